What follows belongs to an exercise in optimizing a design on an open flow for small area, a short achievable clock period and few clock cycles; a production flow would make more cautious choices.
Where RTL was checked, it was by simulation tests only, not by an equivalence proof against the original.
Runs are listed by start time; runs that overlapped did not see each other's results, and the first one shown may already differ from the original design.
The series may have gaps, and a smaller design here may also do less where the tests do not look.
Function not checked in runs 7 and 8: the RTL went through the layout flow alone.

File: run.sh
#!/bin/bash
# synth_recipe.tcl (not shown) runs the flow's synth.tcl, then flattens the netlist and writes it again
# the make line also repeats each setting of config.mk as NAME=value (left out here)
make -C /OpenROAD-flow-scripts/flow DESIGN_CONFIG=/design/flow/config.mk WORK_HOME=/design/flow/orfs CLKGATE_MAP_FILE= SYNTH_SCRIPT=/design/flow/synth_recipe.tcl finish
File: design.v
package lmsd_pkg;
	localparam int WORD_W   = 16;
	localparam int LED_W    = 8;
	localparam int SCHED_W  = 6;
	localparam int LEVELS   = 4;
	localparam int CMD_W    = 2;
	localparam int REG_W    = 2;
	localparam int PANEL_W  = 3;
	localparam int ROW_W    = 3;
	localparam int COLOR_W  = 2;
	localparam int S_TDATA_W = 32;
	localparam int S_TUSER_W = 2;
	localparam int M_TDATA_W = 16;
	localparam int M_TUSER_W = 5;
	localparam int DEF_PANELS         = 5;
	localparam int DEF_ROWS           = 8;
	localparam int DEF_LEDS_PER_ROW   = 8;
	localparam int DEF_COLORS         = 3;
	localparam int DEF_REFRESH_CYCLES = 6;
	typedef enum logic [CMD_W-1:0] {
		CMD_TICK       = 2'd0,
		CMD_WRITE      = 2'd1,
		CMD_SWAP_DEFER = 2'd2,
		CMD_SWAP_NOW   = 2'd3
	} cmd_t;
	typedef enum logic [REG_W-1:0] {
		REG_SCHED_L0 = 2'd0,
		REG_SCHED_L1 = 2'd1,
		REG_SCHED_L2 = 2'd2,
		REG_SCHED_L3 = 2'd3
	} reg_idx_t;
	typedef enum logic {
		ST_IDLE  = 1'b0,
		ST_SWEEP = 1'b1
	} state_t;
	typedef logic [SCHED_W-1:0] sched_t;
	localparam sched_t SCHED_RST_L0 = 6'h00;
	localparam sched_t SCHED_RST_L1 = 6'h20;
	localparam sched_t SCHED_RST_L2 = 6'h24;
	localparam sched_t SCHED_RST_L3 = 6'h3f;
endpackage
module lmsd_ram #(
	parameter int WIDTH = 16,
	parameter int DEPTH = 240
) (
	input  logic                     clk,
	input  logic                     we,
	input  logic [$clog2(DEPTH)-1:0] waddr,
	input  logic [WIDTH-1:0]         wdata,
	input  logic                     re,
	input  logic [$clog2(DEPTH)-1:0] raddr,
	output logic [WIDTH-1:0]         rdata
);
	logic [WIDTH-1:0] mem_q [DEPTH];
	logic [WIDTH-1:0] rdata_q;
	always_ff @(posedge clk) begin
		if (we) begin
			mem_q[waddr] <= wdata;
		end
		if (re) begin
			rdata_q <= mem_q[raddr];
		end
	end
	assign rdata = rdata_q;
endmodule
module led_matrix_scan_dimmer_unit #(
	parameter int PANELS         = lmsd_pkg::DEF_PANELS,
	parameter int ROWS           = lmsd_pkg::DEF_ROWS,
	parameter int LEDS_PER_ROW   = lmsd_pkg::DEF_LEDS_PER_ROW,
	parameter int COLORS         = lmsd_pkg::DEF_COLORS,
	parameter int REFRESH_CYCLES = lmsd_pkg::DEF_REFRESH_CYCLES
) (
	input  logic                            clk,
	input  logic                            arst_n,
	input  logic                            s_tvalid,
	output logic                            s_tready,
	input  logic [lmsd_pkg::S_TDATA_W-1:0]  s_tdata,
	input  logic [lmsd_pkg::S_TUSER_W-1:0]  s_tuser,
	output logic                            m_tvalid,
	input  logic                            m_tready,
	output logic [lmsd_pkg::M_TDATA_W-1:0]  m_tdata,
	output logic [lmsd_pkg::M_TUSER_W-1:0]  m_tuser,
	output logic                            m_tlast,
	input  logic                            cfg_valid,
	output logic                            cfg_ready,
	input  logic [lmsd_pkg::REG_W-1:0]      cfg_index,
	input  logic [lmsd_pkg::SCHED_W-1:0]    cfg_data
);
	localparam int DEPTH  = 2 * PANELS * ROWS * COLORS;
	localparam int AW     = $clog2(DEPTH);
	localparam int P_W    = (PANELS > 1) ? $clog2(PANELS) : 1;
	localparam int C_W    = (COLORS > 1) ? $clog2(COLORS) : 1;
	localparam int R_W    = $clog2(ROWS);
	localparam int RC_W   = (REFRESH_CYCLES > 1) ? $clog2(REFRESH_CYCLES) : 1;
	localparam int NLED   = (LEDS_PER_ROW < lmsd_pkg::LED_W) ? LEDS_PER_ROW : lmsd_pkg::LED_W;
	lmsd_pkg::cmd_t                 in_cmd;
	logic                           in_hidden;
	logic [lmsd_pkg::PANEL_W-1:0]   in_panel;
	logic [lmsd_pkg::ROW_W-1:0]     in_row;
	logic [lmsd_pkg::COLOR_W-1:0]   in_color;
	logic [lmsd_pkg::WORD_W-1:0]    in_word;
	assign in_cmd    = lmsd_pkg::cmd_t'(s_tuser[1:0]);
	assign in_hidden = s_tdata[0];
	assign in_panel  = s_tdata[3:1];
	assign in_row    = s_tdata[6:4];
	assign in_color  = s_tdata[8:7];
	assign in_word   = s_tdata[24:9];
	lmsd_pkg::state_t state_q, state_nx;
	lmsd_pkg::sched_t sched_q [lmsd_pkg::LEVELS];
	logic [R_W-1:0]   row_q;
	logic [RC_W-1:0]  rc_q;
	logic             shown_q;
	logic             pend_q;
	logic [lmsd_pkg::LEVELS-1:0] lvl_on_q;
	logic [P_W-1:0]   p_q;
	logic [C_W-1:0]   c_q;
	logic [DEPTH-1:0] vld_q;
	logic             rd_vld_s1;
	logic             vbit_s1;
	logic [P_W-1:0]   p_s1;
	logic [C_W-1:0]   c_s1;
	logic [lmsd_pkg::LED_W-1:0]  led_q;
	logic [lmsd_pkg::ROW_W-1:0]  orow_q;
	logic [lmsd_pkg::PANEL_W-1:0] opanel_q;
	logic [lmsd_pkg::COLOR_W-1:0] ocolor_q;
	logic             olast_q;
	logic             ovld_q;
	logic             in_xfer;
	logic             tick;
	logic             wr_en;
	logic [AW-1:0]    waddr;
	logic             issue;
	logic             last_issue;
	logic [AW-1:0]    raddr;
	logic [lmsd_pkg::WORD_W-1:0] rdata;
	logic [lmsd_pkg::WORD_W-1:0] word_s1;
	logic             load;
	logic [R_W-1:0]   row_nx;
	logic [RC_W-1:0]  rc_nx;
	logic             shown_nx;
	logic             pend_nx;
	logic [lmsd_pkg::LEVELS-1:0] lvl_on_nx;
	logic [lmsd_pkg::LED_W-1:0]  led_nx;
	assign in_xfer    = s_tvalid && s_tready;
	assign tick       = in_xfer && (in_cmd == lmsd_pkg::CMD_TICK);
	assign load       = rd_vld_s1 && (!ovld_q || m_tready);
	assign last_issue = (int'(p_q) == PANELS - 1) && (int'(c_q) == COLORS - 1);
	assign cfg_ready  = 1'b1;
	always_comb begin
		state_nx = state_q;
		case (state_q)
			lmsd_pkg::ST_IDLE: begin
				if (tick) begin
					state_nx = lmsd_pkg::ST_SWEEP;
				end
			end
			lmsd_pkg::ST_SWEEP: begin
				if (issue && last_issue) begin
					state_nx = lmsd_pkg::ST_IDLE;
				end
			end
			default: state_nx = lmsd_pkg::ST_IDLE;
		endcase
	end
	always_comb begin
		s_tready = 1'b0;
		issue    = 1'b0;
		case (state_q)
			lmsd_pkg::ST_IDLE:  s_tready = !rd_vld_s1;
			lmsd_pkg::ST_SWEEP: issue    = !rd_vld_s1 || load;
			default: begin
				s_tready = 1'b0;
				issue    = 1'b0;
			end
		endcase
	end
	assign wr_en = in_xfer && (in_cmd == lmsd_pkg::CMD_WRITE)
		&& (int'(in_panel) < PANELS) && (int'(in_row) < ROWS) && (int'(in_color) < COLORS);
	assign waddr = AW'((((int'(shown_q ^ in_hidden) * PANELS + int'(in_panel)) * ROWS
		+ int'(in_row)) * COLORS) + int'(in_color));
	assign raddr = AW'((((int'(shown_q) * PANELS + int'(p_q)) * ROWS
		+ int'(row_q)) * COLORS) + int'(c_q));
	lmsd_ram #(
		.WIDTH (lmsd_pkg::WORD_W),
		.DEPTH (DEPTH)
	) u_frame (
		.clk   (clk),
		.we    (wr_en),
		.waddr (waddr),
		.wdata (in_word),
		.re    (issue),
		.raddr (raddr),
		.rdata (rdata)
	);
	always_comb begin
		row_nx   = row_q + R_W'(1);
		rc_nx    = rc_q;
		shown_nx = shown_q;
		pend_nx  = pend_q;
		if (int'(row_q) == ROWS - 1) begin
			row_nx = '0;
			if (int'(rc_q) == REFRESH_CYCLES - 1) begin
				rc_nx = '0;
				if (pend_q) begin
					shown_nx = !shown_q;
					pend_nx  = 1'b0;
				end
			end else begin
				rc_nx = rc_q + RC_W'(1);
			end
		end
	end
	always_comb begin
		lvl_on_nx = '0;
		for (int l = 0; l < lmsd_pkg::LEVELS; l++) begin
			for (int j = 0; j < lmsd_pkg::SCHED_W; j++) begin
				if (int'(rc_nx) == j) begin
					lvl_on_nx[l] = sched_q[l][j];
				end
			end
		end
	end
	assign word_s1 = vbit_s1 ? rdata : '0;
	always_comb begin
		led_nx = '0;
		for (int k = 0; k < NLED; k++) begin
			led_nx[k] = lvl_on_q[word_s1[2*k +: 2]];
		end
	end
	always_ff @(posedge clk or negedge arst_n) begin
		if (!arst_n) begin
			state_q   <= lmsd_pkg::ST_IDLE;
			sched_q[0] <= lmsd_pkg::SCHED_RST_L0;
			sched_q[1] <= lmsd_pkg::SCHED_RST_L1;
			sched_q[2] <= lmsd_pkg::SCHED_RST_L2;
			sched_q[3] <= lmsd_pkg::SCHED_RST_L3;
			row_q     <= '0;
			rc_q      <= '0;
			shown_q   <= 1'b1;
			pend_q    <= 1'b0;
			lvl_on_q  <= '0;
			p_q       <= '0;
			c_q       <= '0;
			vld_q     <= '0;
			rd_vld_s1 <= 1'b0;
			ovld_q    <= 1'b0;
		end else begin
			state_q <= state_nx;
			if (cfg_valid && cfg_ready) begin
				case (cfg_index)
					lmsd_pkg::REG_SCHED_L0: sched_q[0] <= cfg_data;
					lmsd_pkg::REG_SCHED_L1: sched_q[1] <= cfg_data;
					lmsd_pkg::REG_SCHED_L2: sched_q[2] <= cfg_data;
					lmsd_pkg::REG_SCHED_L3: sched_q[3] <= cfg_data;
					default: ;
				endcase
			end
			if (wr_en) begin
				vld_q[waddr] <= 1'b1;
			end
			if (in_xfer && (in_cmd == lmsd_pkg::CMD_SWAP_DEFER)) begin
				pend_q <= 1'b1;
			end
			if (in_xfer && (in_cmd == lmsd_pkg::CMD_SWAP_NOW)) begin
				shown_q <= !shown_q;
			end
			if (tick) begin
				row_q    <= row_nx;
				rc_q     <= rc_nx;
				shown_q  <= shown_nx;
				pend_q   <= pend_nx;
				lvl_on_q <= lvl_on_nx;
				p_q      <= '0;
				c_q      <= '0;
			end
			if (issue) begin
				if (int'(c_q) == COLORS - 1) begin
					c_q <= '0;
					p_q <= p_q + P_W'(1);
				end else begin
					c_q <= c_q + C_W'(1);
				end
				rd_vld_s1 <= 1'b1;
			end else if (load) begin
				rd_vld_s1 <= 1'b0;
			end
			if (load) begin
				ovld_q <= 1'b1;
			end else if (m_tready) begin
				ovld_q <= 1'b0;
			end
		end
	end
	always_ff @(posedge clk) begin
		if (issue) begin
			vbit_s1 <= vld_q[raddr];
			p_s1    <= p_q;
			c_s1    <= c_q;
		end
		if (load) begin
			led_q    <= led_nx;
			orow_q   <= lmsd_pkg::ROW_W'(int'(row_q));
			opanel_q <= lmsd_pkg::PANEL_W'(int'(p_s1));
			ocolor_q <= lmsd_pkg::COLOR_W'(int'(c_s1));
			olast_q  <= (int'(p_s1) == PANELS - 1) && (int'(c_s1) == COLORS - 1);
		end
	end
	assign m_tvalid = ovld_q;
	assign m_tdata  = {5'b0, led_q, orow_q};
	assign m_tuser  = {ocolor_q, opanel_q};
	assign m_tlast  = olast_q;
endmodule
File: config.mk
export PLATFORM = sky130hd
export DESIGN_NAME = led_matrix_scan_dimmer_unit
export DESIGN_NICKNAME = led_matrix_scan_dimmer_unit
export VERILOG_FILES = /design/flow/design.v
export SDC_FILE = /design/flow/constraint.sdc
export NUM_CORES = 4
export LEC_CHECK = 0
export CAP_MARGIN = 20
export CORE_MARGIN = 2
export CORE_UTILIZATION = 40
export SLEW_MARGIN = 20
File: constraint.sdc
create_clock -name core_clock -period 6.0 [get_ports {clk}]
set_input_delay 1.2000 -clock core_clock [delete_from_list [all_inputs] [get_ports {clk}]]
set_output_delay 1.2000 -clock core_clock [all_outputs]
set_load 0.01 [all_outputs]
==> out/results.txt, run 1 <==
Chip Height: 643 um
Area growth syn-to-layout: 16.3%
RSZ-0062 raised after global routing: false
Mapped Cells: 7692
ANT nets after route: 0
Syn avg cell area: 21.2 um^2
Fraction of layout cells with a size suffix above 1: 28.7%
Outcome: no timing/DRC/antenna violations
# IOs: 72
Core area: 406000 um^2
Yosys top cell area share: 71.4%
Tot GR Track Use: 20.3%
Die Width: 643 um
Crit Reg-Reg Startpoint: shown_q
CP Max Fanout: 18
Final hold viol count: 0
Crit Path Category: reg -> reg
Max-cap check violation count: 0
Fin nets: 8404
Fill cells: 33300
Largest net degree at the start of global routing: 177
CTS Sinks: 4163
Hold WC Path Type: in -> async
Dominant cell type by area after synthesis: edfxtp_1
Clock transition at path regs: 0.06 ns
Slew HR: 15.8%
TritonCTS clock tree: done
Post-synth top cells: edfxtp_1, mux4_2, nand2_1
CTS root buffer: clkbuf_16
CP startpoint: shown_q
First-pass GRT wire length: 609000 um
Die area: 413000 um^2
Worst Setup End Kind: register
Fin area: 190000 um^2
Seq/Total Area, Yosys: 75.7%
Std cell rows: 234
Yosys warns: 3
Grt ovf: 0
Ranking of synthesized cells by area: edfxtp_1, mux4_2, dfrtp_1, mux2i_1, nand2_1
Measured slew at the worst slew-check pin: 1.26 ns
Clock buffer depth: 4
DR pass1 iterations: 7
Final worst-path cycle share: 87.6%
Vias: 81800
TritonCTS Buffers: 417
Fmax achieved: 190 MHz
Setup-violating endpoint count in the final report: 0
Vias in the first global route: 82700
Worst-Skew Late Latency: 0.99 ns
Worst reg2reg setup slack: 0.74 ns
Worst-path cell chain: ha_1, ha_1, xor2_1, inv_1, ha_1, inv_1, ha_1, inv_1, nor3_1, a211o_1, o21ai_2, a311oi_1, nor3_1
Most common cell in the synthesized netlist: edfxtp_1
IO Port Bufs: 58
Post-synth ARST share: 6.82%
Final Max Slew Viols: 0
DRC: 0
Cell mode on critical path: ha_1
Max stage delay on crit path: 0.83 ns
WL/cell: 30.2 um
Number of DRC markers in iteration 0: 10000
Post-DP Area: 176000 um^2
WP data arrival: 5.94 ns
HPWL Detailed: 256000 um
Routed vias/inst: 5.80
Startpoint type of the worst setup path: register
CTS resizes: 0
Initial Util: 40.2%
Hold-fix buffers, CTS: 0
Final min period: 5.26 ns
Postcts setup bufs: 0
Data required, critical path: 6.68 ns
#FFs+latches synth: 4163
Clk_skew: 0.0671 ns
Final WL: 426000 um
Crit-path slowest cell: a211o_1
RePlAce Congestion: 0.887
Synth Cell Area: 163000 um^2
Initial antenna violation count: 22
Yosys cell types: 85
Number of synthesized flops with an enable pin: 3879
H-Tree Level Count: 5
Ys flop type: edfxtp_1
registers in the layout, summed over array words and instances (netlist names), 4 cells and up:
register	flops
u_frame.mem_q	3840
vld_q	240
led_q	8
lvl_on_q	4
sched_q	24
u_frame.rdata_q	16
cell type report:
| cell class | instances | area [um^2] | share of cell area (%) |
|---|---|---|---|
| Tap cell | 5428 | 6790 | 3.58 |
| Sequential cell | 4163 | 124000 | 65.1 |
| Clock inverter | 271 | 2720 | 1.43 |
| Inverter | 20 | 75.1 | 0.0395 |
| Antenna cell | 6 | 15.0 | 0.00791 |
| Multi-Input combinational cell | 3055 | 37400 | 19.7 |
| Clock buffer | 501 | 11000 | 5.79 |
| Timing Repair Buffer | 660 | 8230 | 4.34 |
placed cells by master (no fill, tap or decap), drive strengths merged, types with 11 or more instances in the layout:
cell type | netlist | routed
mux2i | 312 | 312
nand3 | 37 | 37
a22o | 11 | 11
clkdlybuf4s50 | 0 | 41
a21o | 101 | 101
a31oi | 17 | 17
nor2 | 308 | 308
a31o | 77 | 77
a21oi | 86 | 86
o21ai | 110 | 110
o21bai | 64 | 64
bufinv | 0 | 40
mux2 | 35 | 35
inv | 19 | 34
clkinvlp | 0 | 19
ha | 36 | 36
a32oi | 60 | 60
a22oi | 71 | 71
nor2b | 11 | 11
buf | 273 | 615
o221a | 12 | 12
a41o | 13 | 13
a311oi | 36 | 36
edfxtp | 3879 | 3879
a221oi | 100 | 100
nand2 | 336 | 336
clkbuf | 185 | 505
dfrtp | 274 | 274
mux4 | 1035 | 1035
nor3 | 45 | 45
and3 | 11 | 11
clkinv | 1 | 198
metrics by stage:
stage / utilization [%] / instances / TNS (ns) / setup WS [ns] / hold WS [ns]
after floorplan: - / 7696 / 0 / 0.804 / 0.419
final: 46.7 / 14100 / 0 / 0.742 / 0.207
after CTS: 46.7 / 14100 / 0 / 0.802 / 0.168
after global placement: 43.3 / 13300 / -14.27 / -0.105 / 0.428
after detailed placement: 43.4 / 13300 / -21.84 / -0.167 / 0.435
after global routing: 46.7 / 14100 / 0 / 0.371 / 0.222
logic make-up after synthesis:
logic type | Yosys count | share of synthesized area [%]
xor+xnor | 20 | 0.121
flops | 4163 | 75.7
buf+inv | 478 | 1.57
compound gates | 810 | 3.74
mux | 1382 | 16.4
simple gates | 797 | 2.07
fa+ha+maj | 40 | 0.325
other cells | 2 | 0.00460
worst max-delay path: cells and delay by family (launching register included):
kind,cells,cell delay (ns)
adders and majority gates,4,0.99
DFF,1,0.59
buffers and inverters,3,0.26
AOI/OAI and AO/OA,3,2.00
xor gates and xnor gates,1,0.53
and+or+nand+nor,2,0.55
metal layers:
| layer | part of all wire [%] | GRT usage, % |
|---|---|---|
| met5 | 0.012 | 0 |
| met4 | 3.2 | 6.12 |
| met3 | 8.2 | 3.62 |
| met2 | 47 | 32.3 |
| met1 | 41 | 28.6 |
path summary, 6_finish.rpt:
path,end,depth (start not counted)
max,u_frame.rdata_q[7],13
min in group core_clock,opanel_q[1],0
max reg2reg,u_frame.rdata_q[7],13
min reg2reg,opanel_q[1],0
max in group asynchronous,vld_q[71],2
min,sched_q[0][5],1
Testbench counts, summed over its fixed seeds: cycles 15,227.
Power of run 1 is not shown: default switching activity piles up to over one toggle a cycle in this logic, so the estimate is an artifact.
==> run 2, diff against run 1 <==
==> design.v (replaced) <==
package lmsd_pkg;
	localparam int WORD_W   = 16;
	localparam int LED_W    = 8;
	localparam int SCHED_W  = 6;
	localparam int LEVELS   = 4;
	localparam int CMD_W    = 2;
	localparam int REG_W    = 2;
	localparam int PANEL_W  = 3;
	localparam int ROW_W    = 3;
	localparam int COLOR_W  = 2;
	localparam int S_TDATA_W = 32;
	localparam int S_TUSER_W = 2;
	localparam int M_TDATA_W = 16;
	localparam int M_TUSER_W = 5;
	localparam int DEF_PANELS         = 5;
	localparam int DEF_ROWS           = 8;
	localparam int DEF_LEDS_PER_ROW   = 8;
	localparam int DEF_COLORS         = 3;
	localparam int DEF_REFRESH_CYCLES = 6;
	typedef enum logic [CMD_W-1:0] {
		CMD_TICK       = 2'd0,
		CMD_WRITE      = 2'd1,
		CMD_SWAP_DEFER = 2'd2,
		CMD_SWAP_NOW   = 2'd3
	} cmd_t;
	typedef enum logic [REG_W-1:0] {
		REG_SCHED_L0 = 2'd0,
		REG_SCHED_L1 = 2'd1,
		REG_SCHED_L2 = 2'd2,
		REG_SCHED_L3 = 2'd3
	} reg_idx_t;
	typedef enum logic {
		ST_IDLE  = 1'b0,
		ST_SWEEP = 1'b1
	} state_t;
	typedef logic [SCHED_W-1:0] sched_t;
	localparam sched_t SCHED_RST_L0 = 6'h00;
	localparam sched_t SCHED_RST_L1 = 6'h20;
	localparam sched_t SCHED_RST_L2 = 6'h24;
	localparam sched_t SCHED_RST_L3 = 6'h3f;
endpackage
module lmsd_ram #(
	parameter int WIDTH = 16,
	parameter int NRING = 16,
	parameter int LEN   = 15,
	parameter int STEP  = 3
) (
	input  logic                           clk,
	input  logic [NRING*(LEN/STEP)-1:0]    ins,
	input  logic [WIDTH-1:0]               wdata,
	output logic [NRING*WIDTH-1:0]        tap
);
	localparam int NPT = LEN / STEP;
	for (genvar g = 0; g < NRING; g++) begin : g_ring
		logic [LEN*WIDTH-1:0] s_q;
		always_ff @(posedge clk) begin
			for (int j = 0; j < LEN; j++) begin
				if ((j % STEP == 0) && ins[g*NPT + j/STEP]) begin
					s_q[j*WIDTH +: WIDTH] <= wdata;
				end else begin
					s_q[j*WIDTH +: WIDTH] <= s_q[((j + LEN - 1) % LEN)*WIDTH +: WIDTH];
				end
			end
		end
		assign tap[g*WIDTH +: WIDTH] = s_q[WIDTH-1:0];
	end
endmodule
module led_matrix_scan_dimmer_unit #(
	parameter int PANELS         = lmsd_pkg::DEF_PANELS,
	parameter int ROWS           = lmsd_pkg::DEF_ROWS,
	parameter int LEDS_PER_ROW   = lmsd_pkg::DEF_LEDS_PER_ROW,
	parameter int COLORS         = lmsd_pkg::DEF_COLORS,
	parameter int REFRESH_CYCLES = lmsd_pkg::DEF_REFRESH_CYCLES
) (
	input  logic                            clk,
	input  logic                            arst_n,
	input  logic                            s_tvalid,
	output logic                            s_tready,
	input  logic [lmsd_pkg::S_TDATA_W-1:0]  s_tdata,
	input  logic [lmsd_pkg::S_TUSER_W-1:0]  s_tuser,
	output logic                            m_tvalid,
	input  logic                            m_tready,
	output logic [lmsd_pkg::M_TDATA_W-1:0]  m_tdata,
	output logic [lmsd_pkg::M_TUSER_W-1:0]  m_tuser,
	output logic                            m_tlast,
	input  logic                            cfg_valid,
	output logic                            cfg_ready,
	input  logic [lmsd_pkg::REG_W-1:0]      cfg_index,
	input  logic [lmsd_pkg::SCHED_W-1:0]    cfg_data
);
	localparam int NRING = 2 * ROWS;
	localparam int NPT   = 5;
	localparam int LEN   = 15;
	localparam int RC_W  = 3;
	logic [1:0]   in_cmd;
	logic         in_hidden;
	logic [2:0]   in_panel;
	logic [2:0]   in_row;
	logic [1:0]   in_color;
	logic [15:0]  in_word;
	assign in_cmd    = s_tuser[1:0];
	assign in_hidden = s_tdata[0];
	assign in_panel  = s_tdata[3:1];
	assign in_row    = s_tdata[6:4];
	assign in_color  = s_tdata[8:7];
	assign in_word   = s_tdata[24:9];
	lmsd_pkg::sched_t sched_q [lmsd_pkg::LEVELS];
	logic [2:0]   row_q;
	logic [RC_W-1:0] rc_q;
	logic         shown_q;
	logic         pend_q;
	logic [2:0]   q_q, nq_q;
	logic [1:0]   c_q, nc_q;
	logic [2:0]   q_nx, nq_nx;
	logic [1:0]   c_nx, nc_nx;
	logic [1:0]   clr_q;
	logic         clearing, clearing_nx;
	logic         cr_v;
	logic         cr_b;
	logic [2:0]   cr_r;
	logic [2:0]   cr_p;
	logic [1:0]   cr_c;
	logic [15:0]  cr_w;
	logic         rdy_q;
	logic         act_v, pnd_v;
	logic         act_b, pnd_b;
	logic [2:0]   act_r, pnd_r;
	logic [3:0]   act_l, pnd_l;
	logic [2:0]   e_p;
	logic [1:0]   e_c;
	logic         ovld_q;
	logic [7:0]   led_q;
	logic [2:0]   orow_q;
	logic [2:0]   opanel_q;
	logic [1:0]   ocolor_q;
	logic         olast_q;
	logic         in_xfer;
	logic         tick;
	logic         wr_ok;
	logic         in_b;
	logic         commit;
	logic         ld;
	logic         act_done;
	logic         act_free;
	logic         pnd_v_nx;
	logic         cr_v_nx;
	logic         pred;
	logic [2:0]   ins_m;
	logic [NRING*NPT-1:0] ins;
	logic [15:0]  ins_data;
	logic [NRING*16-1:0] tap;
	logic [15:0]  word;
	logic [7:0]   led_nx;
	logic [2:0]   row_nx;
	logic [RC_W-1:0] rc_nx;
	logic         shown_nx;
	logic         pend_nx;
	logic [3:0]   lvl_on_nx;
	assign cfg_ready = 1'b1;
	assign s_tready  = rdy_q;
	assign in_xfer   = s_tvalid && rdy_q;
	assign tick      = in_xfer && (in_cmd == lmsd_pkg::CMD_TICK);
	assign wr_ok     = in_xfer && (in_cmd == lmsd_pkg::CMD_WRITE)
		&& (in_panel < 3'(PANELS)) && (in_color < 2'(COLORS));
	assign in_b      = shown_q ^ in_hidden;
	logic         cr_busy, in_busy;
	assign cr_busy = (act_v && (act_b == cr_b) && (act_r == cr_r))
		|| (pnd_v && (pnd_b == cr_b) && (pnd_r == cr_r));
	assign in_busy = (act_v && (act_b == in_b) && (act_r == in_row))
		|| (pnd_v && (pnd_b == in_b) && (pnd_r == in_row));
	always_comb begin
		c_nx  = nc_q;
		q_nx  = nq_q;
		nc_nx = (nc_q == 2'd2) ? 2'd0 : nc_q + 2'd1;
		nq_nx = nq_q;
		if (nc_q == 2'd2) begin
			nq_nx = (nq_q == 3'd4) ? 3'd0 : nq_q + 3'd1;
		end
	end
	assign clearing    = (clr_q != 2'd3);
	assign clearing_nx = (clr_q < 2'd2);
	assign commit = cr_v && (nc_q == cr_c) && !clearing
		&& !cr_busy;
	always_comb begin
		ins_m = (nq_q >= cr_p) ? (nq_q - cr_p) : (nq_q + 3'd5 - cr_p);
	end
	always_comb begin
		for (int g = 0; g < NRING; g++) begin
			for (int m = 0; m < NPT; m++) begin
				ins[g*NPT + m] = clearing
					|| (commit && (4'(g) == {cr_b, cr_r}) && (ins_m == 3'(m)));
			end
		end
	end
	assign ins_data = clearing ? 16'h0 : cr_w;
	lmsd_ram #(
		.WIDTH (16),
		.NRING (NRING),
		.LEN   (LEN),
		.STEP  (3)
	) u_frame (
		.clk   (clk),
		.ins   (ins),
		.wdata (ins_data),
		.tap   (tap)
	);
	always_comb begin
		row_nx   = row_q + 3'd1;
		rc_nx    = rc_q;
		shown_nx = shown_q;
		pend_nx  = pend_q;
		if (row_q == 3'(ROWS - 1)) begin
			row_nx = '0;
			if (rc_q == RC_W'(REFRESH_CYCLES - 1)) begin
				rc_nx = '0;
				if (pend_q) begin
					shown_nx = !shown_q;
					pend_nx  = 1'b0;
				end
			end else begin
				rc_nx = rc_q + RC_W'(1);
			end
		end
	end
	always_comb begin
		lvl_on_nx = '0;
		for (int l = 0; l < lmsd_pkg::LEVELS; l++) begin
			for (int j = 0; j < lmsd_pkg::SCHED_W; j++) begin
				if (int'(rc_nx) == j) begin
					lvl_on_nx[l] = sched_q[l][j];
				end
			end
		end
	end
	assign word = tap[{act_b, act_r}*16 +: 16];
	always_comb begin
		for (int k = 0; k < 8; k++) begin
			led_nx[k] = act_l[word[2*k +: 2]];
		end
	end
	assign ld       = act_v && (q_q == e_p) && (c_q == e_c) && (!ovld_q || m_tready);
	assign act_done = ld && (e_p == 3'd4) && (e_c == 2'd2);
	assign act_free = !act_v || act_done;
	assign pnd_v_nx = (tick && !act_free) || (pnd_v && !act_done);
	assign cr_v_nx  = wr_ok || (cr_v && !commit);
	always_comb begin
		if (wr_ok) begin
			pred = (in_color == nc_nx) && !clearing_nx
				&& !in_busy;
		end else begin
			pred = (cr_c == nc_nx) && !clearing_nx
				&& !cr_busy;
		end
	end
	always_ff @(posedge clk or negedge arst_n) begin
		if (!arst_n) begin
			sched_q[0] <= lmsd_pkg::SCHED_RST_L0;
			sched_q[1] <= lmsd_pkg::SCHED_RST_L1;
			sched_q[2] <= lmsd_pkg::SCHED_RST_L2;
			sched_q[3] <= lmsd_pkg::SCHED_RST_L3;
			row_q   <= '0;
			rc_q    <= '0;
			shown_q <= 1'b1;
			pend_q  <= 1'b0;
			q_q     <= 3'd0;
			c_q     <= 2'd0;
			nq_q    <= 3'd0;
			nc_q    <= 2'd1;
			clr_q   <= 2'd0;
			cr_v    <= 1'b0;
			rdy_q   <= 1'b1;
			act_v   <= 1'b0;
			pnd_v   <= 1'b0;
			e_p     <= 3'd0;
			e_c     <= 2'd0;
			ovld_q  <= 1'b0;
		end else begin
			q_q  <= q_nx;
			c_q  <= c_nx;
			nq_q <= nq_nx;
			nc_q <= nc_nx;
			if (clearing) begin
				clr_q <= clr_q + 2'd1;
			end
			if (cfg_valid) begin
				case (cfg_index)
					lmsd_pkg::REG_SCHED_L0: sched_q[0] <= cfg_data;
					lmsd_pkg::REG_SCHED_L1: sched_q[1] <= cfg_data;
					lmsd_pkg::REG_SCHED_L2: sched_q[2] <= cfg_data;
					lmsd_pkg::REG_SCHED_L3: sched_q[3] <= cfg_data;
					default: ;
				endcase
			end
			if (in_xfer && (in_cmd == lmsd_pkg::CMD_SWAP_DEFER)) begin
				pend_q <= 1'b1;
			end
			if (in_xfer && (in_cmd == lmsd_pkg::CMD_SWAP_NOW)) begin
				shown_q <= !shown_q;
			end
			if (tick) begin
				row_q   <= row_nx;
				rc_q    <= rc_nx;
				shown_q <= shown_nx;
				pend_q  <= pend_nx;
			end
			cr_v  <= cr_v_nx;
			rdy_q <= !pnd_v_nx && (!cr_v_nx || pred);
			if (act_done) begin
				act_v <= pnd_v;
				pnd_v <= 1'b0;
			end
			if (tick) begin
				if (act_free) begin
					act_v <= 1'b1;
				end else begin
					pnd_v <= 1'b1;
				end
			end
			if (ld) begin
				if (e_c == 2'd2) begin
					e_c <= 2'd0;
					e_p <= (e_p == 3'd4) ? 3'd0 : e_p + 3'd1;
				end else begin
					e_c <= e_c + 2'd1;
				end
				ovld_q <= 1'b1;
			end else if (m_tready) begin
				ovld_q <= 1'b0;
			end
		end
	end
	always_ff @(posedge clk) begin
		if (wr_ok) begin
			cr_b <= in_b;
			cr_r <= in_row;
			cr_p <= in_panel;
			cr_c <= in_color;
			cr_w <= in_word;
		end
		if (act_done) begin
			act_b <= pnd_b;
			act_r <= pnd_r;
			act_l <= pnd_l;
		end
		if (tick) begin
			if (act_free) begin
				act_b <= shown_nx;
				act_r <= row_nx;
				act_l <= lvl_on_nx;
			end else begin
				pnd_b <= shown_nx;
				pnd_r <= row_nx;
				pnd_l <= lvl_on_nx;
			end
		end
		if (ld) begin
			led_q    <= led_nx;
			orow_q   <= act_r;
			opanel_q <= e_p;
			ocolor_q <= e_c;
			olast_q  <= (e_p == 3'd4) && (e_c == 2'd2);
		end
	end
	assign m_tvalid = ovld_q;
	assign m_tdata  = {5'b0, led_q, orow_q};
	assign m_tuser  = {ocolor_q, opanel_q};
	assign m_tlast  = olast_q;
endmodule
==> run 2 against run 1 <==
  * Still clean on timing, DRC and antenna
  * Count of clock-buffer cells in the layout grew 14
  * Routed wire length shrank 49%
  * Core utilization shrank 0.84 points
  * Synthesized cell count shrank 2.5%
  * Worst setup slack gained 1.1 ns
  * Via count shrank 37%
  * Critical path type unchanged
  * Cell count shrank 19%
  * Non-clock buffer count shrank 557
  * Clock skew shrank 0.019 ns
  * Critical endpoint is now u_frame.g_ring[10].s_q[150]
==> out/results.txt, run 2 <==
Outcome: no timing/DRC/antenna violations
TritonCTS Buffers: 360
Worst Setup End Kind: register
WP data arrival: 4.86 ns
Area growth syn-to-layout: 14.5%
# IOs: 72
Postcts setup bufs: 0
Mapped Cells: 7500
Ranking of synthesized cells by area: dfxtp_1, mux2i_1, nand2_1, edfxtp_1, mux4_2
TritonCTS clock tree: done
Setup-violating endpoint count in the final report: 0
Slew HR: 25.4%
Hold path endpoint: u_frame.g_ring[7].s_q[38]
Largest net degree at the start of global routing: 190
Startpoint type of the worst setup path: register
Tot GR Track Use: 15.8%
CTS resizes: 0
Grt ovf: 0
DRC: 0
Most common cell in the synthesized netlist: dfxtp_1
Yosys cell types: 76
Fraction of layout cells with a size suffix above 1: 11.0%
Number of synthesized flops with an enable pin: 50
Post-synth top cells: dfxtp_1, nand2_1, mux2i_1
Worst reg2reg setup slack: 1.89 ns
Final worst-path cycle share: 68.5%
Clock buffer depth: 4
Initial Util: 40.1%
Measured slew at the worst slew-check pin: 1.12 ns
Syn avg cell area: 14.1 um^2
Yosys warns: 3
Crit Reg-Reg Startpoint: nq_q[0]
Vias: 51500
H-Tree Level Count: 5
Initial antenna violation count: 20
R2R cell count: 10
Flip-flop count of the largest register after layout: 3840
Post-synth ARST share: 1.37%
RSZ-0062 raised after global routing: false
CP Max Fanout: 23
Most common cell after layout, fill and taps aside: dfxtp_1
Chip Height: 519 um
IO Port Bufs: 58
CTS Sinks: 3952
Fin nets: 7606
Hold Startpoint: u_frame.g_ring[7].s_q[22]
Setup TNS: 0 ns
Post-DP Area: 109000 um^2
Core area: 265000 um^2
Max-cap check violation count: 0
Clk_skew: 0.0481 ns
Seq/Total Area, Yosys: 75.3%
Worst r2r dst: u_frame.g_ring[10].s_q[150]
Final min period: 4.11 ns
Die Width: 519 um
Std cell rows: 189
Hold WC Path Type: reg -> reg
Vias in the first global route: 51600
Yosys top cell area share: 72.6%
Final Max Slew Viols: 0
Crit Path Category: reg -> reg
First-pass GRT wire length: 327000 um
HPWL Detailed: 123000 um
Fin area: 121000 um^2
Die area: 269000 um^2
#FFs+latches synth: 3952
Reg with most FFs: u_frame.g_ring.s_q
CTS root buffer: clkbuf_16
RePlAce Congestion: 0.804
Worst-Skew Late Latency: 0.89 ns
Final WL: 217000 um
Largest registers: u_frame.g_ring.s_q: 3840 flops, sched_q: 24 flops, cr_w: 16 flops
Synth Cell Area: 106000 um^2
Clock transition at path regs: 0.07 ns
Number of DRC markers in iteration 0: 3102
ANT nets after route: 0
Final hold viol count: 0
WHS Path Cells: 0
Fmax achieved: 243 MHz
Most frequent cells in the layout: dfxtp_1, nand2_1, mux2i_1
Routed vias/inst: 4.53
WL/cell: 19.1 um
Hold-fix buffers, CTS: 0
DR pass1 iterations: 7
Data required, critical path: 6.75 ns
Dominant cell type by area after synthesis: dfxtp_1
Ys flop type: dfxtp_1
[run 2: cells by family after synthesis]
logic type,synth area share (%)
compound gates,0.756
xor+xnor,0.237
fa+ha+maj,0.200
buf+inv,2.50
flops,75.3
mux,14.0
other cells,0.00708
simple gates,6.97
[run 2: worst max path at each step]
stage | from | to | slack, ns
2_1_floorplan | s_tdata[2] | rdy_q | 0.64
3_3_place_gp | nq_q[1] | u_frame.g_ring[10].s_q[105] | 1.79
3_5_place_dp | nq_q[0] | u_frame.g_ring[13].s_q[54] | 1.92
4_1_cts | nq_q[0] | u_frame.g_ring[15].s_q[61] | 1.89
5_1_grt | nq_q[1] | u_frame.g_ring[10].s_q[200] | 1.72
6_report | nq_q[0] | u_frame.g_ring[10].s_q[150] | 1.89
[run 2: metal layers]
layer | global-route usage (%) | wire length [um]
met4 | 4.64 | 5140
met3 | 2.53 | 8730
met5 | 0 | 0
met1 | 23.4 | 110000
met2 | 23.5 | 92700
[run 2: layout make-up]
type | instances | area (um^2)
diodes | 5 | 12.5
clock buffers | 515 | 10600
clock inverters | 132 | 1710
fillers | 23100 | 143000
inverters | 25 | 98.8
multi-input cells | 3103 | 23700
flip-flops and latches | 3952 | 79900
well taps | 3533 | 4420
repair buffers | 103 | 988
[run 2: critical path: stages (launching register included)]
cell,delay [ns]
dfrtp_1,0.44
inv_1,0.10
ha_1,0.18
inv_1,0.07
fa_1,0.43
or2_2,0.35
a211oi_1,0.26
or3_4,0.72
buf_4,0.48
nand4_4,0.52
mux2i_1,0.35
[run 2: through the flow]
step,cells,hold WS (ns),setup slack [ns],utilization [%]
2_1_floorplan,7504,0.310,0.645,-
3_3_place_gp,10700,0.310,1.79,41.2
3_5_place_dp,10700,0.312,1.92,41.2
4_1_cts,11400,0.291,1.89,45.9
5_1_grt,11400,0.293,1.72,45.9
6_report,11400,0.297,1.89,45.9
Testbench counts for the RTL of run 2, summed over its fixed seeds: cycles 12,695.
Power of run 2 is not shown: the default activity estimate is doubtful for this run.
==> run 3, diff against run 2 <==
--- a/design.v
+++ b/design.v
@@ -43,5 +43,7 @@
 	parameter int WIDTH = 16,
-	parameter int NRING = 16,
-	parameter int LEN   = 15,
-	parameter int STEP  = 3
+	parameter int NRING = 10,
+	parameter int LEN   = 24,
+	parameter int STEP  = 6,
+	parameter int NTAP  = 5,
+	parameter int TSTEP = 3
 ) (
@@ -50,5 +52,7 @@
 	input  logic [WIDTH-1:0]               wdata,
-	output logic [NRING*WIDTH-1:0]        tap
+	output logic [NRING*WIDTH-1:0]         tap
 );
 	localparam int NPT = LEN / STEP;
+	logic [WIDTH-1:0] wdata_n;
+	assign wdata_n = ~wdata;
 	for (genvar g = 0; g < NRING; g++) begin : g_ring
@@ -57,4 +61,6 @@
 			for (int j = 0; j < LEN; j++) begin
-				if ((j % STEP == 0) && ins[g*NPT + j/STEP]) begin
-					s_q[j*WIDTH +: WIDTH] <= wdata;
+				if (j % STEP == 0) begin
+					s_q[j*WIDTH +: WIDTH] <= ~(ins[g*NPT + j/STEP]
+						? (((j / STEP) % 2 == 1) ? wdata : wdata_n)
+						: s_q[((j + LEN - 1) % LEN)*WIDTH +: WIDTH]);
 				end else begin
@@ -64,3 +70,3 @@
 		end
-		assign tap[g*WIDTH +: WIDTH] = s_q[WIDTH-1:0];
+		assign tap[g*WIDTH +: WIDTH] = s_q[((g % NTAP) * TSTEP)*WIDTH +: WIDTH];
 	end
@@ -90,5 +96,8 @@
 );
-	localparam int NRING = 2 * ROWS;
-	localparam int NPT   = 5;
-	localparam int LEN   = 15;
+	localparam int NPAN  = 5;
+	localparam int NRING = 2 * NPAN;
+	localparam int LEN   = 24;
+	localparam int STEP  = 6;
+	localparam int NPT   = LEN / STEP;
+	localparam int QD    = 2;
 	localparam int RC_W  = 3;
@@ -106,2 +115,24 @@
 	assign in_word   = s_tdata[24:9];
+	function automatic logic [4:0] row_base(input logic [2:0] r);
+		logic [4:0] v;
+		case (r)
+			3'd0: v = 5'd0;
+			3'd1: v = 5'd15;
+			3'd2: v = 5'd6;
+			3'd3: v = 5'd21;
+			3'd4: v = 5'd12;
+			3'd5: v = 5'd3;
+			3'd6: v = 5'd18;
+			default: v = 5'd9;
+		endcase
+		row_base = v;
+	endfunction
+	function automatic logic [4:0] sub24(input logic [4:0] a, input logic [4:0] b);
+		logic [5:0] t;
+		t = {1'b0, a} - {1'b0, b};
+		if (t[5]) begin
+			t = t + 6'd24;
+		end
+		sub24 = t[4:0];
+	endfunction
 	lmsd_pkg::sched_t sched_q [lmsd_pkg::LEVELS];
@@ -111,7 +142,4 @@
 	logic         pend_q;
-	logic [2:0]   q_q, nq_q;
-	logic [1:0]   c_q, nc_q;
-	logic [2:0]   q_nx, nq_nx;
-	logic [1:0]   c_nx, nc_nx;
-	logic [1:0]   clr_q;
+	logic [4:0]   ph_q, nph_q, nph_nx;
+	logic [3:0]   clr_q;
 	logic         clearing, clearing_nx;
@@ -123,9 +151,16 @@
 	logic [15:0]  cr_w;
+	logic [1:0]   cr_m;
+	logic [2:0]   cr_rem;
 	logic         rdy_q;
-	logic         act_v, pnd_v;
-	logic         act_b, pnd_b;
-	logic [2:0]   act_r, pnd_r;
-	logic [3:0]   act_l, pnd_l;
+	logic         act_v;
+	logic         act_b;
+	logic [2:0]   act_r;
+	logic [3:0]   act_l;
+	logic [4:0]   tgt_q;
 	logic [2:0]   e_p;
 	logic [1:0]   e_c;
+	logic [QD-1:0] pv;
+	logic         pb [QD];
+	logic [2:0]   pr [QD];
+	logic [3:0]   pl [QD];
 	logic         ovld_q;
@@ -143,7 +178,6 @@
 	logic         act_done;
-	logic         act_free;
-	logic         pnd_v_nx;
 	logic         cr_v_nx;
 	logic         pred;
-	logic [2:0]   ins_m;
+	logic [4:0]   in_d1;
+	logic [3:0]   lvl_eff;
 	logic [NRING*NPT-1:0] ins;
@@ -153,2 +187,3 @@
 	logic [7:0]   led_nx;
+	logic         cr_busy, in_busy;
 	logic [2:0]   row_nx;
@@ -158,2 +193,11 @@
 	logic [3:0]   lvl_on_nx;
+	logic         a_v;
+	logic         a_b;
+	logic [2:0]   a_r;
+	logic [3:0]   a_l;
+	logic         a_new;
+	logic [QD-1:0] qv;
+	logic         qb [QD];
+	logic [2:0]   qr [QD];
+	logic [3:0]   ql [QD];
 	assign cfg_ready = 1'b1;
@@ -165,28 +209,22 @@
 	assign in_b      = shown_q ^ in_hidden;
-	logic         cr_busy, in_busy;
-	assign cr_busy = (act_v && (act_b == cr_b) && (act_r == cr_r))
-		|| (pnd_v && (pnd_b == cr_b) && (pnd_r == cr_r));
-	assign in_busy = (act_v && (act_b == in_b) && (act_r == in_row))
-		|| (pnd_v && (pnd_b == in_b) && (pnd_r == in_row));
 	always_comb begin
-		c_nx  = nc_q;
-		q_nx  = nq_q;
-		nc_nx = (nc_q == 2'd2) ? 2'd0 : nc_q + 2'd1;
-		nq_nx = nq_q;
-		if (nc_q == 2'd2) begin
-			nq_nx = (nq_q == 3'd4) ? 3'd0 : nq_q + 3'd1;
+		cr_busy = act_v && (act_b == cr_b) && (act_r == cr_r) && ({cr_p, cr_c} >= {e_p, e_c});
+		in_busy = act_v && (act_b == in_b) && (act_r == in_row) && ({in_panel, in_color} >= {e_p, e_c});
+		for (int i = 0; i < QD; i++) begin
+			cr_busy = cr_busy || (pv[i] && (pb[i] == cr_b) && (pr[i] == cr_r));
+			in_busy = in_busy || (pv[i] && (pb[i] == in_b) && (pr[i] == in_row));
 		end
 	end
-	assign clearing    = (clr_q != 2'd3);
-	assign clearing_nx = (clr_q < 2'd2);
-	assign commit = cr_v && (nc_q == cr_c) && !clearing
-		&& !cr_busy;
-	always_comb begin
-		ins_m = (nq_q >= cr_p) ? (nq_q - cr_p) : (nq_q + 3'd5 - cr_p);
-	end
+	assign nph_nx = (nph_q == 5'd23) ? 5'd0 : nph_q + 5'd1;
+	assign clearing    = (clr_q != 4'(STEP));
+	assign clearing_nx = (clr_q < 4'(STEP - 1));
+	assign in_d1  = sub24(nph_nx, row_base(in_row) + 5'(in_color));
+	assign commit = cr_v && (cr_rem == 3'd0) && !clearing && !cr_busy;
 	always_comb begin
-		for (int g = 0; g < NRING; g++) begin
-			for (int m = 0; m < NPT; m++) begin
-				ins[g*NPT + m] = clearing
-					|| (commit && (4'(g) == {cr_b, cr_r}) && (ins_m == 3'(m)));
+		for (int p = 0; p < NPAN; p++) begin
+			for (int b = 0; b < 2; b++) begin
+				for (int m = 0; m < NPT; m++) begin
+					ins[(b*NPAN + p)*NPT + m] = clearing
+						|| (commit && (cr_b == 1'(b)) && (cr_p == 3'(p)) && (cr_m == 2'(m)));
+				end
 			end
@@ -194,3 +232,3 @@
 	end
-	assign ins_data = clearing ? 16'h0 : cr_w;
+	assign ins_data = cr_w;
 	lmsd_ram #(
@@ -199,3 +237,5 @@
 		.LEN   (LEN),
-		.STEP  (3)
+		.STEP  (STEP),
+		.NTAP  (NPAN),
+		.TSTEP (3)
 	) u_frame (
@@ -234,20 +274,67 @@
 	end
-	assign word = tap[{act_b, act_r}*16 +: 16];
+	assign word = tap[(act_b ? 5'(NPAN) + 5'(e_p) : 5'(e_p))*16 +: 16];
 	always_comb begin
+		lvl_eff = act_l;
+		for (int p = 0; p < NPAN; p++) begin
+			if ((e_p == 3'(p)) && (((3 * p) / STEP) % 2 == 1)) begin
+				lvl_eff = {act_l[0], act_l[1], act_l[2], act_l[3]};
+			end
+		end
 		for (int k = 0; k < 8; k++) begin
-			led_nx[k] = act_l[word[2*k +: 2]];
+			led_nx[k] = lvl_eff[word[2*k +: 2]];
 		end
 	end
-	assign ld       = act_v && (q_q == e_p) && (c_q == e_c) && (!ovld_q || m_tready);
+	assign ld       = act_v && (ph_q == tgt_q) && (!ovld_q || m_tready);
 	assign act_done = ld && (e_p == 3'd4) && (e_c == 2'd2);
-	assign act_free = !act_v || act_done;
-	assign pnd_v_nx = (tick && !act_free) || (pnd_v && !act_done);
-	assign cr_v_nx  = wr_ok || (cr_v && !commit);
+	always_comb begin
+		a_v   = act_v;
+		a_b   = act_b;
+		a_r   = act_r;
+		a_l   = act_l;
+		a_new = 1'b0;
+		qv    = pv;
+		for (int i = 0; i < QD; i++) begin
+			qb[i] = pb[i];
+			qr[i] = pr[i];
+			ql[i] = pl[i];
+		end
+		if (act_done) begin
+			a_v   = pv[0];
+			a_b   = pb[0];
+			a_r   = pr[0];
+			a_l   = pl[0];
+			a_new = 1'b1;
+			for (int i = 0; i < QD - 1; i++) begin
+				qv[i] = pv[i+1];
+				qb[i] = pb[i+1];
+				qr[i] = pr[i+1];
+				ql[i] = pl[i+1];
+			end
+			qv[QD-1] = 1'b0;
+		end
+		if (tick) begin
+			if (!a_v) begin
+				a_v   = 1'b1;
+				a_b   = shown_nx;
+				a_r   = row_nx;
+				a_l   = lvl_on_nx;
+				a_new = 1'b1;
+			end else begin
+				for (int i = QD - 1; i >= 0; i--) begin
+					if (!qv[i] && (i == 0 || qv[i-1])) begin
+						qv[i] = 1'b1;
+						qb[i] = shown_nx;
+						qr[i] = row_nx;
+						ql[i] = lvl_on_nx;
+					end
+				end
+			end
+		end
+	end
+	assign cr_v_nx = wr_ok || (cr_v && !commit);
 	always_comb begin
 		if (wr_ok) begin
-			pred = (in_color == nc_nx) && !clearing_nx
-				&& !in_busy;
+			pred = (in_d1 % STEP == 0) && !clearing_nx && !in_busy;
 		end else begin
-			pred = (cr_c == nc_nx) && !clearing_nx
-				&& !cr_busy;
+			pred = (cr_rem == 3'(STEP - 1)) && !clearing_nx && !cr_busy;
 		end
@@ -264,11 +351,9 @@
 			pend_q  <= 1'b0;
-			q_q     <= 3'd0;
-			c_q     <= 2'd0;
-			nq_q    <= 3'd0;
-			nc_q    <= 2'd1;
-			clr_q   <= 2'd0;
+			ph_q    <= 5'd0;
+			nph_q   <= 5'd1;
+			clr_q   <= 4'd0;
 			cr_v    <= 1'b0;
-			rdy_q   <= 1'b1;
+			rdy_q   <= 1'b0;
 			act_v   <= 1'b0;
-			pnd_v   <= 1'b0;
+			pv      <= '0;
 			e_p     <= 3'd0;
@@ -276,9 +361,22 @@
 			ovld_q  <= 1'b0;
+			cr_w    <= 16'h0;
+			cr_m    <= 2'd0;
+			cr_rem  <= 3'd0;
 		end else begin
-			q_q  <= q_nx;
-			c_q  <= c_nx;
-			nq_q <= nq_nx;
-			nc_q <= nc_nx;
+			if (wr_ok) begin
+				cr_w <= in_word;
+			end
+			if (wr_ok) begin
+				cr_m   <= 2'(in_d1 / STEP);
+				cr_rem <= 3'(in_d1 % STEP);
+			end else if (cr_rem == 3'(STEP - 1)) begin
+				cr_rem <= 3'd0;
+				cr_m   <= (cr_m == 2'(NPT - 1)) ? 2'd0 : cr_m + 2'd1;
+			end else begin
+				cr_rem <= cr_rem + 3'd1;
+			end
+			ph_q  <= nph_q;
+			nph_q <= nph_nx;
 			if (clearing) begin
-				clr_q <= clr_q + 2'd1;
+				clr_q <= clr_q + 4'd1;
 			end
@@ -306,18 +404,12 @@
 			cr_v  <= cr_v_nx;
-			rdy_q <= !pnd_v_nx && (!cr_v_nx || pred);
-			if (act_done) begin
-				act_v <= pnd_v;
-				pnd_v <= 1'b0;
-			end
-			if (tick) begin
-				if (act_free) begin
-					act_v <= 1'b1;
-				end else begin
-					pnd_v <= 1'b1;
-				end
-			end
-			if (ld) begin
+			rdy_q <= !qv[QD-1] && (!cr_v_nx || pred) && !clearing_nx;
+			act_v <= a_v;
+			pv    <= qv;
+			if (a_new) begin
+				e_p <= 3'd0;
+				e_c <= 2'd0;
+			end else if (ld) begin
 				if (e_c == 2'd2) begin
 					e_c <= 2'd0;
-					e_p <= (e_p == 3'd4) ? 3'd0 : e_p + 3'd1;
+					e_p <= e_p + 3'd1;
 				end else begin
@@ -325,2 +417,4 @@
 				end
+			end
+			if (ld) begin
 				ovld_q <= 1'b1;
@@ -337,19 +431,15 @@
 			cr_c <= in_color;
-			cr_w <= in_word;
-		end
-		if (act_done) begin
-			act_b <= pnd_b;
-			act_r <= pnd_r;
-			act_l <= pnd_l;
 		end
-		if (tick) begin
-			if (act_free) begin
-				act_b <= shown_nx;
-				act_r <= row_nx;
-				act_l <= lvl_on_nx;
-			end else begin
-				pnd_b <= shown_nx;
-				pnd_r <= row_nx;
-				pnd_l <= lvl_on_nx;
-			end
+		act_b <= a_b;
+		act_r <= a_r;
+		act_l <= a_l;
+		for (int i = 0; i < QD; i++) begin
+			pb[i] <= qb[i];
+			pr[i] <= qr[i];
+			pl[i] <= ql[i];
+		end
+		if (a_new) begin
+			tgt_q <= row_base(a_r);
+		end else if (ld) begin
+			tgt_q <= (tgt_q == 5'd23) ? 5'd0 : tgt_q + 5'd1;
 		end
==> run 3 against run 2 <==
  * Count of clock-buffer cells in the layout up 40
  * Maximum frequency decreased by 13%
  * Largest cell class unchanged
  * Highest routed layer unchanged
  * Global-route usage shrank 2.1 points
  * Register-to-register slack got worse by 0.03 ns
  * Critical path type is now in -> reg
==> out/results.txt, run 3 <==
Final WL: 160000 um
CP Max Fanout: 8
Final min period: 4.72 ns
DR pass1 iterations: 7
Setup-violating endpoint count in the final report: 0
Data required, critical path: 6.82 ns
Worst Setup End Kind: register
Crit Reg-Reg Startpoint: e_p[0]
Fraction of layout cells with a size suffix above 1: 11.8%
DRC: 0
Most common cell in the synthesized netlist: dfxtp_1
Worst-Skew Late Latency: 0.94 ns
Std cell rows: 177
Worst reg2reg setup slack: 1.86 ns
Die area: 236000 um^2
Flip-flop count of the largest register after layout: 3840
Slew HR: 21.8%
Mapped Cells: 5864
Hold WC Path Type: reg -> reg
Worst r2r dst: tgt_q[2]
ANT nets after route: 0
FF/Latch Area: 80400 um^2
Metal-1 WL: 77800 um
Hold_ws: 0.274 ns
TritonCTS clock tree: done
Yosys cell types: 66
Post-DP Area: 97200 um^2
Largest net degree at the start of global routing: 49
Grt ovf: 0
Area growth syn-to-layout: 17.5%
H-Tree Level Count: 5
Seq/Total Area, Yosys: 86.3%
Met2 Wirelength: 70100 um
Met3 WL: 6400 um
Fill cells: 19400
Vias: 40200
Fin nets: 6240
Initial Util: 40.1%
Largest registers: u_frame.g_ring.s_q: 3840 flops, sched_q: 24 flops, cr_w: 16 flops
Clock buffer depth: 4
RSZ-0062 raised after global routing: false
CTS resizes: 0
WL/cell: 16.9 um
Finished Layout Cells: 9465
Most frequent cells in the layout: dfxtp_1, mux2i_1, clkbuf_16
Fin area: 109000 um^2
Chip Height: 486 um
Postcts setup bufs: 0
IO Port Bufs: 58
Final hold viol count: 0
Ranking of synthesized cells by area: dfxtp_1, mux2i_1, a21oi_1, dfrtp_1, nor2_1
Post-synth ARST share: 1.96%
Most common cell after layout, fill and taps aside: dfxtp_1
R2R cell count: 13
Clock transition at path regs: 0.06 ns
Final Max Slew Viols: 0
CTS root buffer: clkbuf_16
# IOs: 72
#FFs+latches synth: 3973
Setup TNS: 0 ns
HPWL Detailed: 92500 um
Routed vias/inst: 4.25
TritonCTS Buffers: 371
Syn avg cell area: 15.9 um^2
Ys flop type: dfxtp_1
Max-cap check violation count: 0
Post-synth top cells: dfxtp_1, mux2i_1, a21oi_1
Final worst-path cycle share: 78.6%
CP startpoint: s_tdata[4]
Initial antenna violation count: 12
Yosys top cell area share: 83.0%
Die Width: 486 um
Tot GR Track Use: 13.6%
Vias in the first global route: 40700
Cells after DPL: 8821
Yosys warns: 10
First-pass GRT wire length: 245000 um
Core area: 232000 um^2
Outcome: no timing/DRC/antenna violations
Clk_skew: 0.0786 ns
CTS Sinks: 3973
WP data arrival: 5.54 ns
Hold-fix buffers, CTS: 0
DR top layer: met4
Number of DRC markers in iteration 0: 2047
Reg with most FFs: u_frame.g_ring.s_q
RePlAce Congestion: 0.821
Measured slew at the worst slew-check pin: 1.17 ns
Fmax achieved: 212 MHz
Dominant cell type by area after synthesis: dfxtp_1
Crit Path Category: in -> reg
Area occupied by multi-input gates: 11800 um^2
Worst setup path end: rdy_q
Startpoint type of the worst setup path: input pin
Synth Cell Area: 93000 um^2
Number of synthesized flops with an enable pin: 39
run 3: cell types whose count changed in the layout (fill, tap and decap cells not counted), moves of 18 or more:
cell and delta:
nand2_1 -1222, mux2i_1 -918, nor2_1 +340, a21oi_1 +321, nand4_4 -45, o21ai_0 +32
mux4_2 -31, ha_1 +27, clkbuf_1 +24, nand2_4 -21, nand3_4 -19, clkinv_2 -18
run 3: how the worst min path moves through the flow:
stage / from / slack, ns / end / cells after the start
after global routing: arst_n / 0.27 / pv[1] / 1
after CTS: arst_n / 0.21 / pv[1] / 1
after floorplan: u_frame.g_ring[0].s_q[96] / 0.31 / u_frame.g_ring[0].s_q[112] / 0
after detailed placement: u_frame.g_ring[1].s_q[111] / 0.31 / u_frame.g_ring[1].s_q[127] / 0
after global placement: u_frame.g_ring[2].s_q[159] / 0.31 / u_frame.g_ring[2].s_q[175] / 0
final: u_frame.g_ring[6].s_q[204] / 0.27 / u_frame.g_ring[6].s_q[220] / 0
run 3: area by class of cell:
class | instances | share of cell area, %
sequential | 3973 | 73.5
multi-input combinational | 1650 | 10.8
clock buffer | 555 | 10.1
tap | 3043 | 3.48
timing repair buffer | 115 | 1.01
clock inverter | 81 | 0.924
inverter | 41 | 0.141
antenna | 7 | 0.0160
run 3: stage by stage:
stage                     util (%)  setup WS (ns)
after floorplan                  -          0.983
after global placement        41.9          0.349
after global routing          47.1          0.987
after CTS                     47.1           1.42
after detailed placement      41.9          0.436
final                         47.1           1.28
run 3: per-layer routing:
metal / track usage [%] / vias to the layer above
met5: 0 / -
met4: 5.86 / 0
met3: 2.66 / 321
met2: 20.7 / 695
met1: 18.9 / 19600
li1: - / 19700
run 3: critical path, cell delays in order:
cell,delay (ns)
clkdlybuf4s50_1,0.46
buf_4,0.20
ha_1,0.21
fa_1,0.40
xnor2_1,0.20
xnor2_1,0.15
ha_1,0.30
a21oi_1,0.31
a2111oi_0,0.16
a31oi_1,0.27
nand3_1,0.14
mux2i_1,0.26
ha_1,0.30
nor2_1,0.10
nand2_1,0.08
or3_1,0.32
o32ai_1,0.14
o31ai_1,0.11
a211oi_1,0.24
run 3: cells by family after synthesis:
kind of cell	synth area share, %
DFF	86.3
and+or+nand+nor	2.59
AOI/OAI and AO/OA	3.47
muxes	5.41
buffers and inverters	1.20
xor gates and xnor gates	0.424
adders and majority gates	0.568
other	0.00807
Testbench counts for the RTL of run 3, summed over its fixed seeds: cycles 12,776.
Power of run 3 is not shown: the default activity estimate is doubtful for this run.
==> run 4, diff against run 3 <==
--- a/design.v
+++ b/design.v
@@ -115,2 +115,16 @@
 	assign in_word   = s_tdata[24:9];
+	function automatic logic [1:0] row_q6(input logic [2:0] r);
+		logic [1:0] v;
+		case (r)
+			3'd0: v = 2'd0;
+			3'd1: v = 2'd2;
+			3'd2: v = 2'd1;
+			3'd3: v = 2'd3;
+			3'd4: v = 2'd2;
+			3'd5: v = 2'd0;
+			3'd6: v = 2'd3;
+			default: v = 2'd1;
+		endcase
+		row_q6 = v;
+	endfunction
 	function automatic logic [4:0] row_base(input logic [2:0] r);
@@ -129,10 +143,2 @@
 	endfunction
-	function automatic logic [4:0] sub24(input logic [4:0] a, input logic [4:0] b);
-		logic [5:0] t;
-		t = {1'b0, a} - {1'b0, b};
-		if (t[5]) begin
-			t = t + 6'd24;
-		end
-		sub24 = t[4:0];
-	endfunction
 	lmsd_pkg::sched_t sched_q [lmsd_pkg::LEVELS];
@@ -142,3 +148,7 @@
 	logic         pend_q;
-	logic [4:0]   ph_q, nph_q, nph_nx;
+	logic [4:0]   ph_q;
+	logic [2:0]   n6r_q;
+	logic [1:0]   n3_q, n3_nx;
+	logic         n2_q;
+	logic [1:0]   n6_q;
 	logic [3:0]   clr_q;
@@ -152,3 +162,3 @@
 	logic [1:0]   cr_m;
-	logic [2:0]   cr_rem;
+	logic [15:0]  bmask;
 	logic         rdy_q;
@@ -180,3 +190,2 @@
 	logic         pred;
-	logic [4:0]   in_d1;
 	logic [3:0]   lvl_eff;
@@ -211,13 +220,22 @@
 		cr_busy = act_v && (act_b == cr_b) && (act_r == cr_r) && ({cr_p, cr_c} >= {e_p, e_c});
-		in_busy = act_v && (act_b == in_b) && (act_r == in_row) && ({in_panel, in_color} >= {e_p, e_c});
 		for (int i = 0; i < QD; i++) begin
 			cr_busy = cr_busy || (pv[i] && (pb[i] == cr_b) && (pr[i] == cr_r));
-			in_busy = in_busy || (pv[i] && (pb[i] == in_b) && (pr[i] == in_row));
 		end
+		for (int h = 0; h < 2; h++) begin
+			for (int r = 0; r < 8; r++) begin
+				bmask[h*8 + r] = act_v && ((act_b ^ shown_q) == 1'(h)) && (act_r == 3'(r));
+				for (int i = 0; i < QD; i++) begin
+					bmask[h*8 + r] = bmask[h*8 + r]
+						|| (pv[i] && ((pb[i] ^ shown_q) == 1'(h)) && (pr[i] == 3'(r)));
+				end
+			end
+		end
+		in_busy = bmask[{in_hidden, in_row}];
 	end
-	assign nph_nx = (nph_q == 5'd23) ? 5'd0 : nph_q + 5'd1;
+	assign n3_nx = (n3_q == 2'd2) ? 2'd0 : n3_q + 2'd1;
 	assign clearing    = (clr_q != 4'(STEP));
 	assign clearing_nx = (clr_q < 4'(STEP - 1));
-	assign in_d1  = sub24(nph_nx, row_base(in_row) + 5'(in_color));
-	assign commit = cr_v && (cr_rem == 3'd0) && !clearing && !cr_busy;
+	assign commit = cr_v && (n3_q == cr_c) && (n2_q == (cr_r[0] ^ cr_c[0]))
+		&& !clearing && !cr_busy;
+	assign cr_m = n6_q - row_q6(cr_r);
 	always_comb begin
@@ -336,5 +354,7 @@
 		if (wr_ok) begin
-			pred = (in_d1 % STEP == 0) && !clearing_nx && !in_busy;
+			pred = (in_color == n3_nx) && ((in_row[0] ^ in_color[0]) != n2_q)
+				&& !clearing_nx && !in_busy;
 		end else begin
-			pred = (cr_rem == 3'(STEP - 1)) && !clearing_nx && !cr_busy;
+			pred = (cr_c == n3_nx) && ((cr_r[0] ^ cr_c[0]) != n2_q)
+				&& !clearing_nx && !cr_busy;
 		end
@@ -352,3 +372,6 @@
 			ph_q    <= 5'd0;
-			nph_q   <= 5'd1;
+			n6r_q   <= 3'd1;
+			n3_q    <= 2'd1;
+			n2_q    <= 1'b1;
+			n6_q    <= 2'd0;
 			clr_q   <= 4'd0;
@@ -362,4 +385,2 @@
 			cr_w    <= 16'h0;
-			cr_m    <= 2'd0;
-			cr_rem  <= 3'd0;
 		end else begin
@@ -368,13 +389,11 @@
 			end
-			if (wr_ok) begin
-				cr_m   <= 2'(in_d1 / STEP);
-				cr_rem <= 3'(in_d1 % STEP);
-			end else if (cr_rem == 3'(STEP - 1)) begin
-				cr_rem <= 3'd0;
-				cr_m   <= (cr_m == 2'(NPT - 1)) ? 2'd0 : cr_m + 2'd1;
+			ph_q <= (ph_q == 5'd23) ? 5'd0 : ph_q + 5'd1;
+			n3_q <= n3_nx;
+			n2_q <= !n2_q;
+			if (n6r_q == 3'd5) begin
+				n6r_q <= 3'd0;
+				n6_q  <= n6_q + 2'd1;
 			end else begin
-				cr_rem <= cr_rem + 3'd1;
+				n6r_q <= n6r_q + 3'd1;
 			end
-			ph_q  <= nph_q;
-			nph_q <= nph_nx;
 			if (clearing) begin
--- a/config.mk
+++ b/config.mk
@@ -9,3 +9,6 @@
 export CORE_MARGIN = 2
-export CORE_UTILIZATION = 40
+export CORE_UTILIZATION = 55
+export CTS_CLUSTER_DIAMETER = 80
+export CTS_CLUSTER_SIZE = 30
+export SETUP_SLACK_MARGIN = 3.0
 export SLEW_MARGIN = 20
==> run 4 against run 3 <==
  * Clock skew fell by 0.045 ns
  * Still clean
  * Global-route usage up 5.2 points
  * Register-to-register slack improved by 1.2 ns
  * Worst setup slack better by 1.7 ns
  * Cell area is 6.7% lower
  * Count of clock-buffer cells in the layout is 377 lower
  * First-iteration DRC count grew 6.0%
  * Sequential share of layout area increased by 5.2 points
  * Non-clock buffer count grew 101
==> out/results.txt, run 4 <==
Slew HR: 28.2%
Initial Util: 55.2%
Yosys top cell area share: 82.8%
Fin nets: 5771
RSZ-0062 raised after global routing: true
Final min period: 2.98 ns
Die Width: 416 um
TritonCTS Buffers: 153
Final WL: 163000 um
ANT nets after route: 0
Most frequent cells in the layout: dfxtp_1, mux2i_1, clkbuf_16
Grt ovf: 0
Ranking of synthesized cells by area: dfxtp_1, mux2i_1, dfrtp_1, edfxtp_1, mux4_2
Number of DRC markers in iteration 0: 2169
Flip-flop count of the largest register after layout: 3840
First-pass GRT wire length: 238000 um
Worst reg2reg setup slack: 3.03 ns
Post-synth ARST share: 1.91%
Core area: 169000 um^2
DRC: 0
Hold path endpoint: u_frame.g_ring[5].s_q[319]
TritonCTS clock tree: done
Most used routing layer: met1
Fraction of layout cells with a size suffix above 1: 9.63%
Max stage delay on crit path: 0.51 ns
Most common cell after layout, fill and taps aside: dfxtp_1
CP Max Fanout: 7
Mapped Cells: 5495
Post-synth top cells: dfxtp_1, mux2i_1, clkbuf_1
Clk_skew: 0.0331 ns
Most common cell in the synthesized netlist: dfxtp_1
Chip Height: 416 um
Initial antenna violation count: 4
Ys flop type: dfxtp_1
WL/cell: 20.5 um
Number of synthesized flops with an enable pin: 39
Tot GR Track Use: 18.8%
DR pass1 iterations: 5
Startpoint type of the worst setup path: input pin
Crit Path Category: in -> reg
Worst r2r dst: led_q[7]
WHS Path Cells: 0
Seq/Total Area, Yosys: 86.1%
IO Port Bufs: 58
Die area: 173000 um^2
Fmax achieved: 336 MHz
Yosys warns: 10
H-Tree Level Count: 4
Max-cap check violation count: 0
Crit-path slowest cell: or3_4
Largest registers: u_frame.g_ring.s_q: 3840 flops, sched_q: 24 flops, cr_w: 16 flops
Setup TNS: 0 ns
Setup-violating endpoint count in the final report: 0
Synth Cell Area: 93300 um^2
Worst Setup End Kind: register
Measured slew at the worst slew-check pin: 1.08 ns
Crit Reg-Reg Startpoint: e_p[1]
Final worst-path cycle share: 49.6%
Clock buffer depth: 3
Clock transition at path regs: 0.10 ns
Final Max Slew Viols: 0
Met3 Track Usage GR: 2.83%
Syn avg cell area: 17.0 um^2
Area growth syn-to-layout: 9.33%
CTS Sinks: 3971
WP data arrival: 3.53 ns
Vias: 37300
Yosys cell types: 71
Reg with most FFs: u_frame.g_ring.s_q
CTS root buffer: clkbuf_16
HPWL Detailed: 94100 um
Largest net degree at the start of global routing: 58
WP buf/inv: 1
Data required, critical path: 6.55 ns
Post-Place Worst Slack: 1.61 ns
R2R cell count: 6
Vias in the first global route: 36500
GRT met2 Usage: 27.7%
#FFs+latches synth: 3971
RePlAce Congestion: 0.785
Hold Startpoint: u_frame.g_ring[5].s_q[303]
# IOs: 72
Routed vias/inst: 4.69
Std cell rows: 151
Top delay family on crit path: simple AND/OR/NAND/NOR gates
Worst-path cell chain: clkdlybuf4s50_1, or3_4, nor2_2, a21oi_4, nor2_1, a21oi_4, ha_2, or3_1, mux2i_1, mux2i_1
Worst-Skew Late Latency: 0.81 ns
Dominant cell type by area after synthesis: dfxtp_1
Final hold viol count: 0
Hold WC Path Type: reg -> reg
Outcome: no timing/DRC/antenna violations
Setup ws final: 3.02 ns
GRT met1 Usage: 28.8%
## run 4: cell count changes after synthesis, moves of 13 or more
cell	delta
mux2_2	+28
clkbuf_1	-38
ha_1	-18
a2111oi_0	-13
nor2_1	-291
a21oi_2	+20
nand2_1	-26
mux2i_1	+301
buf_6	+20
buf_2	-22
a21oi_1	-338
## run 4: how the worst max path moves through the flow
stage	start	endpoint	slack (ns)	cells past startpoint
finish	s_tuser[1]	tgt_q[2]	3.02	10
global route	s_tuser[1]	tgt_q[2]	2.96	10
floorplan	m_tready	tgt_q[2]	2.70	12
global placement	s_tuser[1]	tgt_q[2]	1.65	11
CTS	e_p[1]	led_q[0]	2.85	7
detailed placement	s_tuser[1]	tgt_q[2]	1.61	11
## run 4: cell type report
class / instances / area, um^2
fill: 12700 / 66900
antenna: 2 / 5.00
clock buffer: 178 / 4070
tap: 2218 / 2780
inverter: 48 / 184
multi-input combinational: 1313 / 12300
clock inverter: 16 / 226
sequential: 3971 / 80300
timing repair buffer: 216 / 2080
## run 4: kinds of logic after synthesis
family          after synthesis  share of synthesized area (%)
compound gates              196                           1.67
xor+xnor                     46                          0.432
fa+ha+maj                    21                          0.282
buf+inv                     215                           1.24
flops                      3971                           86.1
mux                         785                           8.94
other cells                   2                        0.00805
simple gates                259                           1.36
## run 4: repair_timing
item / in CTS / in global routing
cloned: 2 / 0
pin swaps: 33 / 6
setup buffers: 49 / 30
hold buffers: 0 / 0
endpoints found under the setup margin: 590 / 256
resized for setup: 82 / 45
## run 4: through the flow
step | hold WS (ns) | instance area, um^2 | instances | utilization, %
3_5_place_dp | 0.312 | 96500 | 7685 | 57.2
6_report | 0.301 | 102000 | 7962 | 60.4
2_1_floorplan | 0.310 | 93400 | 5499 | -
5_1_grt | 0.299 | 102000 | 7960 | 60.4
4_1_cts | 0.305 | 102000 | 7930 | 60.1
3_3_place_gp | 0.310 | 96500 | 7684 | 57.1
## run 4: worst reg2reg max path, cell delays in order, from the launching register on
cell	delay, ns
dfrtp_2	0.44
buf_4	0.17
ha_1	0.19
ha_1	0.34
or4b_4	0.79
o21ai_1	0.63
mux2i_1	0.15
## run 4: routing by layer
metal  share of wire (%)  wire, um  vias to the layer above
li1                    -         -                    18200
met1                  52     84300                    18400
met2                  42     68900                      501
met3                 3.2      5180                      226
met4                 2.7      4380                        2
met5               0.011        18                        -
Testbench counts for the RTL of run 4, summed over its fixed seeds: cycles 12,776.
Power of run 4 is not shown: the default activity estimate is doubtful for this run.
==> run 5, diff against run 4 <==
--- a/config.mk
+++ b/config.mk
@@ -12,3 +12,3 @@
 export CTS_CLUSTER_SIZE = 30
-export SETUP_SLACK_MARGIN = 3.0
+export SETUP_SLACK_MARGIN = 4.0
 export SLEW_MARGIN = 20
==> run 5 against run 4 <==
  * Cell count grew 1.7%
  * Critical endpoint unchanged
  * Critical path depth increased by 4
  * Register-to-register slack better by 0.08 ns
  * Largest cell class unchanged
  * Core utilization increased by 2.1 points
  * Die area did not move
==> out/results.txt, run 5 <==
Most frequent cells in the layout: dfxtp_1, mux2i_1, clkbuf_16
Worst-Skew Late Latency: 0.83 ns
Simple-gate share of the synthesized area: 1.36%
Measured slew at the worst slew-check pin: 1.12 ns
Max stage delay on crit path: 0.40 ns
IO Port Bufs: 58
Largest registers: u_frame.g_ring.s_q: 3840 flops, sched_q: 24 flops, cr_w: 16 flops
Critical path depth in cells: 14
Core area: 169000 um^2
Largest net degree at the start of global routing: 56
Initial Util: 55.2%
Worst Setup End Kind: register
WP data arrival: 3.45 ns
Post-synth ARST share: 1.91%
Vias: 38200
Max-cap check violation count: 0
Adder-cell share of the synthesized area: 0.282%
Worst-path cell chain: inv_2, ha_4, and4b_2, nand2_2, nor4_4, buf_6, a21oi_4, nor2_2, a21oi_4, inv_2, ha_4, or3_1, mux2i_1, mux2i_1
DR pass1 iterations: 5
Ys flop type: dfxtp_1
Top delay family on crit path: simple AND/OR/NAND/NOR gates
Final WL: 172000 um
Vias in the first global route: 37400
Fraction of the mapped netlist area in compound gates: 1.67%
Reg with most FFs: u_frame.g_ring.s_q
Flip-flop count of the largest register after layout: 3840
Yosys top cell area share: 82.8%
CTS root buffer: clkbuf_16
Most common cell in the synthesized netlist: dfxtp_1
Setup TNS: 0 ns
Seq/Total Area, Yosys: 86.1%
Die area: 173000 um^2
Chip Height: 416 um
Hold-fix buffers, CTS: 0
WP buf/inv: 3
CP startpoint: e_p[1]
Setup-violating endpoint count in the final report: 0
Fin nets: 5897
Clock buffer depth: 3
Area growth syn-to-layout: 13.1%
Grt ovf: 0
Final hold viol count: 0
RSZ-0062 raised after global routing: true
Number of DRC markers in iteration 0: 2341
TritonCTS clock tree: done
Dominant cell type by area after synthesis: dfxtp_1
Std cell rows: 151
Worst r2r dst: tgt_q[2]
R2R cell count: 14
HPWL Detailed: 93500 um
Final min period: 2.89 ns
Die Width: 416 um
Tot GR Track Use: 19.5%
Fill cells: 12100
Clk_skew: 0.0298 ns
# IOs: 72
Syn avg cell area: 17.0 um^2
Yosys cell types: 71
Routed vias/inst: 4.71
First-pass GRT wire length: 246000 um
Slew HR: 25.1%
Startpoint type of the worst setup path: register
Ranking of synthesized cells by area: dfxtp_1, mux2i_1, dfrtp_1, edfxtp_1, mux4_2
Yosys warns: 10
Fmax achieved: 346 MHz
Most common cell after layout, fill and taps aside: dfxtp_1
#FFs+latches synth: 3971
Crit-path slowest cell: dfrtp_2
Crit Reg-Reg Startpoint: e_p[1]
Worst reg2reg setup slack: 3.11 ns
TritonCTS Buffers: 155
Initial antenna violation count: 5
Mapped Cells: 5495
ANT nets after route: 0
Final Max Slew Viols: 0
Xor/xnor share of the synthesized area: 0.432%
Worst setup path end: tgt_q[2]
Fin area: 105000 um^2
Post-DP Area: 96700 um^2
Number of synthesized flops with an enable pin: 39
WL/cell: 21.2 um
Fraction of layout cells with a size suffix above 1: 13.8%
Largest family of logic cells by synthesized area: multiplexers
Synth Cell Area: 93300 um^2
Crit Path Category: reg -> reg
Final worst-path cycle share: 48.2%
Hold_ws: 0.315 ns
Hold WC Path Type: reg -> reg
CTS Sinks: 3971
Multiplexer area fraction after synthesis: 8.94%
Clock transition at path regs: 0.10 ns
Post-synth top cells: dfxtp_1, mux2i_1, clkbuf_1
Outcome: no timing/DRC/antenna violations
Data required, critical path: 6.55 ns
RePlAce Congestion: 0.770
Fin util: 62.5%
CP Max Fanout: 6
H-Tree Level Count: 4
DRC: 0
run 5: cell counts after synthesis:
No cell type changed its count.
run 5: layer usage:
| layer | wire length [um] | track usage (%) | vias up |
|---|---|---|---|
| li1 | - | - | 18500 |
| met1 | 89600 | 30.3 | 19000 |
| met2 | 73300 | 28.6 | 502 |
| met3 | 5040 | 2.67 | 213 |
| met4 | 3750 | 5.25 | 0 |
| met5 | 0 | 0 | - |
run 5: repair_timing:
action,in CTS,in global routing
setup buffers,145,43
resized for setup,502,110
setup endpoints to repair,763,741
cloned,16,9
pin swaps,57,58
run 5: cell families after synthesis:
kind of cell	Yosys count
AO/OA/AOI/OAI	196
XOR/XNOR	46
adder cells (fa/ha/maj)	21
buffers and inverters	215
flip-flops	3971
multiplexers	785
other	2
AND/OR/NAND/NOR	259
run 5: area by class of cell:
cell class,count,area [um^2],area share (%)
Multi-Input combinational cell,1313,13200,12.5
Inverter,48,194,0.184
Timing Repair Buffer,340,4650,4.41
Clock inverter,22,310,0.294
Tap cell,2218,2780,2.63
Clock buffer,179,4080,3.86
Sequential cell,3971,80300,76.1
Antenna cell,3,7.51,0.00712
run 5: how the worst min path moves through the flow:
stage	end	slack (ns)	from	cells after the start
floorplan	u_frame.g_ring[0].s_q[112]	0.31	u_frame.g_ring[0].s_q[96]	0
global placement	u_frame.g_ring[2].s_q[346]	0.31	u_frame.g_ring[2].s_q[330]	0
detailed placement	u_frame.g_ring[2].s_q[179]	0.31	u_frame.g_ring[2].s_q[163]	0
CTS	u_frame.g_ring[1].s_q[356]	0.31	u_frame.g_ring[1].s_q[340]	0
global route	u_frame.g_ring[9].s_q[113]	0.32	u_frame.g_ring[9].s_q[97]	0
finish	u_frame.g_ring[2].s_q[63]	0.32	u_frame.g_ring[2].s_q[47]	0
run 5: per-stage QoR:
stage / worst slack, ns / cells
after floorplan: 2.71 / 5499
after global placement: 1.48 / 7677
after detailed placement: 1.43 / 7677
after CTS: 3.13 / 8039
after global routing: 3.03 / 8092
final: 3.11 / 8094
Power of run 5 is not shown: the default activity estimate is doubtful for this run.
==> run 6, diff against run 5 <==
--- a/config.mk
+++ b/config.mk
@@ -9,6 +9,6 @@
 export CORE_MARGIN = 2
-export CORE_UTILIZATION = 55
+export CORE_UTILIZATION = 60
 export CTS_CLUSTER_DIAMETER = 80
 export CTS_CLUSTER_SIZE = 30
-export SETUP_SLACK_MARGIN = 4.0
+export SETUP_SLACK_MARGIN = 5.0
 export SLEW_MARGIN = 20
==> run 6 against run 5 <==
  * Maximum frequency down 1.0%
  * Synthesized cell count did not move
  * Synthesized area is the same
  * Still clean on timing, DRC and antenna
  * Cell area up 0.15%
  * Largest cell class unchanged
==> out/results.txt, run 6 <==
Ys flop type: dfxtp_1
Max stage delay on crit path: 0.62 ns
Clock buffer depth: 3
TritonCTS clock tree: done
Worst-Skew Late Latency: 0.81 ns
RSZ-0062 raised after global routing: true
Outcome: no timing/DRC/antenna violations
Routed vias/inst: 4.78
CP Max Fanout: 8
Syn avg cell area: 17.0 um^2
Largest registers: u_frame.g_ring.s_q: 3840 flops, sched_q: 24 flops, cr_w: 16 flops
CP startpoint: e_p[0]
Slew HR: 39.3%
Most frequent cells in the layout: dfxtp_1, mux2i_1, clkbuf_16
Number of DRC markers in iteration 0: 2210
DR pass1 iterations: 6
Dominant cell type by area after synthesis: dfxtp_1
Top delay family on crit path: multiplexers
Number of synthesized flops with an enable pin: 39
DRC: 0
Std cell rows: 144
CTS root buffer: clkbuf_16
Final hold viol count: 0
H-Tree Level Count: 4
Post-synth top cells: dfxtp_1, mux2i_1, clkbuf_1
CTS Sinks: 3971
Measured slew at the worst slew-check pin: 0.903 ns
Chip Height: 398 um
Vias in the first global route: 37200
Final min period: 2.92 ns
Most common cell after layout, fill and taps aside: dfxtp_1
RePlAce Congestion: 0.784
R2R cell count: 10
Initial antenna violation count: 2
Synth Cell Area: 93300 um^2
Fmax achieved: 342 MHz
TritonCTS Buffers: 154
Fin nets: 5926
Worst Setup End Kind: register
Final WL: 169000 um
Fraction of layout cells with a size suffix above 1: 14.8%
Startpoint type of the worst setup path: register
Most common cell in the synthesized netlist: dfxtp_1
Setup TNS: 0 ns
# IOs: 72
Reg with most FFs: u_frame.g_ring.s_q
ANT nets after route: 0
Data required, critical path: 6.62 ns
Seq/Total Area, Yosys: 86.1%
Final worst-path cycle share: 48.7%
Core area: 154000 um^2
Setup-violating endpoint count in the final report: 0
WP buf/inv: 4
Grt ovf: 0
WP data arrival: 3.55 ns
Ranking of synthesized cells by area: dfxtp_1, mux2i_1, dfrtp_1, edfxtp_1, mux4_2
First-pass GRT wire length: 243000 um
Die Width: 398 um
#FFs+latches synth: 3971
Crit Path Category: reg -> reg
Hold WC Path Type: in -> async
Yosys warns: 10
Worst r2r dst: led_q[1]
Max-cap check violation count: 0
Crit Reg-Reg Startpoint: e_p[0]
Mapped Cells: 5495
IO Port Bufs: 58
Hold-fix buffers, CTS: 0
Clk_skew: 0.0360 ns
Flip-flop count of the largest register after layout: 3840
Crit-path slowest cell: mux4_2
Worst-path cell chain: inv_4, ha_4, mux2i_4, buf_12, buf_16, buf_4, mux4_2, a22oi_2, o21ai_2, mux2i_2
Largest net degree at the start of global routing: 43
Worst reg2reg setup slack: 3.08 ns
Yosys top cell area share: 82.8%
HPWL Detailed: 89800 um
Area growth syn-to-layout: 13.3%
Die area: 159000 um^2
Final Max Slew Viols: 0
Initial Util: 60.5%
Tot GR Track Use: 21.2%
Vias: 38000
Yosys cell types: 71
Post-synth ARST share: 1.91%
WL/cell: 21.3 um
Clock transition at path regs: 0.11 ns
[run 6: cell families after synthesis]
| kind of cell | synth area share [%] |
|---|---|
| buffers and inverters | 1.24 |
| muxes | 8.94 |
| and+or+nand+nor | 1.36 |
| DFF | 86.1 |
| xor gates and xnor gates | 0.432 |
| adders and majority gates | 0.282 |
| other | 0.00805 |
| AOI/OAI and AO/OA | 1.67 |
[run 6: through the flow]
stage,std cells,worst slack [ns],util [%],hold WS [ns],instance area [um^2]
after detailed placement,7515,1.52,62.7,0.312,96700
final,7942,3.08,68.5,0.303,106000
after CTS,7874,3.07,67.8,0.254,105000
after global routing,7935,2.99,68.5,0.264,106000
after floorplan,5499,2.71,-,0.310,94100
after global placement,7514,1.52,62.7,0.309,96700
[run 6: cell type report]
type                       count  area [um^2]
sequential                  3971        80300
antenna                        7         17.5
clock buffer                 173         4070
tap                         2044         2560
fill                       10400        48600
multi-input combinational   1314        13400
clock inverter                16          241
timing repair buffer         369         4830
inverter                      48          201
[run 6: routing by layer]
metal	part of all wire, %	global-route usage (%)	up-vias
met3	3.5	3.42	217
met1	50	31.8	18700
met2	44	31.7	558
met4	2.7	6.87	0
met5	0	0	-
li1	-	-	18500
[run 6: worst register-to-register path, delay by kind of cell (launching register included)]
kind                       cells  cell delay [ns]
adders and majority gates      1             0.21
muxes                          3             1.14
buffers and inverters          4             0.61
AOI/OAI and AO/OA              2             0.33
DFF                            1             0.45
[run 6: what timing repair did]
action,CTS,global route
pin swaps,61,68
hold endpoints to repair,0,0
cloned,25,4
endpoints found under the setup margin,853,811
setup buffers,145,57
resized for setup,504,135
[run 6: worst max-delay path by stage]
stage                           to  cells after the start
after floorplan           tgt_q[2]                     12
after global placement    tgt_q[2]                     11
after detailed placement  tgt_q[2]                     11
after CTS                 led_q[2]                     11
after global routing      led_q[3]                     11
final                     led_q[1]                     10
Power of run 6 is not shown: the default activity estimate is doubtful for this run.
==> run 7, diff against run 6 <==
--- a/design.v
+++ b/design.v
@@ -168,3 +168,8 @@
 	logic [3:0]   act_l;
-	logic [4:0]   tgt_q;
+	logic [4:0]   tgt_q, tgt_nx;
+	logic         hit_q;
+	logic [NRING-1:0] rsel_q, rsel_nx;
+	logic [3:0]   leff_q, leff_nx;
+	logic [2:0]   e_p_nx;
+	logic         new_idle;
 	logic [2:0]   e_p;
@@ -190,3 +195,2 @@
 	logic         pred;
-	logic [3:0]   lvl_eff;
 	logic [NRING*NPT-1:0] ins;
@@ -292,15 +296,12 @@
 	end
-	assign word = tap[(act_b ? 5'(NPAN) + 5'(e_p) : 5'(e_p))*16 +: 16];
 	always_comb begin
-		lvl_eff = act_l;
-		for (int p = 0; p < NPAN; p++) begin
-			if ((e_p == 3'(p)) && (((3 * p) / STEP) % 2 == 1)) begin
-				lvl_eff = {act_l[0], act_l[1], act_l[2], act_l[3]};
-			end
+		word = '0;
+		for (int g = 0; g < NRING; g++) begin
+			word = word | (tap[g*16 +: 16] & {16{rsel_q[g]}});
 		end
 		for (int k = 0; k < 8; k++) begin
-			led_nx[k] = lvl_eff[word[2*k +: 2]];
+			led_nx[k] = leff_q[word[2*k +: 2]];
 		end
 	end
-	assign ld       = act_v && (ph_q == tgt_q) && (!ovld_q || m_tready);
+	assign ld       = act_v && hit_q && (!ovld_q || m_tready);
 	assign act_done = ld && (e_p == 3'd4) && (e_c == 2'd2);
@@ -351,2 +352,27 @@
 	end
+	assign new_idle = tick && (!act_v || (act_done && !pv[0]));
+	always_comb begin
+		if (new_idle) begin
+			tgt_nx = row_base(row_nx);
+		end else if (ld) begin
+			tgt_nx = (tgt_q == 5'd23) ? 5'd0 : tgt_q + 5'd1;
+		end else begin
+			tgt_nx = tgt_q;
+		end
+		e_p_nx  = e_p;
+		rsel_nx = rsel_q;
+		if (a_new) begin
+			e_p_nx  = 3'd0;
+			rsel_nx = a_b ? NRING'(1 << NPAN) : NRING'(1);
+		end else if (ld && (e_c == 2'd2)) begin
+			e_p_nx  = e_p + 3'd1;
+			rsel_nx = {rsel_q[NRING-2:0], 1'b0};
+		end
+		leff_nx = a_l;
+		for (int p = 0; p < NPAN; p++) begin
+			if ((e_p_nx == 3'(p)) && (((3 * p) / STEP) % 2 == 1)) begin
+				leff_nx = {a_l[0], a_l[1], a_l[2], a_l[3]};
+			end
+		end
+	end
 	assign cr_v_nx = wr_ok || (cr_v && !commit);
@@ -426,12 +452,7 @@
 			pv    <= qv;
+			e_p <= e_p_nx;
 			if (a_new) begin
-				e_p <= 3'd0;
 				e_c <= 2'd0;
 			end else if (ld) begin
-				if (e_c == 2'd2) begin
-					e_c <= 2'd0;
-					e_p <= e_p + 3'd1;
-				end else begin
-					e_c <= e_c + 2'd1;
-				end
+				e_c <= (e_c == 2'd2) ? 2'd0 : e_c + 2'd1;
 			end
@@ -459,7 +480,6 @@
 		end
-		if (a_new) begin
-			tgt_q <= row_base(a_r);
-		end else if (ld) begin
-			tgt_q <= (tgt_q == 5'd23) ? 5'd0 : tgt_q + 5'd1;
-		end
+		tgt_q  <= tgt_nx;
+		hit_q  <= (((ph_q == 5'd23) ? 5'd0 : ph_q + 5'd1) == tgt_nx);
+		rsel_q <= rsel_nx;
+		leff_q <= leff_nx;
 		if (ld) begin
--- a/config.mk
+++ b/config.mk
@@ -9,6 +9,6 @@
 export CORE_MARGIN = 2
-export CORE_UTILIZATION = 60
+export CORE_UTILIZATION = 55
 export CTS_CLUSTER_DIAMETER = 80
 export CTS_CLUSTER_SIZE = 30
-export SETUP_SLACK_MARGIN = 5.0
+export SETUP_SLACK_MARGIN = 3.5
 export SLEW_MARGIN = 20
==> run 7 against run 6 <==
  * Clock skew is essentially flat
  * Global-route usage fell by 0.95 points
  * Synthesized area rose by 0.19%
  * Still clean on timing, DRC and antenna
  * Critical path depth up 3
  * Via count grew 2.4%
  * Count of clock-buffer cells in the layout is 6 higher
==> out/results.txt, run 7 <==
Startpoint type of the worst setup path: register
Slew HR: 31.5%
Reg with most FFs: u_frame.g_ring.s_q
Clock transition at path regs: 0.11 ns
RSZ-0062 raised after global routing: true
Hold Startpoint: u_frame.g_ring[5].s_q[266]
Post-synth ARST share: 1.91%
Worst-Skew Late Latency: 0.85 ns
Grt ovf: 0
Die area: 173000 um^2
Final WL: 181000 um
DRC: 0
Crit Path Category: reg -> reg
Initial Util: 55.3%
Max stage delay on crit path: 0.41 ns
Most common cell after layout, fill and taps aside: dfxtp_1
H-Tree Level Count: 4
Fin area: 106000 um^2
Setup-violating endpoint count in the final report: 0
# IOs: 72
IO Port Bufs: 58
Fill cells: 12200
Yosys top cell area share: 82.8%
Vias in the first global route: 37900
TritonCTS Buffers: 156
Most used routing layer: met1
Final min period: 2.81 ns
Number of DRC markers in iteration 0: 2386
Hold-fix buffers, CTS: 0
Largest registers: u_frame.g_ring.s_q: 3840 flops, sched_q: 24 flops, cr_w: 16 flops
Dominant cell type by area after synthesis: dfxtp_1
Routed vias/inst: 4.78
Hold WC Path Type: reg -> reg
Final Max Slew Viols: 0
WL/cell: 22.3 um
CP Max Fanout: 5
Fmax achieved: 355 MHz
TritonCTS clock tree: done
Fin nets: 5940
Worst-path cell chain: inv_2, ha_4, a21oi_2, o21ai_2, a31oi_4, o21ai_4, buf_6, buf_6, or2_4, o31ai_4, buf_4, buf_12, mux2i_1
Setup TNS: 0 ns
Most frequent cells in the layout: dfxtp_1, mux2i_1, clkbuf_16
Crit Reg-Reg Startpoint: e_p[0]
Vias: 38900
Die Width: 416 um
Max-cap check violation count: 0
Largest net degree at the start of global routing: 41
Data required, critical path: 6.75 ns
Cell mode on critical path: buf_6
Ranking of synthesized cells by area: dfxtp_1, mux2i_1, dfrtp_1, edfxtp_1, mux2_2
Yosys warns: 10
Worst Setup End Kind: register
WP data arrival: 3.56 ns
Synth Cell Area: 93500 um^2
Fraction of layout cells with a size suffix above 1: 12.8%
Final worst-path cycle share: 46.9%
DR pass1 iterations: 5
Met3 Track Usage GR: 2.74%
Outcome: no timing/DRC/antenna violations
Flip-flop count of the largest register after layout: 3840
FF/Latch Area: 80600 um^2
CTS root buffer: clkbuf_16
Syn avg cell area: 16.9 um^2
Area growth syn-to-layout: 13.1%
Initial antenna violation count: 2
Crit-path slowest cell: dfrtp_1
Fin util: 62.5%
Clk_skew: 0.0364 ns
Chip Height: 416 um
Clock buffer depth: 3
Ys flop type: dfxtp_1
GRT met1 Usage: 30.7%
Final hold viol count: 0
Seq/Total Area, Yosys: 86.3%
GRT met2 Usage: 30.4%
Worst r2r dst: u_frame.g_ring[3].s_q[14]
R2R cell count: 13
Measured slew at the worst slew-check pin: 1.03 ns
Tot GR Track Use: 20.3%
First-pass GRT wire length: 254000 um
Post-synth top cells: dfxtp_1, mux2i_1, clkbuf_1
Std cell rows: 151
ANT nets after route: 0
#FFs+latches synth: 3986
HPWL Detailed: 97900 um
Worst reg2reg setup slack: 3.19 ns
Yosys cell types: 74
Area occupied by multi-input gates: 12800 um^2
WHS Path Cells: 0
CP startpoint: e_p[0]
Post-DP Area: 96800 um^2
Hold path endpoint: u_frame.g_ring[5].s_q[282]
Mapped Cells: 5526
RePlAce Congestion: 0.803
CTS Sinks: 3986
Core area: 169000 um^2
Number of synthesized flops with an enable pin: 44
Most common cell in the synthesized netlist: dfxtp_1
run 7: cell count changes after synthesis, sizes merged, moves of 14 or more:
cell,before,now
a221oi,1,27
a22o,1,26
a22oi,16,37
clkbuf,90,106
mux2i,691,671
mux4,32,0
nor2,65,51
o21ai,68,33
o31ai,3,27
run 7: worst max-delay path by stage:
| stage | endpoint | slack (ns) | depth (start not counted) |
|---|---|---|---|
| after floorplan | hit_q | 3.36 | 8 |
| after global placement | u_frame.g_ring[7].s_q[204] | 1.67 | 9 |
| after detailed placement | u_frame.g_ring[7].s_q[204] | 1.60 | 9 |
| after CTS | m_tdata[4] | 3.21 | 1 |
| after global routing | u_frame.g_ring[3].s_q[14] | 3.13 | 13 |
| final | u_frame.g_ring[3].s_q[14] | 3.19 | 13 |
run 7: critical path: cells and delay by family, from the launching register on:
kind / cells / cell delay [ns]
compound gates: 5 / 0.91
fa+ha+maj: 1 / 0.22
buf+inv: 5 / 0.68
flops: 1 / 0.41
mux: 1 / 0.19
simple gates: 1 / 0.28
run 7: area by class of cell:
cell class                 instances  area share (%)
tap                             2218            2.63
sequential                      3986            76.3
clock buffer                     179            3.88
antenna                            3         0.00710
timing repair buffer             361            4.61
multi-input combinational       1325            12.1
clock inverter                    23           0.281
inverter                          43           0.156
timing repair inverter             1         0.00474
run 7: cells by family (layout without fill, tap and decap cells):
group / after synthesis / in the layout / share of synthesized area [%]
XOR/XNOR: 47 / 47 / 0.448
AO/OA/AOI/OAI: 243 / 244 / 2.31
flip-flops: 3986 / 3986 / 86.3
multiplexers: 727 / 727 / 7.86
AND/OR/NAND/NOR: 275 / 279 / 1.50
adder cells (fa/ha/maj): 22 / 22 / 0.287
other: 2 / 9 / 0.00804
buffers and inverters: 224 / 607 / 1.31
run 7: metrics by stage:
step | hold WS, ns | worst slack, ns | std cells
after global placement | 0.310 | 1.67 | 7711
after floorplan | 0.310 | 3.36 | 5530
after global routing | 0.300 | 3.13 | 8136
after detailed placement | 0.312 | 1.60 | 7712
final | 0.297 | 3.19 | 8139
after CTS | 0.300 | 3.21 | 8084
run 7: routing by layer:
layer | share of wire [%] | up-vias
li1 | - | 18700
met1 | 51 | 19400
met2 | 43 | 598
met3 | 3.1 | 251
met4 | 3.0 | 0
met5 | 0 | -
run 7: timing repair:
item | CTS | global route
gates resized for setup | 410 | 101
setup endpoints to repair | 736 | 688
pin swaps | 43 | 33
hold endpoints to repair | 0 | 0
setup buffers | 143 | 42
gates cloned | 27 | 10
Power of run 7 is not shown: the default activity estimate is doubtful for this run.
==> run 8, diff against run 7 <==
--- a/config.mk
+++ b/config.mk
@@ -10,2 +10,3 @@
 export CORE_UTILIZATION = 55
+export CTS_BUF_LIST = sky130_fd_sc_hd__clkbuf_8 sky130_fd_sc_hd__clkbuf_16
 export CTS_CLUSTER_DIAMETER = 80
==> run 8 against run 7 <==
  * Synthesized cell count is the same
  * Non-clock buffer count is the same
  * Routed wire length is essentially flat
  * Via count shrank 0.11%
  * Cell count is essentially flat
  * Die area is the same
  * Cell area is essentially flat
  * Global-route usage is the same
  * First-iteration DRC count grew 6.5%
  * Largest cell class unchanged
  * Highest routed layer unchanged
==> out/results.txt, run 8 <==
Outcome: no timing/DRC/antenna violations
Std cell rows: 151
H-Tree Level Count: 4
Setup-violating endpoint count in the final report: 0
Die Width: 416 um
WP data arrival: 3.54 ns
DR pass1 iterations: 5
TritonCTS Buffers: 156
Worst-Skew Late Latency: 0.85 ns
WL/cell: 22.3 um
Chip Height: 416 um
Fmax achieved: 358 MHz
Data required, critical path: 6.75 ns
Mapped Cells: 5526
Largest net degree at the start of global routing: 41
Most common cell in the synthesized netlist: dfxtp_1
RePlAce Congestion: 0.803
Post-DP Area: 96800 um^2
Flip-flop count of the largest register after layout: 3840
Hold WC Path Type: reg -> reg
Syn avg cell area: 16.9 um^2
Setup TNS: 0 ns
Cell mode on critical path: buf_6
Worst setup path end: u_frame.g_ring[3].s_q[14]
Synth Cell Area: 93500 um^2
Crit Reg-Reg Startpoint: e_p[0]
Final WL: 181000 um
Final worst-path cycle share: 46.6%
Most used routing layer: met1
Initial antenna violation count: 2
CTS root buffer: clkbuf_16
Clock transition at path regs: 0.10 ns
Worst Setup End Kind: register
Final min period: 2.80 ns
Worst-path cell chain: inv_2, ha_4, a21oi_2, o21ai_2, a31oi_4, o21ai_4, buf_6, buf_6, or2_4, o31ai_4, buf_4, buf_12, mux2i_1
Fraction of layout cells with a size suffix above 1: 12.8%
Startpoint type of the worst setup path: register
Dominant cell type by area after synthesis: dfxtp_1
Routed vias/inst: 4.77
HPWL Detailed: 97900 um
Yosys warns: 10
CTS Sinks: 3986
IO Port Bufs: 58
Met3 Track Usage GR: 2.74%
Number of synthesized flops with an enable pin: 44
Worst reg2reg setup slack: 3.20 ns
Slew HR: 29.9%
Max-cap check violation count: 0
CP startpoint: e_p[0]
Measured slew at the worst slew-check pin: 1.05 ns
DRC: 0
Seq/Total Area, Yosys: 86.3%
# IOs: 72
Ys flop type: dfxtp_1
Worst r2r dst: u_frame.g_ring[3].s_q[14]
RSZ-0062 raised after global routing: true
GRT met1 Usage: 30.7%
TritonCTS clock tree: done
Clk_skew: 0.0348 ns
First-pass GRT wire length: 254000 um
R2R cell count: 13
Area growth syn-to-layout: 13.1%
Max stage delay on crit path: 0.40 ns
Post-synth ARST share: 1.91%
Reg with most FFs: u_frame.g_ring.s_q
Tot GR Track Use: 20.3%
Fin nets: 5940
Largest registers: u_frame.g_ring.s_q: 3840 flops, sched_q: 24 flops, cr_w: 16 flops
Initial Util: 55.3%
Crit Path Category: reg -> reg
Crit-path slowest cell: dfrtp_1
Fin area: 106000 um^2
Clock buffer depth: 3
Most frequent cells in the layout: dfxtp_1, mux2i_1, clkbuf_16
GRT met2 Usage: 30.4%
#FFs+latches synth: 3986
Final Max Slew Viols: 0
Grt ovf: 0
Fill cells: 12200
Die area: 173000 um^2
Vias: 38800
Post-synth top cells: dfxtp_1, mux2i_1, clkbuf_1
Core area: 169000 um^2
Number of DRC markers in iteration 0: 2540
Ranking of synthesized cells by area: dfxtp_1, mux2i_1, dfrtp_1, edfxtp_1, mux2_2
Yosys top cell area share: 82.8%
Most common cell after layout, fill and taps aside: dfxtp_1
Vias in the first global route: 37900
Yosys cell types: 74
CP Max Fanout: 5
Final hold viol count: 0
ANT nets after route: 0
## run 8: layout make-up
cell class | instances | area (um^2) | share of cell area [%]
flip-flops and latches | 3986 | 80600 | 76.3
well taps | 2218 | 2780 | 2.63
inverters | 43 | 165 | 0.156
clock buffers | 161 | 4030 | 3.81
multi-input cells | 1325 | 12800 | 12.1
repair buffers | 361 | 4880 | 4.61
repair inverters | 1 | 5.00 | 0.00474
clock inverters | 41 | 364 | 0.345
diodes | 2 | 5.00 | 0.00474
## run 8: worst min path at each step
stage                                     from                         end  slack, ns  cells after the start
floorplan            u_frame.g_ring[0].s_q[96]  u_frame.g_ring[0].s_q[112]       0.31                      0
global placement    u_frame.g_ring[4].s_q[297]  u_frame.g_ring[4].s_q[313]       0.31                      0
detailed placement  u_frame.g_ring[0].s_q[108]  u_frame.g_ring[0].s_q[124]       0.31                      0
CTS                 u_frame.g_ring[5].s_q[266]  u_frame.g_ring[5].s_q[282]       0.30                      0
global route        u_frame.g_ring[5].s_q[266]  u_frame.g_ring[5].s_q[282]       0.30                      0
finish              u_frame.g_ring[5].s_q[266]  u_frame.g_ring[5].s_q[282]       0.30                      0
## run 8: worst max-delay path: cells and delay by family (launching register included)
kind                     cells  cell delay, ns
AO/OA/AOI/OAI                5            0.90
adder cells (fa/ha/maj)      1            0.22
buffers and inverters        5            0.69
flip-flops                   1            0.40
multiplexers                 1            0.19
AND/OR/NAND/NOR              1            0.28
## run 8: routing by layer
metal  wire length [um]  vias up
li1                   -    18700
met2              78300      574
met5                  0        -
met3               5280      247
met4               5320        0
met1              92500    19300
## run 8: what timing repair did
action | in CTS | in global routing
gates resized for setup | 410 | 101
hold buffers | 0 | 0
endpoints found under the setup margin | 736 | 688
gates cloned | 27 | 10
setup buffers | 143 | 42
pin swaps | 43 | 33
## run 8: kinds of logic (layout without fill, tap and decap cells)
kind of cell,after synthesis,after routing,synth area share [%]
flip-flops,3986,3986,86.3
multiplexers,727,727,7.86
AND/OR/NAND/NOR,275,279,1.50
AO/OA/AOI/OAI,243,244,2.31
buffers and inverters,224,607,1.31
XOR/XNOR,47,47,0.448
adder cells (fa/ha/maj),22,22,0.287
other,2,8,0.00804
## run 8: per-stage QoR
step / cells / setup slack, ns / util, % / hold slack (ns)
after floorplan: 5530 / 3.36 / - / 0.310
after global routing: 8136 / 3.13 / 62.5 / 0.300
after CTS: 8084 / 3.21 / 61.8 / 0.300
after detailed placement: 7712 / 1.60 / 57.3 / 0.312
final: 8138 / 3.20 / 62.5 / 0.301
after global placement: 7711 / 1.67 / 57.3 / 0.310
Power of run 8 is not shown: the default activity estimate is doubtful for this run.
==> run 9, diff against run 8 <==
--- a/design.v
+++ b/design.v
@@ -162,2 +162,6 @@
 	logic [1:0]   cr_m;
+	logic         cmt_q;
+	logic         clr_q1;
+	logic         e_last_q;
+	logic [1:0]   e_c_nx;
 	logic [15:0]  bmask;
@@ -239,7 +243,5 @@
 	assign n3_nx = (n3_q == 2'd2) ? 2'd0 : n3_q + 2'd1;
-	assign clearing    = (clr_q != 4'(STEP));
+	assign clearing    = clr_q1;
 	assign clearing_nx = (clr_q < 4'(STEP - 1));
-	assign commit = cr_v && (n3_q == cr_c) && (n2_q == (cr_r[0] ^ cr_c[0]))
-		&& !clearing && !cr_busy;
-	assign cr_m = n6_q - row_q6(cr_r);
+	assign commit = cr_v && cmt_q;
 	always_comb begin
@@ -306,3 +308,3 @@
 	assign ld       = act_v && hit_q && (!ovld_q || m_tready);
-	assign act_done = ld && (e_p == 3'd4) && (e_c == 2'd2);
+	assign act_done = ld && e_last_q;
 	always_comb begin
@@ -362,4 +364,10 @@
 		e_p_nx  = e_p;
+		e_c_nx  = e_c;
 		rsel_nx = rsel_q;
 		if (a_new) begin
+			e_c_nx = 2'd0;
+		end else if (ld) begin
+			e_c_nx = (e_c == 2'd2) ? 2'd0 : e_c + 2'd1;
+		end
+		if (a_new) begin
 			e_p_nx  = 3'd0;
@@ -409,2 +417,5 @@
 			e_c     <= 2'd0;
+			e_last_q <= 1'b0;
+			cmt_q   <= 1'b0;
+			clr_q1  <= 1'b1;
 			ovld_q  <= 1'b0;
@@ -450,2 +461,4 @@
 			rdy_q <= !qv[QD-1] && (!cr_v_nx || pred) && !clearing_nx;
+			cmt_q <= pred;
+			clr_q1 <= clearing_nx;
 			act_v <= a_v;
@@ -453,7 +466,4 @@
 			e_p <= e_p_nx;
-			if (a_new) begin
-				e_c <= 2'd0;
-			end else if (ld) begin
-				e_c <= (e_c == 2'd2) ? 2'd0 : e_c + 2'd1;
-			end
+			e_c <= e_c_nx;
+			e_last_q <= (e_p_nx == 3'd4) && (e_c_nx == 2'd2);
 			if (ld) begin
@@ -481,3 +491,10 @@
 		tgt_q  <= tgt_nx;
-		hit_q  <= (((ph_q == 5'd23) ? 5'd0 : ph_q + 5'd1) == tgt_nx);
+		if (new_idle) begin
+			hit_q <= (((ph_q == 5'd23) ? 5'd0 : ph_q + 5'd1) == row_base(row_nx));
+		end else if (ld) begin
+			hit_q <= 1'b1;
+		end else begin
+			hit_q <= (((ph_q == 5'd23) ? 5'd0 : ph_q + 5'd1) == tgt_q);
+		end
+		cr_m <= ((n6r_q == 3'd5) ? n6_q + 2'd1 : n6_q) - row_q6(wr_ok ? in_row : cr_r);
 		rsel_q <= rsel_nx;
--- a/config.mk
+++ b/config.mk
@@ -10,6 +10,5 @@
 export CORE_UTILIZATION = 55
-export CTS_BUF_LIST = sky130_fd_sc_hd__clkbuf_8 sky130_fd_sc_hd__clkbuf_16
 export CTS_CLUSTER_DIAMETER = 80
 export CTS_CLUSTER_SIZE = 30
-export SETUP_SLACK_MARGIN = 3.5
+export SETUP_SLACK_MARGIN = 4.2
 export SLEW_MARGIN = 20
==> run 9 against run 8 <==
  * Die area shrank 0.87%
  * Routed wire length grew 6.1%
  * Worst setup slack lost 0.0035 ns
  * Largest cell class unchanged
  * Highest routed layer is now met5
  * Critical path depth shrank 12
  * Non-clock buffer count grew 87
  * Critical endpoint is now m_tdata[4]
  * Core utilization grew 3.5 points
  * Cell count grew 5.9%
  * Critical path type is now reg -> out
  * Sequential cell count grew 5
==> out/results.txt, run 9 <==
CTS root buffer: clkbuf_16
Initial Util: 55.4%
Clock transition at path regs: 0.11 ns
DR pass1 iterations: 5
Most common cell after layout, fill and taps aside: dfxtp_1
Final hold viol count: 0
Crit Path Category: reg -> out
DRC: 0
Worst-Skew Late Latency: 0.84 ns
Chip Height: 414 um
RSZ-0062 raised after global routing: true
Slew HR: 23.5%
Reg with most FFs: u_frame.g_ring.s_q
CTS Sinks: 3991
Clk_skew: 0.0437 ns
Crit-path slowest cell: edfxtp_1
Hold WC Path Type: reg -> reg
Yosys cell types: 61
Setup TNS: 0 ns
Tot GR Track Use: 19.9%
Area growth syn-to-layout: 19.2%
Vias in the first global route: 39600
Post-synth ARST share: 1.98%
Number of DRC markers in iteration 0: 2777
RePlAce Congestion: 0.814
Vias: 42000
Final WL: 193000 um
Seq/Total Area, Yosys: 87.2%
IO Port Bufs: 58
Largest net degree at the start of global routing: 43
Measured slew at the worst slew-check pin: 1.15 ns
H-Tree Level Count: 4
Data required, critical path: 4.80 ns
Grt ovf: 0
Top delay family on crit path: flip-flops
Fraction of layout cells with a size suffix above 1: 22.2%
TritonCTS clock tree: done
Dominant cell type by area after synthesis: dfxtp_1
First-pass GRT wire length: 254000 um
Die area: 172000 um^2
Final Max Slew Viols: 0
Mapped Cells: 6003
WL/cell: 22.3 um
HPWL Detailed: 91600 um
Startpoint type of the worst setup path: register
Max stage delay on crit path: 0.57 ns
Synth Cell Area: 92600 um^2
Most frequent cells in the layout: dfxtp_1, mux2i_1, a21oi_2
Ranking of synthesized cells by area: dfxtp_1, mux2i_1, a21oi_1, dfrtp_1, nor2_1
CP Max Fanout: 2
Final worst-path cycle share: 46.7%
Clock buffer depth: 3
Initial antenna violation count: 6
Yosys top cell area share: 83.5%
Setup-violating endpoint count in the final report: 0
Max-cap check violation count: 0
Fin nets: 6435
Std cell rows: 150
# IOs: 72
Die Width: 414 um
Ys flop type: dfxtp_1
Largest registers: u_frame.g_ring.s_q: 3840 flops, sched_q: 24 flops, cr_w: 16 flops
Worst Setup End Kind: output port
Fmax achieved: 357 MHz
Syn avg cell area: 15.4 um^2
Worst-path cell chain: buf_2
Core area: 167000 um^2
Outcome: no timing/DRC/antenna violations
WP data arrival: 1.60 ns
Most common cell in the synthesized netlist: dfxtp_1
Post-synth top cells: dfxtp_1, a21oi_1, nor2_1
Routed vias/inst: 4.87
#FFs+latches synth: 3991
Final min period: 2.80 ns
Yosys warns: 10
Flip-flop count of the largest register after layout: 3840
TritonCTS Buffers: 157
WP buf/inv: 1
ANT nets after route: 0
Worst reg2reg setup slack: 3.61 ns
Number of synthesized flops with an enable pin: 46
## run 9: final cells by class
type / count / area (um^2)
timing repair buffer: 448 / 6590
fill: 11500 / 56800
multi-input combinational: 1735 / 15700
antenna: 4 / 10.0
clock inverter: 17 / 184
tap: 2204 / 2760
clock buffer: 184 / 4270
sequential: 3991 / 80800
inverter: 36 / 151
timing repair inverter: 1 / 7.51
## run 9: repair_timing
action,4_1_cts,5_1_grt
hold buffers,0,0
pin swaps,85,210
gates cloned,47,60
endpoints found under the setup margin,796,722
setup buffers,137,83
gates resized for setup,628,823
## run 9: worst paths after layout
path	from	depth (start not counted)	end
min in group asynchronous	arst_n	1	cr_w[14]
max reg2reg	row_q[1]	10	pl[1][1]
max in group asynchronous	arst_n	2	act_v
max	led_q[1]	1	m_tdata[4]
min	u_frame.g_ring[1].s_q[214]	0	u_frame.g_ring[1].s_q[230]
min reg2reg	u_frame.g_ring[1].s_q[214]	0	u_frame.g_ring[1].s_q[230]
## run 9: per-layer routing
| layer | GRT usage [%] | vias to the layer above | wire [um] |
|---|---|---|---|
| met2 | 30.6 | 637 | 88100 |
| met5 | 0 | - | 13 |
| met1 | 29.4 | 21000 | 94300 |
| li1 | - | 20100 | - |
| met4 | 5.57 | 2 | 4150 |
| met3 | 2.77 | 212 | 5910 |
## run 9: kinds of logic (layout without fill, tap and decap cells)
family / count (synthesis) / after routing / synth area share, %
other: 2 / 10 / 0.00811
AO/OA/AOI/OAI: 608 / 612 / 3.76
adder cells (fa/ha/maj): 20 / 20 / 0.265
AND/OR/NAND/NOR: 694 / 698 / 3.21
buffers and inverters: 289 / 686 / 1.25
XOR/XNOR: 52 / 52 / 0.507
multiplexers: 347 / 347 / 3.80
flip-flops: 3991 / 3991 / 87.2
## run 9: metrics by stage
step	setup slack (ns)	utilization, %	hold WS (ns)	area (um^2)	instances
3_5_place_dp	1.77	57.4	0.312	96000	8088
2_1_floorplan	3.44	-	0.310	93300	6007
4_1_cts	3.13	62.8	0.280	105000	8473
6_report	3.20	66.0	0.290	110000	8620
3_3_place_gp	1.80	57.4	0.310	96000	8087
5_1_grt	3.17	66.0	0.277	110000	8617
Testbench counts for the RTL of run 9, summed over its fixed seeds: cycles 12,776.
Power of run 9 is not shown: the default activity estimate is doubtful for this run.
==> run 10, diff against run 9 <==
--- a/config.mk
+++ b/config.mk
@@ -12,3 +12,3 @@
 export CTS_CLUSTER_SIZE = 30
-export SETUP_SLACK_MARGIN = 4.2
+export SETUP_SLACK_MARGIN = 3.5
 export SLEW_MARGIN = 20
==> run 10 against run 9 <==
  * Synthesized area did not move
  * Cell area is 8.7% lower
  * Die area did not move
  * Critical path depth unchanged
  * Core utilization decreased by 5.8 points
  * Synthesized cell count is the same
==> out/results.txt, run 10 <==
Setup ws final: 3.21 ns
Synth Cell Area: 92600 um^2
RePlAce Congestion: 0.818
Chip Height: 414 um
Most common cell in the synthesized netlist: dfxtp_1
H-Tree Level Count: 4
Yosys warns: 10
Final worst-path cycle share: 46.5%
Worst reg2reg setup slack: 3.43 ns
Seq/Total Area, Yosys: 87.2%
#FFs+latches synth: 3991
Clk_skew: 0.0332 ns
Initial antenna violation count: 6
Outcome: no timing/DRC/antenna violations
Worst-Skew Late Latency: 0.84 ns
CP Max Fanout: 1
CTS Sinks: 3991
Max-cap check violation count: 0
Ranking of synthesized cells by area: dfxtp_1, mux2i_1, a21oi_1, dfrtp_1, nor2_1
Std cell rows: 150
Most common cell after layout, fill and taps aside: dfxtp_1
Core area: 167000 um^2
RSZ-0062 raised after global routing: true
Clock buffer depth: 3
Startpoint type of the worst setup path: register
First-pass GRT wire length: 237000 um
IO Port Bufs: 58
TritonCTS clock tree: done
Vias: 39200
Setup-violating endpoint count in the final report: 0
Hold WC Path Type: reg -> reg
Syn avg cell area: 15.4 um^2
Yosys cell types: 61
DRC: 0
Post-synth top cells: dfxtp_1, a21oi_1, nor2_1
WL/cell: 19.2 um
Post-Place Worst Slack: 1.84 ns
Grt ovf: 0
Crit Path Category: reg -> out
Measured slew at the worst slew-check pin: 1.02 ns
HPWL Detailed: 92900 um
Final hold viol count: 0
Vias in the first global route: 37600
Largest net degree at the start of global routing: 52
Final WL: 160000 um
Fmax achieved: 359 MHz
Clock transition at path regs: 0.11 ns
# IOs: 72
Fill cells: 12700
Setup TNS: 0 ns
Top delay family on crit path: flip-flops
Yosys top cell area share: 83.5%
Worst-path cell chain: buf_6
Post-synth ARST share: 1.98%
Hold Startpoint: u_frame.g_ring[8].s_q[314]
Hold-fix buffers, CTS: 0
Reg with most FFs: u_frame.g_ring.s_q
ANT nets after route: 0
Routed vias/inst: 4.71
Worst Setup End Kind: output port
Number of synthesized flops with an enable pin: 46
TritonCTS Buffers: 155
Ys flop type: dfxtp_1
Fin util: 60.3%
Largest registers: u_frame.g_ring.s_q: 3840 flops, sched_q: 24 flops, cr_w: 16 flops
Most frequent cells in the layout: dfxtp_1, nor2_1, a21oi_1
Die area: 172000 um^2
Data required, critical path: 4.80 ns
Fin nets: 6141
Crit-path slowest cell: edfxtp_1
Max stage delay on crit path: 0.56 ns
DR pass1 iterations: 5
WP data arrival: 1.59 ns
Final Max Slew Viols: 0
Final min period: 2.79 ns
Initial Util: 55.4%
Crit Reg-Reg Startpoint: cr_b
WP buf/inv: 1
CP startpoint: led_q[4]
Area growth syn-to-layout: 8.81%
CTS root buffer: clkbuf_16
Number of DRC markers in iteration 0: 2365
Tot GR Track Use: 18.4%
Hold_ws: 0.304 ns
Die Width: 414 um
Slew HR: 32.0%
Dominant cell type by area after synthesis: dfxtp_1
Flip-flop count of the largest register after layout: 3840
Fraction of layout cells with a size suffix above 1: 7.80%
Mapped Cells: 6003
## run 10: cell counts after synthesis
Identical to the previous run, type by type.
## run 10: area by class of cell
type,instances,area [um^2],area share (%)
diodes,3,7.51,0.00745
clock buffers,176,4050,4.02
clock inverters,21,363,0.360
inverters,36,139,0.138
multi-input cells,1728,11300,11.2
flip-flops and latches,3991,80800,80.2
well taps,2204,2760,2.74
repair buffers,163,1350,1.34
repair inverters,1,5.00,0.00497
## run 10: repair_timing
item	in CTS	in global routing
pin swaps	2	4
gates cloned	1	1
endpoints found under the setup margin	283	245
gates resized for setup	113	39
setup buffers	9	18
## run 10: final timing paths
kind | to | cells past startpoint
max reg2reg | u_frame.g_ring[3].s_q[194] | 5
min in group asynchronous | ovld_q | 1
min reg2reg | u_frame.g_ring[8].s_q[330] | 0
min | u_frame.g_ring[8].s_q[330] | 0
max | m_tdata[7] | 1
max in group asynchronous | rdy_q | 2
## run 10: metal layers
metal | part of all wire, % | GRT usage, % | up-vias
li1 | - | - | 19400
met5 | 0 | 0 | -
met1 | 52 | 28.0 | 19200
met4 | 2.3 | 5.05 | 0
met3 | 3.2 | 2.65 | 207
met2 | 43 | 27.6 | 466
## run 10: kinds of logic after synthesis
family          Yosys count  synth area share, %
fa+ha+maj                20                0.265
other cells               2              0.00811
simple gates            694                 3.21
buf+inv                 289                 1.25
mux                     347                 3.80
xor+xnor                 52                0.507
flops                  3991                 87.2
compound gates          608                 3.76
## run 10: per-stage QoR
| stage | area [um^2] | instances |
|---|---|---|
| 2_1_floorplan | 92800 | 6007 |
| 5_1_grt | 101000 | 8320 |
| 4_1_cts | 100000 | 8300 |
| 3_5_place_dp | 95800 | 8093 |
| 3_3_place_gp | 95800 | 8092 |
| 6_report | 101000 | 8323 |
Power of run 10 is not shown: the default activity estimate is doubtful for this run.
==> run 11, diff against run 10 <==
--- a/config.mk
+++ b/config.mk
@@ -9,5 +9,5 @@
 export CORE_MARGIN = 2
-export CORE_UTILIZATION = 55
-export CTS_CLUSTER_DIAMETER = 80
-export CTS_CLUSTER_SIZE = 30
+export CORE_UTILIZATION = 62
+export CTS_CLUSTER_DIAMETER = 70
+export CTS_CLUSTER_SIZE = 36
 export SETUP_SLACK_MARGIN = 3.5
==> run 11 against run 10 <==
  * Worst hold slack got worse by 0.0033 ns
  * Sequential cell count is the same
  * Synthesized cell count stayed put
  * Non-clock buffer count did not move
  * Critical endpoint is now m_tdata[9]
  * Still clean on timing, DRC and antenna
  * Sequential share of layout area barely moved
  * Maximum frequency fell by 0.35%
==> out/results.txt, run 11 <==
Yosys cell types: 61
Synth Cell Area: 92600 um^2
CP Max Fanout: 1
Final WL: 162000 um
Fraction of layout cells with a size suffix above 1: 8.38%
Number of synthesized flops with an enable pin: 46
Worst-Skew Late Latency: 0.81 ns
Core area: 148000 um^2
Area growth syn-to-layout: 8.78%
Worst Setup End Kind: output port
H-Tree Level Count: 4
Worst reg2reg setup slack: 3.50 ns
DRC: 0
Setup-violating endpoint count in the final report: 0
IO Port Bufs: 58
Yosys warns: 10
Syn avg cell area: 15.4 um^2
Hold WC Path Type: reg -> reg
Flip-flop count of the largest register after layout: 3840
Max stage delay on crit path: 0.58 ns
Data required, critical path: 4.80 ns
Final min period: 2.80 ns
Measured slew at the worst slew-check pin: 1.26 ns
R2R cell count: 7
Die Width: 391 um
HPWL Detailed: 95700 um
Routed vias/inst: 4.90
Clock buffer depth: 3
TritonCTS clock tree: done
Yosys top cell area share: 83.5%
Final hold viol count: 0
Worst r2r dst: led_q[7]
Post-synth ARST share: 1.98%
First-pass GRT wire length: 239000 um
Post-synth top cells: dfxtp_1, a21oi_1, nor2_1
Top delay family on crit path: flip-flops
WL/cell: 20.1 um
Most frequent cells in the layout: dfxtp_1, nor2_1, a21oi_1
Vias: 39600
CTS Sinks: 3991
Die area: 153000 um^2
Critical path depth in cells: 1
Dominant cell type by area after synthesis: dfxtp_1
Finished Layout Cells: 8079
Reg with most FFs: u_frame.g_ring.s_q
Crit-path slowest cell: edfxtp_1
Slew HR: 15.7%
Fmax achieved: 357 MHz
Initial antenna violation count: 11
Cells after DPL: 7813
Fin nets: 6130
Seq/Total Area, Yosys: 87.2%
Ys flop type: dfxtp_1
CTS root buffer: clkbuf_16
Chip Height: 391 um
WP buf/inv: 1
ANT nets after route: 0
Final worst-path cycle share: 46.6%
# IOs: 72
Crit Reg-Reg Startpoint: rsel_q[0]
Startpoint type of the worst setup path: register
Grt ovf: 0
Setup TNS: 0 ns
#FFs+latches synth: 3991
Ranking of synthesized cells by area: dfxtp_1, mux2i_1, a21oi_1, dfrtp_1, nor2_1
RSZ-0062 raised after global routing: true
Mapped Cells: 6003
Most common cell in the synthesized netlist: dfxtp_1
Std cell rows: 141
Number of DRC markers in iteration 0: 2168
Vias in the first global route: 38000
Tot GR Track Use: 21.3%
Fin util: 68.1%
RePlAce Congestion: 0.784
Most common cell after layout, fill and taps aside: dfxtp_1
TritonCTS Buffers: 141
Worst setup path end: m_tdata[9]
Final Max Slew Viols: 0
Largest net degree at the start of global routing: 42
Initial Util: 62.6%
Outcome: no timing/DRC/antenna violations
Worst-path cell chain: buf_2
Clock transition at path regs: 0.12 ns
Max-cap check violation count: 0
Crit Path Category: reg -> out
CP startpoint: led_q[6]
Hold-fix buffers, CTS: 0
Clk_skew: 0.0440 ns
WP data arrival: 1.60 ns
DR pass1 iterations: 5
Largest registers: u_frame.g_ring.s_q: 3840 flops, sched_q: 24 flops, cr_w: 16 flops
-- run 11: layout make-up --
type	instances	area [um^2]
well taps	1930	2410
inverters	36	143
repair buffers	163	1350
fillers	10300	47200
multi-input cells	1731	11400
repair inverters	1	5.00
clock inverters	51	669
clock buffers	173	4030
flip-flops and latches	3991	80800
diodes	3	7.51
-- run 11: kinds of logic after synthesis --
family,share of synthesized area [%]
other cells,0.00811
mux,3.80
fa+ha+maj,0.265
flops,87.2
buf+inv,1.25
xor+xnor,0.507
simple gates,3.21
compound gates,3.76
-- run 11: layer usage --
layer	share of wire, %	global-route usage (%)	vias to the layer above
met3	3.1	2.61	203
met4	2.0	5.03	2
li1	-	-	19500
met5	0.0080	0	-
met2	43	31.6	564
met1	52	33.4	19400
-- run 11: timing repair --
action                                  4_1_cts  5_1_grt
resized for setup                           116       37
endpoints found under the setup margin      239      156
gates cloned                                  2        3
pin swaps                                     4        7
setup buffers                                13       21
-- run 11: how the worst min path moves through the flow --
| stage | start | to | cells after the start |
|---|---|---|---|
| 2_1_floorplan | u_frame.g_ring[0].s_q[96] | u_frame.g_ring[0].s_q[112] | 0 |
| 3_3_place_gp | u_frame.g_ring[2].s_q[134] | u_frame.g_ring[2].s_q[150] | 0 |
| 3_5_place_dp | u_frame.g_ring[0].s_q[64] | u_frame.g_ring[0].s_q[80] | 0 |
| 4_1_cts | u_frame.g_ring[8].s_q[362] | u_frame.g_ring[8].s_q[378] | 0 |
| 5_1_grt | u_frame.g_ring[8].s_q[362] | u_frame.g_ring[8].s_q[378] | 0 |
| 6_report | u_frame.g_ring[8].s_q[362] | u_frame.g_ring[8].s_q[378] | 0 |
-- run 11: stage by stage --
stage,hold WS [ns],area [um^2],worst slack [ns]
final,0.301,101000,3.20
after global routing,0.305,101000,3.14
after CTS,0.312,100000,3.15
after detailed placement,0.312,95500,1.78
after global placement,0.310,95400,1.86
after floorplan,0.310,92800,3.44
Power of run 11 is not shown: the default activity estimate is doubtful for this run.
==> run 12, diff against run 11 <==
--- a/design.v
+++ b/design.v
@@ -190,2 +190,5 @@
 	logic         olast_q;
+	logic [16:0]  oport_q;
+	logic         ovld_o;
+	logic         rdy_o;
 	logic         in_xfer;
@@ -220,3 +223,3 @@
 	assign cfg_ready = 1'b1;
-	assign s_tready  = rdy_q;
+	assign s_tready  = rdy_o;
 	assign in_xfer   = s_tvalid && rdy_q;
@@ -413,2 +416,4 @@
 			rdy_q   <= 1'b0;
+			rdy_o   <= 1'b0;
+			ovld_o  <= 1'b0;
 			act_v   <= 1'b0;
@@ -461,2 +466,4 @@
 			rdy_q <= !qv[QD-1] && (!cr_v_nx || pred) && !clearing_nx;
+			rdy_o <= !qv[QD-1] && (!cr_v_nx || pred) && !clearing_nx;
+			ovld_o <= ld || (ovld_q && !m_tready);
 			cmt_q <= pred;
@@ -508,7 +515,9 @@
 		end
+		oport_q <= ld ? {(e_p == 3'd4) && (e_c == 2'd2), e_c, e_p, led_nx, act_r}
+			: {olast_q, ocolor_q, opanel_q, led_q, orow_q};
 	end
-	assign m_tvalid = ovld_q;
-	assign m_tdata  = {5'b0, led_q, orow_q};
-	assign m_tuser  = {ocolor_q, opanel_q};
-	assign m_tlast  = olast_q;
+	assign m_tvalid = ovld_o;
+	assign m_tdata  = {5'b0, oport_q[10:0]};
+	assign m_tuser  = oport_q[15:11];
+	assign m_tlast  = oport_q[16];
 endmodule
--- a/config.mk
+++ b/config.mk
@@ -9,5 +9,5 @@
 export CORE_MARGIN = 2
-export CORE_UTILIZATION = 62
-export CTS_CLUSTER_DIAMETER = 70
-export CTS_CLUSTER_SIZE = 36
+export CORE_UTILIZATION = 55
+export CTS_CLUSTER_DIAMETER = 80
+export CTS_CLUSTER_SIZE = 30
 export SETUP_SLACK_MARGIN = 3.5
==> run 12 against run 11 <==
  * Still clean
  * Routed wire length up 1.4%
  * Global-route usage decreased by 2.3 points
  * Via count is 0.33% lower
  * Die area is 13% higher
  * Cell area is 0.32% higher
  * Worst hold slack worse by 0.033 ns
==> out/results.txt, run 12 <==
Outcome: no timing/DRC/antenna violations
Clock transition at path regs: 0.11 ns
Grt ovf: 0
R2R cell count: 7
Ranking of synthesized cells by area: dfxtp_1, mux2i_1, a21oi_1, dfrtp_1, nor2_1
DRC: 0
Yosys warns: 10
IO Port Bufs: 58
Max-cap check violation count: 0
Final min period: 2.62 ns
WP buf/inv: 1
Hold WC Path Type: in -> async
Final hold viol count: 0
ANT nets after route: 0
Yosys cell types: 75
Core area: 169000 um^2
FF/Latch Area: 81200 um^2
CTS Sinks: 4009
Setup-violating endpoint count in the final report: 0
Yosys top cell area share: 83.3%
Fill cells: 13100
Chip Height: 416 um
Most common cell in the synthesized netlist: dfxtp_1
Largest net degree at the start of global routing: 63
Area growth syn-to-layout: 8.37%
Tot GR Track Use: 19.0%
Top delay family on crit path: flip-flops
WP data arrival: 1.42 ns
Initial Util: 55.2%
Fmax achieved: 382 MHz
TritonCTS clock tree: done
Fraction of layout cells with a size suffix above 1: 7.30%
Startpoint type of the worst setup path: register
TritonCTS Buffers: 157
Flip-flop count of the largest register after layout: 3840
Final WL: 165000 um
Number of synthesized flops with an enable pin: 46
Data required, critical path: 4.80 ns
RePlAce Congestion: 0.839
DR pass1 iterations: 5
Post-synth top cells: dfxtp_1, a21oi_1, nor2_1
First-pass GRT wire length: 243000 um
Routed vias/inst: 4.73
Critical path depth in cells: 1
Clk_skew: 0.0337 ns
Crit-path slowest cell: dfrtp_2
Crit Reg-Reg Startpoint: rsel_q[3]
Most frequent cells in the layout: dfxtp_1, nor2_1, a21oi_1
Most common cell after layout, fill and taps aside: dfxtp_1
Setup TNS: 0 ns
Die area: 173000 um^2
Mapped Cells: 6052
Final worst-path cycle share: 43.6%
Std cell rows: 151
WL/cell: 19.7 um
Worst-Skew Late Latency: 0.82 ns
CP Max Fanout: 3
Number of DRC markers in iteration 0: 2507
Final Max Slew Viols: 0
Ys flop type: dfxtp_1
Post-synth ARST share: 2.00%
Max stage delay on crit path: 0.48 ns
Reg with most FFs: u_frame.g_ring.s_q
Vias: 39500
Worst Setup End Kind: output port
CTS root buffer: clkbuf_16
Dominant cell type by area after synthesis: dfxtp_1
Die Width: 416 um
Clock buffer depth: 3
# IOs: 72
H-Tree Level Count: 4
Fin nets: 6169
#FFs+latches synth: 4009
Seq/Total Area, Yosys: 87.0%
Vias in the first global route: 37800
Measured slew at the worst slew-check pin: 1.01 ns
Initial antenna violation count: 4
Area occupied by multi-input gates: 11400 um^2
Synth Cell Area: 93300 um^2
Crit Path Category: reg -> out
Slew HR: 32.6%
Largest registers: u_frame.g_ring.s_q: 3840 flops, sched_q: 24 flops, oport_q: 17 flops
RSZ-0062 raised after global routing: true
HPWL Detailed: 96900 um
CP startpoint: rdy_o
Worst-path cell chain: buf_6
Syn avg cell area: 15.4 um^2
Hold_ws: 0.269 ns
## run 12: cell count changes in the layout (fill, tap and decap cells not counted), sizes merged, moves of 8 or more
cell      previous run  this run
nor2               402       415
nor3                39        21
inv                 55        41
nand2              132       156
mux2                38        28
dfxtp             3866      3883
a22oi               33        19
buf                125       105
o21ai               50        41
clkinv              18        10
clkinvlp             9         1
mux2i              309       322
and3                22        30
## run 12: layout make-up
class / count / area share [%]
Antenna cell: 3 / 0.00743
Clock buffer: 176 / 4.06
Clock inverter: 17 / 0.313
Inverter: 35 / 0.134
Multi-Input combinational cell: 1756 / 11.2
Sequential cell: 4009 / 80.3
Tap cell: 2218 / 2.75
Timing Repair Buffer: 143 / 1.19
## run 12: path summary, 6_finish.rpt
kind	slack, ns	end
setup / recovery	3.38	s_tready
hold / removal	0.27	n3_q[1]
setup reg to reg	3.52	led_q[4]
hold reg to reg	0.31	u_frame.g_ring[6].s_q[245]
max in group asynchronous	4.43	cr_w[11]
min in group core_clock	0.31	u_frame.g_ring[6].s_q[245]
## run 12: what timing repair did
| item | in CTS | in global routing |
|---|---|---|
| hold endpoints to repair | 0 | 0 |
| setup buffers | 18 | 4 |
| pin swaps | 2 | 2 |
| hold buffers | 0 | 0 |
| endpoints found under the setup margin | 157 | 161 |
| gates cloned | 2 | 0 |
| resized for setup | 140 | 20 |
## run 12: per-layer routing
metal / part of all wire, % / track usage (%) / wire [um]
met2: 43 / 28.8 / 71500
met5: 0 / 0 / 0
met4: 3.0 / 6.07 / 4950
met1: 51 / 28.0 / 83300
met3: 3.0 / 2.84 / 4870
## run 12: cell families (layout without fill, tap and decap cells)
family                     after synthesis  after routing  share of synthesized area, %
DFF                                   4009           4009                          87.0
and+or+nand+nor                        714            716                          3.27
other                                    2              9                       0.00805
AOI/OAI and AO/OA                      608            608                          3.76
muxes                                  351            351                          3.82
adders and majority gates               23             23                         0.300
buffers and inverters                  293            371                          1.35
xor gates and xnor gates                52             52                         0.519
## run 12: worst reg2reg max path: stages, from the launching register on
cell      delay, ns
edfxtp_1       0.37
buf_4          0.19
buf_4          0.18
a22o_1         0.33
a221oi_1       0.51
and3_1         0.29
mux2i_1        0.20
mux2i_1        0.14
## run 12: through the flow
step	setup slack (ns)	util [%]	instance area (um^2)	cells
global placement	1.74	57.0	96300	8137
floorplan	3.51	-	93400	6056
detailed placement	1.74	57.0	96300	8137
global route	3.31	59.8	101000	8354
finish	3.38	59.9	101000	8357
CTS	3.29	59.8	101000	8350
Testbench counts for the RTL of run 12, summed over its fixed seeds: cycles 12,776.
Power of run 12 is not shown: the default activity estimate is doubtful for this run.
==> run 13, diff against run 12 <==
--- a/config.mk
+++ b/config.mk
@@ -12,3 +12,3 @@
 export CTS_CLUSTER_SIZE = 30
-export SETUP_SLACK_MARGIN = 3.5
+export SETUP_SLACK_MARGIN = 3.75
 export SLEW_MARGIN = 20
==> run 13 against run 12 <==
  * Cell count grew 0.81%
  * Via count is essentially flat
  * Non-clock buffer count grew 54
  * Sequential share of layout area shrank 0.87 points
  * Cell area grew 1.1%
  * Still clean on timing, DRC and antenna
  * Highest routed layer unchanged
  * Worst hold slack lost 0.048 ns
  * Die area is the same
  * Clock skew is essentially flat
  * Core utilization grew 0.67 points
  * Register-to-register slack gained 0.12 ns
==> out/results.txt, run 13 <==
CTS root buffer: clkbuf_16
RSZ-0062 raised after global routing: true
Final WL: 164000 um
CP Max Fanout: 3
Worst-path cell chain: buf_6
Measured slew at the worst slew-check pin: 1.01 ns
CP startpoint: rdy_o
Max stage delay on crit path: 0.47 ns
Outcome: no timing/DRC/antenna violations
Syn avg cell area: 15.4 um^2
Hold-fix buffers, CTS: 0
Crit-path slowest cell: dfrtp_2
Setup-violating endpoint count in the final report: 0
Most common cell in the synthesized netlist: dfxtp_1
TritonCTS clock tree: done
Final worst-path cycle share: 43.7%
HPWL Detailed: 96700 um
Top delay family on crit path: flip-flops
Tot GR Track Use: 18.9%
Fraction of layout cells with a size suffix above 1: 9.38%
Worst-Skew Late Latency: 0.84 ns
# IOs: 72
Fin nets: 6226
First-pass GRT wire length: 242000 um
Fmax achieved: 382 MHz
Ranking of synthesized cells by area: dfxtp_1, mux2i_1, a21oi_1, dfrtp_1, nor2_1
WP buf/inv: 1
Reg with most FFs: u_frame.g_ring.s_q
Routed vias/inst: 4.69
IO Port Bufs: 58
Final min period: 2.62 ns
WL/cell: 19.5 um
Number of DRC markers in iteration 0: 2549
Max-cap check violation count: 0
CTS Sinks: 4009
Area growth syn-to-layout: 9.58%
Core area: 169000 um^2
Vias in the first global route: 38100
Final Max Slew Viols: 0
Met3 WL: 5230 um
Most frequent cells in the layout: dfxtp_1, nor2_1, a21oi_1
WP data arrival: 1.42 ns
Flip-flop count of the largest register after layout: 3840
Largest net degree at the start of global routing: 66
#FFs+latches synth: 4009
Vias: 39500
Crit Reg-Reg Startpoint: shown_q
Initial antenna violation count: 3
DRC: 0
Clock transition at path regs: 0.11 ns
Worst Setup End Kind: output port
Met2 Wirelength: 70600 um
Metal-1 WL: 83300 um
ANT nets after route: 0
Post-synth top cells: dfxtp_1, a21oi_1, nor2_1
Number of synthesized flops with an enable pin: 46
Std cell rows: 151
DR top layer: met4
RePlAce Congestion: 0.849
Initial Util: 55.2%
Startpoint type of the worst setup path: register
Die area: 173000 um^2
Die Width: 416 um
Yosys warns: 10
Hold WC Path Type: in -> async
Chip Height: 416 um
Setup TNS: 0 ns
Clock buffer depth: 3
Final hold viol count: 0
Synth Cell Area: 93300 um^2
Ys flop type: dfxtp_1
Grt ovf: 0
TritonCTS Buffers: 157
DR pass1 iterations: 7
Data required, critical path: 4.80 ns
Post-synth ARST share: 2.00%
Clk_skew: 0.0342 ns
Seq/Total Area, Yosys: 87.0%
Most common cell after layout, fill and taps aside: dfxtp_1
Yosys top cell area share: 83.3%
Crit Path Category: reg -> out
Mapped Cells: 6052
Dominant cell type by area after synthesis: dfxtp_1
Yosys cell types: 75
Largest registers: u_frame.g_ring.s_q: 3840 flops, sched_q: 24 flops, oport_q: 17 flops
Slew HR: 32.8%
H-Tree Level Count: 4
Worst reg2reg setup slack: 3.64 ns
[run 13: changes by cell type in the layout (fill, tap and decap cells not counted), sizes merged, moves of 2 or more]
cell,previous run,this run
buf,105,159
clkbuf,177,183
clkinvlp,1,3
diode,3,5
inv,41,43
[run 13: final timing paths]
check                                             end  cells past startpoint
setup / recovery                             s_tready                      1
hold / removal                                 ovld_o                      1
setup reg to reg                                rdy_o                      8
hold reg to reg            u_frame.g_ring[2].s_q[381]                      0
max in group asynchronous                     rc_q[0]                      2
min in group core_clock    u_frame.g_ring[2].s_q[381]                      0
[run 13: repair_timing]
| item | in CTS | in global routing |
|---|---|---|
| resized for setup | 177 | 83 |
| setup endpoints to repair | 621 | 359 |
| pin swaps | 12 | 31 |
| setup buffers | 41 | 29 |
| gates cloned | 3 | 2 |
[run 13: stage by stage]
stage                     hold slack, ns  setup WS [ns]  util, %  std cells  instance area (um^2)
after detailed placement           0.312           1.93     57.1       8143                 96400
after global placement             0.310           1.96     57.1       8143                 96400
after CTS                          0.152           3.29     60.1       8389                102000
final                              0.220           3.38     60.5       8425                102000
after global routing               0.175           3.30     60.5       8420                102000
after floorplan                    0.310           3.52        -       6056                 93500
[run 13: per-layer routing]
| layer | global-route usage, % | vias to the layer above |
|---|---|---|
| met5 | 0 | - |
| met4 | 6.79 | 0 |
| met2 | 28.3 | 464 |
| li1 | - | 19600 |
| met1 | 28.0 | 19200 |
| met3 | 2.99 | 228 |
[run 13: cell families (layout without fill, tap and decap cells)]
group | after synthesis | count (layout) | share of synthesized area [%]
adder cells (fa/ha/maj) | 23 | 23 | 0.300
AND/OR/NAND/NOR | 714 | 717 | 3.27
AO/OA/AOI/OAI | 608 | 609 | 3.76
other | 2 | 11 | 0.00805
XOR/XNOR | 52 | 53 | 0.519
flip-flops | 4009 | 4009 | 87.0
multiplexers | 351 | 351 | 3.82
buffers and inverters | 293 | 434 | 1.35
[run 13: worst register-to-register path: stages (launching register included)]
cell and delay [ns]:
dfstp_4 0.77, xnor2_4 0.22, buf_4 0.19, nor2_1 0.04, a221oi_1 0.36, a2111oi_2 0.13, nor3_2 0.23, a21oi_2 0.13
a211oi_2 0.21
[run 13: cell type report]
class	instances	area, um^2
sequential	4009	81200
fill	12900	66700
multi-input combinational	1759	11800
clock buffer	181	4190
tap	2218	2780
timing repair buffer	197	1730
clock inverter	21	315
inverter	35	139
antenna	5	12.5
Power of run 13 is not shown: the default activity estimate is doubtful for this run.
==> run 14, diff against run 13 <==
--- a/config.mk
+++ b/config.mk
@@ -12,3 +12,3 @@
 export CTS_CLUSTER_SIZE = 30
-export SETUP_SLACK_MARGIN = 3.75
+export SETUP_SLACK_MARGIN = 3.3
 export SLEW_MARGIN = 20
==> run 14 against run 13 <==
  * Non-clock buffer count fell by 55
  * Synthesized cell count did not move
  * Die area did not move
  * Register-to-register slack got worse by 0.26 ns
  * Worst hold slack improved by 0.097 ns
  * Via count fell by 0.62%
  * Sequential share of layout area rose by 1.1 points
  * First-iteration DRC count rose by 1.4%
  * Routed wire length fell by 1.8%
==> out/results.txt, run 14 <==
Outcome: no timing/DRC/antenna violations
Fin util: 59.7%
Startpoint type of the worst setup path: input pin
Largest net degree at the start of global routing: 46
Worst-path cell chain: clkdlybuf4s50_1, nand2b_1, nand3_1, buf_4, o21ai_2, and2_4, nor3_1, or2_2
CP Max Fanout: 26
Setup ws final: 3.32 ns
Final WL: 161000 um
RSZ-0062 raised after global routing: true
Die Width: 416 um
Area occupied by multi-input gates: 11200 um^2
Yosys warns: 10
Clk_skew: 0.0345 ns
Fraction of layout cells with a size suffix above 1: 6.73%
Post-synth ARST share: 2.00%
Grt ovf: 0
R2R cell count: 4
Area growth syn-to-layout: 8.03%
Worst setup path end: rsel_q[0]
Initial Util: 55.2%
ANT nets after route: 0
Clock transition at path regs: 0.11 ns
Reg with most FFs: u_frame.g_ring.s_q
Number of DRC markers in iteration 0: 2585
Largest registers: u_frame.g_ring.s_q: 3840 flops, sched_q: 24 flops, oport_q: 17 flops
First-pass GRT wire length: 240000 um
FF/Latch Area: 81200 um^2
Fin nets: 6164
Worst-Skew Late Latency: 0.82 ns
CP startpoint: m_tready
Final hold viol count: 0
TritonCTS clock tree: done
Std cell rows: 151
DR pass1 iterations: 5
Crit Path Category: in -> reg
Post-Place Worst Slack: 1.73 ns
Setup-violating endpoint count in the final report: 0
Die area: 173000 um^2
Core area: 169000 um^2
Hold-fix buffers, CTS: 0
CTS Sinks: 4009
Final Max Slew Viols: 0
Synth Cell Area: 93300 um^2
Vias: 39300
Mapped Cells: 6052
Slew HR: 34.6%
Setup TNS: 0 ns
RePlAce Congestion: 0.836
Max stage delay on crit path: 0.45 ns
IO Port Bufs: 58
Ranking of synthesized cells by area: dfxtp_1, mux2i_1, a21oi_1, dfrtp_1, nor2_1
Syn avg cell area: 15.4 um^2
Number of synthesized flops with an enable pin: 46
Yosys top cell area share: 83.3%
Max-cap check violation count: 0
Most frequent cells in the layout: dfxtp_1, nor2_1, a21oi_1
CTS root buffer: clkbuf_16
Yosys cell types: 75
Cells after DPL: 8142
WL/cell: 19.3 um
# IOs: 72
Crit Reg-Reg Startpoint: rsel_q[8]
Fill cells: 13000
Dominant cell type by area after synthesis: dfxtp_1
Final min period: 2.68 ns
HPWL Detailed: 97200 um
Hold WC Path Type: reg -> reg
Seq/Total Area, Yosys: 87.0%
Data required, critical path: 6.57 ns
Final worst-path cycle share: 44.7%
Ys flop type: dfxtp_1
Measured slew at the worst slew-check pin: 0.979 ns
Worst r2r dst: led_q[1]
Finished Layout Cells: 8360
Most common cell after layout, fill and taps aside: dfxtp_1
DRC: 0
Post-synth top cells: dfxtp_1, a21oi_1, nor2_1
#FFs+latches synth: 4009
Worst Setup End Kind: register
Routed vias/inst: 4.70
WP data arrival: 3.25 ns
Flip-flop count of the largest register after layout: 3840
Clock buffer depth: 3
Tot GR Track Use: 18.6%
Crit-path slowest cell: clkdlybuf4s50_1
Initial antenna violation count: 10
Chip Height: 416 um
Vias in the first global route: 37700
TritonCTS Buffers: 154
Most common cell in the synthesized netlist: dfxtp_1
Worst reg2reg setup slack: 3.38 ns
H-Tree Level Count: 4
Fmax achieved: 373 MHz
## run 14: cell counts after synthesis
No cell type changed its count.
## run 14: cell type report
class | instances | share of cell area [%]
Antenna cell | 8 | 0.0199
Clock inverter | 16 | 0.191
Sequential cell | 4009 | 80.6
Tap cell | 2218 | 2.75
Multi-Input combinational cell | 1755 | 11.1
Timing Repair Buffer | 142 | 1.16
Inverter | 35 | 0.134
Clock buffer | 177 | 4.07
## run 14: layer usage
metal	GRT usage, %	up-vias	routed length (um)
met5	0	-	0
met4	5.85	0	4500
met3	2.97	210	5800
met2	28.1	518	69600
met1	27.7	19000	81600
li1	-	19500	-
## run 14: critical path, delay by kind of cell
kind,cells,cell delay (ns)
AO/OA/AOI/OAI,1,0.31
buffers and inverters,2,0.70
AND/OR/NAND/NOR,5,1.04
## run 14: per-stage QoR
| stage | instance area [um^2] | hold slack (ns) |
|---|---|---|
| 6_report | 101000 | 0.317 |
| 4_1_cts | 101000 | 0.319 |
| 3_5_place_dp | 96300 | 0.312 |
| 5_1_grt | 101000 | 0.318 |
| 3_3_place_gp | 96300 | 0.310 |
| 2_1_floorplan | 93300 | 0.310 |
## run 14: how the worst min path moves through the flow
stage | slack, ns | cells past startpoint | endpoint | start
6_report | 0.32 | 0 | u_frame.g_ring[7].s_q[383] | u_frame.g_ring[7].s_q[367]
5_1_grt | 0.32 | 0 | u_frame.g_ring[0].s_q[115] | u_frame.g_ring[0].s_q[99]
4_1_cts | 0.32 | 0 | u_frame.g_ring[0].s_q[147] | u_frame.g_ring[0].s_q[131]
3_5_place_dp | 0.31 | 0 | u_frame.g_ring[0].s_q[337] | u_frame.g_ring[0].s_q[321]
3_3_place_gp | 0.31 | 0 | u_frame.g_ring[2].s_q[264] | u_frame.g_ring[2].s_q[248]
2_1_floorplan | 0.31 | 0 | u_frame.g_ring[0].s_q[112] | u_frame.g_ring[0].s_q[96]
## run 14: repair_timing
action	4_1_cts	5_1_grt
gates cloned	0	1
pin swaps	0	2
setup buffers	6	10
setup endpoints to repair	92	46
gates resized for setup	80	16
## run 14: cells by family (layout without fill, tap and decap cells)
family                   Yosys count  count (layout)  share of synthesized area [%]
flip-flops                      4009            4009                           87.0
AND/OR/NAND/NOR                  714             715                           3.27
AO/OA/AOI/OAI                    608             608                           3.76
multiplexers                     351             351                           3.82
buffers and inverters            293             370                           1.35
XOR/XNOR                          52              52                          0.519
adder cells (fa/ha/maj)           23              23                          0.300
other                              2              14                        0.00805
Power of run 14 is not shown: the default activity estimate is doubtful for this run.
==> run 15, diff against run 14 <==
--- a/design.v
+++ b/design.v
@@ -184,3 +184,3 @@
 	logic [3:0]   pl [QD];
-	logic         ovld_q;
+	logic         ofree_q;
 	logic [7:0]   led_q;
@@ -224,3 +224,3 @@
 	assign s_tready  = rdy_o;
-	assign in_xfer   = s_tvalid && rdy_q;
+	assign in_xfer   = s_tvalid && rdy_q && !clr_q1;
 	assign tick      = in_xfer && (in_cmd == lmsd_pkg::CMD_TICK);
@@ -310,3 +310,3 @@
 	end
-	assign ld       = act_v && hit_q && (!ovld_q || m_tready);
+	assign ld       = act_v && hit_q && (ofree_q || m_tready);
 	assign act_done = ld && e_last_q;
@@ -425,3 +425,3 @@
 			clr_q1  <= 1'b1;
-			ovld_q  <= 1'b0;
+			ofree_q <= 1'b1;
 			cr_w    <= 16'h0;
@@ -465,5 +465,5 @@
 			cr_v  <= cr_v_nx;
-			rdy_q <= !qv[QD-1] && (!cr_v_nx || pred) && !clearing_nx;
+			rdy_q <= !qv[QD-1] && (!cr_v_nx || pred);
 			rdy_o <= !qv[QD-1] && (!cr_v_nx || pred) && !clearing_nx;
-			ovld_o <= ld || (ovld_q && !m_tready);
+			ovld_o <= ld || (!ofree_q && !m_tready);
 			cmt_q <= pred;
@@ -475,7 +475,3 @@
 			e_last_q <= (e_p_nx == 3'd4) && (e_c_nx == 2'd2);
-			if (ld) begin
-				ovld_q <= 1'b1;
-			end else if (m_tready) begin
-				ovld_q <= 1'b0;
-			end
+			ofree_q <= !ld && (ofree_q || m_tready);
 		end
--- a/config.mk
+++ b/config.mk
@@ -12,3 +12,3 @@
 export CTS_CLUSTER_SIZE = 30
-export SETUP_SLACK_MARGIN = 3.3
+export SETUP_SLACK_MARGIN = 3.5
 export SLEW_MARGIN = 20
==> run 15 against run 14 <==
  * Worst hold slack hardly changed
  * Maximum frequency is 5.0% higher
  * Sequential share of layout area is 0.55 points lower
  * Count of clock-buffer cells in the layout is 8 lower
  * Critical path type unchanged
  * Register-to-register slack better by 0.09 ns
  * Routed wire length is 0.32% higher
  * Still clean on timing, DRC and antenna
  * Cell area is 0.74% higher
  * Via count is 0.24% lower
  * Worst setup slack better by 0.13 ns
==> out/results.txt, run 15 <==
Outcome: no timing/DRC/antenna violations
CTS Sinks: 4010
Most frequent cells in the layout: dfxtp_1, nor2_1, a21oi_1
Worst reg2reg setup slack: 3.47 ns
WHS Path Cells: 0
Final hold viol count: 0
WL/cell: 19.5 um
Hold WC Path Type: reg -> reg
Initial antenna violation count: 5
Most common cell in the synthesized netlist: dfxtp_1
CP startpoint: m_tready
R2R cell count: 10
#FFs+latches synth: 4010
Yosys top cell area share: 83.3%
Max stage delay on crit path: 0.52 ns
DRC: 0
Std cell rows: 151
Crit-path slowest cell: clkdlybuf4s50_1
Measured slew at the worst slew-check pin: 1.10 ns
Vias: 39200
Routed vias/inst: 4.71
Final worst-path cycle share: 42.6%
TritonCTS clock tree: done
IO Port Bufs: 58
Tot GR Track Use: 18.6%
Yosys warns: 10
Area growth syn-to-layout: 8.83%
Most common cell after layout, fill and taps aside: dfxtp_1
Worst-Skew Late Latency: 0.81 ns
Largest net degree at the start of global routing: 44
Post-synth ARST share: 2.02%
FF/Latch Area: 81200 um^2
Setup-violating endpoint count in the final report: 0
Area occupied by multi-input gates: 11600 um^2
Post-synth top cells: dfxtp_1, a21oi_1, nor2_1
Fin util: 60.1%
Final Max Slew Viols: 0
Mapped Cells: 5999
Data required, critical path: 6.57 ns
Ranking of synthesized cells by area: dfxtp_1, mux2i_1, a21oi_1, dfrtp_1, nor2_1
Post-Place Worst Slack: 1.78 ns
Grt ovf: 0
Synth Cell Area: 93300 um^2
Max-cap check violation count: 0
Crit Path Category: in -> reg
Cell mode on critical path: nand2_8
Slew HR: 26.5%
CTS root buffer: clkbuf_16
Die area: 173000 um^2
Seq/Total Area, Yosys: 87.0%
Clock transition at path regs: 0.11 ns
Fill cells: 12900
Setup TNS: 0 ns
DR pass1 iterations: 7
Worst Setup End Kind: register
Number of DRC markers in iteration 0: 2425
Number of synthesized flops with an enable pin: 46
Yosys cell types: 77
Crit Reg-Reg Startpoint: row_q[0]
Fraction of layout cells with a size suffix above 1: 8.30%
Reg with most FFs: u_frame.g_ring.s_q
CP Max Fanout: 15
Clk_skew: 0.0289 ns
Ys flop type: dfxtp_1
Die Width: 416 um
Startpoint type of the worst setup path: input pin
TritonCTS Buffers: 157
Worst r2r dst: leff_q[1]
Syn avg cell area: 15.6 um^2
First-pass GRT wire length: 239000 um
RePlAce Congestion: 0.841
HPWL Detailed: 96100 um
Fmax achieved: 392 MHz
Setup ws final: 3.45 ns
Final min period: 2.55 ns
Initial Util: 55.2%
Flip-flop count of the largest register after layout: 3840
Vias in the first global route: 37800
Fin nets: 6138
Dominant cell type by area after synthesis: dfxtp_1
Worst setup path end: rsel_q[5]
ANT nets after route: 0
Largest registers: u_frame.g_ring.s_q: 3840 flops, sched_q: 24 flops, oport_q: 17 flops
Clock buffer depth: 3
H-Tree Level Count: 4
# IOs: 72
Worst-path cell chain: clkdlybuf4s50_1, o211ai_4, inv_6, nand2_8, o21ai_4, nand2_8, nand2_2, mux2_2
Core area: 169000 um^2
RSZ-0062 raised after global routing: true
Hold-fix buffers, CTS: 0
Chip Height: 416 um
Final WL: 162000 um
WP data arrival: 3.12 ns
-- run 15: cell types whose count changed after synthesis, moves of 8 or more --
| cell | previous run | this run |
|---|---|---|
| nand2_1 | 156 | 117 |
| clkbuf_1 | 163 | 142 |
| mux2_2 | 28 | 49 |
| o22ai_1 | 2 | 14 |
| nand3_1 | 20 | 9 |
| xnor2_1 | 27 | 17 |
| buf_2 | 51 | 59 |
| nor2_1 | 415 | 407 |
| o21ai_1 | 1 | 9 |
-- run 15: worst max-delay path: cells and delay by family --
kind | cells | cell delay (ns)
muxes | 1 | 0.35
AOI/OAI and AO/OA | 2 | 0.42
buffers and inverters | 2 | 0.67
and+or+nand+nor | 3 | 0.45
-- run 15: final cells by class --
class                           instances  share of cell area [%]
Inverter                               35                   0.147
Timing Repair Buffer                  148                    1.38
Multi-Input combinational cell       1719                    11.4
Antenna cell                            3                 0.00739
Clock buffer                          169                    4.01
Clock inverter                         24                   0.330
Tap cell                             2218                    2.73
Sequential cell                      4010                    80.0
-- run 15: cell families (layout without fill, tap and decap cells) --
logic type	count (synthesis)	count (layout)	share of synthesized area [%]
AND/OR/NAND/NOR	657	659	3.10
flip-flops	4010	4010	87.0
other	2	9	0.00805
adder cells (fa/ha/maj)	24	24	0.311
AO/OA/AOI/OAI	619	619	3.86
XOR/XNOR	46	46	0.479
buffers and inverters	276	376	1.26
multiplexers	365	365	3.98
-- run 15: what timing repair did --
item	in CTS	in global routing
setup buffers	11	12
setup endpoints to repair	120	137
pin swaps	6	5
resized for setup	163	29
cloned	2	3
-- run 15: worst min path at each step --
stage | startpoint | endpoint
final | u_frame.g_ring[9].s_q[170] | u_frame.g_ring[9].s_q[186]
after global placement | u_frame.g_ring[8].s_q[4] | u_frame.g_ring[8].s_q[20]
after detailed placement | u_frame.g_ring[0].s_q[268] | u_frame.g_ring[0].s_q[284]
after floorplan | u_frame.g_ring[0].s_q[96] | u_frame.g_ring[0].s_q[112]
after CTS | u_frame.g_ring[0].s_q[120] | u_frame.g_ring[0].s_q[136]
after global routing | u_frame.g_ring[1].s_q[153] | u_frame.g_ring[1].s_q[169]
-- run 15: stage by stage --
step	instances	hold slack [ns]	cell area, um^2
CTS	8308	0.316	101000
global route	8324	0.317	102000
detailed placement	8102	0.312	96400
floorplan	6003	0.310	93400
global placement	8102	0.310	96400
finish	8326	0.317	102000
-- run 15: layer usage --
metal	vias to the layer above	track usage [%]	part of all wire (%)
li1	19400	-	-
met4	0	5.83	2.8
met3	209	2.72	3.0
met5	-	0	0
met2	432	27.3	42
met1	19100	28.4	52
Testbench counts for the RTL of run 15, summed over its fixed seeds: cycles 12,776.
Power of run 15 is not shown: the default activity estimate is doubtful for this run.
==> run 16, diff against run 15 <==
--- a/config.mk
+++ b/config.mk
@@ -12,3 +12,3 @@
 export CTS_CLUSTER_SIZE = 30
-export SETUP_SLACK_MARGIN = 3.5
+export SETUP_SLACK_MARGIN = 3.7
 export SLEW_MARGIN = 20
==> run 16 against run 15 <==
  * Non-clock buffer count grew 47
  * First-iteration DRC count fell by 4.1%
  * Sequential cell count stayed put
  * Worst setup slack improved by 0.012 ns
  * Critical path type is now reg -> out
  * Core utilization increased by 0.59 points
  * Synthesized cell count unchanged
  * Global-route usage rose by 0.15 points
  * Still clean
  * Maximum frequency increased by 0.46%
==> out/results.txt, run 16 <==
Std cell rows: 151
Most frequent cells in the layout: dfxtp_1, nor2_1, a21oi_1
RSZ-0062 raised after global routing: true
Fmax achieved: 393 MHz
First-pass GRT wire length: 240000 um
Dominant cell type by area after synthesis: dfxtp_1
Core area: 169000 um^2
Top delay family on crit path: flip-flops
Crit-path slowest cell: dfrtp_1
CTS root buffer: clkbuf_16
Die area: 173000 um^2
Area growth syn-to-layout: 9.89%
Setup-violating endpoint count in the final report: 0
Mapped Cells: 5999
Crit Reg-Reg Startpoint: row_q[1]
Syn avg cell area: 15.6 um^2
Yosys warns: 10
Chip Height: 416 um
Die Width: 416 um
TritonCTS clock tree: done
Hold Startpoint: u_frame.g_ring[0].s_q[318]
Post-synth top cells: dfxtp_1, a21oi_1, nor2_1
Setup TNS: 0 ns
WP data arrival: 1.34 ns
Ranking of synthesized cells by area: dfxtp_1, mux2i_1, a21oi_1, dfrtp_1, nor2_1
DRC: 0
Clock buffer depth: 3
Final worst-path cycle share: 42.4%
Ys flop type: dfxtp_1
Startpoint type of the worst setup path: register
Fraction of layout cells with a size suffix above 1: 10.1%
Number of synthesized flops with an enable pin: 46
Yosys cell types: 77
Slew HR: 26.4%
Most common cell after layout, fill and taps aside: dfxtp_1
Vias: 39400
ANT nets after route: 0
Data required, critical path: 4.80 ns
Number of DRC markers in iteration 0: 2325
Fin nets: 6186
Grt ovf: 0
Final Max Slew Viols: 0
Reg with most FFs: u_frame.g_ring.s_q
Clk_skew: 0.0398 ns
Synth Cell Area: 93300 um^2
Largest net degree at the start of global routing: 49
Hold-fix buffers, CTS: 0
Seq/Total Area, Yosys: 87.0%
Max stage delay on crit path: 0.38 ns
Largest registers: u_frame.g_ring.s_q: 3840 flops, sched_q: 24 flops, oport_q: 17 flops
Hold WC Path Type: reg -> reg
Measured slew at the worst slew-check pin: 1.10 ns
CTS Sinks: 4010
Final min period: 2.54 ns
Initial Util: 55.2%
RePlAce Congestion: 0.839
CP Max Fanout: 1
Worst Setup End Kind: output port
Final hold viol count: 0
Most common cell in the synthesized netlist: dfxtp_1
Crit Path Category: reg -> out
Tot GR Track Use: 18.7%
Final WL: 163000 um
WL/cell: 19.5 um
#FFs+latches synth: 4010
Clock transition at path regs: 0.12 ns
Post-synth ARST share: 2.02%
# IOs: 72
H-Tree Level Count: 4
HPWL Detailed: 94600 um
Yosys top cell area share: 83.3%
TritonCTS Buffers: 155
WP buf/inv: 1
DR pass1 iterations: 6
Worst-Skew Late Latency: 0.84 ns
Flip-flop count of the largest register after layout: 3840
Worst-path cell chain: buf_2
Vias in the first global route: 37900
IO Port Bufs: 58
CP startpoint: rdy_o
Max-cap check violation count: 0
Routed vias/inst: 4.70
Initial antenna violation count: 4
Outcome: no timing/DRC/antenna violations
-- run 16: cell counts after synthesis --
No cell type changed its count.
-- run 16: cells by family after synthesis --
group	share of synthesized area [%]
DFF	87.0
and+or+nand+nor	3.10
AOI/OAI and AO/OA	3.86
muxes	3.98
buffers and inverters	1.26
xor gates and xnor gates	0.479
adders and majority gates	0.311
other	0.00805
-- run 16: what timing repair did --
| item | 4_1_cts | 5_1_grt |
|---|---|---|
| pin swaps | 23 | 34 |
| setup endpoints to repair | 535 | 213 |
| gates resized for setup | 245 | 66 |
| setup buffers | 52 | 14 |
| cloned | 7 | 1 |
-- run 16: worst paths after layout --
path / endpoint / slack (ns) / cells past startpoint
min in group asynchronous: sched_q[2][3] / 0.42 / 1
max: s_tready / 3.46 / 1
max in group asynchronous: n6r_q[0] / 4.54 / 2
min: u_frame.g_ring[0].s_q[334] / 0.31 / 0
max reg2reg: leff_q[1] / 3.53 / 10
min reg2reg: u_frame.g_ring[0].s_q[334] / 0.31 / 0
-- run 16: final cells by class --
cell class / instances / area (um^2)
clock inverter: 18 / 234
inverter: 35 / 153
timing repair inverter: 1 / 8.76
clock buffer: 174 / 4050
fill: 12800 / 66400
sequential: 4010 / 81200
tap: 2218 / 2780
multi-input combinational: 1721 / 12200
timing repair buffer: 195 / 1850
antenna: 6 / 15.0
-- run 16: routing by layer --
metal  GRT usage (%)  vias up  wire length [um]
met5               0        -                 0
met4            6.39        0              4700
met3            2.80      225              5100
met2            27.9      491             70300
met1            28.0    19100             83000
li1                -    19500                 -
-- run 16: per-stage QoR --
step           instance area [um^2]  utilization [%]  instances  hold WS [ns]  setup WS, ns
2_1_floorplan                 93500                -       6003         0.310          3.34
3_3_place_gp                  96500             57.1       8104         0.310          1.70
3_5_place_dp                  96500             57.1       8106         0.312          1.68
4_1_cts                      102000             60.4       8357         0.321          3.38
5_1_grt                      102000             60.7       8372         0.320          3.39
6_report                     103000             60.7       8378         0.313          3.46
Power of run 16 is not shown: the default activity estimate is doubtful for this run.
==> run 17, diff against run 16 <==
--- a/config.mk
+++ b/config.mk
@@ -9,3 +9,3 @@
 export CORE_MARGIN = 2
-export CORE_UTILIZATION = 55
+export CORE_UTILIZATION = 65
 export CTS_CLUSTER_DIAMETER = 80
==> run 17 against run 16 <==
  * Still clean
  * Maximum frequency decreased by 0.16%
  * Sequential share of layout area up 0.40 points
  * Synthesized area is the same
  * Worst hold slack better by 0.0024 ns
  * Register-to-register slack better by 0.02 ns
  * First-iteration DRC count grew 1.6%
  * Die area shrank 15%
  * Critical endpoint is now m_tdata[10]
  * Largest cell class unchanged
==> out/results.txt, run 17 <==
Initial Util: 65.3%
Routed vias/inst: 4.93
Chip Height: 383 um
Die Width: 383 um
Final worst-path cycle share: 42.4%
Yosys top cell area share: 83.3%
Std cell rows: 139
Crit Path Category: reg -> out
Post-Place Worst Slack: 1.31 ns
Worst r2r dst: leff_q[1]
Max-cap check violation count: 0
Worst reg2reg setup slack: 3.55 ns
HPWL Detailed: 94800 um
Setup TNS: 0 ns
Hold WC Path Type: reg -> reg
#FFs+latches synth: 4010
TritonCTS clock tree: done
R2R cell count: 9
WP buf/inv: 1
Area occupied by multi-input gates: 12100 um^2
Fin nets: 6184
Final WL: 162000 um
Ranking of synthesized cells by area: dfxtp_1, mux2i_1, a21oi_1, dfrtp_1, nor2_1
Tot GR Track Use: 22.1%
Top delay family on crit path: flip-flops
Reg with most FFs: u_frame.g_ring.s_q
WL/cell: 20.1 um
Most frequent cells in the layout: dfxtp_1, nor2_1, a21oi_1
DRC: 0
FF/Latch Area: 81200 um^2
Fin area: 102000 um^2
Post-synth top cells: dfxtp_1, a21oi_1, nor2_1
Seq/Total Area, Yosys: 87.0%
First-pass GRT wire length: 239000 um
H-Tree Level Count: 4
Die area: 147000 um^2
WP data arrival: 1.35 ns
Initial antenna violation count: 7
Grt ovf: 0
Final min period: 2.55 ns
Largest registers: u_frame.g_ring.s_q: 3840 flops, sched_q: 24 flops, oport_q: 17 flops
Clock buffer depth: 3
Flip-flop count of the largest register after layout: 3840
Crit Reg-Reg Startpoint: row_q[0]
Worst Setup End Kind: output port
Fmax achieved: 393 MHz
Vias in the first global route: 38000
Ys flop type: dfxtp_1
Vias: 39700
CTS Sinks: 4010
Worst-path cell chain: buf_6
Fraction of layout cells with a size suffix above 1: 9.93%
Most common cell after layout, fill and taps aside: dfxtp_1
Finished Layout Cells: 8056
Hold Startpoint: u_frame.g_ring[9].s_q[54]
IO Port Bufs: 58
# IOs: 72
Cells after DPL: 7789
TritonCTS Buffers: 153
Most common cell in the synthesized netlist: dfxtp_1
Hold path endpoint: u_frame.g_ring[9].s_q[70]
Dominant cell type by area after synthesis: dfxtp_1
Post-synth ARST share: 2.02%
Max stage delay on crit path: 0.43 ns
RePlAce Congestion: 0.810
Post-DP Area: 96100 um^2
CTS root buffer: clkbuf_16
Core area: 143000 um^2
Final Max Slew Viols: 0
Syn avg cell area: 15.6 um^2
Clk_skew: 0.0287 ns
Fill cells: 9494
Startpoint type of the worst setup path: register
Final hold viol count: 0
RSZ-0062 raised after global routing: true
Crit-path slowest cell: dfxtp_4
Worst-Skew Late Latency: 0.80 ns
Number of synthesized flops with an enable pin: 46
Mapped Cells: 5999
Setup-violating endpoint count in the final report: 0
Clock transition at path regs: 0.11 ns
Measured slew at the worst slew-check pin: 1.01 ns
WHS Path Cells: 0
CP Max Fanout: 1
DR pass1 iterations: 5
Yosys cell types: 77
Outcome: no timing/DRC/antenna violations
Area growth syn-to-layout: 9.33%
Slew HR: 32.9%
ANT nets after route: 0
Number of DRC markers in iteration 0: 2362
Yosys warns: 10
Synth Cell Area: 93300 um^2
Setup ws final: 3.45 ns
Data required, critical path: 4.80 ns
Largest net degree at the start of global routing: 50
Hold-fix buffers, CTS: 0
[run 17: logic make-up after synthesis]
group           Yosys count  synth area share, %
flops                  4010                 87.0
simple gates            657                 3.10
compound gates          619                 3.86
mux                     365                 3.98
buf+inv                 276                 1.26
xor+xnor                 46                0.479
fa+ha+maj                24                0.311
other cells               2              0.00805
[run 17: what timing repair did]
item                                    4_1_cts  5_1_grt
pin swaps                                    17       36
setup buffers                                40       29
cloned                                        6        1
resized for setup                           222       95
endpoints found under the setup margin      620      377
[run 17: routing by layer]
metal	vias to the layer above	wire length, um	track usage, %	part of all wire (%)
li1	19500	-	-	-
met3	185	5520	2.82	3.4
met1	19400	83100	34.1	51
met2	563	70000	33.2	43
met5	-	0	0	0
met4	0	3500	5.47	2.2
[run 17: worst max-delay path by stage]
stage          cells past startpoint         from           to
6_report                           1  oport_q[10]  m_tdata[10]
5_1_grt                            1        rdy_o     s_tready
4_1_cts                            1        rdy_o     s_tready
3_5_place_dp                       9     m_tready    rsel_q[5]
3_3_place_gp                       9     m_tready    rsel_q[5]
2_1_floorplan                      7     m_tready    rsel_q[0]
[run 17: metrics by stage]
| step | hold WS [ns] | util, % |
|---|---|---|
| 6_report | 0.315 | 71.3 |
| 3_5_place_dp | 0.312 | 67.2 |
| 3_3_place_gp | 0.309 | 67.2 |
| 4_1_cts | 0.315 | 70.8 |
| 2_1_floorplan | 0.310 | - |
| 5_1_grt | 0.315 | 71.3 |
[run 17: final cells by class]
cell class	count	share of cell area, %
repair inverters	1	0.00859
flip-flops and latches	4010	79.6
repair buffers	195	1.83
diodes	2	0.00491
well taps	1903	2.33
multi-input cells	1721	11.9
clock inverters	12	0.174
inverters	35	0.150
clock buffers	177	3.97
Power of run 17 is not shown: the default activity estimate is doubtful for this run.

separate check: timing with driven ports:
Ports are ideal in the flow. The routed layouts listed here were re-timed in OpenROAD. Step 1 assumes that a clkbuf_16 drives the clock port and a buf_2 every other input. Step 2 times the ports against the registers' clock, not the clock port: input delays grow and output delays shrink by t, the midpoint of the rising clock arrivals with the driver on. Three values: ideal ports, drivers, drivers and shift; two values: the first two.
run	t (ns)	setup WS [ns]	worst register clock-pin slew, ns
run 1	1.081	0.742 / 0.742 / -0.196	0.07 / 0.07
run 2	0.949	1.887 / 1.887 / 1.887	0.07 / 0.07
run 3	0.992	1.284 / 1.341 / 0.349	0.07 / 0.07
run 4	0.879	3.024 / 3.031 / 2.209	0.11 / 0.11
run 5	0.889	3.107 / 3.107 / 2.307	0.11 / 0.11
run 6	0.877	3.078 / 3.078 / 2.424	0.11 / 0.11
run 7	0.912	3.186 / 3.186 / 2.606	0.11 / 0.11
run 8	0.911	3.204 / 3.204 / 2.600	0.11 / 0.11
run 9	0.901	3.201 / 3.117 / 2.787	0.12 / 0.12
run 10	0.898	3.212 / 3.137 / 2.691	0.11 / 0.11
run 11	0.861	3.202 / 3.124 / 2.725	0.12 / 0.12
run 12	0.885	3.382 / 3.303 / 2.709	0.11 / 0.11
run 13	0.895	3.379 / 3.297 / 2.625	0.11 / 0.11
run 14	0.877	3.320 / 3.310 / 2.496	0.11 / 0.11
run 15	0.887	3.446 / 3.384 / 2.600	0.11 / 0.11
run 16	0.891	3.458 / 3.383 / 2.854	0.12 / 0.12
run 17	0.869	3.454 / 3.378 / 2.910	0.11 / 0.11
Met with ideal ports but missed after step 2: setup timing in run 1. For run 1, which loses most, drivers alone change the setup slack by 0.000 ns; drivers and shift together by -0.938 ns.
